From an optimization exercise on the open Yosys and OpenROAD flow, aimed at small area, a short achievable clock period and few clock cycles per item; shortcuts taken in it are not production practice. In this exercise RTL edits were held to simulation tests only and were not proved equivalent to the original. Order is by start time. A run may have started before the one above it ended, and the first run may already hold edits. Some runs may be left out. An edit can pass the tests and still lose a function that they never use.

### flow/config.mk
export PLATFORM = sky130hd
export DESIGN_NAME = fp4_dft
export DESIGN_NICKNAME = fp4_dft
export VERILOG_FILES = /design/flow/design.v
export SDC_FILE = /design/flow/constraint.sdc
export NUM_CORES = 4
export LEC_CHECK = 0
export CAP_MARGIN = 20
export CORE_MARGIN = 2
export CORE_UTILIZATION = 40
export SLEW_MARGIN = 20
### flow/constraint.sdc
create_clock -name core_clock -period 10.0 [get_ports {clk}]
set_input_delay 2.0000 -clock core_clock [delete_from_list [all_inputs] [get_ports {clk}]]
set_output_delay 2.0000 -clock core_clock [all_outputs]
set_load 0.01 [all_outputs]
### flow/design.v
`timescale 1ns/100ps
package fp4_pkg;
    typedef logic [3:0] fp4_t;                   
    typedef logic [7:0] cfp4_t;                  
    localparam int MAX_N  = 32;                  
    localparam int ADDR_W = $clog2(MAX_N);       
    localparam int CNT_W  = ADDR_W + 1;          
    localparam int Q_W = 12;                     
    typedef logic signed [Q_W-1:0] q_t;
endpackage
`timescale 1ns/100ps
import fp4_pkg::*;
module twiddle_rom
#(
    parameter int MAX_N = fp4_pkg::MAX_N
) (
    input  logic [ADDR_W-1:0] tw_idx,
    input  logic [CNT_W-1:0]  n_reg,
    output logic [7:0]             twiddle
);
    localparam int LOG_MAX = $clog2(MAX_N);
    logic [ADDR_W-1:0] scaled;                   
    logic [7:0]             base;                     
    function automatic logic [3:0] neg(input logic [3:0] v);
        neg = (v[2:0] == 3'd0) ? 4'b0000 : {~v[3], v[2:0]};
    endfunction
    always_comb begin
        scaled = '0;                             
        for (int i = 1; i <= LOG_MAX; i++) begin
            if (n_reg == CNT_W'(1 << i))
                scaled = ADDR_W'(tw_idx << (LOG_MAX - i));  
        end
    end
    always_comb begin
        case (scaled[2:0])
            3'd0:    base = 8'b0010_0000;        
            3'd1:    base = 8'b0010_0000;        
            3'd2:    base = 8'b0010_1001;        
            3'd3:    base = 8'b0010_1001;        
            3'd4:    base = 8'b0001_1001;        
            3'd5:    base = 8'b0001_1010;        
            3'd6:    base = 8'b0001_1010;        
            default: base = 8'b0000_1010;        
        endcase
    end
    always_comb begin
        twiddle = base;
        for (int r = 0; r < 3; r++) begin
            if (r < scaled[ADDR_W-1:ADDR_W-2])
                twiddle = {twiddle[3:0], neg(twiddle[7:4])};
        end
    end
endmodule
`timescale 1ns/100ps
import fp4_pkg::*;
module fp4_cmul
(
    input  logic [7:0] a,
    input  logic [7:0] b,
    output logic [7:0] p
);
    function automatic logic signed [7:0] fp4_to_q(input logic [3:0] v);
        logic signed [7:0] mag;
        case (v[2:0])
            3'd0:    mag = 8'sd0;
            3'd1:    mag = 8'sd2;
            3'd2:    mag = 8'sd4;
            3'd3:    mag = 8'sd6;
            3'd4:    mag = 8'sd8;
            3'd5:    mag = 8'sd12;
            3'd6:    mag = 8'sd16;
            default: mag = 8'sd24;
        endcase
        fp4_to_q = v[3] ? -mag : mag;
    endfunction
    function automatic logic [3:0] q_to_fp4(input logic signed [Q_W-1:0] q);
        logic signed [Q_W-1:0] mag;
        logic [2:0] code;
        mag = q[Q_W-1] ? -q : q;
        if (mag >= 21)      code = 3'd7;         
        else if (mag >= 14) code = 3'd6;
        else if (mag >= 11) code = 3'd5;
        else if (mag >= 7)  code = 3'd4;
        else if (mag >= 6)  code = 3'd3;
        else if (mag >= 3)  code = 3'd2;
        else if (mag >= 2)  code = 3'd1;
        else                code = 3'd0;
        q_to_fp4 = {q[Q_W-1] && (code != 3'd0), code};  
    endfunction
    logic signed [Q_W-1:0] ar, ai, br, bi;                          
    logic signed [Q_W-1:0] re_full, im_full;                        
    assign ar = fp4_to_q(a[7:4]);
    assign ai = fp4_to_q(a[3:0]);
    assign br = fp4_to_q(b[7:4]);
    assign bi = fp4_to_q(b[3:0]);
    assign re_full = ar * br - ai * bi;          
    assign im_full = ar * bi + ai * br;          
    assign p = {q_to_fp4(re_full >>> 2), q_to_fp4(im_full >>> 2)};
endmodule
`timescale 1ns/100ps
import fp4_pkg::*;
module dft_mac
(
    input  logic  clk,
    input  logic  rst,
    input  logic [7:0] sample,
    input  logic [7:0] twiddle,
    input  logic  in_valid,
    input  logic  first,
    input  logic  last,
    output logic [7:0] acc,
    output logic  acc_valid
);
    function automatic logic signed [7:0] fp4_to_q(input logic [3:0] v);
        logic signed [7:0] mag;
        case (v[2:0])
            3'd0:    mag = 8'sd0;
            3'd1:    mag = 8'sd2;
            3'd2:    mag = 8'sd4;
            3'd3:    mag = 8'sd6;
            3'd4:    mag = 8'sd8;
            3'd5:    mag = 8'sd12;
            3'd6:    mag = 8'sd16;
            default: mag = 8'sd24;
        endcase
        fp4_to_q = v[3] ? -mag : mag;
    endfunction
    function automatic logic [3:0] q_to_fp4(input logic signed [Q_W-1:0] q);
        logic signed [Q_W-1:0] mag;
        logic [2:0] code;
        mag = q[Q_W-1] ? -q : q;
        if (mag >= 21)      code = 3'd7;         
        else if (mag >= 14) code = 3'd6;
        else if (mag >= 11) code = 3'd5;
        else if (mag >= 7)  code = 3'd4;
        else if (mag >= 6)  code = 3'd3;
        else if (mag >= 3)  code = 3'd2;
        else if (mag >= 2)  code = 3'd1;
        else                code = 3'd0;
        q_to_fp4 = {q[Q_W-1] && (code != 3'd0), code};  
    endfunction
    logic [7:0] prod;                                 
    logic [7:0] prod_q;                               
    logic [7:0] sum_q;                                
    logic  prod_valid, prod_first, prod_last;
    logic signed [Q_W-1:0]    base_re, base_im;
    logic signed [Q_W-1:0]    add_re, add_im;
    fp4_cmul u_cmul (
        .a (sample),
        .b (twiddle),
        .p (prod)
    );
    always_ff @(posedge clk) begin
        prod_q <= prod;
    end
    always_ff @(posedge clk or negedge rst) begin
        if (!rst) begin
            prod_valid <= 1'b0;
            prod_first <= 1'b0;
            prod_last  <= 1'b0;
            acc_valid  <= 1'b0;
        end else begin
            prod_valid <= in_valid;
            prod_first <= in_valid && first;
            prod_last  <= in_valid && last;
            acc_valid  <= prod_valid && prod_last;  
        end
    end
    assign base_re = prod_first ? 8'sd0 : fp4_to_q(sum_q[7:4]);
    assign base_im = prod_first ? 8'sd0 : fp4_to_q(sum_q[3:0]);
    assign add_re  = base_re + fp4_to_q(prod_q[7:4]);
    assign add_im  = base_im + fp4_to_q(prod_q[3:0]);
    always_ff @(posedge clk) begin
        if (prod_valid)
            sum_q <= {q_to_fp4(add_re), q_to_fp4(add_im)};  
    end
    assign acc = sum_q;
endmodule
`timescale 1ns/100ps
import fp4_pkg::*;
module sample_ram
#(
    parameter int MAX_N = fp4_pkg::MAX_N
) (
    input  logic              clk,
    input  logic              we,
    input  logic [ADDR_W-1:0] waddr,
    input  logic [7:0]             wdata,
    input  logic [ADDR_W-1:0] raddr,
    output logic [7:0]             rdata
);
    logic [7:0] mem [MAX_N];
    always_ff @(posedge clk) begin
        if (we)
            mem[waddr] <= wdata;
        rdata <= mem[raddr];                     
    end
endmodule
`timescale 1ns/100ps
import fp4_pkg::*;
module dft_engine
#(
    parameter int MAX_N = fp4_pkg::MAX_N
) (
    input  logic              clk,
    input  logic              rst,
    input  logic              start,
    input  logic [CNT_W-1:0]  n_reg,
    output logic [ADDR_W-1:0] in_raddr,
    input  logic [7:0]             in_rdata,
    output logic              out_we,
    output logic [ADDR_W-1:0] out_waddr,
    output logic [7:0]             out_wdata,
    output logic              done
);
    logic              issuing;                  
    logic              busy;                     
    logic [ADDR_W-1:0] k, n;                     
    logic [ADDR_W-1:0] tw;                       
    logic [ADDR_W-1:0] last_idx;                 
    logic [ADDR_W-1:0] wptr;                     
    logic              s1_valid, s1_first, s1_last;
    logic [ADDR_W-1:0] s1_tw;                    
    logic [7:0]             twiddle;
    logic [7:0]             acc;
    logic              acc_valid;
    assign last_idx = ADDR_W'(n_reg - 1'b1);
    assign in_raddr = n;
    always_ff @(posedge clk or negedge rst) begin
        if (!rst) begin
            issuing  <= 1'b0;
            busy     <= 1'b0;
            k        <= '0;
            n        <= '0;
            tw       <= '0;
            wptr     <= '0;
            s1_valid <= 1'b0;
            s1_first <= 1'b0;
            s1_last  <= 1'b0;
            done     <= 1'b0;
        end else begin
            s1_valid <= issuing;                 
            s1_first <= issuing && (n == '0);
            s1_last  <= issuing && (n == last_idx);
            done     <= acc_valid && (wptr == last_idx);
            if (acc_valid)
                wptr <= wptr + 1'b1;
            if (acc_valid && (wptr == last_idx))
                busy <= 1'b0;
            if (start) begin
                issuing <= 1'b1;
                busy    <= 1'b1;
                k       <= '0;
                n       <= '0;
                tw      <= '0;
                wptr    <= '0;
            end else if (issuing) begin
                if (n == last_idx) begin         
                    n  <= '0;
                    tw <= '0;
                    if (k == last_idx)
                        issuing <= 1'b0;         
                    else
                        k <= k + 1'b1;
                end else begin
                    n  <= n + 1'b1;
                    tw <= (tw + k) & last_idx;   
                end
            end
        end
    end
    always_ff @(posedge clk) begin
        s1_tw <= tw;
    end
    twiddle_rom #(
        .MAX_N (MAX_N)
    ) u_twiddle_rom (
        .tw_idx  (s1_tw),
        .n_reg   (n_reg),
        .twiddle (twiddle)
    );
    dft_mac u_dft_mac (
        .clk       (clk),
        .rst       (rst),
        .sample    (in_rdata),
        .twiddle   (twiddle),
        .in_valid  (s1_valid),
        .first     (s1_first),
        .last      (s1_last),
        .acc       (acc),
        .acc_valid (acc_valid)
    );
    assign out_we    = acc_valid;
    assign out_waddr = wptr;
    assign out_wdata = acc;
endmodule
`timescale 1ns/100ps
import fp4_pkg::*;
module stream_ctrl
(
    input  logic              clk,
    input  logic              rst,
    input  logic [CNT_W-1:0]  n_points,
    input  logic [7:0]             data_in,
    input  logic              data_in_valid,
    input  logic              done,
    output logic              dft_ready,
    output logic              error,
    output logic              start,
    output logic [CNT_W-1:0]  n_reg,
    output logic              in_we,
    output logic [ADDR_W-1:0] in_addr,
    output logic [7:0]             in_wdata,
    output logic [ADDR_W-1:0] out_raddr,
    input  logic [7:0]             out_rdata,
    output logic [7:0]             data_out,
    output logic              data_out_valid
);
    typedef enum logic [1:0] {S_IDLE, S_LOAD, S_RUN, S_UNLOAD} state_t;
    state_t           state;
    logic [CNT_W-1:0] count;                     
    logic [CNT_W-1:0] rd_cnt;                    
    logic             accept;
    logic             n_ok;                      
    logic             rd_issue;
    assign n_ok = (n_points >= CNT_W'(2)) && (n_points <= CNT_W'(MAX_N)) &&
                  ((n_points & (n_points - 1'b1)) == '0);
    assign dft_ready = (state == S_IDLE) || (state == S_LOAD);
    assign accept    = dft_ready && data_in_valid;
    assign in_we     = accept && ((state == S_LOAD) || n_ok);  
    assign in_addr   = count[ADDR_W-1:0];
    assign in_wdata  = data_in;
    assign rd_issue  = ((state == S_RUN) && done) ||
                       ((state == S_UNLOAD) && (rd_cnt != n_reg));
    assign out_raddr = rd_cnt[ADDR_W-1:0];
    assign data_out  = out_rdata;
    always_ff @(posedge clk or negedge rst) begin
        if (!rst) begin
            state          <= S_IDLE;
            count          <= '0;
            rd_cnt         <= '0;
            n_reg          <= '0;
            start          <= 1'b0;
            error          <= 1'b0;
            data_out_valid <= 1'b0;
        end else begin
            start          <= 1'b0;
            error          <= 1'b0;
            data_out_valid <= rd_issue;          
            if (rd_issue)
                rd_cnt <= rd_cnt + 1'b1;
            case (state)
                S_IDLE: begin
                    if (accept && n_ok) begin
                        n_reg <= n_points;
                        count <= count + 1'b1;
                        state <= S_LOAD;
                    end else if (accept) begin
                        error <= 1'b1;           
                    end
                end
                S_LOAD: begin
                    if (accept) begin
                        count <= count + 1'b1;
                        if (count == n_reg - 1'b1) begin  
                            count  <= '0;
                            rd_cnt <= '0;
                            start  <= 1'b1;
                            state  <= S_RUN;
                        end
                    end
                end
                S_RUN: begin
                    if (done)
                        state <= S_UNLOAD;
                end
                default: begin
                    if (rd_cnt == n_reg)
                        state <= S_IDLE;         
                end
            endcase
        end
    end
endmodule
`timescale 1ns/100ps
import fp4_pkg::*;
module fp4_dft
#(
    parameter int MAX_N = fp4_pkg::MAX_N
) (
    input  logic             clk,
    input  logic             rst,
    input  logic [CNT_W-1:0] n_points,
    input  logic [7:0]            data_in,
    input  logic             data_in_valid,
    output logic [7:0]            data_out,
    output logic             data_out_valid,
    output logic             dft_ready,
    output logic             done,
    output logic             error
);
    logic              start;
    logic [CNT_W-1:0]  n_reg;
    logic              in_we;
    logic [ADDR_W-1:0] in_addr, in_raddr;
    logic [7:0]             in_wdata, in_rdata;
    logic              out_we;
    logic [ADDR_W-1:0] out_waddr, out_raddr;
    logic [7:0]             out_wdata, out_rdata;
    stream_ctrl u_stream_ctrl (
        .clk            (clk),
        .rst            (rst),
        .n_points       (n_points),
        .data_in        (data_in),
        .data_in_valid  (data_in_valid),
        .done           (done),
        .dft_ready      (dft_ready),
        .error          (error),
        .start          (start),
        .n_reg          (n_reg),
        .in_we          (in_we),
        .in_addr        (in_addr),
        .in_wdata       (in_wdata),
        .out_raddr      (out_raddr),
        .out_rdata      (out_rdata),
        .data_out       (data_out),
        .data_out_valid (data_out_valid)
    );
    dft_engine #(
        .MAX_N (MAX_N)
    ) u_dft_engine (
        .clk       (clk),
        .rst       (rst),
        .start     (start),
        .n_reg     (n_reg),
        .in_raddr  (in_raddr),
        .in_rdata  (in_rdata),
        .out_we    (out_we),
        .out_waddr (out_waddr),
        .out_wdata (out_wdata),
        .done      (done)
    );
    sample_ram #(
        .MAX_N (MAX_N)
    ) u_in_ram (                                 
        .clk   (clk),
        .we    (in_we),
        .waddr (in_addr),
        .wdata (in_wdata),
        .raddr (in_raddr),
        .rdata (in_rdata)
    );
    sample_ram #(
        .MAX_N (MAX_N)
    ) u_out_ram (                                
        .clk   (clk),
        .we    (out_we),
        .waddr (out_waddr),
        .wdata (out_wdata),
        .raddr (out_raddr),
        .rdata (out_rdata)
    );
endmodule
### flow/run.sh
#!/bin/bash
# synth_recipe.tcl (not shown) runs the flow's synth.tcl, then flattens the netlist and writes it again
# the make line also repeats each setting of config.mk as NAME=value (left out here)
make -C /OpenROAD-flow-scripts/flow DESIGN_CONFIG=/design/flow/config.mk WORK_HOME=/design/flow/orfs CLKGATE_MAP_FILE= SYNTH_SCRIPT=/design/flow/synth_recipe.tcl finish
==> results of run 1 <==
cell usage after synthesis (13+ instances only):
master    count
a21o_1       13
a21oi_1      53
and2_1       41
buf_1        13
clkbuf_1     57
dfrtp_1      52
dfxtp_1      29
edfxtp_1    520
fa_1        122
ha_1        134
inv_1       252
mux2_2       26
mux2i_1      21
mux4_2      160
nand2_1     116
nand2b_1     20
nand3_1      18
nand4_1      17
nor2_1      160
nor2b_1      31
nor3_1       38
o21ai_0      48
xnor2_1      76
xor2_1       41
through the flow:
step	hold WS, ns	TNS, ns
floorplan	0.359	0
global placement	0.371	0
detailed placement	0.395	0
CTS	0.402	0
global route	0.414	-0.0484
finish	0.398	0
area by class of cell:
cell class,count,area [um2],area share
flip-flops and latches,601,17500,0.491
inverters,254,956,0.0268
clock inverters,35,463,0.0130
multi-input cells,1285,13200,0.370
clock buffers,81,1640,0.0461
repair buffers,71,562,0.0158
well taps,1050,1310,0.0369
routing by layer:
metal,GRT usage,vias to the layer above,share of wire
li1,-,8137,-
met1,0.237,9156,0.45
met5,0,-,0
met3,0.0232,71,0.048
met2,0.283,415,0.49
met4,0.0335,0,0.015
cell usage in the layout, fill, tap and decap left out, types with 42 or more instances in the layout:
cell type / count
a21oi_1: 53
o21ai_0: 47
xnor2_1: 76
buf_4: 42
edfxtp_1: 520
inv_1: 251
mux4_2: 160
dfrtp_1: 48
nand2_1: 116
nor2_1: 159
clkbuf_16: 62
ha_1: 133
fa_1: 122
how the worst max path moves through the flow:
stage / endpoint / cells after the start / from
5_1_grt: u_dft_engine.u_dft_mac.prod_q[3]$_DFF_P_ / 37 / u_stream_ctrl.n_reg[1]$_DFFE_PN0P_
3_5_place_dp: u_dft_engine.u_dft_mac.prod_q[3]$_DFF_P_ / 37 / u_stream_ctrl.n_reg[0]$_DFFE_PN0P_
4_1_cts: u_dft_engine.u_dft_mac.prod_q[3]$_DFF_P_ / 37 / u_stream_ctrl.n_reg[0]$_DFFE_PN0P_
2_1_floorplan: u_dft_engine.u_dft_mac.prod_q[3]$_DFF_P_ / 36 / u_stream_ctrl.n_reg[0]$_DFFE_PN0P_
6_report: u_dft_engine.u_dft_mac.prod_q[3]$_DFF_P_ / 37 / u_stream_ctrl.n_reg[1]$_DFFE_PN0P_
3_3_place_gp: u_dft_engine.u_dft_mac.prod_q[3]$_DFF_P_ / 34 / u_stream_ctrl.n_reg[0]$_DFFE_PN0P_
cells by family (layout without fill, tap and decap cells):
logic type,Yosys count,after routing,synth area share
muxes,209,209,0.130
xor gates and xnor gates,122,122,0.0351
buffers and inverters,332,441,0.0399
DFF,601,601,0.548
adders and majority gates,256,256,0.129
and+or+nand+nor,510,510,0.0785
AOI/OAI and AO/OA,188,188,0.0394
worst reg2reg max path: cells and delay by family (launching register included):
kind	cells	cell delay (ns)
AND/OR/NAND/NOR	6	1.45
buffers and inverters	9	1.21
flip-flops	1	0.43
adder cells (fa/ha/maj)	9	3.58
AO/OA/AOI/OAI	9	1.56
multiplexers	1	0.35
XOR/XNOR	3	0.74
timing repair:
action                     CTS  global route
resized for setup            0            14
setup endpoints to repair    0             8
setup buffers                0             7
==> impl_metrics.csv, run 1 <==
group,metric,value,unit
min_path,hold_depth,0,
finish,finalNonFillerCells,3377,
worst_setup_path,timing.rr.end,"u_dft_engine.u_dft_mac.prod_q[3]$_DFF_P_",
worst_setup_path,cp-end-kind,"flop",
timing,drv_slew,0,
min_path,hold_path.class,"flop to flop",
synth,ys_async_sr_fraction,0.0865,
clocking,numCtsBuffers,61,
synth,netlist_area,31900,um2
finish,nFillCells,6966,
grt,grt_max_degree,70,
route,vias,17800,
worst_setup_path,r2r_slack,0.53,ns
synth,ys_seq_area_frac,0.548,
timing,setup_slack,0.531,ns
route,drc_errors,0,
synth,synth_top_flop_cell,"edfxtp_1",
finish,biggestRegsByFlops,"u_in_ram.mem x256, u_out_ram.mem x256",
grt,antenna_found_initial,2,
worst_setup_path,worstSetupPathType,"flop to flop",
clocking,cts_tree,"done",
placement,dpl.cell_count,3254,
min_path,min_to,"u_dft_engine.u_dft_mac.prod_valid$_DFF_PN0_",
synth,synth_top_area_frac,0.489,
synth,synth_seq_cells,601,
synth,synth_cell_type_count,86,
status,status,"no timing/DRC/antenna violations",
placement,pre_cts_ws,0.140,ns
route,drt_wl_total,67900,um
die,die_w,286,um
die,die_h,286,um
worst_setup_path,slowest_delay,0.52,ns
synth,synth_enable_flop_cells,520,
clocking,h-tree-depth,2,
synth,yosysWarnings,6,
finish,final_area,35600,um2
clocking,insertion_delay,0.65,ns
worst_setup_path,reg2reg_depth,37,
worst_setup_path,r2r-start,"u_stream_ctrl.n_reg[1]$_DFFE_PN0P_",
clocking,clk_pin_slew,0.06,ns
timing,fin_crit_sh,0.947,
clocking,cts_sinks,601,
worst_setup_path,cp_data_arrival_time,9.94,ns
synth,avgSynthCellArea,14.4,um2
synth,synth_fp_nets,2491,
worst_setup_path,cpMaxStageDelayCell,"fa_1",
timing,fmax,106,MHz
clocking,cts_hold_buf,0,
die,fp-row-count,103,
timing,maxSlewHeadroom,0.253,
route,wl_per_cell,20.1,um
worst_setup_path,cp_top_family,"adder cells",
grt,grt_pass1_vias,18800,
finish,n_antenna_cell,0,
finish,utilization,0.451,
die,io_pins,29,
clocking,cts_root_buf,"clkbuf_16",
die,initial_core_util,0.404,
worst_setup_path,crit_fanout,14,
route,postRouteAntennaNets,0,
timing,fin_worst_skew,0.0486,ns
timing,setup_viol,0,
run,drv_cap,0,
worst_setup_path,startpoint_type,"flop",
finish,drive_above_1_share,0.161,
placement,placed_cell_area,33500,um2
die,coreArea,79000,um2
timing,hold_viol_final,0,
min_path,hp-start,"u_dft_engine.s1_valid$_DFF_PN0_",
synth,synthTopCellsByArea,"edfxtp_1 49%, mux4_2 11%, fa_1 7.7%",
synth,yosys.area.top_type,"edfxtp_1",
placement,io_buffers,28,
placement,place_congestion,0.892,
grt,grt_pass1_wl,108000,um
finish,finalNetCount,2547,
placement,hpwl,46900,um
grt,grt_usage,0.169,
synth,netlist_instances,2218,
route,first_pass_iters,5,
timing,tightest_slew,1.12,ns
clocking,ctsLongestPathBuffers,3,
grt,overflow,0,
route,first_iter_violations,1301,
timing,min_period,9.47,ns
route,via_per_inst,5.26,
worst_setup_path,crit_buf_inv,9,
die,dieArea,82000,um2
worst_setup_path,cp.required,10.48,ns
finish,syn_to_final_growth,11.7,%
Testbench counts, summed over its fixed seeds: cycles 95,752, frames 192.
Power of run 1 is left out: the tool's default activity adds up to more than one toggle a clock period on the data nets, which glitch-free logic cannot reach.
==> run 2, diff against run 1 <==
==> flow/design.v (replaced) <==
`timescale 1ns/100ps
package fp4_pkg;
    localparam int MAX_N  = 32;                  
    localparam int ADDR_W = $clog2(MAX_N);       
    localparam int CNT_W  = ADDR_W + 1;          
endpackage
`timescale 1ns/100ps
import fp4_pkg::*;
module twiddle_rom
(
    input  logic [ADDR_W-1:0] idx,
    input  logic [7:0]        x,                 
    input  logic [7:0]        pa,                
    input  logic [7:0]        pb,                
    input  logic [7:0]        pc,                
    output logic [7:0]        p
);
    logic [7:0] base;
    logic [1:0] turn;
    always_comb begin
        case (idx[2:0])
            3'd0, 3'd1, 3'd7: base = x;
            3'd2, 3'd3:       base = pa;
            3'd4:             base = pb;
            default:          base = pc;
        endcase
        turn = idx[4:3] + 2'((idx[2:0] == 3'd7) ? 1 : 0);
        case (turn)
            2'd0:    p = base;
            2'd1:    p = {base[3:0], ~base[7], base[6:4]};
            2'd2:    p = {~base[7], base[6:4], ~base[3], base[2:0]};
            default: p = {~base[3], base[2:0], base[7:4]};
        endcase
    end
endmodule
`timescale 1ns/100ps
import fp4_pkg::*;
module fp4_cmul
(
    input  logic [7:0] x,
    output logic [7:0] pa,                       
    output logic [7:0] pb,                       
    output logic [7:0] pc                        
);
    function automatic logic signed [7:0] fp4_to_q(input logic [3:0] v);
        logic signed [7:0] mag;
        case (v[2:0])
            3'd0:    mag = 8'sd0;
            3'd1:    mag = 8'sd2;
            3'd2:    mag = 8'sd4;
            3'd3:    mag = 8'sd6;
            3'd4:    mag = 8'sd8;
            3'd5:    mag = 8'sd12;
            3'd6:    mag = 8'sd16;
            default: mag = 8'sd24;
        endcase
        fp4_to_q = v[3] ? -mag : mag;
    endfunction
    function automatic logic [3:0] q_to_fp4(input logic signed [7:0] q);
        logic [7:0] mag;
        logic [2:0] code;
        mag = q[7] ? 8'(-q) : 8'(q);
        if (mag >= 21)      code = 3'd7;
        else if (mag >= 14) code = 3'd6;
        else if (mag >= 11) code = 3'd5;
        else if (mag >= 7)  code = 3'd4;
        else if (mag >= 6)  code = 3'd3;
        else if (mag >= 3)  code = 3'd2;
        else if (mag >= 2)  code = 3'd1;
        else                code = 3'd0;
        q_to_fp4 = {q[7] && (code != 3'd0), code};
    endfunction
    logic signed [7:0] r, i;                     
    assign r = fp4_to_q(x[7:4]);
    assign i = fp4_to_q(x[3:0]);
    assign pa = {q_to_fp4(r + (i >>> 1)),        q_to_fp4(i - (r >>> 1))};
    assign pb = {q_to_fp4((r >>> 1) + (i >>> 1)), q_to_fp4((i >>> 1) - (r >>> 1))};
    assign pc = {q_to_fp4((r >>> 1) + i),        q_to_fp4((i >>> 1) - r)};
endmodule
`timescale 1ns/100ps
import fp4_pkg::*;
module dft_mac
(
    input  logic [7:0] acc,                      
    input  logic       clear,                    
    input  logic [7:0] q,                        
    input  logic       swap,
    input  logic       neg_re,
    input  logic       neg_im,
    output logic [7:0] sum                       
);
    function automatic logic signed [5:0] fp4_to_h(input logic [3:0] v);
        logic signed [5:0] mag;
        case (v[2:0])
            3'd0:    mag = 6'sd0;
            3'd1:    mag = 6'sd1;
            3'd2:    mag = 6'sd2;
            3'd3:    mag = 6'sd3;
            3'd4:    mag = 6'sd4;
            3'd5:    mag = 6'sd6;
            3'd6:    mag = 6'sd8;
            default: mag = 6'sd12;
        endcase
        fp4_to_h = v[3] ? -mag : mag;
    endfunction
    function automatic logic [3:0] fp4_add(input logic [3:0] a, input logic [3:0] b);
        logic signed [5:0] t;
        logic [5:0] mag;
        logic [2:0] code;
        t = fp4_to_h(a) + fp4_to_h(b);
        mag = t[5] ? 6'(-t) : 6'(t);
        if (mag >= 11)     code = 3'd7;          
        else if (mag >= 7) code = 3'd6;          
        else if (mag == 6) code = 3'd5;
        else if (mag >= 4) code = 3'd4;          
        else               code = 3'(mag);
        fp4_add = {t[5] && (code != 3'd0), code};
    endfunction
    logic [3:0] pr, pi, sr, si;
    assign pr = swap ? q[3:0] : q[7:4];
    assign pi = swap ? q[7:4] : q[3:0];
    assign sr = clear ? 4'd0 : acc[7:4];
    assign si = clear ? 4'd0 : acc[3:0];
    assign sum = {fp4_add(sr, {pr[3] ^ neg_re, pr[2:0]}),
                  fp4_add(si, {pi[3] ^ neg_im, pi[2:0]})};
endmodule
`timescale 1ns/100ps
import fp4_pkg::*;
module sample_ram
#(
    parameter int MAX_N = fp4_pkg::MAX_N
) (
    input  logic               clk,
    input  logic               rst,
    input  logic               s1_last,          
    input  logic [2:0]         s1_lg,
    input  logic               s2_last,          
    input  logic [2:0]         s2_lg,
    input  logic [8*MAX_N-1:0] sums,
    output logic [7:0]         data_out,
    output logic               data_out_valid,
    output logic               done
);
    logic [7:0]        buff [MAX_N];
    logic [MAX_N-1:0]  vld, fst;
    logic [MAX_N-1:0]  load;
    logic [ADDR_W:0]   fill;                     
    logic [ADDR_W:0]   fill_nx, rem_nx, p_nx;
    logic [ADDR_W-1:0] p;                        
    logic [ADDR_W:0]   n2, n1;
    assign n2 = (ADDR_W+1)'(1) << s2_lg;
    assign n1 = (ADDR_W+1)'(1) << s1_lg;
    always_comb begin
        for (int i = 0; i < MAX_N; i++) begin
            load[i] = s2_last;
            for (int b = 0; b < ADDR_W; b++)
                if (b >= s2_lg && (((i >> b) & 1) != p[b]))
                    load[i] = 1'b0;
        end
        fill_nx = s2_last ? ({1'b0, p} + n2) : ((fill == '0) ? '0 : fill - 1'b1);
        rem_nx  = (fill_nx == '0) ? '0 : fill_nx - 1'b1;    
        p_nx    = ((rem_nx + n1 - 1'b1) >> s1_lg) << s1_lg;  
    end
    always_ff @(posedge clk or negedge rst) begin
        if (!rst) begin
            vld  <= '0;
            fill <= '0;
            done <= 1'b0;
        end else begin
            vld  <= load | {1'b0, vld[MAX_N-1:1]};
            fill <= fill_nx;
            done <= (s1_last && (p_nx == '0)) || (!load[1] && fst[2] && vld[2]);
        end
    end
    always_ff @(posedge clk) begin
        p <= p_nx[ADDR_W-1:0];
        for (int i = 0; i < MAX_N; i++) begin
            if (load[i]) begin
                buff[i] <= sums[8*i +: 8];
                fst[i]  <= (i == int'(p));
            end else if (i == MAX_N - 1) begin
                buff[i] <= 8'h00;
                fst[i]  <= 1'b0;
            end else begin
                buff[i] <= buff[i+1];
                fst[i]  <= fst[i+1];
            end
        end
    end
    assign data_out       = buff[0];
    assign data_out_valid = vld[0];
endmodule
`timescale 1ns/100ps
import fp4_pkg::*;
module dft_engine
#(
    parameter int MAX_N = fp4_pkg::MAX_N
) (
    input  logic              clk,
    input  logic              rst,
    input  logic [7:0]        s1_x,
    input  logic [ADDR_W-1:0] s1_m,
    input  logic              s1_first,
    input  logic              s1_last,
    input  logic [2:0]        s1_lg,
    output logic              s2_last,
    output logic [2:0]        s2_lg,
    output logic [8*MAX_N-1:0] sums             
);
    logic [7:0] pa, pb, pc;
    logic [7:0] prod [8];
    logic [7:0] s2_q [8];
    logic [1:0] s2_m;
    logic       s2_first;
    logic [7:0] acc [MAX_N];
    fp4_cmul u_cmul (
        .x  (s1_x),
        .pa (pa),
        .pb (pb),
        .pc (pc)
    );
    for (genvar b = 0; b < 8; b++) begin : g_grp
        twiddle_rom u_tw (
            .idx (ADDR_W'(b * s1_m)),
            .x   (s1_x),
            .pa  (pa),
            .pb  (pb),
            .pc  (pc),
            .p   (prod[b])
        );
    end
    always_ff @(posedge clk or negedge rst) begin
        if (!rst) begin
            s2_first <= 1'b0;
            s2_last  <= 1'b0;
        end else begin
            s2_first <= s1_first;
            s2_last  <= s1_last;
        end
    end
    always_ff @(posedge clk) begin
        for (int b = 0; b < 8; b++)
            s2_q[b] <= prod[b];
        s2_m  <= s1_m[1:0];
        s2_lg <= s1_lg;
    end
    for (genvar k = 0; k < MAX_N; k++) begin : g_bin
        localparam int J = k / 8;
        logic [1:0] turn;                        
        assign turn = 2'(J * s2_m);
        dft_mac u_mac (
            .acc    (acc[k]),
            .clear  (s2_first),
            .q      (s2_q[k % 8]),
            .swap   (turn[0]),
            .neg_re (turn[1]),
            .neg_im (turn[1] ^ turn[0]),
            .sum    (sums[8*k +: 8])
        );
        always_ff @(posedge clk) begin
            acc[k] <= sums[8*k +: 8];
        end
    end
endmodule
`timescale 1ns/100ps
import fp4_pkg::*;
module stream_ctrl
(
    input  logic              clk,
    input  logic              rst,
    input  logic [CNT_W-1:0]  n_points,
    input  logic [7:0]        data_in,
    input  logic              data_in_valid,
    output logic              dft_ready,
    output logic              error,
    output logic [7:0]        s1_x,              
    output logic [ADDR_W-1:0] s1_m,
    output logic              s1_first,
    output logic              s1_last,
    output logic [2:0]        s1_lg
);
    logic              busy;                     
    logic [ADDR_W-1:0] m_cnt;                    
    logic [2:0]        lg;                       
    logic [2:0]        lg_new;
    logic              n_ok;
    logic              take;                     
    logic [ADDR_W-1:0] m_cur;
    logic [2:0]        lg_cur;
    logic [ADDR_W:0]   m_next;
    always_comb begin
        n_ok   = 1'b1;
        lg_new = 3'd0;
        case (n_points)
            6'd2:    lg_new = 3'd1;
            6'd4:    lg_new = 3'd2;
            6'd8:    lg_new = 3'd3;
            6'd16:   lg_new = 3'd4;
            6'd32:   lg_new = 3'd5;
            default: n_ok = 1'b0;
        endcase
    end
    assign dft_ready = 1'b1;
    assign take   = data_in_valid && (busy || n_ok);
    assign m_cur  = busy ? m_cnt : '0;
    assign lg_cur = busy ? lg : lg_new;
    assign m_next = {1'b0, m_cur} + ((ADDR_W+1)'(32) >> lg_cur);
    always_ff @(posedge clk or negedge rst) begin
        if (!rst) begin
            busy     <= 1'b0;
            m_cnt    <= '0;
            lg       <= '0;
            error    <= 1'b0;
            s1_first <= 1'b0;
            s1_last  <= 1'b0;
        end else begin
            error    <= data_in_valid && !busy && !n_ok;
            s1_first <= take && !busy;
            s1_last  <= take && m_next[ADDR_W];   
            if (take) begin
                busy  <= !m_next[ADDR_W];
                m_cnt <= m_next[ADDR_W-1:0];
                lg    <= lg_cur;
            end
        end
    end
    always_ff @(posedge clk) begin
        s1_x  <= take ? data_in : 8'h00;         
        s1_m  <= m_cur;
        s1_lg <= lg_cur;
    end
endmodule
`timescale 1ns/100ps
import fp4_pkg::*;
module fp4_dft
#(
    parameter int MAX_N = fp4_pkg::MAX_N
) (
    input  logic             clk,
    input  logic             rst,
    input  logic [CNT_W-1:0] n_points,
    input  logic [7:0]       data_in,
    input  logic             data_in_valid,
    output logic [7:0]       data_out,
    output logic             data_out_valid,
    output logic             dft_ready,
    output logic             done,
    output logic             error
);
    logic [7:0]         s1_x;
    logic [ADDR_W-1:0]  s1_m;
    logic               s1_first, s1_last, s2_last;
    logic [2:0]         s1_lg, s2_lg;
    logic [8*MAX_N-1:0] sums;
    stream_ctrl u_stream_ctrl (
        .clk           (clk),
        .rst           (rst),
        .n_points      (n_points),
        .data_in       (data_in),
        .data_in_valid (data_in_valid),
        .dft_ready     (dft_ready),
        .error         (error),
        .s1_x          (s1_x),
        .s1_m          (s1_m),
        .s1_first      (s1_first),
        .s1_last       (s1_last),
        .s1_lg         (s1_lg)
    );
    dft_engine #(
        .MAX_N (MAX_N)
    ) u_dft_engine (
        .clk      (clk),
        .rst      (rst),
        .s1_x     (s1_x),
        .s1_m     (s1_m),
        .s1_first (s1_first),
        .s1_last  (s1_last),
        .s1_lg    (s1_lg),
        .s2_last  (s2_last),
        .s2_lg    (s2_lg),
        .sums     (sums)
    );
    sample_ram #(
        .MAX_N (MAX_N)
    ) u_result_buf (
        .clk            (clk),
        .rst            (rst),
        .s1_last        (s1_last),
        .s1_lg          (s1_lg),
        .s2_last        (s2_last),
        .s2_lg          (s2_lg),
        .sums           (sums),
        .data_out       (data_out),
        .data_out_valid (data_out_valid),
        .done           (done)
    );
endmodule
==> run 2 against run 1 <==
Net effect: still clean; routed wire length rose to 2.8 times the previous value; final cell count increased to 3.1 times the previous value; via count increased to 3.4 times the previous value; largest cell class is now multi-input combinational cells; highest routed layer unchanged.
==> impl_metrics.csv, run 2 <==
group,metric,value,unit
status,status,"no timing/DRC/antenna violations",
worst_setup_path,cpMaxStageDelayCell,"a21oi_1",
worst_setup_path,startpoint_type,"flop",
synth,synth_enable_flop_cells,0,
clocking,cts_root_buf,"clkbuf_16",
finish,mostFrequentLayoutCells,"858 x nor2_1, 732 x a21oi_1, 695 x inv_1",
worst_setup_path,slowest_delay,0.76,ns
timing,drv_slew,0,
worst_setup_path,cp_cell_sequence,"o21ai_0, a21oi_1, ha_1, xnor2_1, and3_1, nor3_1, a2111oi_2, o21ai_0, or3_1, a31oi_1, o221ai_1, a21oi_1, mux2i_1",
min_path,hold_path.class,"flop to flop",
synth,synthTopCellsByCount,"858 x nor2_1, 732 x a21oi_1, 695 x inv_1, 632 x dfxtp_1, 627 x nand2_1",
synth,synthTopCellsByArea,"dfxtp_1 19%, ha_1 10%, xnor2_1 6.8%",
synth,synth_cell_type_count,108,
synth,yosysMostFrequentCell,"nor2_1",
die,coreArea,162000,um2
worst_setup_path,cp.required,10.54,ns
grt,grt_max_degree,128,
finish,finalNetCount,8945,
placement,hpwl,149000,um
die,dieArea,166000,um2
worst_setup_path,crit_fanout,17,
synth,yosysWarnings,12,
synth,synth_fp_nets,9062,
timing,setup_viol,0,
route,first_pass_iters,6,
placement,io_buffers,27,
finish,drive_above_1_share,0.0672,
route,vias,59600,
run,drv_cap,0,
clocking,insertion_delay,0.68,ns
timing,fin_crit_sh,0.568,
synth,synth_top_flop_cell,"dfxtp_1",
timing,rsz0062_at_grt,"no",
route,first_iter_violations,4656,
synth,yosys.area.top_type,"dfxtp_1",
finish,syn_to_final_growth,7.72,%
grt,overflow,0,
synth,ys_async_sr_fraction,0.0774,
clocking,post_cts_buffers,0,
timing,tightest_slew,1.19,ns
grt,grt_pass1_vias,55200,
synth,avgSynthCellArea,7.73,um2
clocking,clk_pin_slew,0.06,ns
grt,grt_pass1_wl,298000,um
timing,maxSlewHeadroom,0.200,
route,via_per_inst,5.64,
timing,hold_viol_final,0,
worst_setup_path,cp-end-kind,"flop",
synth,ys_seq_area_frac,0.214,
clocking,cts_resized,0,
route,wl_per_cell,18.0,um
synth,synth_seq_cells,685,
die,initial_core_util,0.402,
grt,grt_usage,0.220,
timing,hold_ws,0.361,ns
timing,finalSetupTns,0,ns
timing,fin_worst_skew,0.0297,ns
worst_setup_path,worstSetupPathType,"flop to flop",
route,postRouteAntennaNets,0,
timing,min_period,5.68,ns
placement,place_congestion,0.931,
synth,netlist_instances,8432,
die,die_h,408,um
synth,netlist_area,65200,um2
finish,biggestRegsByFlops,"u_dft_engine.acc x256, u_result_buf.buff x256, u_dft_engine.s2_q x64",
timing,fmax,176,MHz
clocking,h-tree-depth,3,
route,drt_wl_total,190000,um
finish,final_common_cell,"nor2_1",
clocking,cts_tree,"done",
die,die_w,408,um
worst_setup_path,cp_data_arrival_time,6.21,ns
clocking,numCtsBuffers,82,
clocking,ctsLongestPathBuffers,3,
grt,antenna_found_initial,5,
die,fp-row-count,148,
die,io_pins,29,
route,drc_errors,0,
finish,nFillCells,16100,
clocking,cts_hold_buf,0,
synth,synth_top_area_frac,0.194,
clocking,cts_sinks,685,
-- run 2: cell type report --
class | count | area [um2] | share of cell area
antenna | 5 | 12.5 | 0.000178
clock buffer | 102 | 2270 | 0.0323
clock inverter | 49 | 627 | 0.00892
inverter | 699 | 2620 | 0.0373
multi-input combinational | 6797 | 47500 | 0.677
sequential | 685 | 14000 | 0.199
tap | 2175 | 2720 | 0.0387
timing repair buffer | 50 | 478 | 0.00680
-- run 2: final timing paths --
check | depth (start not counted) | slack (ns) | to | from
setup / recovery | 13 | 4.32 | u_dft_engine.s2_q[1][1]$_DFF_P_ | u_stream_ctrl.s1_x[2]$_SDFF_PN0_
hold / removal | 0 | 0.36 | u_dft_engine.s2_first$_DFF_PN0_ | u_stream_ctrl.s1_first$_DFF_PN0_
setup reg to reg | 13 | 4.32 | u_dft_engine.s2_q[1][1]$_DFF_P_ | u_stream_ctrl.s1_x[2]$_SDFF_PN0_
hold reg to reg | 0 | 0.36 | u_dft_engine.s2_first$_DFF_PN0_ | u_stream_ctrl.s1_first$_DFF_PN0_
max in group asynchronous | 1 | 8.04 | u_dft_engine.s2_first$_DFF_PN0_ | rst
min in group asynchronous | 1 | 1.37 | u_result_buf.vld[0]$_DFF_PN0_ | rst
-- run 2: kinds of logic after synthesis --
kind of cell | count (synthesis) | synth area share
XOR/XNOR | 681 | 0.0946
flip-flops | 685 | 0.214
other | 1 | 0.0000575
buffers and inverters | 950 | 0.0571
adder cells (fa/ha/maj) | 613 | 0.126
AND/OR/NAND/NOR | 2821 | 0.209
AO/OA/AOI/OAI | 2148 | 0.212
multiplexers | 533 | 0.0872
-- run 2: stage by stage --
step,cells,setup slack (ns),utilization,cell area [um2]
2_1_floorplan,8432,5.23,-,65200
3_3_place_gp,10400,4.69,0.415,67300
3_5_place_dp,10400,4.52,0.415,67300
4_1_cts,10600,4.49,0.432,70200
5_1_grt,10600,4.00,0.433,70200
6_report,10600,4.32,0.433,70300
-- run 2: per-layer routing --
metal	part of all wire	vias up	track usage	routed length [um]
li1	-	29700	-	-
met1	0.46	27900	0.299	87700
met2	0.44	1645	0.354	84000
met3	0.052	338	0.0235	9870
met4	0.046	0	0.0930	8730
met5	0	-	0	0
-- run 2: critical path: cells and delay by family (launching register included) --
kind            cells  cell delay (ns)
compound gates      7             2.90
xor+xnor            1             0.54
fa+ha+maj           1             0.43
flops               1             0.75
mux                 1             0.14
simple gates        3             0.76
Testbench counts for the RTL of run 2, summed over its fixed seeds: cycles 3,790, frames 192.
Power of run 2 is left out for the same reason.
==> run 3, diff against run 2 <==
==> flow/design.v (replaced) <==
`timescale 1ns/100ps
package fp4_pkg;
    localparam int MAX_N  = 32;                  
    localparam int ADDR_W = $clog2(MAX_N);       
    localparam int CNT_W  = ADDR_W + 1;          
endpackage
`timescale 1ns/100ps
import fp4_pkg::*;
module twiddle_sel
(
    input  logic [ADDR_W-1:0] idx,
    output logic [1:0]        sel,               
    output logic [1:0]        turn
);
    always_comb begin
        case (idx[2:0])
            3'd0, 3'd1, 3'd7: sel = 2'd0;
            3'd2, 3'd3:       sel = 2'd1;
            3'd4:             sel = 2'd2;
            default:          sel = 2'd3;
        endcase
        turn = idx[4:3] + 2'((idx[2:0] == 3'd7) ? 1 : 0);
    end
endmodule
module twiddle_rom
(
    input  logic [1:0] sel,
    input  logic [1:0] turn,
    input  logic [7:0] x,                        
    input  logic [7:0] pa,                       
    input  logic [7:0] pb,                       
    input  logic [7:0] pc,                       
    output logic [7:0] p
);
    logic [7:0] base;
    always_comb begin
        case (sel)
            2'd0:    base = x;
            2'd1:    base = pa;
            2'd2:    base = pb;
            default: base = pc;
        endcase
        case (turn)
            2'd0:    p = base;
            2'd1:    p = {base[3:0], ~base[7], base[6:4]};
            2'd2:    p = {~base[7], base[6:4], ~base[3], base[2:0]};
            default: p = {~base[3], base[2:0], base[7:4]};
        endcase
    end
endmodule
`timescale 1ns/100ps
import fp4_pkg::*;
module fp4_cmul
(
    input  logic [7:0] x,
    output logic [7:0] pa,                       
    output logic [7:0] pb,                       
    output logic [7:0] pc                        
);
    logic [3:0] pa_re;
    logic [3:0] pa_im;
    logic [3:0] pb_re;
    logic [3:0] pb_im;
    logic [3:0] pc_re;
    logic [3:0] pc_im;
    always_comb begin
        case (x)
            8'h00: pa_re = 4'h0;
            8'h01: pa_re = 4'h0;
            8'h02: pa_re = 4'h1;
            8'h03: pa_re = 4'h2;
            8'h04: pa_re = 4'h2;
            8'h05: pa_re = 4'h3;
            8'h06: pa_re = 4'h4;
            8'h07: pa_re = 4'h5;
            8'h08: pa_re = 4'h0;
            8'h09: pa_re = 4'h0;
            8'h0a: pa_re = 4'h9;
            8'h0b: pa_re = 4'ha;
            8'h0c: pa_re = 4'ha;
            8'h0d: pa_re = 4'hb;
            8'h0e: pa_re = 4'hc;
            8'h0f: pa_re = 4'hd;
            8'h10: pa_re = 4'h1;
            8'h11: pa_re = 4'h2;
            8'h12: pa_re = 4'h2;
            8'h13: pa_re = 4'h2;
            8'h14: pa_re = 4'h3;
            8'h15: pa_re = 4'h4;
            8'h16: pa_re = 4'h4;
            8'h17: pa_re = 4'h6;
            8'h18: pa_re = 4'h1;
            8'h19: pa_re = 4'h0;
            8'h1a: pa_re = 4'h0;
            8'h1b: pa_re = 4'h0;
            8'h1c: pa_re = 4'h9;
            8'h1d: pa_re = 4'ha;
            8'h1e: pa_re = 4'hb;
            8'h1f: pa_re = 4'hc;
            8'h20: pa_re = 4'h2;
            8'h21: pa_re = 4'h2;
            8'h22: pa_re = 4'h3;
            8'h23: pa_re = 4'h4;
            8'h24: pa_re = 4'h4;
            8'h25: pa_re = 4'h4;
            8'h26: pa_re = 4'h5;
            8'h27: pa_re = 4'h6;
            8'h28: pa_re = 4'h2;
            8'h29: pa_re = 4'h2;
            8'h2a: pa_re = 4'h1;
            8'h2b: pa_re = 4'h0;
            8'h2c: pa_re = 4'h0;
            8'h2d: pa_re = 4'h9;
            8'h2e: pa_re = 4'ha;
            8'h2f: pa_re = 4'hc;
            8'h30: pa_re = 4'h3;
            8'h31: pa_re = 4'h4;
            8'h32: pa_re = 4'h4;
            8'h33: pa_re = 4'h4;
            8'h34: pa_re = 4'h4;
            8'h35: pa_re = 4'h5;
            8'h36: pa_re = 4'h6;
            8'h37: pa_re = 4'h6;
            8'h38: pa_re = 4'h3;
            8'h39: pa_re = 4'h2;
            8'h3a: pa_re = 4'h2;
            8'h3b: pa_re = 4'h2;
            8'h3c: pa_re = 4'h1;
            8'h3d: pa_re = 4'h0;
            8'h3e: pa_re = 4'h9;
            8'h3f: pa_re = 4'hb;
            8'h40: pa_re = 4'h4;
            8'h41: pa_re = 4'h4;
            8'h42: pa_re = 4'h4;
            8'h43: pa_re = 4'h5;
            8'h44: pa_re = 4'h5;
            8'h45: pa_re = 4'h6;
            8'h46: pa_re = 4'h6;
            8'h47: pa_re = 4'h6;
            8'h48: pa_re = 4'h4;
            8'h49: pa_re = 4'h4;
            8'h4a: pa_re = 4'h3;
            8'h4b: pa_re = 4'h2;
            8'h4c: pa_re = 4'h2;
            8'h4d: pa_re = 4'h1;
            8'h4e: pa_re = 4'h0;
            8'h4f: pa_re = 4'ha;
            8'h50: pa_re = 4'h5;
            8'h51: pa_re = 4'h5;
            8'h52: pa_re = 4'h6;
            8'h53: pa_re = 4'h6;
            8'h54: pa_re = 4'h6;
            8'h55: pa_re = 4'h6;
            8'h56: pa_re = 4'h6;
            8'h57: pa_re = 4'h7;
            8'h58: pa_re = 4'h5;
            8'h59: pa_re = 4'h5;
            8'h5a: pa_re = 4'h4;
            8'h5b: pa_re = 4'h4;
            8'h5c: pa_re = 4'h4;
            8'h5d: pa_re = 4'h3;
            8'h5e: pa_re = 4'h2;
            8'h5f: pa_re = 4'h0;
            8'h60: pa_re = 4'h6;
            8'h61: pa_re = 4'h6;
            8'h62: pa_re = 4'h6;
            8'h63: pa_re = 4'h6;
            8'h64: pa_re = 4'h6;
            8'h65: pa_re = 4'h7;
            8'h66: pa_re = 4'h7;
            8'h67: pa_re = 4'h7;
            8'h68: pa_re = 4'h6;
            8'h69: pa_re = 4'h6;
            8'h6a: pa_re = 4'h6;
            8'h6b: pa_re = 4'h5;
            8'h6c: pa_re = 4'h5;
            8'h6d: pa_re = 4'h4;
            8'h6e: pa_re = 4'h4;
            8'h6f: pa_re = 4'h2;
            8'h70: pa_re = 4'h7;
            8'h71: pa_re = 4'h7;
            8'h72: pa_re = 4'h7;
            8'h73: pa_re = 4'h7;
            8'h74: pa_re = 4'h7;
            8'h75: pa_re = 4'h7;
            8'h76: pa_re = 4'h7;
            8'h77: pa_re = 4'h7;
            8'h78: pa_re = 4'h7;
            8'h79: pa_re = 4'h7;
            8'h7a: pa_re = 4'h7;
            8'h7b: pa_re = 4'h7;
            8'h7c: pa_re = 4'h6;
            8'h7d: pa_re = 4'h6;
            8'h7e: pa_re = 4'h6;
            8'h7f: pa_re = 4'h5;
            8'h80: pa_re = 4'h0;
            8'h81: pa_re = 4'h0;
            8'h82: pa_re = 4'h1;
            8'h83: pa_re = 4'h2;
            8'h84: pa_re = 4'h2;
            8'h85: pa_re = 4'h3;
            8'h86: pa_re = 4'h4;
            8'h87: pa_re = 4'h5;
            8'h88: pa_re = 4'h0;
            8'h89: pa_re = 4'h0;
            8'h8a: pa_re = 4'h9;
            8'h8b: pa_re = 4'ha;
            8'h8c: pa_re = 4'ha;
            8'h8d: pa_re = 4'hb;
            8'h8e: pa_re = 4'hc;
            8'h8f: pa_re = 4'hd;
            8'h90: pa_re = 4'h9;
            8'h91: pa_re = 4'h0;
            8'h92: pa_re = 4'h0;
            8'h93: pa_re = 4'h0;
            8'h94: pa_re = 4'h1;
            8'h95: pa_re = 4'h2;
            8'h96: pa_re = 4'h3;
            8'h97: pa_re = 4'h4;
            8'h98: pa_re = 4'h9;
            8'h99: pa_re = 4'ha;
            8'h9a: pa_re = 4'ha;
            8'h9b: pa_re = 4'ha;
            8'h9c: pa_re = 4'hb;
            8'h9d: pa_re = 4'hc;
            8'h9e: pa_re = 4'hc;
            8'h9f: pa_re = 4'he;
            8'ha0: pa_re = 4'ha;
            8'ha1: pa_re = 4'ha;
            8'ha2: pa_re = 4'h9;
            8'ha3: pa_re = 4'h0;
            8'ha4: pa_re = 4'h0;
            8'ha5: pa_re = 4'h1;
            8'ha6: pa_re = 4'h2;
            8'ha7: pa_re = 4'h4;
            8'ha8: pa_re = 4'ha;
            8'ha9: pa_re = 4'ha;
            8'haa: pa_re = 4'hb;
            8'hab: pa_re = 4'hc;
            8'hac: pa_re = 4'hc;
            8'had: pa_re = 4'hc;
            8'hae: pa_re = 4'hd;
            8'haf: pa_re = 4'he;
            8'hb0: pa_re = 4'hb;
            8'hb1: pa_re = 4'ha;
            8'hb2: pa_re = 4'ha;
            8'hb3: pa_re = 4'ha;
            8'hb4: pa_re = 4'h9;
            8'hb5: pa_re = 4'h0;
            8'hb6: pa_re = 4'h1;
            8'hb7: pa_re = 4'h3;
            8'hb8: pa_re = 4'hb;
            8'hb9: pa_re = 4'hc;
            8'hba: pa_re = 4'hc;
            8'hbb: pa_re = 4'hc;
            8'hbc: pa_re = 4'hc;
            8'hbd: pa_re = 4'hd;
            8'hbe: pa_re = 4'he;
            8'hbf: pa_re = 4'he;
            8'hc0: pa_re = 4'hc;
            8'hc1: pa_re = 4'hc;
            8'hc2: pa_re = 4'hb;
            8'hc3: pa_re = 4'ha;
            8'hc4: pa_re = 4'ha;
            8'hc5: pa_re = 4'h9;
            8'hc6: pa_re = 4'h0;
            8'hc7: pa_re = 4'h2;
            8'hc8: pa_re = 4'hc;
            8'hc9: pa_re = 4'hc;
            8'hca: pa_re = 4'hc;
            8'hcb: pa_re = 4'hd;
            8'hcc: pa_re = 4'hd;
            8'hcd: pa_re = 4'he;
            8'hce: pa_re = 4'he;
            8'hcf: pa_re = 4'he;
            8'hd0: pa_re = 4'hd;
            8'hd1: pa_re = 4'hd;
            8'hd2: pa_re = 4'hc;
            8'hd3: pa_re = 4'hc;
            8'hd4: pa_re = 4'hc;
            8'hd5: pa_re = 4'hb;
            8'hd6: pa_re = 4'ha;
            8'hd7: pa_re = 4'h0;
            8'hd8: pa_re = 4'hd;
            8'hd9: pa_re = 4'hd;
            8'hda: pa_re = 4'he;
            8'hdb: pa_re = 4'he;
            8'hdc: pa_re = 4'he;
            8'hdd: pa_re = 4'he;
            8'hde: pa_re = 4'he;
            8'hdf: pa_re = 4'hf;
            8'he0: pa_re = 4'he;
            8'he1: pa_re = 4'he;
            8'he2: pa_re = 4'he;
            8'he3: pa_re = 4'hd;
            8'he4: pa_re = 4'hd;
            8'he5: pa_re = 4'hc;
            8'he6: pa_re = 4'hc;
            8'he7: pa_re = 4'ha;
            8'he8: pa_re = 4'he;
            8'he9: pa_re = 4'he;
            8'hea: pa_re = 4'he;
            8'heb: pa_re = 4'he;
            8'hec: pa_re = 4'he;
            8'hed: pa_re = 4'hf;
            8'hee: pa_re = 4'hf;
            8'hef: pa_re = 4'hf;
            8'hf0: pa_re = 4'hf;
            8'hf1: pa_re = 4'hf;
            8'hf2: pa_re = 4'hf;
            8'hf3: pa_re = 4'hf;
            8'hf4: pa_re = 4'he;
            8'hf5: pa_re = 4'he;
            8'hf6: pa_re = 4'he;
            8'hf7: pa_re = 4'hd;
            8'hf8: pa_re = 4'hf;
            8'hf9: pa_re = 4'hf;
            8'hfa: pa_re = 4'hf;
            8'hfb: pa_re = 4'hf;
            8'hfc: pa_re = 4'hf;
            8'hfd: pa_re = 4'hf;
            8'hfe: pa_re = 4'hf;
            8'hff: pa_re = 4'hf;
            default: pa_re = 4'h0;
        endcase
    end
    always_comb begin
        case (x)
            8'h00: pa_im = 4'h0;
            8'h01: pa_im = 4'h1;
            8'h02: pa_im = 4'h2;
            8'h03: pa_im = 4'h3;
            8'h04: pa_im = 4'h4;
            8'h05: pa_im = 4'h5;
            8'h06: pa_im = 4'h6;
            8'h07: pa_im = 4'h7;
            8'h08: pa_im = 4'h0;
            8'h09: pa_im = 4'h9;
            8'h0a: pa_im = 4'ha;
            8'h0b: pa_im = 4'hb;
            8'h0c: pa_im = 4'hc;
            8'h0d: pa_im = 4'hd;
            8'h0e: pa_im = 4'he;
            8'h0f: pa_im = 4'hf;
            8'h10: pa_im = 4'h0;
            8'h11: pa_im = 4'h0;
            8'h12: pa_im = 4'h2;
            8'h13: pa_im = 4'h2;
            8'h14: pa_im = 4'h4;
            8'h15: pa_im = 4'h5;
            8'h16: pa_im = 4'h6;
            8'h17: pa_im = 4'h7;
            8'h18: pa_im = 4'h0;
            8'h19: pa_im = 4'ha;
            8'h1a: pa_im = 4'ha;
            8'h1b: pa_im = 4'hc;
            8'h1c: pa_im = 4'hc;
            8'h1d: pa_im = 4'hd;
            8'h1e: pa_im = 4'he;
            8'h1f: pa_im = 4'hf;
            8'h20: pa_im = 4'h9;
            8'h21: pa_im = 4'h0;
            8'h22: pa_im = 4'h1;
            8'h23: pa_im = 4'h2;
            8'h24: pa_im = 4'h3;
            8'h25: pa_im = 4'h4;
            8'h26: pa_im = 4'h6;
            8'h27: pa_im = 4'h7;
            8'h28: pa_im = 4'h9;
            8'h29: pa_im = 4'ha;
            8'h2a: pa_im = 4'hb;
            8'h2b: pa_im = 4'hc;
            8'h2c: pa_im = 4'hc;
            8'h2d: pa_im = 4'he;
            8'h2e: pa_im = 4'he;
            8'h2f: pa_im = 4'hf;
            8'h30: pa_im = 4'ha;
            8'h31: pa_im = 4'h0;
            8'h32: pa_im = 4'h0;
            8'h33: pa_im = 4'h2;
            8'h34: pa_im = 4'h2;
            8'h35: pa_im = 4'h4;
            8'h36: pa_im = 4'h5;
            8'h37: pa_im = 4'h7;
            8'h38: pa_im = 4'ha;
            8'h39: pa_im = 4'ha;
            8'h3a: pa_im = 4'hc;
            8'h3b: pa_im = 4'hc;
            8'h3c: pa_im = 4'hd;
            8'h3d: pa_im = 4'he;
            8'h3e: pa_im = 4'he;
            8'h3f: pa_im = 4'hf;
            8'h40: pa_im = 4'ha;
            8'h41: pa_im = 4'h9;
            8'h42: pa_im = 4'h0;
            8'h43: pa_im = 4'h1;
            8'h44: pa_im = 4'h2;
            8'h45: pa_im = 4'h4;
            8'h46: pa_im = 4'h5;
            8'h47: pa_im = 4'h6;
            8'h48: pa_im = 4'ha;
            8'h49: pa_im = 4'hb;
            8'h4a: pa_im = 4'hc;
            8'h4b: pa_im = 4'hc;
            8'h4c: pa_im = 4'hd;
            8'h4d: pa_im = 4'he;
            8'h4e: pa_im = 4'he;
            8'h4f: pa_im = 4'hf;
            8'h50: pa_im = 4'hb;
            8'h51: pa_im = 4'ha;
            8'h52: pa_im = 4'h9;
            8'h53: pa_im = 4'h0;
            8'h54: pa_im = 4'h1;
            8'h55: pa_im = 4'h3;
            8'h56: pa_im = 4'h4;
            8'h57: pa_im = 4'h6;
            8'h58: pa_im = 4'hb;
            8'h59: pa_im = 4'hc;
            8'h5a: pa_im = 4'hc;
            8'h5b: pa_im = 4'hd;
            8'h5c: pa_im = 4'he;
            8'h5d: pa_im = 4'he;
            8'h5e: pa_im = 4'hf;
            8'h5f: pa_im = 4'hf;
            8'h60: pa_im = 4'hc;
            8'h61: pa_im = 4'hb;
            8'h62: pa_im = 4'ha;
            8'h63: pa_im = 4'h9;
            8'h64: pa_im = 4'h0;
            8'h65: pa_im = 4'h2;
            8'h66: pa_im = 4'h4;
            8'h67: pa_im = 4'h6;
            8'h68: pa_im = 4'hc;
            8'h69: pa_im = 4'hc;
            8'h6a: pa_im = 4'hd;
            8'h6b: pa_im = 4'he;
            8'h6c: pa_im = 4'he;
            8'h6d: pa_im = 4'he;
            8'h6e: pa_im = 4'hf;
            8'h6f: pa_im = 4'hf;
            8'h70: pa_im = 4'hd;
            8'h71: pa_im = 4'hc;
            8'h72: pa_im = 4'hc;
            8'h73: pa_im = 4'hb;
            8'h74: pa_im = 4'ha;
            8'h75: pa_im = 4'h0;
            8'h76: pa_im = 4'h2;
            8'h77: pa_im = 4'h5;
            8'h78: pa_im = 4'hd;
            8'h79: pa_im = 4'he;
            8'h7a: pa_im = 4'he;
            8'h7b: pa_im = 4'he;
            8'h7c: pa_im = 4'he;
            8'h7d: pa_im = 4'hf;
            8'h7e: pa_im = 4'hf;
            8'h7f: pa_im = 4'hf;
            8'h80: pa_im = 4'h0;
            8'h81: pa_im = 4'h1;
            8'h82: pa_im = 4'h2;
            8'h83: pa_im = 4'h3;
            8'h84: pa_im = 4'h4;
            8'h85: pa_im = 4'h5;
            8'h86: pa_im = 4'h6;
            8'h87: pa_im = 4'h7;
            8'h88: pa_im = 4'h0;
            8'h89: pa_im = 4'h9;
            8'h8a: pa_im = 4'ha;
            8'h8b: pa_im = 4'hb;
            8'h8c: pa_im = 4'hc;
            8'h8d: pa_im = 4'hd;
            8'h8e: pa_im = 4'he;
            8'h8f: pa_im = 4'hf;
            8'h90: pa_im = 4'h0;
            8'h91: pa_im = 4'h2;
            8'h92: pa_im = 4'h2;
            8'h93: pa_im = 4'h4;
            8'h94: pa_im = 4'h4;
            8'h95: pa_im = 4'h5;
            8'h96: pa_im = 4'h6;
            8'h97: pa_im = 4'h7;
            8'h98: pa_im = 4'h0;
            8'h99: pa_im = 4'h0;
            8'h9a: pa_im = 4'ha;
            8'h9b: pa_im = 4'ha;
            8'h9c: pa_im = 4'hc;
            8'h9d: pa_im = 4'hd;
            8'h9e: pa_im = 4'he;
            8'h9f: pa_im = 4'hf;
            8'ha0: pa_im = 4'h1;
            8'ha1: pa_im = 4'h2;
            8'ha2: pa_im = 4'h3;
            8'ha3: pa_im = 4'h4;
            8'ha4: pa_im = 4'h4;
            8'ha5: pa_im = 4'h6;
            8'ha6: pa_im = 4'h6;
            8'ha7: pa_im = 4'h7;
            8'ha8: pa_im = 4'h1;
            8'ha9: pa_im = 4'h0;
            8'haa: pa_im = 4'h9;
            8'hab: pa_im = 4'ha;
            8'hac: pa_im = 4'hb;
            8'had: pa_im = 4'hc;
            8'hae: pa_im = 4'he;
            8'haf: pa_im = 4'hf;
            8'hb0: pa_im = 4'h2;
            8'hb1: pa_im = 4'h2;
            8'hb2: pa_im = 4'h4;
            8'hb3: pa_im = 4'h4;
            8'hb4: pa_im = 4'h5;
            8'hb5: pa_im = 4'h6;
            8'hb6: pa_im = 4'h6;
            8'hb7: pa_im = 4'h7;
            8'hb8: pa_im = 4'h2;
            8'hb9: pa_im = 4'h0;
            8'hba: pa_im = 4'h0;
            8'hbb: pa_im = 4'ha;
            8'hbc: pa_im = 4'ha;
            8'hbd: pa_im = 4'hc;
            8'hbe: pa_im = 4'hd;
            8'hbf: pa_im = 4'hf;
            8'hc0: pa_im = 4'h2;
            8'hc1: pa_im = 4'h3;
            8'hc2: pa_im = 4'h4;
            8'hc3: pa_im = 4'h4;
            8'hc4: pa_im = 4'h5;
            8'hc5: pa_im = 4'h6;
            8'hc6: pa_im = 4'h6;
            8'hc7: pa_im = 4'h7;
            8'hc8: pa_im = 4'h2;
            8'hc9: pa_im = 4'h1;
            8'hca: pa_im = 4'h0;
            8'hcb: pa_im = 4'h9;
            8'hcc: pa_im = 4'ha;
            8'hcd: pa_im = 4'hc;
            8'hce: pa_im = 4'hd;
            8'hcf: pa_im = 4'he;
            8'hd0: pa_im = 4'h3;
            8'hd1: pa_im = 4'h4;
            8'hd2: pa_im = 4'h4;
            8'hd3: pa_im = 4'h5;
            8'hd4: pa_im = 4'h6;
            8'hd5: pa_im = 4'h6;
            8'hd6: pa_im = 4'h7;
            8'hd7: pa_im = 4'h7;
            8'hd8: pa_im = 4'h3;
            8'hd9: pa_im = 4'h2;
            8'hda: pa_im = 4'h1;
            8'hdb: pa_im = 4'h0;
            8'hdc: pa_im = 4'h9;
            8'hdd: pa_im = 4'hb;
            8'hde: pa_im = 4'hc;
            8'hdf: pa_im = 4'he;
            8'he0: pa_im = 4'h4;
            8'he1: pa_im = 4'h4;
            8'he2: pa_im = 4'h5;
            8'he3: pa_im = 4'h6;
            8'he4: pa_im = 4'h6;
            8'he5: pa_im = 4'h6;
            8'he6: pa_im = 4'h7;
            8'he7: pa_im = 4'h7;
            8'he8: pa_im = 4'h4;
            8'he9: pa_im = 4'h3;
            8'hea: pa_im = 4'h2;
            8'heb: pa_im = 4'h1;
            8'hec: pa_im = 4'h0;
            8'hed: pa_im = 4'ha;
            8'hee: pa_im = 4'hc;
            8'hef: pa_im = 4'he;
            8'hf0: pa_im = 4'h5;
            8'hf1: pa_im = 4'h6;
            8'hf2: pa_im = 4'h6;
            8'hf3: pa_im = 4'h6;
            8'hf4: pa_im = 4'h6;
            8'hf5: pa_im = 4'h7;
            8'hf6: pa_im = 4'h7;
            8'hf7: pa_im = 4'h7;
            8'hf8: pa_im = 4'h5;
            8'hf9: pa_im = 4'h4;
            8'hfa: pa_im = 4'h4;
            8'hfb: pa_im = 4'h3;
            8'hfc: pa_im = 4'h2;
            8'hfd: pa_im = 4'h0;
            8'hfe: pa_im = 4'ha;
            8'hff: pa_im = 4'hd;
            default: pa_im = 4'h0;
        endcase
    end
    always_comb begin
        case (x)
            8'h00: pb_re = 4'h0;
            8'h01: pb_re = 4'h0;
            8'h02: pb_re = 4'h1;
            8'h03: pb_re = 4'h2;
            8'h04: pb_re = 4'h2;
            8'h05: pb_re = 4'h3;
            8'h06: pb_re = 4'h4;
            8'h07: pb_re = 4'h5;
            8'h08: pb_re = 4'h0;
            8'h09: pb_re = 4'h0;
            8'h0a: pb_re = 4'h9;
            8'h0b: pb_re = 4'ha;
            8'h0c: pb_re = 4'ha;
            8'h0d: pb_re = 4'hb;
            8'h0e: pb_re = 4'hc;
            8'h0f: pb_re = 4'hd;
            8'h10: pb_re = 4'h0;
            8'h11: pb_re = 4'h1;
            8'h12: pb_re = 4'h2;
            8'h13: pb_re = 4'h2;
            8'h14: pb_re = 4'h2;
            8'h15: pb_re = 4'h4;
            8'h16: pb_re = 4'h4;
            8'h17: pb_re = 4'h5;
            8'h18: pb_re = 4'h0;
            8'h19: pb_re = 4'h0;
            8'h1a: pb_re = 4'h0;
            8'h1b: pb_re = 4'h9;
            8'h1c: pb_re = 4'ha;
            8'h1d: pb_re = 4'ha;
            8'h1e: pb_re = 4'hc;
            8'h1f: pb_re = 4'hd;
            8'h20: pb_re = 4'h1;
            8'h21: pb_re = 4'h2;
            8'h22: pb_re = 4'h2;
            8'h23: pb_re = 4'h2;
            8'h24: pb_re = 4'h3;
            8'h25: pb_re = 4'h4;
            8'h26: pb_re = 4'h4;
            8'h27: pb_re = 4'h6;
            8'h28: pb_re = 4'h1;
            8'h29: pb_re = 4'h0;
            8'h2a: pb_re = 4'h0;
            8'h2b: pb_re = 4'h0;
            8'h2c: pb_re = 4'h9;
            8'h2d: pb_re = 4'ha;
            8'h2e: pb_re = 4'hb;
            8'h2f: pb_re = 4'hc;
            8'h30: pb_re = 4'h2;
            8'h31: pb_re = 4'h2;
            8'h32: pb_re = 4'h2;
            8'h33: pb_re = 4'h3;
            8'h34: pb_re = 4'h4;
            8'h35: pb_re = 4'h4;
            8'h36: pb_re = 4'h5;
            8'h37: pb_re = 4'h6;
            8'h38: pb_re = 4'h2;
            8'h39: pb_re = 4'h1;
            8'h3a: pb_re = 4'h0;
            8'h3b: pb_re = 4'h0;
            8'h3c: pb_re = 4'h0;
            8'h3d: pb_re = 4'ha;
            8'h3e: pb_re = 4'ha;
            8'h3f: pb_re = 4'hc;
            8'h40: pb_re = 4'h2;
            8'h41: pb_re = 4'h2;
            8'h42: pb_re = 4'h3;
            8'h43: pb_re = 4'h4;
            8'h44: pb_re = 4'h4;
            8'h45: pb_re = 4'h4;
            8'h46: pb_re = 4'h5;
            8'h47: pb_re = 4'h6;
            8'h48: pb_re = 4'h2;
            8'h49: pb_re = 4'h2;
            8'h4a: pb_re = 4'h1;
            8'h4b: pb_re = 4'h0;
            8'h4c: pb_re = 4'h0;
            8'h4d: pb_re = 4'h9;
            8'h4e: pb_re = 4'ha;
            8'h4f: pb_re = 4'hc;
            8'h50: pb_re = 4'h3;
            8'h51: pb_re = 4'h4;
            8'h52: pb_re = 4'h4;
            8'h53: pb_re = 4'h4;
            8'h54: pb_re = 4'h4;
            8'h55: pb_re = 4'h5;
            8'h56: pb_re = 4'h6;
            8'h57: pb_re = 4'h6;
            8'h58: pb_re = 4'h3;
            8'h59: pb_re = 4'h2;
            8'h5a: pb_re = 4'h2;
            8'h5b: pb_re = 4'h2;
            8'h5c: pb_re = 4'h1;
            8'h5d: pb_re = 4'h0;
            8'h5e: pb_re = 4'h9;
            8'h5f: pb_re = 4'hb;
            8'h60: pb_re = 4'h4;
            8'h61: pb_re = 4'h4;
            8'h62: pb_re = 4'h4;
            8'h63: pb_re = 4'h5;
            8'h64: pb_re = 4'h5;
            8'h65: pb_re = 4'h6;
            8'h66: pb_re = 4'h6;
            8'h67: pb_re = 4'h6;
            8'h68: pb_re = 4'h4;
            8'h69: pb_re = 4'h4;
            8'h6a: pb_re = 4'h3;
            8'h6b: pb_re = 4'h2;
            8'h6c: pb_re = 4'h2;
            8'h6d: pb_re = 4'h1;
            8'h6e: pb_re = 4'h0;
            8'h6f: pb_re = 4'ha;
            8'h70: pb_re = 4'h5;
            8'h71: pb_re = 4'h5;
            8'h72: pb_re = 4'h6;
            8'h73: pb_re = 4'h6;
            8'h74: pb_re = 4'h6;
            8'h75: pb_re = 4'h6;
            8'h76: pb_re = 4'h6;
            8'h77: pb_re = 4'h7;
            8'h78: pb_re = 4'h5;
            8'h79: pb_re = 4'h5;
            8'h7a: pb_re = 4'h4;
            8'h7b: pb_re = 4'h4;
            8'h7c: pb_re = 4'h4;
            8'h7d: pb_re = 4'h3;
            8'h7e: pb_re = 4'h2;
            8'h7f: pb_re = 4'h0;
            8'h80: pb_re = 4'h0;
            8'h81: pb_re = 4'h0;
            8'h82: pb_re = 4'h1;
            8'h83: pb_re = 4'h2;
            8'h84: pb_re = 4'h2;
            8'h85: pb_re = 4'h3;
            8'h86: pb_re = 4'h4;
            8'h87: pb_re = 4'h5;
            8'h88: pb_re = 4'h0;
            8'h89: pb_re = 4'h0;
            8'h8a: pb_re = 4'h9;
            8'h8b: pb_re = 4'ha;
            8'h8c: pb_re = 4'ha;
            8'h8d: pb_re = 4'hb;
            8'h8e: pb_re = 4'hc;
            8'h8f: pb_re = 4'hd;
            8'h90: pb_re = 4'h0;
            8'h91: pb_re = 4'h0;
            8'h92: pb_re = 4'h0;
            8'h93: pb_re = 4'h1;
            8'h94: pb_re = 4'h2;
            8'h95: pb_re = 4'h2;
            8'h96: pb_re = 4'h4;
            8'h97: pb_re = 4'h5;
            8'h98: pb_re = 4'h0;
            8'h99: pb_re = 4'h9;
            8'h9a: pb_re = 4'ha;
            8'h9b: pb_re = 4'ha;
            8'h9c: pb_re = 4'ha;
            8'h9d: pb_re = 4'hc;
            8'h9e: pb_re = 4'hc;
            8'h9f: pb_re = 4'hd;
            8'ha0: pb_re = 4'h9;
            8'ha1: pb_re = 4'h0;
            8'ha2: pb_re = 4'h0;
            8'ha3: pb_re = 4'h0;
            8'ha4: pb_re = 4'h1;
            8'ha5: pb_re = 4'h2;
            8'ha6: pb_re = 4'h3;
            8'ha7: pb_re = 4'h4;
            8'ha8: pb_re = 4'h9;
            8'ha9: pb_re = 4'ha;
            8'haa: pb_re = 4'ha;
            8'hab: pb_re = 4'ha;
            8'hac: pb_re = 4'hb;
            8'had: pb_re = 4'hc;
            8'hae: pb_re = 4'hc;
            8'haf: pb_re = 4'he;
            8'hb0: pb_re = 4'ha;
            8'hb1: pb_re = 4'h9;
            8'hb2: pb_re = 4'h0;
            8'hb3: pb_re = 4'h0;
            8'hb4: pb_re = 4'h0;
            8'hb5: pb_re = 4'h2;
            8'hb6: pb_re = 4'h2;
            8'hb7: pb_re = 4'h4;
            8'hb8: pb_re = 4'ha;
            8'hb9: pb_re = 4'ha;
            8'hba: pb_re = 4'ha;
            8'hbb: pb_re = 4'hb;
            8'hbc: pb_re = 4'hc;
            8'hbd: pb_re = 4'hc;
            8'hbe: pb_re = 4'hd;
            8'hbf: pb_re = 4'he;
            8'hc0: pb_re = 4'ha;
            8'hc1: pb_re = 4'ha;
            8'hc2: pb_re = 4'h9;
            8'hc3: pb_re = 4'h0;
            8'hc4: pb_re = 4'h0;
            8'hc5: pb_re = 4'h1;
            8'hc6: pb_re = 4'h2;
            8'hc7: pb_re = 4'h4;
            8'hc8: pb_re = 4'ha;
            8'hc9: pb_re = 4'ha;
            8'hca: pb_re = 4'hb;
            8'hcb: pb_re = 4'hc;
            8'hcc: pb_re = 4'hc;
            8'hcd: pb_re = 4'hc;
            8'hce: pb_re = 4'hd;
            8'hcf: pb_re = 4'he;
            8'hd0: pb_re = 4'hb;
            8'hd1: pb_re = 4'ha;
            8'hd2: pb_re = 4'ha;
            8'hd3: pb_re = 4'ha;
            8'hd4: pb_re = 4'h9;
            8'hd5: pb_re = 4'h0;
            8'hd6: pb_re = 4'h1;
            8'hd7: pb_re = 4'h3;
            8'hd8: pb_re = 4'hb;
            8'hd9: pb_re = 4'hc;
            8'hda: pb_re = 4'hc;
            8'hdb: pb_re = 4'hc;
            8'hdc: pb_re = 4'hc;
            8'hdd: pb_re = 4'hd;
            8'hde: pb_re = 4'he;
            8'hdf: pb_re = 4'he;
            8'he0: pb_re = 4'hc;
            8'he1: pb_re = 4'hc;
            8'he2: pb_re = 4'hb;
            8'he3: pb_re = 4'ha;
            8'he4: pb_re = 4'ha;
            8'he5: pb_re = 4'h9;
            8'he6: pb_re = 4'h0;
            8'he7: pb_re = 4'h2;
            8'he8: pb_re = 4'hc;
            8'he9: pb_re = 4'hc;
            8'hea: pb_re = 4'hc;
            8'heb: pb_re = 4'hd;
            8'hec: pb_re = 4'hd;
            8'hed: pb_re = 4'he;
            8'hee: pb_re = 4'he;
            8'hef: pb_re = 4'he;
            8'hf0: pb_re = 4'hd;
            8'hf1: pb_re = 4'hd;
            8'hf2: pb_re = 4'hc;
            8'hf3: pb_re = 4'hc;
            8'hf4: pb_re = 4'hc;
            8'hf5: pb_re = 4'hb;
            8'hf6: pb_re = 4'ha;
            8'hf7: pb_re = 4'h0;
            8'hf8: pb_re = 4'hd;
            8'hf9: pb_re = 4'hd;
            8'hfa: pb_re = 4'he;
            8'hfb: pb_re = 4'he;
            8'hfc: pb_re = 4'he;
            8'hfd: pb_re = 4'he;
            8'hfe: pb_re = 4'he;
            8'hff: pb_re = 4'hf;
            default: pb_re = 4'h0;
        endcase
    end
    always_comb begin
        case (x)
            8'h00: pb_im = 4'h0;
            8'h01: pb_im = 4'h0;
            8'h02: pb_im = 4'h1;
            8'h03: pb_im = 4'h2;
            8'h04: pb_im = 4'h2;
            8'h05: pb_im = 4'h3;
            8'h06: pb_im = 4'h4;
            8'h07: pb_im = 4'h5;
            8'h08: pb_im = 4'h0;
            8'h09: pb_im = 4'h0;
            8'h0a: pb_im = 4'h9;
            8'h0b: pb_im = 4'ha;
            8'h0c: pb_im = 4'ha;
            8'h0d: pb_im = 4'hb;
            8'h0e: pb_im = 4'hc;
            8'h0f: pb_im = 4'hd;
            8'h10: pb_im = 4'h0;
            8'h11: pb_im = 4'h0;
            8'h12: pb_im = 4'h0;
            8'h13: pb_im = 4'h1;
            8'h14: pb_im = 4'h2;
            8'h15: pb_im = 4'h2;
            8'h16: pb_im = 4'h4;
            8'h17: pb_im = 4'h5;
            8'h18: pb_im = 4'h0;
            8'h19: pb_im = 4'h9;
            8'h1a: pb_im = 4'ha;
            8'h1b: pb_im = 4'ha;
            8'h1c: pb_im = 4'ha;
            8'h1d: pb_im = 4'hc;
            8'h1e: pb_im = 4'hc;
            8'h1f: pb_im = 4'hd;
            8'h20: pb_im = 4'h9;
            8'h21: pb_im = 4'h0;
            8'h22: pb_im = 4'h0;
            8'h23: pb_im = 4'h0;
            8'h24: pb_im = 4'h1;
            8'h25: pb_im = 4'h2;
            8'h26: pb_im = 4'h3;
            8'h27: pb_im = 4'h4;
            8'h28: pb_im = 4'h9;
            8'h29: pb_im = 4'ha;
            8'h2a: pb_im = 4'ha;
            8'h2b: pb_im = 4'ha;
            8'h2c: pb_im = 4'hb;
            8'h2d: pb_im = 4'hc;
            8'h2e: pb_im = 4'hc;
            8'h2f: pb_im = 4'he;
            8'h30: pb_im = 4'ha;
            8'h31: pb_im = 4'h9;
            8'h32: pb_im = 4'h0;
            8'h33: pb_im = 4'h0;
            8'h34: pb_im = 4'h0;
            8'h35: pb_im = 4'h2;
            8'h36: pb_im = 4'h2;
            8'h37: pb_im = 4'h4;
            8'h38: pb_im = 4'ha;
            8'h39: pb_im = 4'ha;
            8'h3a: pb_im = 4'ha;
            8'h3b: pb_im = 4'hb;
            8'h3c: pb_im = 4'hc;
            8'h3d: pb_im = 4'hc;
            8'h3e: pb_im = 4'hd;
            8'h3f: pb_im = 4'he;
            8'h40: pb_im = 4'ha;
            8'h41: pb_im = 4'ha;
            8'h42: pb_im = 4'h9;
            8'h43: pb_im = 4'h0;
            8'h44: pb_im = 4'h0;
            8'h45: pb_im = 4'h1;
            8'h46: pb_im = 4'h2;
            8'h47: pb_im = 4'h4;
            8'h48: pb_im = 4'ha;
            8'h49: pb_im = 4'ha;
            8'h4a: pb_im = 4'hb;
            8'h4b: pb_im = 4'hc;
            8'h4c: pb_im = 4'hc;
            8'h4d: pb_im = 4'hc;
            8'h4e: pb_im = 4'hd;
            8'h4f: pb_im = 4'he;
            8'h50: pb_im = 4'hb;
            8'h51: pb_im = 4'ha;
            8'h52: pb_im = 4'ha;
            8'h53: pb_im = 4'ha;
            8'h54: pb_im = 4'h9;
            8'h55: pb_im = 4'h0;
            8'h56: pb_im = 4'h1;
            8'h57: pb_im = 4'h3;
            8'h58: pb_im = 4'hb;
            8'h59: pb_im = 4'hc;
            8'h5a: pb_im = 4'hc;
            8'h5b: pb_im = 4'hc;
            8'h5c: pb_im = 4'hc;
            8'h5d: pb_im = 4'hd;
            8'h5e: pb_im = 4'he;
            8'h5f: pb_im = 4'he;
            8'h60: pb_im = 4'hc;
            8'h61: pb_im = 4'hc;
            8'h62: pb_im = 4'hb;
            8'h63: pb_im = 4'ha;
            8'h64: pb_im = 4'ha;
            8'h65: pb_im = 4'h9;
            8'h66: pb_im = 4'h0;
            8'h67: pb_im = 4'h2;
            8'h68: pb_im = 4'hc;
            8'h69: pb_im = 4'hc;
            8'h6a: pb_im = 4'hc;
            8'h6b: pb_im = 4'hd;
            8'h6c: pb_im = 4'hd;
            8'h6d: pb_im = 4'he;
            8'h6e: pb_im = 4'he;
            8'h6f: pb_im = 4'he;
            8'h70: pb_im = 4'hd;
            8'h71: pb_im = 4'hd;
            8'h72: pb_im = 4'hc;
            8'h73: pb_im = 4'hc;
            8'h74: pb_im = 4'hc;
            8'h75: pb_im = 4'hb;
            8'h76: pb_im = 4'ha;
            8'h77: pb_im = 4'h0;
            8'h78: pb_im = 4'hd;
            8'h79: pb_im = 4'hd;
            8'h7a: pb_im = 4'he;
            8'h7b: pb_im = 4'he;
            8'h7c: pb_im = 4'he;
            8'h7d: pb_im = 4'he;
            8'h7e: pb_im = 4'he;
            8'h7f: pb_im = 4'hf;
            8'h80: pb_im = 4'h0;
            8'h81: pb_im = 4'h0;
            8'h82: pb_im = 4'h1;
            8'h83: pb_im = 4'h2;
            8'h84: pb_im = 4'h2;
            8'h85: pb_im = 4'h3;
            8'h86: pb_im = 4'h4;
            8'h87: pb_im = 4'h5;
            8'h88: pb_im = 4'h0;
            8'h89: pb_im = 4'h0;
            8'h8a: pb_im = 4'h9;
            8'h8b: pb_im = 4'ha;
            8'h8c: pb_im = 4'ha;
            8'h8d: pb_im = 4'hb;
            8'h8e: pb_im = 4'hc;
            8'h8f: pb_im = 4'hd;
            8'h90: pb_im = 4'h0;
            8'h91: pb_im = 4'h1;
            8'h92: pb_im = 4'h2;
            8'h93: pb_im = 4'h2;
            8'h94: pb_im = 4'h2;
            8'h95: pb_im = 4'h4;
            8'h96: pb_im = 4'h4;
            8'h97: pb_im = 4'h5;
            8'h98: pb_im = 4'h0;
            8'h99: pb_im = 4'h0;
            8'h9a: pb_im = 4'h0;
            8'h9b: pb_im = 4'h9;
            8'h9c: pb_im = 4'ha;
            8'h9d: pb_im = 4'ha;
            8'h9e: pb_im = 4'hc;
            8'h9f: pb_im = 4'hd;
            8'ha0: pb_im = 4'h1;
            8'ha1: pb_im = 4'h2;
            8'ha2: pb_im = 4'h2;
            8'ha3: pb_im = 4'h2;
            8'ha4: pb_im = 4'h3;
            8'ha5: pb_im = 4'h4;
            8'ha6: pb_im = 4'h4;
            8'ha7: pb_im = 4'h6;
            8'ha8: pb_im = 4'h1;
            8'ha9: pb_im = 4'h0;
            8'haa: pb_im = 4'h0;
            8'hab: pb_im = 4'h0;
            8'hac: pb_im = 4'h9;
            8'had: pb_im = 4'ha;
            8'hae: pb_im = 4'hb;
            8'haf: pb_im = 4'hc;
            8'hb0: pb_im = 4'h2;
            8'hb1: pb_im = 4'h2;
            8'hb2: pb_im = 4'h2;
            8'hb3: pb_im = 4'h3;
            8'hb4: pb_im = 4'h4;
            8'hb5: pb_im = 4'h4;
            8'hb6: pb_im = 4'h5;
            8'hb7: pb_im = 4'h6;
            8'hb8: pb_im = 4'h2;
            8'hb9: pb_im = 4'h1;
            8'hba: pb_im = 4'h0;
            8'hbb: pb_im = 4'h0;
            8'hbc: pb_im = 4'h0;
            8'hbd: pb_im = 4'ha;
            8'hbe: pb_im = 4'ha;
            8'hbf: pb_im = 4'hc;
            8'hc0: pb_im = 4'h2;
            8'hc1: pb_im = 4'h2;
            8'hc2: pb_im = 4'h3;
            8'hc3: pb_im = 4'h4;
            8'hc4: pb_im = 4'h4;
            8'hc5: pb_im = 4'h4;
            8'hc6: pb_im = 4'h5;
            8'hc7: pb_im = 4'h6;
            8'hc8: pb_im = 4'h2;
            8'hc9: pb_im = 4'h2;
            8'hca: pb_im = 4'h1;
            8'hcb: pb_im = 4'h0;
            8'hcc: pb_im = 4'h0;
            8'hcd: pb_im = 4'h9;
            8'hce: pb_im = 4'ha;
            8'hcf: pb_im = 4'hc;
            8'hd0: pb_im = 4'h3;
            8'hd1: pb_im = 4'h4;
            8'hd2: pb_im = 4'h4;
            8'hd3: pb_im = 4'h4;
            8'hd4: pb_im = 4'h4;
            8'hd5: pb_im = 4'h5;
            8'hd6: pb_im = 4'h6;
            8'hd7: pb_im = 4'h6;
            8'hd8: pb_im = 4'h3;
            8'hd9: pb_im = 4'h2;
            8'hda: pb_im = 4'h2;
            8'hdb: pb_im = 4'h2;
            8'hdc: pb_im = 4'h1;
            8'hdd: pb_im = 4'h0;
            8'hde: pb_im = 4'h9;
            8'hdf: pb_im = 4'hb;
            8'he0: pb_im = 4'h4;
            8'he1: pb_im = 4'h4;
            8'he2: pb_im = 4'h4;
            8'he3: pb_im = 4'h5;
            8'he4: pb_im = 4'h5;
            8'he5: pb_im = 4'h6;
            8'he6: pb_im = 4'h6;
            8'he7: pb_im = 4'h6;
            8'he8: pb_im = 4'h4;
            8'he9: pb_im = 4'h4;
            8'hea: pb_im = 4'h3;
            8'heb: pb_im = 4'h2;
            8'hec: pb_im = 4'h2;
            8'hed: pb_im = 4'h1;
            8'hee: pb_im = 4'h0;
            8'hef: pb_im = 4'ha;
            8'hf0: pb_im = 4'h5;
            8'hf1: pb_im = 4'h5;
            8'hf2: pb_im = 4'h6;
            8'hf3: pb_im = 4'h6;
            8'hf4: pb_im = 4'h6;
            8'hf5: pb_im = 4'h6;
            8'hf6: pb_im = 4'h6;
            8'hf7: pb_im = 4'h7;
            8'hf8: pb_im = 4'h5;
            8'hf9: pb_im = 4'h5;
            8'hfa: pb_im = 4'h4;
            8'hfb: pb_im = 4'h4;
            8'hfc: pb_im = 4'h4;
            8'hfd: pb_im = 4'h3;
            8'hfe: pb_im = 4'h2;
            8'hff: pb_im = 4'h0;
            default: pb_im = 4'h0;
        endcase
    end
    always_comb begin
        case (x)
            8'h00: pc_re = 4'h0;
            8'h01: pc_re = 4'h1;
            8'h02: pc_re = 4'h2;
            8'h03: pc_re = 4'h3;
            8'h04: pc_re = 4'h4;
            8'h05: pc_re = 4'h5;
            8'h06: pc_re = 4'h6;
            8'h07: pc_re = 4'h7;
            8'h08: pc_re = 4'h0;
            8'h09: pc_re = 4'h9;
            8'h0a: pc_re = 4'ha;
            8'h0b: pc_re = 4'hb;
            8'h0c: pc_re = 4'hc;
            8'h0d: pc_re = 4'hd;
            8'h0e: pc_re = 4'he;
            8'h0f: pc_re = 4'hf;
            8'h10: pc_re = 4'h0;
            8'h11: pc_re = 4'h2;
            8'h12: pc_re = 4'h2;
            8'h13: pc_re = 4'h4;
            8'h14: pc_re = 4'h4;
            8'h15: pc_re = 4'h5;
            8'h16: pc_re = 4'h6;
            8'h17: pc_re = 4'h7;
            8'h18: pc_re = 4'h0;
            8'h19: pc_re = 4'h0;
            8'h1a: pc_re = 4'ha;
            8'h1b: pc_re = 4'ha;
            8'h1c: pc_re = 4'hc;
            8'h1d: pc_re = 4'hd;
            8'h1e: pc_re = 4'he;
            8'h1f: pc_re = 4'hf;
            8'h20: pc_re = 4'h1;
            8'h21: pc_re = 4'h2;
            8'h22: pc_re = 4'h3;
            8'h23: pc_re = 4'h4;
            8'h24: pc_re = 4'h4;
            8'h25: pc_re = 4'h6;
            8'h26: pc_re = 4'h6;
            8'h27: pc_re = 4'h7;
            8'h28: pc_re = 4'h1;
            8'h29: pc_re = 4'h0;
            8'h2a: pc_re = 4'h9;
            8'h2b: pc_re = 4'ha;
            8'h2c: pc_re = 4'hb;
            8'h2d: pc_re = 4'hc;
            8'h2e: pc_re = 4'he;
            8'h2f: pc_re = 4'hf;
            8'h30: pc_re = 4'h2;
            8'h31: pc_re = 4'h2;
            8'h32: pc_re = 4'h4;
            8'h33: pc_re = 4'h4;
            8'h34: pc_re = 4'h5;
            8'h35: pc_re = 4'h6;
            8'h36: pc_re = 4'h6;
            8'h37: pc_re = 4'h7;
            8'h38: pc_re = 4'h2;
            8'h39: pc_re = 4'h0;
            8'h3a: pc_re = 4'h0;
            8'h3b: pc_re = 4'ha;
            8'h3c: pc_re = 4'ha;
            8'h3d: pc_re = 4'hc;
            8'h3e: pc_re = 4'hd;
            8'h3f: pc_re = 4'hf;
            8'h40: pc_re = 4'h2;
            8'h41: pc_re = 4'h3;
            8'h42: pc_re = 4'h4;
            8'h43: pc_re = 4'h4;
            8'h44: pc_re = 4'h5;
            8'h45: pc_re = 4'h6;
            8'h46: pc_re = 4'h6;
            8'h47: pc_re = 4'h7;
            8'h48: pc_re = 4'h2;
            8'h49: pc_re = 4'h1;
            8'h4a: pc_re = 4'h0;
            8'h4b: pc_re = 4'h9;
            8'h4c: pc_re = 4'ha;
            8'h4d: pc_re = 4'hc;
            8'h4e: pc_re = 4'hd;
            8'h4f: pc_re = 4'he;
            8'h50: pc_re = 4'h3;
            8'h51: pc_re = 4'h4;
            8'h52: pc_re = 4'h4;
            8'h53: pc_re = 4'h5;
            8'h54: pc_re = 4'h6;
            8'h55: pc_re = 4'h6;
            8'h56: pc_re = 4'h7;
            8'h57: pc_re = 4'h7;
            8'h58: pc_re = 4'h3;
            8'h59: pc_re = 4'h2;
            8'h5a: pc_re = 4'h1;
            8'h5b: pc_re = 4'h0;
            8'h5c: pc_re = 4'h9;
            8'h5d: pc_re = 4'hb;
            8'h5e: pc_re = 4'hc;
            8'h5f: pc_re = 4'he;
            8'h60: pc_re = 4'h4;
            8'h61: pc_re = 4'h4;
            8'h62: pc_re = 4'h5;
            8'h63: pc_re = 4'h6;
            8'h64: pc_re = 4'h6;
            8'h65: pc_re = 4'h6;
            8'h66: pc_re = 4'h7;
            8'h67: pc_re = 4'h7;
            8'h68: pc_re = 4'h4;
            8'h69: pc_re = 4'h3;
            8'h6a: pc_re = 4'h2;
            8'h6b: pc_re = 4'h1;
            8'h6c: pc_re = 4'h0;
            8'h6d: pc_re = 4'ha;
            8'h6e: pc_re = 4'hc;
            8'h6f: pc_re = 4'he;
            8'h70: pc_re = 4'h5;
            8'h71: pc_re = 4'h6;
            8'h72: pc_re = 4'h6;
            8'h73: pc_re = 4'h6;
            8'h74: pc_re = 4'h6;
            8'h75: pc_re = 4'h7;
            8'h76: pc_re = 4'h7;
            8'h77: pc_re = 4'h7;
            8'h78: pc_re = 4'h5;
            8'h79: pc_re = 4'h4;
            8'h7a: pc_re = 4'h4;
            8'h7b: pc_re = 4'h3;
            8'h7c: pc_re = 4'h2;
            8'h7d: pc_re = 4'h0;
            8'h7e: pc_re = 4'ha;
            8'h7f: pc_re = 4'hd;
            8'h80: pc_re = 4'h0;
            8'h81: pc_re = 4'h1;
            8'h82: pc_re = 4'h2;
            8'h83: pc_re = 4'h3;
            8'h84: pc_re = 4'h4;
            8'h85: pc_re = 4'h5;
            8'h86: pc_re = 4'h6;
            8'h87: pc_re = 4'h7;
            8'h88: pc_re = 4'h0;
            8'h89: pc_re = 4'h9;
            8'h8a: pc_re = 4'ha;
            8'h8b: pc_re = 4'hb;
            8'h8c: pc_re = 4'hc;
            8'h8d: pc_re = 4'hd;
            8'h8e: pc_re = 4'he;
            8'h8f: pc_re = 4'hf;
            8'h90: pc_re = 4'h0;
            8'h91: pc_re = 4'h0;
            8'h92: pc_re = 4'h2;
            8'h93: pc_re = 4'h2;
            8'h94: pc_re = 4'h4;
            8'h95: pc_re = 4'h5;
            8'h96: pc_re = 4'h6;
            8'h97: pc_re = 4'h7;
            8'h98: pc_re = 4'h0;
            8'h99: pc_re = 4'ha;
            8'h9a: pc_re = 4'ha;
            8'h9b: pc_re = 4'hc;
            8'h9c: pc_re = 4'hc;
            8'h9d: pc_re = 4'hd;
            8'h9e: pc_re = 4'he;
            8'h9f: pc_re = 4'hf;
            8'ha0: pc_re = 4'h9;
            8'ha1: pc_re = 4'h0;
            8'ha2: pc_re = 4'h1;
            8'ha3: pc_re = 4'h2;
            8'ha4: pc_re = 4'h3;
            8'ha5: pc_re = 4'h4;
            8'ha6: pc_re = 4'h6;
            8'ha7: pc_re = 4'h7;
            8'ha8: pc_re = 4'h9;
            8'ha9: pc_re = 4'ha;
            8'haa: pc_re = 4'hb;
            8'hab: pc_re = 4'hc;
            8'hac: pc_re = 4'hc;
            8'had: pc_re = 4'he;
            8'hae: pc_re = 4'he;
            8'haf: pc_re = 4'hf;
            8'hb0: pc_re = 4'ha;
            8'hb1: pc_re = 4'h0;
            8'hb2: pc_re = 4'h0;
            8'hb3: pc_re = 4'h2;
            8'hb4: pc_re = 4'h2;
            8'hb5: pc_re = 4'h4;
            8'hb6: pc_re = 4'h5;
            8'hb7: pc_re = 4'h7;
            8'hb8: pc_re = 4'ha;
            8'hb9: pc_re = 4'ha;
            8'hba: pc_re = 4'hc;
            8'hbb: pc_re = 4'hc;
            8'hbc: pc_re = 4'hd;
            8'hbd: pc_re = 4'he;
            8'hbe: pc_re = 4'he;
            8'hbf: pc_re = 4'hf;
            8'hc0: pc_re = 4'ha;
            8'hc1: pc_re = 4'h9;
            8'hc2: pc_re = 4'h0;
            8'hc3: pc_re = 4'h1;
            8'hc4: pc_re = 4'h2;
            8'hc5: pc_re = 4'h4;
            8'hc6: pc_re = 4'h5;
            8'hc7: pc_re = 4'h6;
            8'hc8: pc_re = 4'ha;
            8'hc9: pc_re = 4'hb;
            8'hca: pc_re = 4'hc;
            8'hcb: pc_re = 4'hc;
            8'hcc: pc_re = 4'hd;
            8'hcd: pc_re = 4'he;
            8'hce: pc_re = 4'he;
            8'hcf: pc_re = 4'hf;
            8'hd0: pc_re = 4'hb;
            8'hd1: pc_re = 4'ha;
            8'hd2: pc_re = 4'h9;
            8'hd3: pc_re = 4'h0;
            8'hd4: pc_re = 4'h1;
            8'hd5: pc_re = 4'h3;
            8'hd6: pc_re = 4'h4;
            8'hd7: pc_re = 4'h6;
            8'hd8: pc_re = 4'hb;
            8'hd9: pc_re = 4'hc;
            8'hda: pc_re = 4'hc;
            8'hdb: pc_re = 4'hd;
            8'hdc: pc_re = 4'he;
            8'hdd: pc_re = 4'he;
            8'hde: pc_re = 4'hf;
            8'hdf: pc_re = 4'hf;
            8'he0: pc_re = 4'hc;
            8'he1: pc_re = 4'hb;
            8'he2: pc_re = 4'ha;
            8'he3: pc_re = 4'h9;
            8'he4: pc_re = 4'h0;
            8'he5: pc_re = 4'h2;
            8'he6: pc_re = 4'h4;
            8'he7: pc_re = 4'h6;
            8'he8: pc_re = 4'hc;
            8'he9: pc_re = 4'hc;
            8'hea: pc_re = 4'hd;
            8'heb: pc_re = 4'he;
            8'hec: pc_re = 4'he;
            8'hed: pc_re = 4'he;
            8'hee: pc_re = 4'hf;
            8'hef: pc_re = 4'hf;
            8'hf0: pc_re = 4'hd;
            8'hf1: pc_re = 4'hc;
            8'hf2: pc_re = 4'hc;
            8'hf3: pc_re = 4'hb;
            8'hf4: pc_re = 4'ha;
            8'hf5: pc_re = 4'h0;
            8'hf6: pc_re = 4'h2;
            8'hf7: pc_re = 4'h5;
            8'hf8: pc_re = 4'hd;
            8'hf9: pc_re = 4'he;
            8'hfa: pc_re = 4'he;
            8'hfb: pc_re = 4'he;
            8'hfc: pc_re = 4'he;
            8'hfd: pc_re = 4'hf;
            8'hfe: pc_re = 4'hf;
            8'hff: pc_re = 4'hf;
            default: pc_re = 4'h0;
        endcase
    end
    always_comb begin
        case (x)
            8'h00: pc_im = 4'h0;
            8'h01: pc_im = 4'h0;
            8'h02: pc_im = 4'h1;
            8'h03: pc_im = 4'h2;
            8'h04: pc_im = 4'h2;
            8'h05: pc_im = 4'h3;
            8'h06: pc_im = 4'h4;
            8'h07: pc_im = 4'h5;
            8'h08: pc_im = 4'h0;
            8'h09: pc_im = 4'h0;
            8'h0a: pc_im = 4'h9;
            8'h0b: pc_im = 4'ha;
            8'h0c: pc_im = 4'ha;
            8'h0d: pc_im = 4'hb;
            8'h0e: pc_im = 4'hc;
            8'h0f: pc_im = 4'hd;
            8'h10: pc_im = 4'h9;
            8'h11: pc_im = 4'h0;
            8'h12: pc_im = 4'h0;
            8'h13: pc_im = 4'h0;
            8'h14: pc_im = 4'h1;
            8'h15: pc_im = 4'h2;
            8'h16: pc_im = 4'h3;
            8'h17: pc_im = 4'h4;
            8'h18: pc_im = 4'h9;
            8'h19: pc_im = 4'ha;
            8'h1a: pc_im = 4'ha;
            8'h1b: pc_im = 4'ha;
            8'h1c: pc_im = 4'hb;
            8'h1d: pc_im = 4'hc;
            8'h1e: pc_im = 4'hc;
            8'h1f: pc_im = 4'he;
            8'h20: pc_im = 4'ha;
            8'h21: pc_im = 4'ha;
            8'h22: pc_im = 4'h9;
            8'h23: pc_im = 4'h0;
            8'h24: pc_im = 4'h0;
            8'h25: pc_im = 4'h1;
            8'h26: pc_im = 4'h2;
            8'h27: pc_im = 4'h4;
            8'h28: pc_im = 4'ha;
            8'h29: pc_im = 4'ha;
            8'h2a: pc_im = 4'hb;
            8'h2b: pc_im = 4'hc;
            8'h2c: pc_im = 4'hc;
            8'h2d: pc_im = 4'hc;
            8'h2e: pc_im = 4'hd;
            8'h2f: pc_im = 4'he;
            8'h30: pc_im = 4'hb;
            8'h31: pc_im = 4'ha;
            8'h32: pc_im = 4'ha;
            8'h33: pc_im = 4'ha;
            8'h34: pc_im = 4'h9;
            8'h35: pc_im = 4'h0;
            8'h36: pc_im = 4'h1;
            8'h37: pc_im = 4'h3;
            8'h38: pc_im = 4'hb;
            8'h39: pc_im = 4'hc;
            8'h3a: pc_im = 4'hc;
            8'h3b: pc_im = 4'hc;
            8'h3c: pc_im = 4'hc;
            8'h3d: pc_im = 4'hd;
            8'h3e: pc_im = 4'he;
            8'h3f: pc_im = 4'he;
            8'h40: pc_im = 4'hc;
            8'h41: pc_im = 4'hc;
            8'h42: pc_im = 4'hb;
            8'h43: pc_im = 4'ha;
            8'h44: pc_im = 4'ha;
            8'h45: pc_im = 4'h9;
            8'h46: pc_im = 4'h0;
            8'h47: pc_im = 4'h2;
            8'h48: pc_im = 4'hc;
            8'h49: pc_im = 4'hc;
            8'h4a: pc_im = 4'hc;
            8'h4b: pc_im = 4'hd;
            8'h4c: pc_im = 4'hd;
            8'h4d: pc_im = 4'he;
            8'h4e: pc_im = 4'he;
            8'h4f: pc_im = 4'he;
            8'h50: pc_im = 4'hd;
            8'h51: pc_im = 4'hd;
            8'h52: pc_im = 4'hc;
            8'h53: pc_im = 4'hc;
            8'h54: pc_im = 4'hc;
            8'h55: pc_im = 4'hb;
            8'h56: pc_im = 4'ha;
            8'h57: pc_im = 4'h0;
            8'h58: pc_im = 4'hd;
            8'h59: pc_im = 4'hd;
            8'h5a: pc_im = 4'he;
            8'h5b: pc_im = 4'he;
            8'h5c: pc_im = 4'he;
            8'h5d: pc_im = 4'he;
            8'h5e: pc_im = 4'he;
            8'h5f: pc_im = 4'hf;
            8'h60: pc_im = 4'he;
            8'h61: pc_im = 4'he;
            8'h62: pc_im = 4'he;
            8'h63: pc_im = 4'hd;
            8'h64: pc_im = 4'hd;
            8'h65: pc_im = 4'hc;
            8'h66: pc_im = 4'hc;
            8'h67: pc_im = 4'ha;
            8'h68: pc_im = 4'he;
            8'h69: pc_im = 4'he;
            8'h6a: pc_im = 4'he;
            8'h6b: pc_im = 4'he;
            8'h6c: pc_im = 4'he;
            8'h6d: pc_im = 4'hf;
            8'h6e: pc_im = 4'hf;
            8'h6f: pc_im = 4'hf;
            8'h70: pc_im = 4'hf;
            8'h71: pc_im = 4'hf;
            8'h72: pc_im = 4'hf;
            8'h73: pc_im = 4'hf;
            8'h74: pc_im = 4'he;
            8'h75: pc_im = 4'he;
            8'h76: pc_im = 4'he;
            8'h77: pc_im = 4'hd;
            8'h78: pc_im = 4'hf;
            8'h79: pc_im = 4'hf;
            8'h7a: pc_im = 4'hf;
            8'h7b: pc_im = 4'hf;
            8'h7c: pc_im = 4'hf;
            8'h7d: pc_im = 4'hf;
            8'h7e: pc_im = 4'hf;
            8'h7f: pc_im = 4'hf;
            8'h80: pc_im = 4'h0;
            8'h81: pc_im = 4'h0;
            8'h82: pc_im = 4'h1;
            8'h83: pc_im = 4'h2;
            8'h84: pc_im = 4'h2;
            8'h85: pc_im = 4'h3;
            8'h86: pc_im = 4'h4;
            8'h87: pc_im = 4'h5;
            8'h88: pc_im = 4'h0;
            8'h89: pc_im = 4'h0;
            8'h8a: pc_im = 4'h9;
            8'h8b: pc_im = 4'ha;
            8'h8c: pc_im = 4'ha;
            8'h8d: pc_im = 4'hb;
            8'h8e: pc_im = 4'hc;
            8'h8f: pc_im = 4'hd;
            8'h90: pc_im = 4'h1;
            8'h91: pc_im = 4'h2;
            8'h92: pc_im = 4'h2;
            8'h93: pc_im = 4'h2;
            8'h94: pc_im = 4'h3;
            8'h95: pc_im = 4'h4;
            8'h96: pc_im = 4'h4;
            8'h97: pc_im = 4'h6;
            8'h98: pc_im = 4'h1;
            8'h99: pc_im = 4'h0;
            8'h9a: pc_im = 4'h0;
            8'h9b: pc_im = 4'h0;
            8'h9c: pc_im = 4'h9;
            8'h9d: pc_im = 4'ha;
            8'h9e: pc_im = 4'hb;
            8'h9f: pc_im = 4'hc;
            8'ha0: pc_im = 4'h2;
            8'ha1: pc_im = 4'h2;
            8'ha2: pc_im = 4'h3;
            8'ha3: pc_im = 4'h4;
            8'ha4: pc_im = 4'h4;
            8'ha5: pc_im = 4'h4;
            8'ha6: pc_im = 4'h5;
            8'ha7: pc_im = 4'h6;
            8'ha8: pc_im = 4'h2;
            8'ha9: pc_im = 4'h2;
            8'haa: pc_im = 4'h1;
            8'hab: pc_im = 4'h0;
            8'hac: pc_im = 4'h0;
            8'had: pc_im = 4'h9;
            8'hae: pc_im = 4'ha;
            8'haf: pc_im = 4'hc;
            8'hb0: pc_im = 4'h3;
            8'hb1: pc_im = 4'h4;
            8'hb2: pc_im = 4'h4;
            8'hb3: pc_im = 4'h4;
            8'hb4: pc_im = 4'h4;
            8'hb5: pc_im = 4'h5;
            8'hb6: pc_im = 4'h6;
            8'hb7: pc_im = 4'h6;
            8'hb8: pc_im = 4'h3;
            8'hb9: pc_im = 4'h2;
            8'hba: pc_im = 4'h2;
            8'hbb: pc_im = 4'h2;
            8'hbc: pc_im = 4'h1;
            8'hbd: pc_im = 4'h0;
            8'hbe: pc_im = 4'h9;
            8'hbf: pc_im = 4'hb;
            8'hc0: pc_im = 4'h4;
            8'hc1: pc_im = 4'h4;
            8'hc2: pc_im = 4'h4;
            8'hc3: pc_im = 4'h5;
            8'hc4: pc_im = 4'h5;
            8'hc5: pc_im = 4'h6;
            8'hc6: pc_im = 4'h6;
            8'hc7: pc_im = 4'h6;
            8'hc8: pc_im = 4'h4;
            8'hc9: pc_im = 4'h4;
            8'hca: pc_im = 4'h3;
            8'hcb: pc_im = 4'h2;
            8'hcc: pc_im = 4'h2;
            8'hcd: pc_im = 4'h1;
            8'hce: pc_im = 4'h0;
            8'hcf: pc_im = 4'ha;
            8'hd0: pc_im = 4'h5;
            8'hd1: pc_im = 4'h5;
            8'hd2: pc_im = 4'h6;
            8'hd3: pc_im = 4'h6;
            8'hd4: pc_im = 4'h6;
            8'hd5: pc_im = 4'h6;
            8'hd6: pc_im = 4'h6;
            8'hd7: pc_im = 4'h7;
            8'hd8: pc_im = 4'h5;
            8'hd9: pc_im = 4'h5;
            8'hda: pc_im = 4'h4;
            8'hdb: pc_im = 4'h4;
            8'hdc: pc_im = 4'h4;
            8'hdd: pc_im = 4'h3;
            8'hde: pc_im = 4'h2;
            8'hdf: pc_im = 4'h0;
            8'he0: pc_im = 4'h6;
            8'he1: pc_im = 4'h6;
            8'he2: pc_im = 4'h6;
            8'he3: pc_im = 4'h6;
            8'he4: pc_im = 4'h6;
            8'he5: pc_im = 4'h7;
            8'he6: pc_im = 4'h7;
            8'he7: pc_im = 4'h7;
            8'he8: pc_im = 4'h6;
            8'he9: pc_im = 4'h6;
            8'hea: pc_im = 4'h6;
            8'heb: pc_im = 4'h5;
            8'hec: pc_im = 4'h5;
            8'hed: pc_im = 4'h4;
            8'hee: pc_im = 4'h4;
            8'hef: pc_im = 4'h2;
            8'hf0: pc_im = 4'h7;
            8'hf1: pc_im = 4'h7;
            8'hf2: pc_im = 4'h7;
            8'hf3: pc_im = 4'h7;
            8'hf4: pc_im = 4'h7;
            8'hf5: pc_im = 4'h7;
            8'hf6: pc_im = 4'h7;
            8'hf7: pc_im = 4'h7;
            8'hf8: pc_im = 4'h7;
            8'hf9: pc_im = 4'h7;
            8'hfa: pc_im = 4'h7;
            8'hfb: pc_im = 4'h7;
            8'hfc: pc_im = 4'h6;
            8'hfd: pc_im = 4'h6;
            8'hfe: pc_im = 4'h6;
            8'hff: pc_im = 4'h5;
            default: pc_im = 4'h0;
        endcase
    end
    assign pa = {pa_re, pa_im};
    assign pb = {pb_re, pb_im};
    assign pc = {pc_re, pc_im};
endmodule
`timescale 1ns/100ps
import fp4_pkg::*;
module dft_mac
(
    input  logic [7:0] acc,                      
    input  logic       clear,                    
    input  logic [7:0] q,                        
    input  logic       swap,
    input  logic       neg_re,
    input  logic       neg_im,
    output logic [7:0] sum                       
);
    function automatic logic signed [5:0] fp4_to_h(input logic [3:0] v);
        logic signed [5:0] mag;
        case (v[2:0])
            3'd0:    mag = 6'sd0;
            3'd1:    mag = 6'sd1;
            3'd2:    mag = 6'sd2;
            3'd3:    mag = 6'sd3;
            3'd4:    mag = 6'sd4;
            3'd5:    mag = 6'sd6;
            3'd6:    mag = 6'sd8;
            default: mag = 6'sd12;
        endcase
        fp4_to_h = v[3] ? -mag : mag;
    endfunction
    function automatic logic [3:0] fp4_add(input logic [3:0] a, input logic [3:0] b);
        logic signed [5:0] t;
        logic [5:0] mag;
        logic [2:0] code;
        t = fp4_to_h(a) + fp4_to_h(b);
        mag = t[5] ? 6'(-t) : 6'(t);
        if (mag >= 11)     code = 3'd7;          
        else if (mag >= 7) code = 3'd6;          
        else if (mag == 6) code = 3'd5;
        else if (mag >= 4) code = 3'd4;          
        else               code = 3'(mag);
        fp4_add = {t[5] && (code != 3'd0), code};
    endfunction
    logic [3:0] pr, pi, sr, si;
    assign pr = swap ? q[3:0] : q[7:4];
    assign pi = swap ? q[7:4] : q[3:0];
    assign sr = clear ? 4'd0 : acc[7:4];
    assign si = clear ? 4'd0 : acc[3:0];
    assign sum = {fp4_add(sr, {pr[3] ^ neg_re, pr[2:0]}),
                  fp4_add(si, {pi[3] ^ neg_im, pi[2:0]})};
endmodule
`timescale 1ns/100ps
import fp4_pkg::*;
module sample_ram
#(
    parameter int MAX_N = fp4_pkg::MAX_N
) (
    input  logic               clk,
    input  logic               rst,
    input  logic               s2_last,          
    input  logic [2:0]         s2_lg,
    input  logic [8*MAX_N-1:0] accs,
    output logic [7:0]         data_out,
    output logic               data_out_valid,
    output logic               done
);
    logic [7:0]        buff [MAX_N];
    logic [MAX_N-1:0]  vld, fst;
    logic [MAX_N-1:0]  load;
    logic [ADDR_W:0]   fill;                     
    logic [ADDR_W:0]   fill_nx;
    logic [ADDR_W:0]   rem, p_nx;
    logic [ADDR_W-1:0] p3, p4;                   
    logic              s3_last, s4_last;         
    logic [2:0]        s3_lg, s4_lg;
    logic [ADDR_W:0]   n2, n4;
    assign n2 = (ADDR_W+1)'(1) << s2_lg;
    assign n4 = (ADDR_W+1)'(1) << s4_lg;
    always_comb begin
        for (int i = 0; i < MAX_N; i++) begin
            load[i] = s4_last;
            for (int b = 0; b < ADDR_W; b++)
                if (b >= s4_lg && (((i >> b) & 1) != p4[b]))
                    load[i] = 1'b0;
        end
        fill_nx = s4_last ? ({1'b0, p4} + n4) : ((fill == '0) ? '0 : fill - 1'b1);
        rem  = s4_last ? ({1'b0, p4} | (n4 - 2'd2)) : ((fill < 3) ? '0 : fill - 2'd3);
        p_nx = ((rem + n2 - 1'b1) >> s2_lg) << s2_lg;  
    end
    always_ff @(posedge clk or negedge rst) begin
        if (!rst) begin
            vld     <= '0;
            fill    <= '0;
            done    <= 1'b0;
            s3_last <= 1'b0;
            s4_last <= 1'b0;
        end else begin
            s3_last <= s2_last;
            s4_last <= s3_last;
            vld     <= load | {1'b0, vld[MAX_N-1:1]};
            fill    <= fill_nx;
            done    <= (s3_last && (p3 == '0)) || (!load[1] && fst[2] && vld[2]);
        end
    end
    always_ff @(posedge clk) begin
        s3_lg <= s2_lg;
        s4_lg <= s3_lg;
        if (s2_last)
            p3 <= p_nx[ADDR_W-1:0];
        p4 <= p3;
        for (int i = 0; i < MAX_N; i++) begin
            if (load[i]) begin
                buff[i] <= accs[8*i +: 8];
                fst[i]  <= (i == int'(p4));
            end else if (i == MAX_N - 1) begin
                buff[i] <= 8'h00;
                fst[i]  <= 1'b0;
            end else begin
                buff[i] <= buff[i+1];
                fst[i]  <= fst[i+1];
            end
        end
    end
    assign data_out       = buff[0];
    assign data_out_valid = vld[0];
endmodule
`timescale 1ns/100ps
import fp4_pkg::*;
module dft_engine
#(
    parameter int MAX_N = fp4_pkg::MAX_N
) (
    input  logic              clk,
    input  logic              rst,
    input  logic [7:0]        s1_x,
    input  logic [ADDR_W-1:0] s1_m,
    input  logic              s1_first,
    input  logic              s1_last,
    input  logic [2:0]        s1_lg,
    output logic              s2_last,
    output logic [2:0]        s2_lg,
    output logic [8*MAX_N-1:0] accs              
);
    logic [7:0]        pa, pb, pc;
    logic [7:0]        s2_x, s2_pa, s2_pb, s2_pc;
    logic [ADDR_W-1:0] s2_m;
    logic              s2_first;
    logic [1:0]        sel [8], turn1 [8];
    logic [1:0]        s2_sel [8], s2_turn [8];
    logic [7:0]        prod [8];
    logic [7:0]        s3_q [8];
    logic [1:0]        s3_m;
    logic              s3_first;
    logic [8*MAX_N-1:0] sums;
    fp4_cmul u_cmul (
        .x  (s1_x),
        .pa (pa),
        .pb (pb),
        .pc (pc)
    );
    for (genvar b = 0; b < 8; b++) begin : g_grp
        twiddle_sel u_tsel (
            .idx  (ADDR_W'(b * s1_m)),
            .sel  (sel[b]),
            .turn (turn1[b])
        );
        twiddle_rom u_tw (
            .sel  (s2_sel[b]),
            .turn (s2_turn[b]),
            .x   (s2_x),
            .pa  (s2_pa),
            .pb  (s2_pb),
            .pc  (s2_pc),
            .p   (prod[b])
        );
    end
    always_ff @(posedge clk or negedge rst) begin
        if (!rst) begin
            s2_first <= 1'b0;
            s2_last  <= 1'b0;
            s3_first <= 1'b0;
        end else begin
            s2_first <= s1_first;
            s2_last  <= s1_last;
            s3_first <= s2_first;
        end
    end
    always_ff @(posedge clk) begin
        s2_x  <= s1_x;
        s2_pa <= pa;
        s2_pb <= pb;
        s2_pc <= pc;
        s2_m  <= s1_m;
        for (int b = 0; b < 8; b++) begin
            s2_sel[b]  <= sel[b];
            s2_turn[b] <= turn1[b];
        end
        s2_lg <= s1_lg;
        for (int b = 0; b < 8; b++)
            s3_q[b] <= prod[b];
        s3_m  <= s2_m[1:0];
    end
    for (genvar k = 0; k < MAX_N; k++) begin : g_bin
        localparam int J = k / 8;
        logic [1:0] turn;                        
        assign turn = 2'(J * s3_m);
        dft_mac u_mac (
            .acc    (accs[8*k +: 8]),
            .clear  (s3_first),
            .q      (s3_q[k % 8]),
            .swap   (turn[0]),
            .neg_re (turn[1]),
            .neg_im (turn[1] ^ turn[0]),
            .sum    (sums[8*k +: 8])
        );
        always_ff @(posedge clk) begin
            accs[8*k +: 8] <= sums[8*k +: 8];
        end
    end
endmodule
`timescale 1ns/100ps
import fp4_pkg::*;
module stream_ctrl
(
    input  logic              clk,
    input  logic              rst,
    input  logic [CNT_W-1:0]  n_points,
    input  logic [7:0]        data_in,
    input  logic              data_in_valid,
    output logic              dft_ready,
    output logic              error,
    output logic [7:0]        s1_x,              
    output logic [ADDR_W-1:0] s1_m,
    output logic              s1_first,
    output logic              s1_last,
    output logic [2:0]        s1_lg
);
    logic              busy;                     
    logic [ADDR_W-1:0] m_cnt;                    
    logic [2:0]        lg;                       
    logic [ADDR_W-1:0] step;                     
    logic              next_last;                
    logic [2:0]        lg_new;
    logic [ADDR_W-1:0] step_new;
    logic              n_ok;
    logic              take;                     
    logic [ADDR_W-1:0] m_adv;
    always_comb begin
        n_ok     = 1'b1;
        lg_new   = 3'd0;
        step_new = '0;
        case (n_points)
            6'd2:    begin lg_new = 3'd1; step_new = 5'd16; end
            6'd4:    begin lg_new = 3'd2; step_new = 5'd8;  end
            6'd8:    begin lg_new = 3'd3; step_new = 5'd4;  end
            6'd16:   begin lg_new = 3'd4; step_new = 5'd2;  end
            6'd32:   begin lg_new = 3'd5; step_new = 5'd1;  end
            default: n_ok = 1'b0;
        endcase
    end
    assign dft_ready = 1'b1;
    assign take      = data_in_valid && (busy || n_ok);
    assign m_adv     = m_cnt + step;             
    always_ff @(posedge clk or negedge rst) begin
        if (!rst) begin
            busy      <= 1'b0;
            m_cnt     <= '0;
            lg        <= '0;
            step      <= '0;
            next_last <= 1'b0;
            error     <= 1'b0;
            s1_first  <= 1'b0;
            s1_last   <= 1'b0;
        end else begin
            error    <= data_in_valid && !busy && !n_ok;
            s1_first <= take && !busy;
            s1_last  <= take && busy && next_last;
            if (take) begin
                if (busy) begin
                    busy      <= !next_last;
                    m_cnt     <= m_adv;
                    next_last <= (m_adv + step) == '0;  
                end else begin
                    busy      <= 1'b1;
                    m_cnt     <= step_new;
                    lg        <= lg_new;
                    step      <= step_new;
                    next_last <= (n_points == 6'd2);
                end
            end
        end
    end
    always_ff @(posedge clk) begin
        s1_x  <= take ? data_in : 8'h00;         
        s1_m  <= busy ? m_cnt : '0;
        s1_lg <= busy ? lg : lg_new;
    end
endmodule
`timescale 1ns/100ps
import fp4_pkg::*;
module fp4_dft
#(
    parameter int MAX_N = fp4_pkg::MAX_N
) (
    input  logic             clk,
    input  logic             rst,
    input  logic [CNT_W-1:0] n_points,
    input  logic [7:0]       data_in,
    input  logic             data_in_valid,
    output logic [7:0]       data_out,
    output logic             data_out_valid,
    output logic             dft_ready,
    output logic             done,
    output logic             error
);
    logic [7:0]         s1_x;
    logic [ADDR_W-1:0]  s1_m;
    logic               s1_first, s1_last, s2_last;
    logic [2:0]         s1_lg, s2_lg;
    logic [8*MAX_N-1:0] accs;
    stream_ctrl u_stream_ctrl (
        .clk           (clk),
        .rst           (rst),
        .n_points      (n_points),
        .data_in       (data_in),
        .data_in_valid (data_in_valid),
        .dft_ready     (dft_ready),
        .error         (error),
        .s1_x          (s1_x),
        .s1_m          (s1_m),
        .s1_first      (s1_first),
        .s1_last       (s1_last),
        .s1_lg         (s1_lg)
    );
    dft_engine #(
        .MAX_N (MAX_N)
    ) u_dft_engine (
        .clk      (clk),
        .rst      (rst),
        .s1_x     (s1_x),
        .s1_m     (s1_m),
        .s1_first (s1_first),
        .s1_last  (s1_last),
        .s1_lg    (s1_lg),
        .s2_last  (s2_last),
        .s2_lg    (s2_lg),
        .accs     (accs)
    );
    sample_ram #(
        .MAX_N (MAX_N)
    ) u_result_buf (
        .clk            (clk),
        .rst            (rst),
        .s2_last        (s2_last),
        .s2_lg          (s2_lg),
        .accs           (accs),
        .data_out       (data_out),
        .data_out_valid (data_out_valid),
        .done           (done)
    );
endmodule
==> run 3 against run 2 <==
Net effect: routed wire length decreased by 11%; first-iteration DRC count is 11% lower; maximum frequency is 11% higher; highest routed layer unchanged; final cell count down 10%; count of clock-buffer cells in the layout grew 13; global-route usage is 1.4 points lower; non-clock buffer count shrank 10; cell area is 3.6% lower; critical path type unchanged; still clean on timing, DRC and antenna; hold slack got worse by 0.035 ns; sequential share of layout area is 3.2 points higher; critical endpoint is now u_dft_engine.accs[200]$_DFF_P_; worst setup slack improved by 0.57 ns.
==> impl_metrics.csv, run 3 <==
group,metric,value,unit
timing,setup_viol,0,
clocking,post_cts_buffers,0,
clocking,cts_tree,"done",
route,first_iter_violations,4154,
grt,grt_pass1_vias,49500,
synth,synthTopCellsByArea,"dfxtp_1 22%, ha_1 9.2%, mux2_2 6.5%",
timing,rsz0062_at_grt,"no",
worst_setup_path,cp.required,10.59,ns
run,drv_cap,0,
clocking,ctsLongestPathBuffers,3,
synth,avgSynthCellArea,8.37,um2
worst_setup_path,worstSetupPathType,"flop to flop",
worst_setup_path,r2r_slack,4.89,ns
finish,drive_above_1_share,0.106,
worst_setup_path,cp-end-kind,"flop",
grt,grt_max_degree,120,
worst_setup_path,cp_data_arrival_time,5.70,ns
finish,finalNetCount,7890,
finish,multi_input_area,44700,um2
synth,synth_enable_flop_cells,5,
die,initial_core_util,0.402,
finish,mostFrequentLayoutCells,"713 x nor2_1, 691 x dfxtp_1, 624 x a21oi_1",
placement,pre_cts_ws,4.93,ns
timing,hold_ws,0.325,ns
die,die_w,400,um
worst_setup_path,crit_fanout,51,
route,first_pass_iters,8,
synth,synth_seq_cells,763,
die,io_pins,29,
route,via_per_inst,5.61,
clocking,clk_pin_slew,0.06,ns
clocking,insertion_delay,0.73,ns
route,drt_wl_total,169000,um
synth,ys_async_sr_fraction,0.0813,
synth,ys_seq_area_frac,0.249,
finish,syn_to_final_growth,7.98,%
timing,fin_worst_skew,0.0449,ns
timing,setup_slack,4.89,ns
finish,final_common_cell,"nor2_1",
synth,yosysWarnings,17,
clocking,cts_sinks,763,
clocking,cts_hold_buf,0,
clocking,cts_resized,0,
synth,synth_cell_type_count,106,
worst_setup_path,reg2reg_depth,14,
status,status,"no timing/DRC/antenna violations",
grt,grt_pass1_wl,266000,um
die,fp-row-count,145,
grt,antenna_found_initial,17,
min_path,min_to,"u_result_buf.s4_lg[1]$_DFF_P_",
timing,fin_crit_sh,0.511,
die,die_h,400,um
synth,netlist_instances,7488,
timing,finalSetupTns,0,ns
route,wl_per_cell,17.9,um
synth,synthTopCellsByCount,"714 x nor2_1, 696 x dfxtp_1, 624 x a21oi_1, 606 x nand2_1, 462 x ha_1",
worst_setup_path,r2r-start,"u_dft_engine.s3_m[0]$_DFF_P_",
min_path,hold_path.class,"flop to flop",
clocking,h-tree-depth,3,
route,vias,53200,
worst_setup_path,timing.rr.end,"u_dft_engine.accs[200]$_DFF_P_",
synth,yosys.area.top_type,"dfxtp_1",
die,dieArea,160000,um2
synth,netlist_area,62700,um2
timing,maxSlewHeadroom,0.300,
timing,tightest_slew,1.05,ns
route,postRouteAntennaNets,0,
worst_setup_path,startpoint_type,"flop",
timing,fmax,196,MHz
clocking,numCtsBuffers,90,
synth,synth_top_area_frac,0.222,
grt,overflow,0,
placement,place_congestion,0.927,
min_path,hold_depth,0,
placement,hpwl,131000,um
synth,yosysMostFrequentCell,"nor2_1",
placement,io_buffers,27,
timing,min_period,5.11,ns
route,drc_errors,0,
timing,drv_slew,0,
clocking,cts_root_buf,"clkbuf_16",
synth,synth_fp_nets,8039,
finish,biggestRegsByFlops,"u_dft_engine.accs x256, u_result_buf.buff x256, u_dft_engine.s3_q x64",
finish,regArea,15700,um2
min_path,hp-start,"u_result_buf.s3_lg[1]$_DFF_P_",
die,coreArea,156000,um2
timing,hold_viol_final,0,
finish,nFillCells,15300,
grt,grt_usage,0.207,
synth,synth_top_flop_cell,"dfxtp_1",
==> run 3: cell count changes in the layout (fill, tap and decap cells not counted), moves of 108 or more <==
cell / change
nor3_1: -121
nor3b_1: +116
nor2_1: -145
inv_1: -373
a21oi_1: -108
xnor2_1: -197
==> run 3: kinds of logic after synthesis <==
kind of cell               synth area share
adders and majority gates             0.115
other                             0.0000598
AOI/OAI and AO/OA                     0.197
DFF                                   0.249
muxes                                 0.131
buffers and inverters                0.0384
and+or+nand+nor                       0.182
xor gates and xnor gates             0.0873
==> run 3: worst max-delay path, stage by stage (launching register included) <==
cell and delay [ns]:
dfxtp_4 0.80, buf_4 0.66, mux2_2 0.45, or2_2 0.32
a21oi_1 0.20, nor2_1 0.08, ha_1 0.36, and2_1 0.19
a311o_1 0.31, a21oi_1 0.16, xor3_1 0.40, nor4_1 0.35
a211oi_1 0.14, a22o_1 0.21, or3_1 0.33
==> run 3: metal layers <==
layer / share of wire / routed length, um / track usage / vias up
li1: - / - / - / 26600
met1: 0.45 / 77000 / 0.276 / 25000
met2: 0.46 / 77500 / 0.342 / 1305
met3: 0.054 / 9100 / 0.0234 / 234
met4: 0.034 / 5700 / 0.0758 / 0
met5: 0 / 0 / 0 / -
==> run 3: stage by stage <==
step,instance area (um2),utilization,instances
3_5_place_dp,64500,0.413,9305
4_1_cts,67700,0.434,9475
3_3_place_gp,64500,0.413,9305
6_report,67700,0.434,9479
5_1_grt,67700,0.434,9475
2_1_floorplan,62700,-,7488
==> run 3: worst max path at each step <==
stage	startpoint	to	slack, ns
2_1_floorplan	u_dft_engine.s3_m[0]$_DFF_P_	u_dft_engine.accs[200]$_DFF_P_	5.38
3_3_place_gp	u_dft_engine.s3_m[0]$_DFF_P_	u_dft_engine.accs[200]$_DFF_P_	4.95
3_5_place_dp	u_dft_engine.s3_m[0]$_DFF_P_	u_dft_engine.accs[200]$_DFF_P_	4.93
4_1_cts	u_dft_engine.s3_m[0]$_DFF_P_	u_dft_engine.accs[200]$_DFF_P_	4.95
5_1_grt	u_dft_engine.s3_m[0]$_DFF_P_	u_dft_engine.accs[200]$_DFF_P_	4.56
6_report	u_dft_engine.s3_m[0]$_DFF_P_	u_dft_engine.accs[200]$_DFF_P_	4.89
==> run 3: cell type report <==
cell class              instances  area share
multi-input cells            6117       0.660
flip-flops and latches        763       0.231
well taps                    2058      0.0380
clock buffers                 115      0.0364
inverters                     327      0.0181
clock inverters                55      0.0107
repair buffers                 40     0.00577
diodes                          4    0.000148
Testbench counts for the RTL of run 3, summed over its fixed seeds: cycles 3,806, frames 192.
Power of run 3 is left out for the same reason.
==> run 4, diff against run 3 <==
--- a/flow/config.mk
+++ b/flow/config.mk
@@ -9,3 +9,4 @@
 export CORE_MARGIN = 2
 export CORE_UTILIZATION = 40
+export SETUP_SLACK_MARGIN = 5
 export SLEW_MARGIN = 20
==> run 4 against run 3 <==
Net effect: non-clock buffer count increased by 1; routed wire length up 0.28%; final cell count unchanged; via count is 0.27% lower; global-route usage is the same; first-iteration DRC count down 3.2%; die area did not move; count of clock-buffer cells in the layout is the same; hold slack hardly changed; sequential share of layout area is essentially flat; critical path type unchanged; critical endpoint is now u_dft_engine.accs[208]$_DFF_P_; highest routed layer unchanged.
==> impl_metrics.csv, run 4 <==
group,metric,value,unit
clocking,numCtsBuffers,90,
timing,fin_worst_skew,0.0458,ns
route,via_per_inst,5.59,
grt,antenna_found_initial,17,
clocking,clk_pin_slew,0.06,ns
die,io_pins,29,
synth,netlist_instances,7488,
timing,setup_slack,5.30,ns
die,initial_core_util,0.402,
worst_setup_path,r2r_slack,5.30,ns
route,vias,53000,
worst_setup_path,cp_data_arrival_time,5.30,ns
route,first_iter_violations,4023,
grt,grt_usage,0.207,
worst_setup_path,reg2reg_depth,14,
clocking,cts_sinks,763,
finish,utilization,0.434,
finish,drive_above_1_share,0.106,
finish,syn_to_final_growth,8.02,%
synth,synth_fp_nets,8039,
synth,synth_top_flop_cell,"dfxtp_1",
grt,overflow,0,
synth,yosysWarnings,17,
worst_setup_path,timing.rr.end,"u_dft_engine.accs[208]$_DFF_P_",
die,die_w,400,um
timing,fin_crit_sh,0.470,
route,drt_wl_total,170000,um
min_path,hp-start,"u_result_buf.s3_lg[1]$_DFF_P_",
synth,yosys.area.top_type,"dfxtp_1",
route,postRouteAntennaNets,0,
synth,synthTopCellsByArea,"dfxtp_1 22%, ha_1 9.2%, mux2_2 6.5%",
timing,rsz0062_at_grt,"no",
clocking,h-tree-depth,3,
run,drv_cap,0,
min_path,hold_path.class,"flop to flop",
worst_setup_path,cp.required,10.60,ns
finish,finalNetCount,7891,
finish,final_common_cell,"nor2_1",
die,die_h,400,um
timing,tightest_slew,1.05,ns
timing,finalSetupTns,0,ns
placement,dpl.cell_count,9305,
worst_setup_path,crit_fanout,48,
placement,place_congestion,0.927,
route,drc_errors,0,
route,first_pass_iters,6,
min_path,min_to,"u_result_buf.s4_lg[1]$_DFF_P_",
worst_setup_path,cp-end-kind,"flop",
synth,synthTopCellsByCount,"714 x nor2_1, 696 x dfxtp_1, 624 x a21oi_1, 606 x nand2_1, 462 x ha_1",
die,coreArea,156000,um2
worst_setup_path,worstSetupPathType,"flop to flop",
clocking,insertion_delay,0.73,ns
placement,io_buffers,27,
timing,min_period,4.70,ns
synth,ys_seq_area_frac,0.249,
placement,hpwl,131000,um
placement,pre_cts_ws,4.93,ns
finish,biggestRegsByFlops,"u_dft_engine.accs x256, u_result_buf.buff x256, u_dft_engine.s3_q x64",
die,fp-row-count,145,
timing,hold_viol_final,0,
timing,maxSlewHeadroom,0.300,
timing,setup_viol,0,
synth,synth_enable_flop_cells,5,
synth,synth_seq_cells,763,
timing,drv_slew,0,
die,dieArea,160000,um2
grt,grt_pass1_wl,266000,um
finish,mostFrequentLayoutCells,"713 x nor2_1, 691 x dfxtp_1, 624 x a21oi_1",
timing,fmax,213,MHz
clocking,cts_root_buf,"clkbuf_16",
synth,avgSynthCellArea,8.37,um2
synth,ys_async_sr_fraction,0.0813,
clocking,cts_tree,"done",
route,wl_per_cell,17.9,um
grt,grt_max_degree,120,
worst_setup_path,startpoint,"u_dft_engine.s3_m[0]$_DFF_P_",
synth,synth_cell_type_count,106,
synth,synth_top_area_frac,0.222,
min_path,hold_depth,0,
synth,yosysMostFrequentCell,"nor2_1",
worst_setup_path,startpoint_type,"flop",
clocking,ctsLongestPathBuffers,3,
synth,netlist_area,62700,um2
finish,finalNonFillerCells,9479,
worst_setup_path,r2r-start,"u_dft_engine.s3_m[0]$_DFF_P_",
status,status,"no timing/DRC/antenna violations",
grt,grt_pass1_vias,49500,
==> run 4: cell counts after synthesis <==
Identical to the previous run, type by type.
==> run 4: layout make-up <==
type	count	area [um2]
tap	2058	2570
fill	15300	88300
timing repair buffer	41	422
clock buffer	115	2470
antenna	3	7.51
inverter	327	1230
sequential	763	15700
multi-input combinational	6117	44700
clock inverter	55	723
==> run 4: worst max path at each step <==
stage,to,slack [ns]
floorplan,u_dft_engine.accs[200]$_DFF_P_,5.38
global placement,u_dft_engine.accs[200]$_DFF_P_,4.95
detailed placement,u_dft_engine.accs[200]$_DFF_P_,4.93
CTS,u_dft_engine.accs[208]$_DFF_P_,5.03
global route,u_dft_engine.accs[208]$_DFF_P_,5.03
finish,u_dft_engine.accs[208]$_DFF_P_,5.30
==> run 4: timing repair <==
action / in CTS / in global routing
setup endpoints to repair: 2 / 22
hold buffers: 0 / 0
setup buffers: 0 / 1
resized for setup: 1 / 3
==> run 4: kinds of logic after synthesis <==
logic type | Yosys count | synth area share
AND/OR/NAND/NOR | 2352 | 0.182
adder cells (fa/ha/maj) | 534 | 0.115
other | 1 | 0.0000598
AO/OA/AOI/OAI | 2004 | 0.197
flip-flops | 763 | 0.249
buffers and inverters | 608 | 0.0384
XOR/XNOR | 536 | 0.0873
multiplexers | 690 | 0.131
==> run 4: per-layer routing <==
metal  vias to the layer above  global-route usage  wire, um
met5                         -                   0         0
met4                         0              0.0758      5970
met3                       243              0.0234      8880
met2                      1232               0.342     77400
met1                     24900               0.276     77500
li1                      26600                   -         -
==> run 4: through the flow <==
| step | cell area, um2 | hold slack, ns |
|---|---|---|
| 5_1_grt | 67700 | 0.330 |
| 6_report | 67700 | 0.326 |
| 4_1_cts | 67700 | 0.326 |
| 2_1_floorplan | 62700 | 0.310 |
| 3_5_place_dp | 64500 | 0.313 |
| 3_3_place_gp | 64500 | 0.313 |
==> run 4: critical path, stage by stage, from the launching register on <==
cell	delay, ns
dfxtp_4	0.65
buf_6	0.48
mux2i_4	0.33
xor2_1	0.37
o21ai_0	0.15
o22ai_1	0.30
ha_1	0.31
a211oi_1	0.26
o21bai_1	0.11
a21oi_1	0.19
xor3_1	0.45
or3_1	0.42
and2_4	0.20
and3_1	0.16
o31ai_1	0.22
Power of run 4 is left out for the same reason.
==> run 5, diff against run 4 <==
--- a/flow/design.v
+++ b/flow/design.v
@@ -1638,46 +1638,42 @@
 module dft_mac
 (
-    input  logic [7:0] acc,                      
+    input  logic [9:0] acc,                      
     input  logic       clear,                    
-    input  logic [7:0] q,                        
-    input  logic       swap,
+    input  logic [9:0] q,                        
     input  logic       neg_re,
     input  logic       neg_im,
-    output logic [7:0] sum                       
+    output logic [9:0] sum                       
 );
-    function automatic logic signed [5:0] fp4_to_h(input logic [3:0] v);
-        logic signed [5:0] mag;
-        case (v[2:0])
-            3'd0:    mag = 6'sd0;
-            3'd1:    mag = 6'sd1;
-            3'd2:    mag = 6'sd2;
-            3'd3:    mag = 6'sd3;
-            3'd4:    mag = 6'sd4;
-            3'd5:    mag = 6'sd6;
-            3'd6:    mag = 6'sd8;
-            default: mag = 6'sd12;
+    function automatic logic [4:0] add_round(input logic [4:0] s, input logic [4:0] p,
+                                             input logic neg);
+        logic [6:0] w;
+        logic [5:0] t;
+        w = {s[4], s, neg} + {p[4] ^ neg, p ^ {5{neg}}, neg};   
+        t = w[6:1];
+        case (t)
+            6'd40, 6'd41, 6'd42, 6'd43, 6'd44, 6'd45, 6'd46, 6'd47, 6'd48, 6'd49,
+            6'd50, 6'd51, 6'd52, 6'd53:       add_round = 5'd20;   
+            6'd54, 6'd55, 6'd56, 6'd57:       add_round = 5'd24;   
+            6'd58:                            add_round = 5'd26;   
+            6'd59, 6'd60:                     add_round = 5'd28;   
+            6'd61:                            add_round = 5'd29;
+            6'd62:                            add_round = 5'd30;
+            6'd63:                            add_round = 5'd31;
+            6'd0:                             add_round = 5'd0;
+            6'd1:                             add_round = 5'd1;
+            6'd2:                             add_round = 5'd2;
+            6'd3:                             add_round = 5'd3;
+            6'd4, 6'd5:                       add_round = 5'd4;
+            6'd6:                             add_round = 5'd6;
+            6'd7, 6'd8, 6'd9, 6'd10:          add_round = 5'd8;
+            default:                          add_round = 5'd12;  
         endcase
-        fp4_to_h = v[3] ? -mag : mag;
-    endfunction
-    function automatic logic [3:0] fp4_add(input logic [3:0] a, input logic [3:0] b);
-        logic signed [5:0] t;
-        logic [5:0] mag;
-        logic [2:0] code;
-        t = fp4_to_h(a) + fp4_to_h(b);
-        mag = t[5] ? 6'(-t) : 6'(t);
-        if (mag >= 11)     code = 3'd7;          
-        else if (mag >= 7) code = 3'd6;          
-        else if (mag == 6) code = 3'd5;
-        else if (mag >= 4) code = 3'd4;          
-        else               code = 3'(mag);
-        fp4_add = {t[5] && (code != 3'd0), code};
     endfunction
-    logic [3:0] pr, pi, sr, si;
-    assign pr = swap ? q[3:0] : q[7:4];
-    assign pi = swap ? q[7:4] : q[3:0];
-    assign sr = clear ? 4'd0 : acc[7:4];
-    assign si = clear ? 4'd0 : acc[3:0];
-    assign sum = {fp4_add(sr, {pr[3] ^ neg_re, pr[2:0]}),
-                  fp4_add(si, {pi[3] ^ neg_im, pi[2:0]})};
+    logic [4:0] pr, pi, sr, si;
+    assign pr = q[9:5];
+    assign pi = q[4:0];
+    assign sr = clear ? 5'd0 : acc[9:5];
+    assign si = clear ? 5'd0 : acc[4:0];
+    assign sum = {add_round(sr, pr, neg_re), add_round(si, pi, neg_im)};
 endmodule
 `timescale 1ns/100ps
@@ -1691,10 +1687,11 @@
     input  logic               s2_last,          
     input  logic [2:0]         s2_lg,
-    input  logic [8*MAX_N-1:0] accs,
+    input  logic [10*MAX_N-1:0] accs,            
     output logic [7:0]         data_out,
     output logic               data_out_valid,
     output logic               done
 );
-    logic [7:0]        buff [MAX_N];
+    logic [9:0]        buff [MAX_N];             
+    logic [9:0]        head;
     logic [MAX_N-1:0]  vld, fst;
     logic [MAX_N-1:0]  load;
@@ -1734,4 +1731,17 @@
         end
     end
+    function automatic logic [3:0] h_to_fp4(input logic [4:0] h);
+        logic [4:0] mag;
+        logic [2:0] code;
+        mag = h[4] ? 5'(-h) : h;
+        case (mag)
+            5'd0, 5'd1, 5'd2, 5'd3, 5'd4: code = 3'(mag);
+            5'd6:    code = 3'd5;
+            5'd8:    code = 3'd6;
+            default: code = 3'd7;
+        endcase
+        h_to_fp4 = {h[4], code};
+    endfunction
+    assign head = load[0] ? accs[9:0] : buff[1];
     always_ff @(posedge clk) begin
         s3_lg <= s2_lg;
@@ -1740,10 +1750,12 @@
             p3 <= p_nx[ADDR_W-1:0];
         p4 <= p3;
-        for (int i = 0; i < MAX_N; i++) begin
+        buff[0] <= {5'd0, h_to_fp4(head[9:5]), h_to_fp4(head[4:0])} ;
+        fst[0]  <= load[0] ? (p4 == '0) : fst[1];
+        for (int i = 1; i < MAX_N; i++) begin
             if (load[i]) begin
-                buff[i] <= accs[8*i +: 8];
+                buff[i] <= accs[10*i +: 10];
                 fst[i]  <= (i == int'(p4));
             end else if (i == MAX_N - 1) begin
-                buff[i] <= 8'h00;
+                buff[i] <= 10'h000;
                 fst[i]  <= 1'b0;
             end else begin
@@ -1753,5 +1765,5 @@
         end
     end
-    assign data_out       = buff[0];
+    assign data_out       = buff[0][7:0];
     assign data_out_valid = vld[0];
 endmodule
@@ -1771,5 +1783,5 @@
     output logic              s2_last,
     output logic [2:0]        s2_lg,
-    output logic [8*MAX_N-1:0] accs              
+    output logic [10*MAX_N-1:0] accs             
 );
     logic [7:0]        pa, pb, pc;
@@ -1780,8 +1792,23 @@
     logic [1:0]        s2_sel [8], s2_turn [8];
     logic [7:0]        prod [8];
-    logic [7:0]        s3_q [8];
-    logic [1:0]        s3_m;
+    logic [9:0]        s3_q [8];                 
+    logic [9:0]        s3_qs [8];                
+    logic              s3_m0, s3_m1, s3_mx;      
     logic              s3_first;
-    logic [8*MAX_N-1:0] sums;
+    logic [10*MAX_N-1:0] sums;
+    function automatic logic [4:0] fp4_to_h(input logic [3:0] v);
+        logic [4:0] mag;
+        case (v[2:0])
+            3'd0:    mag = 5'd0;
+            3'd1:    mag = 5'd1;
+            3'd2:    mag = 5'd2;
+            3'd3:    mag = 5'd3;
+            3'd4:    mag = 5'd4;
+            3'd5:    mag = 5'd6;
+            3'd6:    mag = 5'd8;
+            default: mag = 5'd12;
+        endcase
+        fp4_to_h = v[3] ? 5'(-mag) : mag;
+    endfunction
     fp4_cmul u_cmul (
         .x  (s1_x),
@@ -1828,23 +1855,39 @@
         end
         s2_lg <= s1_lg;
-        for (int b = 0; b < 8; b++)
-            s3_q[b] <= prod[b];
-        s3_m  <= s2_m[1:0];
+        for (int b = 0; b < 8; b++) begin
+            s3_q[b]  <= {fp4_to_h(prod[b][7:4]), fp4_to_h(prod[b][3:0])};
+            s3_qs[b] <= s2_m[0] ? {fp4_to_h(prod[b][3:0]), fp4_to_h(prod[b][7:4])}
+                                : {fp4_to_h(prod[b][7:4]), fp4_to_h(prod[b][3:0])};
+        end
+        s3_m0 <= s2_m[0];
+        s3_m1 <= s2_m[1];
+        s3_mx <= s2_m[1] ^ s2_m[0];
     end
     for (genvar k = 0; k < MAX_N; k++) begin : g_bin
         localparam int J = k / 8;
-        logic [1:0] turn;                        
-        assign turn = 2'(J * s3_m);
+        logic neg_re, neg_im;
+        if (J == 0) begin : g_j0
+            assign neg_re = 1'b0;
+            assign neg_im = 1'b0;
+        end else if (J == 1) begin : g_j1          
+            assign neg_re = s3_m1;
+            assign neg_im = s3_mx;
+        end else if (J == 2) begin : g_j2          
+            assign neg_re = s3_m0;
+            assign neg_im = s3_m0;
+        end else begin : g_j3                    
+            assign neg_re = s3_mx;
+            assign neg_im = s3_m1;
+        end
         dft_mac u_mac (
-            .acc    (accs[8*k +: 8]),
+            .acc    (accs[10*k +: 10]),
             .clear  (s3_first),
-            .q      (s3_q[k % 8]),
-            .swap   (turn[0]),
-            .neg_re (turn[1]),
-            .neg_im (turn[1] ^ turn[0]),
-            .sum    (sums[8*k +: 8])
+            .q      ((J % 2 == 1) ? s3_qs[k % 8] : s3_q[k % 8]),
+            .neg_re (neg_re),
+            .neg_im (neg_im),
+            .sum    (sums[10*k +: 10])
         );
         always_ff @(posedge clk) begin
-            accs[8*k +: 8] <= sums[8*k +: 8];
+            accs[10*k +: 10] <= sums[10*k +: 10];
         end
     end
@@ -1949,5 +1992,5 @@
     logic               s1_first, s1_last, s2_last;
     logic [2:0]         s1_lg, s2_lg;
-    logic [8*MAX_N-1:0] accs;
+    logic [10*MAX_N-1:0] accs;
     stream_ctrl u_stream_ctrl (
         .clk           (clk),
==> run 5 against run 4 <==
Net effect: still clean; sequential share of layout area is 6.9 points higher; clock skew down 0.014 ns; hold slack barely moved; critical path depth decreased by 3; flip-flop and latch count rose by 223; synthesized cell count down 9.9%; routed wire length is 0.28% lower; global-route usage grew 0.43 points; highest routed layer is now met5.
==> impl_metrics.csv, run 5 <==
group,metric,value,unit
status,status,"no timing/DRC/antenna violations",
synth,synth_fp_nets,7181,
placement,place_congestion,0.928,
grt,grt_pass1_vias,45600,
run,drv_cap,0,
finish,finalNetCount,7108,
finish,largest_reg_flops,320,
finish,final_common_cell,"dfxtp_1",
die,io_pins,29,
worst_setup_path,cp_cell_sequence,"buf_4, buf_4, nor2b_1, ha_1, a21o_1, a21oi_1, or4b_2, o2111ai_1, nand3_1, mux2_2, nor2_1",
synth,ys_async_sr_fraction,0.0629,
grt,grt_max_degree,131,
clocking,cts_hold_buf,0,
min_path,min_to,"u_result_buf.s4_lg[1]$_DFF_P_",
die,initial_core_util,0.403,
route,wl_per_cell,19.2,um
worst_setup_path,cp_top_family,"buffers and inverters",
grt,antenna_found_initial,8,
synth,yosysWarnings,19,
timing,hold_viol_final,0,
synth,synth_enable_flop_cells,5,
timing,tightest_slew,1.13,ns
synth,avgSynthCellArea,9.08,um2
worst_setup_path,reg2reg_depth,11,
die,die_h,395,um
worst_setup_path,startpoint_type,"flop",
synth,synth_seq_cells,986,
route,first_pass_iters,6,
worst_setup_path,timing.rr.end,"u_dft_engine.accs[160]$_DFF_P_",
timing,rsz0062_at_grt,"no",
clocking,ctsLongestPathBuffers,3,
timing,fmax,227,MHz
synth,synthTopCellsByCount,"919 x dfxtp_1, 494 x nand2_1, 421 x nor2b_1, 398 x xor2_1, 396 x a21oi_1",
grt,overflow,0,
worst_setup_path,r2r-start,"u_dft_engine.s3_first$_DFF_PN0_",
worst_setup_path,cp-end-kind,"flop",
timing,fin_worst_skew,0.0318,ns
worst_setup_path,slowest_delay,0.81,ns
worst_setup_path,cp.required,10.67,ns
clocking,cts_sinks,986,
timing,min_period,4.41,ns
synth,yosysMostFrequentCell,"dfxtp_1",
min_path,hold_depth,0,
die,dieArea,156000,um2
synth,ys_seq_area_frac,0.328,
timing,fin_crit_sh,0.441,
timing,maxSlewHeadroom,0.227,
clocking,insertion_delay,0.73,ns
synth,synth_cell_type_count,96,
finish,syn_to_final_growth,9.46,%
timing,finalSetupTns,0,ns
worst_setup_path,cpMaxStageDelayCell,"dfrtp_4",
synth,synth_top_flop_cell,"dfxtp_1",
finish,mostFrequentLayoutCells,"911 x dfxtp_1, 494 x nand2_1, 421 x nor2b_1",
grt,grt_pass1_wl,261000,um
die,fp-row-count,143,
worst_setup_path,cp_data_arrival_time,5.08,ns
route,first_iter_violations,3595,
worst_setup_path,crit_fanout,55,
min_path,hold_path.class,"flop to flop",
placement,io_buffers,27,
synth,netlist_area,61300,um2
min_path,hp-start,"u_result_buf.s3_lg[1]$_DFF_P_",
clocking,numCtsBuffers,108,
clocking,cts_tree,"done",
die,die_w,395,um
synth,synthTopCellsByArea,"dfxtp_1 30%, ha_1 8.0%, mux2_2 6.9%",
worst_setup_path,crit_buf_inv,2,
route,via_per_inst,5.49,
route,drt_wl_total,169000,um
die,coreArea,152000,um2
worst_setup_path,r2r_slack,5.59,ns
clocking,cts_resized,0,
timing,drv_slew,0,
synth,netlist_instances,6746,
route,drc_errors,0,
clocking,clk_pin_slew,0.06,ns
synth,synth_top_area_frac,0.300,
worst_setup_path,critPathMostFrequentCell,"buf_4",
clocking,h-tree-depth,3,
finish,biggestRegsByFlops,"u_dft_engine.accs x320, u_result_buf.buff x318",
route,vias,48300,
clocking,post_cts_buffers,0,
finish,top_register,"u_dft_engine.accs",
placement,hpwl,129000,um
worst_setup_path,worstSetupPathType,"flop to flop",
grt,grt_usage,0.211,
finish,drive_above_1_share,0.116,
route,postRouteAntennaNets,0,
synth,yosys.area.top_type,"dfxtp_1",
clocking,cts_root_buf,"clkbuf_16",
timing,setup_viol,0,
## run 5: cell types whose count changed in the layout (fill, tap and decap cells not counted), moves of 78 or more
cell / delta
a21oi_1: -228
xor2_1: +240
dfxtp_1: +220
o21ai_0: -215
mux2i_1: -85
nor2_1: -333
nor3b_1: -112
o22ai_1: -78
nand2_1: -112
nor2b_1: +332
## run 5: metrics by stage
stage	setup WS, ns	hold slack, ns	instances	util	area, um2
6_report	5.59	0.326	8795	0.441	67100
5_1_grt	5.21	0.345	8794	0.441	67100
4_1_cts	5.54	0.326	8793	0.441	67100
3_5_place_dp	5.44	0.313	8593	0.416	63300
3_3_place_gp	5.53	0.311	8592	0.416	63300
2_1_floorplan	6.18	0.310	6746	-	61300
## run 5: layer usage
metal / vias to the layer above / global-route usage / share of wire
met3: 273 / 0.0283 / 0.048
met4: 4 / 0.0828 / 0.041
met1: 22900 / 0.288 / 0.47
met5: - / 0 / 0.00015
met2: 1232 / 0.336 / 0.44
li1: 23800 / - / -
## run 5: cell type report
class | instances | area (um2)
fill | 14700 | 85000
multi-input combinational | 5198 | 39000
sequential | 986 | 20100
clock buffer | 137 | 2970
tap | 2030 | 2540
inverter | 326 | 1220
clock inverter | 63 | 753
timing repair buffer | 53 | 479
antenna | 2 | 5.00
## run 5: cells by family (layout without fill, tap and decap cells)
| family | after synthesis | after routing | share of synthesized area |
|---|---|---|---|
| other | 1 | 3 | 0.0000612 |
| flip-flops | 986 | 986 | 0.328 |
| multiplexers | 608 | 608 | 0.119 |
| adder cells (fa/ha/maj) | 418 | 418 | 0.0883 |
| buffers and inverters | 562 | 579 | 0.0373 |
| XOR/XNOR | 652 | 652 | 0.0936 |
| AO/OA/AOI/OAI | 1487 | 1487 | 0.162 |
| AND/OR/NAND/NOR | 2032 | 2032 | 0.171 |
## run 5: how the worst max path moves through the flow
stage	startpoint	to	slack, ns	cells past startpoint
2_1_floorplan	u_dft_engine.s3_m1$_DFF_P_	u_dft_engine.accs[271]$_DFF_P_	6.18	16
3_3_place_gp	n_points[3]	u_stream_ctrl.step[0]$_DFFE_PN0P_	5.53	7
3_5_place_dp	n_points[3]	u_stream_ctrl.step[2]$_DFFE_PN0P_	5.44	7
4_1_cts	u_dft_engine.s3_first$_DFF_PN0_	u_dft_engine.accs[220]$_DFF_P_	5.54	11
5_1_grt	u_dft_engine.s3_first$_DFF_PN0_	u_dft_engine.accs[90]$_DFF_P_	5.21	11
6_report	u_dft_engine.s3_first$_DFF_PN0_	u_dft_engine.accs[160]$_DFF_P_	5.59	11
Testbench counts for the RTL of run 5, summed over its fixed seeds: cycles 3,806, frames 192.
Power of run 5 is left out for the same reason.

==> separate check: timing with driven ports <==
In the flow no input, the clock included, has a driving cell. The finished layouts below were timed again as built, in two steps. Step 1 sets driving cells, clkbuf_16 on the clock port and buf_2 on the other inputs (assumed; they add their load-dependent delay and slew). Step 2, shift: input delay + t, output delay - t, t = (earliest + latest rising clock arrival at the registers) / 2. This alone moves slack from input paths to output paths. Three values: ideal ports, drivers, drivers and shift; two values: the first two.
run	shift t [ns]	slack for setup (ns)	latest minus earliest clock arrival (ns)
run 1	0.682	0.531 / 0.531 / 0.531	0.057 / 0.057
run 2	0.748	4.321 / 4.321 / 4.321	0.030 / 0.031
run 3	0.790	4.887 / 4.887 / 4.887	0.050 / 0.050
run 4	0.791	5.303 / 5.303 / 5.193	0.050 / 0.049
run 5	0.797	5.590 / 5.590 / 5.393	0.033 / 0.032
After both steps setup and hold are still met in every run listed. The setup slack of run 5, which loses most, moves by 0.000 ns with the drivers and by -0.197 ns with both steps.
